Source: an optimization exercise on an open RTL-to-GDS flow (aim: small area and a short achievable clock period). Production flows keep margins and buffers that such runs may drop.
Where RTL was checked, it was by simulation tests only, not by an equivalence proof against the original.
Order is by start time. A run may have started before the one above it ended, and the first run may already hold edits.
Not every run is shown, and edits may drop behaviour that the tests do not exercise.
Only the layout flow was run in runs 1, 21 and 23; the RTL was not checked for function there.
The clock port is modelled as an ideal driver; clocking choices that lean on that would not hold on a real chip.
No activity file was given, so power comes from the tool's default toggle rates.

## flow/design.v

```verilog
package fb_pkg;
    localparam int PIX_W        = 16;                       
    localparam int WORD_W       = 64;                       
    localparam int PIX_PER_WORD = WORD_W / PIX_W;           
    localparam int H_PIX        = 32;                       
    localparam int V_LINES      = 8;                        
    localparam int BURST_WORDS  = H_PIX / PIX_PER_WORD;     
    localparam int ADDR_W       = 20;                       
    localparam int LINE_BYTES   = BURST_WORDS * WORD_W / 8;
    localparam int BANK_BYTES   = LINE_BYTES * V_LINES;     
    localparam int LINE_IDX_W   = $clog2(V_LINES);
    localparam int WORD_IDX_W   = $clog2(BURST_WORDS);
    localparam int LANE_W       = $clog2(PIX_PER_WORD);     
    localparam logic [2:0] ST_IDLE  = 3'd0;
    localparam logic [2:0] ST_WADDR = 3'd1;
    localparam logic [2:0] ST_WDATA = 3'd2;
    localparam logic [2:0] ST_RADDR = 3'd3;
    localparam logic [2:0] ST_RDATA = 3'd4;
    typedef union packed
    {
        logic [WORD_W-1:0]                 raw;
        logic [PIX_PER_WORD-1:0][PIX_W-1:0] pix;
    } pix_word_t;
endpackage
`timescale 1ns/1ps
import fb_pkg::*;
module line_writer
(
    input  logic              ddr_clk,
    input  logic              rst_n,
    input  logic              pix_fsync,
    input  logic              pix_valid,
    input  logic [PIX_W-1:0]  pix_data,
    input  logic              wr_ready,
    input  logic              wr_done,
    input  logic              wr_data_re,
    output logic              wr_req,
    output logic [ADDR_W-1:0] wr_addr,
    output logic [WORD_W-1:0] wr_data,
    output logic              wr_overflow,
    output logic              frame_done,
    output logic              done_bank
);
    logic [WORD_W-1:0]     line_mem [2*BURST_WORDS];    
    logic [LINE_IDX_W-1:0] buf_line [2];                
    fb_pkg::pix_word_t             pack_q;                      
    fb_pkg::pix_word_t             pack_nxt;
    logic [LANE_W-1:0]     in_lane, lane_c;
    logic [WORD_IDX_W-1:0] in_word, word_c;
    logic [LINE_IDX_W-1:0] in_line, line_c;
    logic                  in_buf;                      
    logic [1:0]            buf_full;
    logic                  pix_take, word_end, line_end;
    logic                  out_buf;                     
    logic [WORD_IDX_W-1:0] out_word;
    logic                  wr_busy;                     
    logic                  wr_bank;
    always_comb
    begin
        lane_c   = pix_fsync ? '0 : in_lane;            
        word_c   = pix_fsync ? '0 : in_word;
        line_c   = pix_fsync ? '0 : in_line;
        pack_nxt = pack_q;
        pack_nxt.pix[lane_c] = pix_data;                
    end
    assign pix_take = pix_valid && !(&buf_full);        
    assign word_end = pix_take && (lane_c == LANE_W'(PIX_PER_WORD - 1));
    assign line_end = word_end && (word_c == WORD_IDX_W'(BURST_WORDS - 1));
    always_ff @(posedge ddr_clk)
    begin
        if (pix_take)
            pack_q <= pack_nxt;
        if (word_end)
            line_mem[{in_buf, word_c}] <= pack_nxt.raw;
        if (line_end)
            buf_line[in_buf] <= line_c;                 
    end
    always_ff @(posedge ddr_clk)
    begin
        if (!rst_n)
        begin
            in_lane     <= '0;
            in_word     <= '0;
            in_line     <= '0;
            in_buf      <= 1'b0;
            buf_full    <= 2'b00;
            out_buf     <= 1'b0;
            out_word    <= '0;
            wr_busy     <= 1'b0;
            wr_bank     <= 1'b0;
            wr_overflow <= 1'b0;
        end
        else
        begin
            if (pix_valid && (&buf_full))
                wr_overflow <= 1'b1;                    
            if (pix_take)
            begin
                in_lane <= lane_c + 1'b1;
                in_word <= word_end ? word_c + 1'b1 : word_c;
                in_line <= line_end ? line_c + 1'b1 : line_c;
            end
            if (line_end)
            begin
                buf_full[in_buf] <= 1'b1;               
                in_buf           <= ~in_buf;
            end
            if (wr_ready)
                wr_busy <= 1'b1;
            if (wr_data_re)
                out_word <= out_word + 1'b1;            
            if (wr_done)
            begin
                wr_busy           <= 1'b0;
                buf_full[out_buf] <= 1'b0;
                out_buf           <= ~out_buf;
                out_word          <= '0;
                if (frame_done)
                    wr_bank <= ~wr_bank;                
            end
        end
    end
    assign wr_req     = buf_full[out_buf] && !wr_busy;
    assign wr_data    = line_mem[{out_buf, out_word}];
    assign wr_addr    = ADDR_W'(int'(wr_bank) * BANK_BYTES
                        + int'(buf_line[out_buf]) * LINE_BYTES);
    assign frame_done = wr_done && (buf_line[out_buf] == LINE_IDX_W'(V_LINES - 1));
    assign done_bank  = wr_bank;                        
endmodule
`timescale 1ns/1ps
import fb_pkg::*;
module line_reader
(
    input  logic              ddr_clk,
    input  logic              rst_n,
    input  logic              rd_fsync,
    input  logic              rd_en,
    input  logic              frame_done,
    input  logic              done_bank,
    input  logic              rd_ready,
    input  logic              rd_done,
    input  logic              rd_data_en,
    input  logic [WORD_W-1:0] rd_data,
    output logic              vout_de,
    output logic [PIX_W-1:0]  vout_data,
    output logic              init_done,
    output logic              rd_req,
    output logic [ADDR_W-1:0] rd_addr,
    output logic              rd_underrun
);
    logic [WORD_W-1:0]     line_mem [2*BURST_WORDS];    
    fb_pkg::pix_word_t             cur_word;
    logic                  last_bank;                   
    logic                  rd_bank;                     
    logic                  active;                      
    logic                  flush;                       
    logic                  rd_busy;
    logic [1:0]            buf_valid;
    logic                  fetch_buf;
    logic [WORD_IDX_W-1:0] fetch_word;
    logic [LINE_IDX_W-1:0] fetch_line;
    logic                  fetch_all;                   
    logic                  out_buf;
    logic [WORD_IDX_W-1:0] out_word;
    logic [LANE_W-1:0]     out_lane;
    logic [LINE_IDX_W-1:0] out_line;
    logic                  pix_ok;
    always_ff @(posedge ddr_clk)
    begin
        if (rd_data_en)
            line_mem[{fetch_buf, fetch_word}] <= rd_data;
    end
    assign cur_word.raw = line_mem[{out_buf, out_word}];
    assign pix_ok       = active && buf_valid[out_buf];
    assign rd_req       = active && !rd_busy && !fetch_all && !buf_valid[fetch_buf];
    assign rd_addr      = ADDR_W'(int'(rd_bank) * BANK_BYTES + int'(fetch_line) * LINE_BYTES);
    always_ff @(posedge ddr_clk)
    begin
        if (!rst_n)
        begin
            init_done   <= 1'b0;
            last_bank   <= 1'b0;
            rd_bank     <= 1'b0;
            active      <= 1'b0;
            flush       <= 1'b0;
            rd_busy     <= 1'b0;
            buf_valid   <= 2'b00;
            fetch_buf   <= 1'b0;
            fetch_word  <= '0;
            fetch_line  <= '0;
            fetch_all   <= 1'b0;
            out_buf     <= 1'b0;
            out_word    <= '0;
            out_lane    <= '0;
            out_line    <= '0;
            vout_de     <= 1'b0;
            vout_data   <= '0;
            rd_underrun <= 1'b0;
        end
        else
        begin
            vout_de <= rd_en;                           
            if (frame_done)
            begin
                init_done <= 1'b1;                      
                last_bank <= done_bank;
            end
            if (rd_ready)
                rd_busy <= 1'b1;
            if (rd_data_en)
                fetch_word <= fetch_word + 1'b1;
            if (rd_done)
            begin
                rd_busy    <= 1'b0;
                fetch_word <= '0;
                flush      <= 1'b0;
                if (!flush)
                begin
                    buf_valid[fetch_buf] <= 1'b1;       
                    fetch_buf            <= ~fetch_buf;
                    fetch_line           <= fetch_line + 1'b1;
                    if (fetch_line == LINE_IDX_W'(V_LINES - 1))
                        fetch_all <= 1'b1;
                end
            end
            if (rd_fsync)
            begin
                rd_bank    <= last_bank;                
                active     <= init_done;
                flush      <= (rd_busy && !rd_done) || rd_ready;  
                buf_valid  <= 2'b00;
                fetch_buf  <= 1'b0;
                fetch_line <= '0;
                fetch_all  <= 1'b0;
                out_buf    <= 1'b0;
                out_word   <= '0;
                out_lane   <= '0;
                out_line   <= '0;
                vout_data  <= '0;
            end
            else if (rd_en)
            begin
                if (pix_ok)
                begin
                    vout_data <= cur_word.pix[out_lane];
                    out_lane  <= out_lane + 1'b1;
                    if (out_lane == LANE_W'(PIX_PER_WORD - 1))
                    begin
                        out_word <= out_word + 1'b1;
                        if (out_word == WORD_IDX_W'(BURST_WORDS - 1))
                        begin
                            buf_valid[out_buf] <= 1'b0;     
                            out_buf            <= ~out_buf;
                            out_line           <= out_line + 1'b1;
                            if (out_line == LINE_IDX_W'(V_LINES - 1))
                                active <= 1'b0;         
                        end
                    end
                end
                else
                begin
                    vout_data <= '0;
                    if (active)
                        rd_underrun <= 1'b1;            
                end
            end
        end
    end
endmodule
`timescale 1ns/1ps
import fb_pkg::*;
module burst_master
(
    input  logic              ddr_clk,
    input  logic              rst_n,
    input  logic              wr_req,
    input  logic [ADDR_W-1:0] wr_addr,
    input  logic [WORD_W-1:0] wr_data,
    input  logic              rd_req,
    input  logic [ADDR_W-1:0] rd_addr,
    input  logic              axi_awready,
    input  logic              axi_wready,
    input  logic              axi_arready,
    input  logic              axi_rvalid,
    input  logic              axi_rlast,
    input  logic [WORD_W-1:0] axi_rdata,
    output logic              wr_ready,
    output logic              wr_done,
    output logic              wr_data_re,
    output logic              rd_ready,
    output logic              rd_done,
    output logic              rd_data_en,
    output logic [WORD_W-1:0] rd_data,
    output logic [ADDR_W-1:0] axi_awaddr,
    output logic [ADDR_W-1:0] axi_araddr,
    output logic              axi_awvalid,
    output logic              axi_wvalid,
    output logic              axi_wlast,
    output logic              axi_arvalid,
    output logic [WORD_W-1:0] axi_wdata
);
    logic [2:0]            state;
    logic [WORD_IDX_W-1:0] beat;                        
    logic [ADDR_W-1:0]     cmd_addr;                    
    logic                  last_wr;                     
    logic                  grant_wr;
    logic                  grant_rd;
    assign grant_wr = (state == ST_IDLE) && wr_req && (!rd_req || !last_wr);
    assign grant_rd = (state == ST_IDLE) && rd_req && !grant_wr;
    assign wr_ready = grant_wr;                         
    assign rd_ready = grant_rd;
    assign axi_awvalid = (state == ST_WADDR);
    assign axi_arvalid = (state == ST_RADDR);
    assign axi_awaddr  = cmd_addr;
    assign axi_araddr  = cmd_addr;
    assign axi_wvalid = (state == ST_WDATA);
    assign axi_wdata  = wr_data;
    assign axi_wlast  = axi_wvalid && (beat == WORD_IDX_W'(BURST_WORDS - 1));
    assign wr_data_re = axi_wvalid && axi_wready;
    assign wr_done    = wr_data_re && axi_wlast;
    assign rd_data_en = (state == ST_RDATA) && axi_rvalid;
    assign rd_data    = axi_rdata;
    assign rd_done    = rd_data_en && axi_rlast;
    always_ff @(posedge ddr_clk)
    begin
        if (grant_wr || grant_rd)
            cmd_addr <= grant_wr ? wr_addr : rd_addr;
    end
    always_ff @(posedge ddr_clk)
    begin
        if (!rst_n)
        begin
            state   <= ST_IDLE;
            beat    <= '0;
            last_wr <= 1'b0;
        end
        else
        begin
            case (state)
                ST_IDLE:
                begin
                    if (grant_wr)
                    begin
                        state   <= ST_WADDR;
                        last_wr <= 1'b1;
                    end
                    else if (grant_rd)
                    begin
                        state   <= ST_RADDR;
                        last_wr <= 1'b0;
                    end
                end
                ST_WADDR:
                begin
                    if (axi_awready)
                    begin
                        state <= ST_WDATA;              
                        beat  <= '0;
                    end
                end
                ST_WDATA:
                begin
                    if (wr_data_re)
                    begin
                        beat <= beat + 1'b1;
                        if (axi_wlast)
                            state <= ST_IDLE;
                    end
                end
                ST_RADDR:
                begin
                    if (axi_arready)
                        state <= ST_RDATA;
                end
                ST_RDATA:
                begin
                    if (rd_done)
                        state <= ST_IDLE;               
                end
                default:
                    state <= ST_IDLE;
            endcase
        end
    end
endmodule
`timescale 1ns/1ps
import fb_pkg::*;
module frame_buf_top
(
    input  logic              ddr_clk,
    input  logic              rst_n,
    input  logic              pix_fsync,
    input  logic              pix_valid,
    input  logic [PIX_W-1:0]  pix_data,
    input  logic              rd_fsync,
    input  logic              rd_en,
    output logic              vout_de,
    output logic [PIX_W-1:0]  vout_data,
    output logic              init_done,
    output logic              wr_overflow,
    output logic              rd_underrun,
    input  logic              axi_awready,
    input  logic              axi_wready,
    input  logic              axi_arready,
    input  logic              axi_rvalid,
    input  logic              axi_rlast,
    input  logic [WORD_W-1:0] axi_rdata,
    output logic [ADDR_W-1:0] axi_awaddr,
    output logic [ADDR_W-1:0] axi_araddr,
    output logic              axi_awvalid,
    output logic              axi_wvalid,
    output logic              axi_wlast,
    output logic              axi_arvalid,
    output logic [WORD_W-1:0] axi_wdata
);
    logic              wr_req, wr_ready, wr_done, wr_data_re;
    logic [ADDR_W-1:0] wr_addr;
    logic [WORD_W-1:0] wr_data;
    logic              rd_req, rd_ready, rd_done, rd_data_en;
    logic [ADDR_W-1:0] rd_addr;
    logic [WORD_W-1:0] rd_data;
    logic              frame_done, done_bank;
    line_writer i_writer (
        .ddr_clk     (ddr_clk),
        .rst_n       (rst_n),
        .pix_fsync   (pix_fsync),
        .pix_valid   (pix_valid),
        .pix_data    (pix_data),
        .wr_ready    (wr_ready),
        .wr_done     (wr_done),
        .wr_data_re  (wr_data_re),
        .wr_req      (wr_req),
        .wr_addr     (wr_addr),
        .wr_data     (wr_data),
        .wr_overflow (wr_overflow),
        .frame_done  (frame_done),
        .done_bank   (done_bank)
    );
    line_reader i_reader (
        .ddr_clk     (ddr_clk),
        .rst_n       (rst_n),
        .rd_fsync    (rd_fsync),
        .rd_en       (rd_en),
        .frame_done  (frame_done),
        .done_bank   (done_bank),
        .rd_ready    (rd_ready),
        .rd_done     (rd_done),
        .rd_data_en  (rd_data_en),
        .rd_data     (rd_data),
        .vout_de     (vout_de),
        .vout_data   (vout_data),
        .init_done   (init_done),
        .rd_req      (rd_req),
        .rd_addr     (rd_addr),
        .rd_underrun (rd_underrun)
    );
    burst_master i_master (
        .ddr_clk     (ddr_clk),
        .rst_n       (rst_n),
        .wr_req      (wr_req),
        .wr_addr     (wr_addr),
        .wr_data     (wr_data),
        .rd_req      (rd_req),
        .rd_addr     (rd_addr),
        .axi_awready (axi_awready),
        .axi_wready  (axi_wready),
        .axi_arready (axi_arready),
        .axi_rvalid  (axi_rvalid),
        .axi_rlast   (axi_rlast),
        .axi_rdata   (axi_rdata),
        .wr_ready    (wr_ready),
        .wr_done     (wr_done),
        .wr_data_re  (wr_data_re),
        .rd_ready    (rd_ready),
        .rd_done     (rd_done),
        .rd_data_en  (rd_data_en),
        .rd_data     (rd_data),
        .axi_awaddr  (axi_awaddr),
        .axi_araddr  (axi_araddr),
        .axi_awvalid (axi_awvalid),
        .axi_wvalid  (axi_wvalid),
        .axi_wlast   (axi_wlast),
        .axi_arvalid (axi_arvalid),
        .axi_wdata   (axi_wdata)
    );
endmodule
```

## flow/run.sh

```bash
#!/bin/bash
# synth_recipe.tcl (not shown) runs the flow's synth.tcl, then flattens the netlist and writes it again
# the make line also repeats each setting of config.mk as NAME=value (left out here)
make -C /OpenROAD-flow-scripts/flow DESIGN_CONFIG=/design/flow/config.mk WORK_HOME=/design/flow/orfs CLKGATE_MAP_FILE= SYNTH_SCRIPT=/design/flow/synth_recipe.tcl finish
```

## flow/config.mk

```make
export PLATFORM = sky130hd
export DESIGN_NAME = frame_buf_top
export DESIGN_NICKNAME = frame_buf_top
export VERILOG_FILES = /design/flow/design.v
export SDC_FILE = /design/flow/constraint.sdc
export NUM_CORES = 4
export LEC_CHECK = 0
export CAP_MARGIN = 20
export CORE_MARGIN = 2
export CORE_UTILIZATION = 40
export SLEW_MARGIN = 20
```

## flow/constraint.sdc

```tcl
create_clock -name core_clock -period 5.5 [get_ports {ddr_clk}]
set_input_delay 1.1000 -clock core_clock [delete_from_list [all_inputs] [get_ports {ddr_clk}]]
set_output_delay 1.1000 -clock core_clock [all_outputs]
set_load 0.01 [all_outputs]
```

==> metrics.yaml, run 1 <==
status:
  status: "timing/DRC/antenna clean"
global_routing:
  gr-total-overflow: 0
  grt_start_max_net_pins: 92
  grt_pass1_vias: 40900
  track_usage_pct: 18.6
  grt_pass1_wl_um: 290000
  antenna_found_initial: 33
sta:
  finalHoldWorstSlack_ns: 0.460
  min_period_ns: 4.94
  skew_ns: 0.114
  finalCritPeriodShare_pct: 89.9
  rsz0062_at_grt: "no"
  fmax_mhz: 202
  finalHoldViolations: 0
  fin_tns_setup_ns: 0
  setup_viol: 0
  max-slew-margin-rel_pct: 28.8
  tightest_slew_ns: 1.07
  slew_violations: 0
synth:
  synth_top_area_share_pct: 75.8
  synthArstFlopShare_pct: 0
  synth_area_leaders: "edfxtp_1, mux4_2, mux2i_1, dfxtp_1, a22oi_1"
  synth-edff-count: 2122
  synthTopCellsByCount: "edfxtp_1, mux4_2, mux2i_1, nand2_1, a22oi_1"
  syn_area_um2: 84100
  synth.largest_area_cell: "edfxtp_1"
  yosysWarnings: 3
  syn_inst: 3898
  synth_cell_type_count: 51
  syn_area_per_cell_um2: 21.6
  yosys_register_bits: 2191
  synth_ff_type: "edfxtp_1"
  yosysMostFrequentCell: "edfxtp_1"
  seq_area_frac_synth_pct: 77.4
critical_path:
  crit_path_top_delay_cell: "dfxtp_4"
  crit_path_cell_trace: "buf_12 -> mux4_2 -> mux4_2 -> clkdlybuf4s50_1"
  cp_data_arrival_time_ns: 3.84
  critical_path_class: "reg -> out"
  critPathLaunchType: "flip-flop"
  crit_path_frequent_cell: "mux4_2"
  crit_path_max_fanout: 47
  cp_top_family: "multiplexers"
  required_ns: 4.40
  critPathMaxStageDelay_ns: 0.77
  end_kind: "primary output"
  path_buf_inv: 2
clocking:
  clock_latency_ns: 0.87
  tritoncts: "done"
  numCtsBuffers: 216
  cts_buffer_depth: 3
  clkSlewWorstSetupHoldPaths_ns: 0.06
  clock-sinks: 2191
  postCtsSetupBuffers: 0
  root_buffer: "clkbuf_16"
  htreeDepth: 4
  hold_buffers: 0
  ctsResizeCount: 0
floorplan:
  io_pins: 219
  dieHeight_um: 462
  fp.dieArea_um2: 214000
  rows: 168
  core_um2: 209000
  fp.dieW_um: 462
  initial_core_util_pct: 40.2
power_and_ir_drop:
  intPower_w: 0.0267
  p_comb_share_pct: 3.3
  seqPwrFrac_pct: 55.2
  switchingPower_w: 0.00681
  peakVddDrop_v: 0.000320
  switching_share_pct: 20.4
  pwr-share-clk_pct: 41.5
  p_leak_nw: 29.4
  power.density_nw_per_um2: 344
place:
  post-dp-hpwl_um: 108000
  gp_congestion: 0.737
  port_buffers: 186
route:
  ant_nets: 0
  drc: 0
  drtPass1Iterations: 5
  vias_per_cell: 5.50
  drtIter0Drc: 4109
  wl_um: 200000
  wire_per_inst_um: 27.6
  num_vias: 40000
min_path:
  hold_path.class: "reg -> reg"
cells_and_area:
  drive_gt1_share_pct: 23.5
  synthToLayoutAreaGrowth_pct: 15.6
  num-nets-final: 4391
  fillCellCount: 17200
job:
  drv_cap: 0
## power groups by stage
stage	clock, W	combinational, W	sequential (W)
2_1_floorplan	0	0.000598	0.0188
3_3_place_gp	0	0.00108	0.0188
3_5_place_dp	0	0.00111	0.0188
4_1_cts	0.0142	0.00111	0.0185
5_1_grt	0.0149	0.00119	0.0185
6_report	0.0139	0.00109	0.0185
## sequential cells by signal, indices dropped and copies added, names as in the netlist, 4 cells and up, named ones only
signal              cells
i_writer.buf_line       6
i_master.cmd_addr       4
i_reader.line_mem    1024
i_reader.vout_data     16
i_writer.line_mem    1024
i_writer.pack_q        64
## per-layer routing
layer,up-vias,global-route usage (%),routed length [um]
li1,16900,-,-
met1,21600,25.0,83000
met2,1138,31.2,100000
met3,298,3.42,11800
met4,38,4.64,4710
met5,-,0,246
## worst register-to-register path, delay by kind of cell (launching register included)
kind                     cells  cell delay [ns]
adder cells (fa/ha/maj)      1             0.80
buffers and inverters        1             0.21
AND/OR/NAND/NOR              3             1.16
flip-flops                   1             0.30
AO/OA/AOI/OAI                1             0.53
## worst paths after layout
kind / endpoint / cells after the start / slack (ns) / from
worst min register to register: i_master.beat[2] / 2 / 0.46 / i_master.beat[2]
worst max register to register: i_writer.line_mem[1][1] / 6 / 2.17 / i_writer.in_lane[0]
worst min-delay path: i_master.beat[2] / 2 / 0.46 / i_master.beat[2]
worst max-delay path: axi_wdata[34] / 4 / 0.56 / i_writer.out_word[0]
## stage by stage
stage / total power, W / std cells / utilization (%) / cell area [um^2] / setup slack (ns)
floorplan: 0.0194 / 3929 / - / 84200 / 0.534
CTS: 0.0338 / 7260 / 46.5 / 97200 / 0.412
finish: 0.0335 / 7267 / 46.5 / 97200 / 0.558
global placement: 0.0199 / 6862 / 43.3 / 90500 / 0.682
detailed placement: 0.0200 / 6862 / 43.3 / 90500 / 0.576
global route: 0.0345 / 7264 / 46.5 / 97200 / 0.334
## final cells by class
class / count / area [um^2] / share of cell area, %
flip-flops and latches: 2191 / 65100 / 67.0
well taps: 2805 / 3510 / 3.61
inverters: 74 / 278 / 0.286
clock inverters: 125 / 1020 / 1.05
repair buffers: 366 / 3700 / 3.81
clock buffers: 273 / 5660 / 5.82
multi-input cells: 1426 / 17900 / 18.4
diodes: 7 / 17.5 / 0.0180
## placed cells by master, fill, tap and decap left out, types with 8 or more instances in the layout
master,count
buf_4,140
nor4_1,15
nor2_1,53
a21oi_1,77
mux4_2,496
a221o_1,16
clkinv_1,54
edfxtp_1,2122
clkinv_2,42
nor3_1,17
a22oi_1,100
mux2_2,22
buf_12,39
o22ai_1,10
nor2b_1,22
ha_1,25
conb_1,32
inv_1,74
a211oi_1,9
o21ai_0,70
clkbuf_1,55
nand2_1,121
bufinv_16,10
mux2i_1,222
clkbuf_16,218
clkdlybuf4s50_1,186
dfxtp_1,61
nor2_4,30
xnor2_1,8
## cells by family (layout without fill, tap and decap cells)
family                     Yosys count  in the layout  synth area share [%]
xor gates and xnor gates            11             11                 0.115
AOI/OAI and AO/OA                  306            306                  2.34
DFF                               2191           2191                  77.4
adders and majority gates           25             25                 0.372
buffers and inverters              312            838                  1.80
muxes                              740            740                  16.2
and+or+nand+nor                    312            312                  1.70
other                                1             39               0.00446
==> inputs of run 2 (changes only) <==
==> flow/design.v (replaced) <==
package fb_pkg;
    localparam int PIX_W        = 16;                       
    localparam int WORD_W       = 64;                       
    localparam int PIX_PER_WORD = WORD_W / PIX_W;           
    localparam int H_PIX        = 32;                       
    localparam int V_LINES      = 8;                        
    localparam int BURST_WORDS  = H_PIX / PIX_PER_WORD;     
    localparam int ADDR_W       = 20;                       
    localparam int LINE_BYTES   = BURST_WORDS * WORD_W / 8;
    localparam int BANK_BYTES   = LINE_BYTES * V_LINES;     
    localparam int LINE_IDX_W   = $clog2(V_LINES);
    localparam int WORD_IDX_W   = $clog2(BURST_WORDS);
    localparam int LANE_W       = $clog2(PIX_PER_WORD);     
    localparam int ST_WADDR = 0;
    localparam int ST_WDATA = 1;
    localparam int ST_RADDR = 2;
    localparam int ST_RDATA = 3;
endpackage
`timescale 1ns/1ps
import fb_pkg::*;
module line_writer
(
    input  logic              ddr_clk,
    input  logic              rst_n,
    input  logic              pix_fsync,
    input  logic              pix_valid,
    input  logic [PIX_W-1:0]  pix_data,
    input  logic              wr_busy,
    input  logic              wr_done,
    input  logic              wr_data_re,
    input  logic              wr_start,
    output logic              wr_req,
    output logic [3:0]        wr_addr,
    output logic [WORD_W-1:0] wr_data,
    output logic              wr_overflow,
    output logic              frame_done,
    output logic              done_bank
);
    logic [WORD_W-1:0]     chain [2][BURST_WORDS];      
    logic [LINE_IDX_W-1:0] buf_line [2];                
    logic [LANE_W-1:0]     in_lane, lane_c;
    logic [WORD_IDX_W-1:0] in_word, word_c;
    logic [LINE_IDX_W-1:0] in_line, line_c;
    logic                  in_buf;                      
    logic [1:0]            buf_full;
    logic                  pix_take, word_end, line_end, word_start;
    logic                  out_buf;                     
    logic                  wr_bank;
    logic [1:0]            shift;
    logic                  send;
    assign lane_c   = pix_fsync ? '0 : in_lane;         
    assign word_c   = pix_fsync ? '0 : in_word;
    assign line_c   = pix_fsync ? '0 : in_line;
    assign pix_take   = pix_valid && !(&buf_full);      
    assign word_end   = pix_take && (lane_c == LANE_W'(PIX_PER_WORD - 1));
    assign line_end   = word_end && (word_c == WORD_IDX_W'(BURST_WORDS - 1));
    assign word_start = pix_take && (lane_c == '0);    
    assign send     = wr_start || wr_data_re;
    assign shift[0] = (word_start && !in_buf) || (send && !out_buf);
    assign shift[1] = (word_start &&  in_buf) || (send &&  out_buf);
    always_ff @(posedge ddr_clk)
    begin
        for (int b = 0; b < 2; b++)
        begin
            if (shift[b])
                for (int s = 0; s < BURST_WORDS - 1; s++)
                    chain[b][s] <= chain[b][s+1];
            for (int l = 0; l < PIX_PER_WORD; l++)
                if (pix_take && (in_buf == b[0]) && (lane_c == l[LANE_W-1:0]))
                    chain[b][BURST_WORDS-1][l*PIX_W +: PIX_W] <= pix_data;
        end
        if (line_end)
            buf_line[in_buf] <= line_c;                 
        if (send)
            wr_data <= chain[out_buf][0];
    end
    always_ff @(posedge ddr_clk)
    begin
        if (!rst_n)
        begin
            in_lane     <= '0;
            in_word     <= '0;
            in_line     <= '0;
            in_buf      <= 1'b0;
            buf_full    <= 2'b00;
            out_buf     <= 1'b0;
            wr_bank     <= 1'b0;
            wr_overflow <= 1'b0;
        end
        else
        begin
            if (pix_valid && (&buf_full))
                wr_overflow <= 1'b1;                    
            if (pix_take)
            begin
                in_lane <= lane_c + 1'b1;
                in_word <= word_end ? word_c + 1'b1 : word_c;
                in_line <= line_end ? line_c + 1'b1 : line_c;
            end
            if (line_end)
            begin
                buf_full[in_buf] <= 1'b1;               
                in_buf           <= ~in_buf;
            end
            if (wr_done)
            begin
                buf_full[out_buf] <= 1'b0;
                out_buf           <= ~out_buf;
                if (frame_done)
                    wr_bank <= ~wr_bank;                
            end
        end
    end
    assign wr_req     = buf_full[out_buf] && !wr_busy;
    assign wr_addr    = {wr_bank, buf_line[out_buf]};
    assign frame_done = wr_done && (buf_line[out_buf] == LINE_IDX_W'(V_LINES - 1));
    assign done_bank  = wr_bank;                        
endmodule
`timescale 1ns/1ps
import fb_pkg::*;
module line_reader
(
    input  logic              ddr_clk,
    input  logic              rst_n,
    input  logic              rd_fsync,
    input  logic              rd_en,
    input  logic              frame_done,
    input  logic              done_bank,
    input  logic              rd_ready,
    input  logic              rd_busy,
    input  logic              rd_done,
    input  logic              rd_data_en,
    input  logic [WORD_W-1:0] rd_data,
    output logic              vout_de,
    output logic [PIX_W-1:0]  vout_data,
    output logic              init_done,
    output logic              rd_req,
    output logic [3:0]        rd_addr,
    output logic              rd_underrun
);
    logic [WORD_W-1:0]     chain [2][BURST_WORDS];      
    logic                  last_bank;                   
    logic                  rd_bank;                     
    logic                  active;                      
    logic                  flush;                       
    logic [1:0]            buf_valid;
    logic [LINE_IDX_W-1:0] fetch_line;                  
    logic                  fetch_all;                   
    logic [WORD_IDX_W-1:0] out_word;
    logic [LANE_W-1:0]     out_lane;
    logic [LINE_IDX_W-1:0] out_line;                    
    logic                  fetch_buf, out_buf;
    logic                  pix_ok, show, word_done;
    logic [WORD_W-1:0]     head;
    logic [1:0]            shift;
    assign fetch_buf = fetch_line[0];
    assign out_buf   = out_line[0];
    assign pix_ok    = active && buf_valid[out_buf];
    assign show      = rd_en && !rd_fsync && pix_ok;
    assign word_done = show && (out_lane == LANE_W'(PIX_PER_WORD - 1));
    assign rd_req    = active && !rd_busy && !fetch_all && !buf_valid[fetch_buf];
    assign rd_addr   = {rd_bank, fetch_line};
    assign head      = chain[out_buf][0];
    assign shift[0] = (rd_data_en && !fetch_buf) || (word_done && !out_buf);
    assign shift[1] = (rd_data_en &&  fetch_buf) || (word_done &&  out_buf);
    always_ff @(posedge ddr_clk)
    begin
        for (int b = 0; b < 2; b++)
            if (shift[b])
            begin
                for (int s = 0; s < BURST_WORDS - 1; s++)
                    chain[b][s] <= chain[b][s+1];
                chain[b][BURST_WORDS-1] <= rd_data;
            end
        vout_data <= pix_ok && !rd_fsync ? head[out_lane*PIX_W +: PIX_W] : '0;
    end
    always_ff @(posedge ddr_clk)
    begin
        if (!rst_n)
        begin
            init_done   <= 1'b0;
            last_bank   <= 1'b0;
            rd_bank     <= 1'b0;
            active      <= 1'b0;
            flush       <= 1'b0;
            buf_valid   <= 2'b00;
            fetch_line  <= '0;
            fetch_all   <= 1'b0;
            out_word    <= '0;
            out_lane    <= '0;
            out_line    <= '0;
            vout_de     <= 1'b0;
            rd_underrun <= 1'b0;
        end
        else
        begin
            vout_de <= rd_en;                           
            if (frame_done)
            begin
                init_done <= 1'b1;                      
                last_bank <= done_bank;
            end
            if (rd_done)
            begin
                flush <= 1'b0;
                if (!flush)
                begin
                    buf_valid[fetch_buf] <= 1'b1;       
                    fetch_line           <= fetch_line + 1'b1;
                    if (fetch_line == LINE_IDX_W'(V_LINES - 1))
                        fetch_all <= 1'b1;
                end
            end
            if (rd_fsync)
            begin
                rd_bank    <= last_bank;                
                active     <= init_done;
                flush      <= (rd_busy && !rd_done) || rd_ready;  
                buf_valid  <= 2'b00;
                fetch_line <= '0;
                fetch_all  <= 1'b0;
                out_word   <= '0;
                out_lane   <= '0;
                out_line   <= '0;
            end
            else if (rd_en)
            begin
                if (pix_ok)
                begin
                    out_lane <= out_lane + 1'b1;
                    if (out_lane == LANE_W'(PIX_PER_WORD - 1))
                    begin
                        out_word <= out_word + 1'b1;
                        if (out_word == WORD_IDX_W'(BURST_WORDS - 1))
                        begin
                            buf_valid[out_buf] <= 1'b0;     
                            out_line           <= out_line + 1'b1;
                            if (out_line == LINE_IDX_W'(V_LINES - 1))
                                active <= 1'b0;         
                        end
                    end
                end
                else if (active)
                    rd_underrun <= 1'b1;                
            end
        end
    end
endmodule
`timescale 1ns/1ps
import fb_pkg::*;
module burst_master
(
    input  logic              ddr_clk,
    input  logic              rst_n,
    input  logic              wr_req,
    input  logic [3:0]        wr_addr,
    input  logic              rd_req,
    input  logic [3:0]        rd_addr,
    input  logic              axi_awready,
    input  logic              axi_wready,
    input  logic              axi_arready,
    input  logic              axi_rvalid,
    input  logic              axi_rlast,
    output logic              wr_ready,
    output logic              wr_busy,
    output logic              wr_done,
    output logic              wr_data_re,
    output logic              wr_start,
    output logic              rd_ready,
    output logic              rd_busy,
    output logic              rd_done,
    output logic              rd_data_en,
    output logic [3:0]        cmd_addr,
    output logic              axi_awvalid,
    output logic              axi_wvalid,
    output logic              axi_wlast,
    output logic              axi_arvalid
);
    logic [3:0]            state;                       
    logic [WORD_IDX_W-1:0] beat;                        
    logic                  last_wr;                     
    logic                  last_beat;                   
    logic                  idle;
    logic                  grant_wr;
    logic                  grant_rd;
    assign idle     = (state == 4'd0);
    assign grant_wr = idle && wr_req && (!rd_req || !last_wr);
    assign grant_rd = idle && rd_req && !grant_wr;
    assign wr_ready = grant_wr;
    assign rd_ready = grant_rd;
    assign wr_busy  = state[ST_WADDR] || state[ST_WDATA];
    assign rd_busy  = state[ST_RADDR] || state[ST_RDATA];
    assign axi_awvalid = state[ST_WADDR];
    assign axi_arvalid = state[ST_RADDR];
    assign axi_wvalid  = state[ST_WDATA];
    assign axi_wlast   = last_beat;                     
    assign wr_start    = state[ST_WADDR] && axi_awready;
    assign wr_data_re  = state[ST_WDATA] && axi_wready;
    assign wr_done     = wr_data_re && last_beat;
    assign rd_data_en  = state[ST_RDATA] && axi_rvalid;
    assign rd_done     = rd_data_en && axi_rlast;
    always_ff @(posedge ddr_clk)
    begin
        if (grant_wr || grant_rd)
            cmd_addr <= grant_wr ? wr_addr : rd_addr;
    end
    always_ff @(posedge ddr_clk)
    begin
        if (!rst_n)
        begin
            state   <= 4'd0;
            beat      <= '0;
            last_beat <= 1'b0;
            last_wr   <= 1'b0;
        end
        else
        begin
            if (grant_wr)
            begin
                state   <= 4'd1 << ST_WADDR;
                last_wr <= 1'b1;
            end
            if (grant_rd)
            begin
                state   <= 4'd1 << ST_RADDR;
                last_wr <= 1'b0;
            end
            if (state[ST_WADDR] && axi_awready)
                state <= 4'd1 << ST_WDATA;
            if (wr_data_re)
            begin
                beat      <= beat + 1'b1;
                last_beat <= (beat == WORD_IDX_W'(BURST_WORDS - 2));
            end
            if (wr_done)
                state <= 4'd0;
            if (state[ST_RADDR] && axi_arready)
                state <= 4'd1 << ST_RDATA;
            if (rd_done)
                state <= 4'd0;
        end
    end
endmodule
`timescale 1ns/1ps
import fb_pkg::*;
module frame_buf_top
(
    input  logic              ddr_clk,
    input  logic              rst_n,
    input  logic              pix_fsync,
    input  logic              pix_valid,
    input  logic [PIX_W-1:0]  pix_data,
    input  logic              rd_fsync,
    input  logic              rd_en,
    output logic              vout_de,
    output logic [PIX_W-1:0]  vout_data,
    output logic              init_done,
    output logic              wr_overflow,
    output logic              rd_underrun,
    input  logic              axi_awready,
    input  logic              axi_wready,
    input  logic              axi_arready,
    input  logic              axi_rvalid,
    input  logic              axi_rlast,
    input  logic [WORD_W-1:0] axi_rdata,
    output logic [ADDR_W-1:0] axi_awaddr,
    output logic [ADDR_W-1:0] axi_araddr,
    output logic              axi_awvalid,
    output logic              axi_wvalid,
    output logic              axi_wlast,
    output logic              axi_arvalid,
    output logic [WORD_W-1:0] axi_wdata
);
    logic              wr_req, wr_ready, wr_done, wr_data_re, wr_busy, wr_start;
    logic [3:0]        wr_addr;                     
    logic              rd_req, rd_ready, rd_done, rd_data_en, rd_busy;
    logic [3:0]        rd_addr;
    logic              frame_done, done_bank;
    logic [3:0]        cmd_addr;
    line_writer i_writer (
        .ddr_clk     (ddr_clk),
        .rst_n       (rst_n),
        .pix_fsync   (pix_fsync),
        .pix_valid   (pix_valid),
        .pix_data    (pix_data),
        .wr_busy     (wr_busy),
        .wr_done     (wr_done),
        .wr_data_re  (wr_data_re),
        .wr_start    (wr_start),
        .wr_req      (wr_req),
        .wr_addr     (wr_addr),
        .wr_data     (axi_wdata),
        .wr_overflow (wr_overflow),
        .frame_done  (frame_done),
        .done_bank   (done_bank)
    );
    line_reader i_reader (
        .ddr_clk     (ddr_clk),
        .rst_n       (rst_n),
        .rd_fsync    (rd_fsync),
        .rd_en       (rd_en),
        .frame_done  (frame_done),
        .done_bank   (done_bank),
        .rd_ready    (rd_ready),
        .rd_busy     (rd_busy),
        .rd_done     (rd_done),
        .rd_data_en  (rd_data_en),
        .rd_data     (axi_rdata),
        .vout_de     (vout_de),
        .vout_data   (vout_data),
        .init_done   (init_done),
        .rd_req      (rd_req),
        .rd_addr     (rd_addr),
        .rd_underrun (rd_underrun)
    );
    burst_master i_master (
        .ddr_clk     (ddr_clk),
        .rst_n       (rst_n),
        .wr_req      (wr_req),
        .wr_addr     (wr_addr),
        .rd_req      (rd_req),
        .rd_addr     (rd_addr),
        .axi_awready (axi_awready),
        .axi_wready  (axi_wready),
        .axi_arready (axi_arready),
        .axi_rvalid  (axi_rvalid),
        .axi_rlast   (axi_rlast),
        .wr_ready    (wr_ready),
        .wr_busy     (wr_busy),
        .wr_done     (wr_done),
        .wr_data_re  (wr_data_re),
        .wr_start    (wr_start),
        .rd_ready    (rd_ready),
        .rd_busy     (rd_busy),
        .rd_done     (rd_done),
        .rd_data_en  (rd_data_en),
        .cmd_addr    (cmd_addr),
        .axi_awvalid (axi_awvalid),
        .axi_wvalid  (axi_wvalid),
        .axi_wlast   (axi_wlast),
        .axi_arvalid (axi_arvalid)
    );
    assign axi_awaddr = {10'd0, cmd_addr, 6'd0};
    assign axi_araddr = {10'd0, cmd_addr, 6'd0};
endmodule
==> metrics.yaml, run 2 <==
sta:
  rsz0062_at_grt: "no"  # unchanged
  min_period_ns: 3.62  # was 4.94 ns
  setup_viol: 0  # unchanged
  fin_tns_setup_ns: 0  # unchanged
  finalCritPeriodShare_pct: 65.9  # was 89.9%
  finalHoldViolations: 0  # unchanged
  max-slew-margin-rel_pct: 29.3  # was 28.8%
  finalHoldWorstSlack_ns: 0.387  # was 0.460 ns
  setup_slack_ns: 1.88  # was 0.558 ns
  skew_ns: 0.0415  # was 0.114 ns
  fmax_mhz: 276  # was 202 MHz
  slew_violations: 0  # unchanged
  tightest_slew_ns: 1.06  # was 1.07 ns
cells_and_area:
  insertedDiodeCount: 0  # was 7
  reg.largest.list: "i_reader.chain x1024, i_writer.chain x1024, i_writer.wr_data x64"  # was i_reader.line_mem x1024, i_writer.line_mem x1024, i_writer.pack_q x64
  final_cell_mix: "edfxtp_1, clkbuf_16, clkdlybuf4s50_1"  # was edfxtp_1, mux4_2, mux2i_1
  synthToLayoutAreaGrowth_pct: 16.8  # was 15.6%
  num-nets-final: 3081  # was 4391
  drive_gt1_share_pct: 14.3  # was 23.5%
  layout_commonest_cell: "edfxtp_1"  # unchanged
critical_path:
  cp_data_arrival_time_ns: 4.07  # was 3.84 ns
  crit_path_max_fanout: 59  # was 47
  crit_path_top_delay_cell: "clkdlybuf4s50_1"  # was dfxtp_4
  critical_path_class: "in -> reg"  # was reg -> out
  required_ns: 5.94  # was 4.40 ns
  path_buf_inv: 4  # was 2
  critPathLaunchType: "input pin"  # was flip-flop
  crit_path_frequent_cell: "buf_4"  # was mux4_2
  critPathMaxStageDelay_ns: 0.76  # was 0.77 ns
  crit_path_cell_trace: "clkdlybuf4s50_1 -> nor2b_1 -> inv_1 -> ha_1 -> and3_2 -> buf_4 -> a21o_4 -> buf_4"  # was buf_12 -> mux4_2 -> mux4_2 -> clkdlybuf4s50_1
  end_kind: "flip-flop"  # was primary output
  cp_top_family: "buffers and inverters"  # was multiplexers
floorplan:
  core_um2: 170000  # was 209000 um^2
  io_pins: 219  # unchanged
  fp.dieArea_um2: 174000  # was 214000 um^2
  rows: 151  # was 168
  dieHeight_um: 418  # was 462 um
  initial_core_util_pct: 40.3  # was 40.2%
  fp.dieW_um: 418  # was 462 um
synth:
  yosysWarnings: 5  # was 3
  syn_area_per_cell_um2: 26.6  # was 21.6 um^2
  synth_area_leaders: "edfxtp_1, dfxtp_1, mux2_2, mux4_2, buf_4"  # was edfxtp_1, mux4_2, mux2i_1, dfxtp_1, a22oi_1
  synthArstFlopShare_pct: 0  # unchanged
  seq_area_frac_synth_pct: 94.9  # was 77.4%
  syn_area_um2: 68400  # was 84100 um^2
  synthTopCellsByCount: "edfxtp_1, mux2_2, dfxtp_1, buf_4, mux4_2"  # was edfxtp_1, mux4_2, mux2i_1, nand2_1, a22oi_1
  yosysMostFrequentCell: "edfxtp_1"  # unchanged
  synth-edff-count: 2122  # unchanged
  synth_top_area_share_pct: 93.1  # was 75.8%
  synth_ff_type: "edfxtp_1"  # unchanged
  synth.largest_area_cell: "edfxtp_1"  # unchanged
  syn_inst: 2575  # was 3898
  synth_cell_type_count: 56  # was 51
  yosys_register_bits: 2183  # was 2191
clocking:
  clkSlewWorstSetupHoldPaths_ns: 0.07  # was 0.06 ns
  cts_buffer_depth: 3  # unchanged
  htreeDepth: 4  # unchanged
  ctsResizeCount: 0  # unchanged
  clock_latency_ns: 0.80  # was 0.87 ns
  postCtsSetupBuffers: 0  # unchanged
  numCtsBuffers: 202  # was 216
  root_buffer: "clkbuf_16"  # unchanged
  clock-sinks: 2183  # was 2191
  hold_buffers: 0  # unchanged
  tritoncts: "done"  # unchanged
global_routing:
  grt_start_max_net_pins: 173  # was 92
  grt_pass1_vias: 24000  # was 40900
  gr-total-overflow: 0  # unchanged
  track_usage_pct: 10.5  # was 18.6%
  antenna_found_initial: 9  # was 33
  grt_pass1_wl_um: 139000  # was 290000 um
job:
  drv_cap: 0  # unchanged
route:
  num_vias: 23900  # was 40000
  wl_um: 92200  # was 200000 um
  ant_nets: 0  # unchanged
  vias_per_cell: 4.46  # was 5.50
  drtPass1Iterations: 5  # unchanged
  drtIter0Drc: 2123  # was 4109
  drc: 0  # unchanged
  wire_per_inst_um: 17.2  # was 27.6 um
place:
  pre_cts_ws_ns: 1.03  # was 0.576 ns
  gp_congestion: 0.708  # was 0.737
  port_buffers: 186  # unchanged
  post-dp-hpwl_um: 51100  # was 108000 um
power_and_ir_drop:
  peakVddDrop_v: 0.000314  # was 0.000320 V
  power.density_nw_per_um2: 401  # was 344 nW/um^2
  p_leak_nw: 25.1  # was 29.4 nW
status:
  status: "timing/DRC/antenna clean"  # unchanged
min_path:
  hold_path.class: "reg -> reg"  # unchanged
run 2: cell count changes after synthesis, sizes merged, moves of 80 or more:
cell | before | now
mux4 | 496 | 32
a22oi | 100 | 1
buf | 139 | 43
nand2 | 121 | 24
mux2i | 222 | 13
nor2 | 83 | 3
run 2: routing by layer:
metal | part of all wire (%) | track usage [%] | up-vias
li1 | - | - | 11200
met1 | 41 | 12.7 | 12100
met2 | 52 | 18.1 | 459
met3 | 4.6 | 2.71 | 182
met4 | 2.8 | 4.17 | 6
met5 | 0.041 | 0 | -
run 2: worst paths after layout:
path	from	end	slack, ns	cells past startpoint
max	pix_fsync	i_writer.chain[12][3]	1.88	8
max reg2reg	i_reader.out_line[0]	i_reader.chain[4][53]	2.08	5
min	i_reader.chain[15][24]	i_reader.chain[14][24]	0.39	0
min reg2reg	i_reader.chain[15][24]	i_reader.chain[14][24]	0.39	0
run 2: cells by family (layout without fill, tap and decap cells):
kind of cell / count (synthesis) / in the layout / share of synthesized area, %
other: 1 / 32 / 0.00548
muxes: 113 / 113 / 2.37
DFF: 2183 / 2183 / 94.9
AOI/OAI and AO/OA: 84 / 84 / 0.911
buffers and inverters: 79 / 619 / 0.653
adders and majority gates: 16 / 16 / 0.293
and+or+nand+nor: 96 / 96 / 0.814
xor gates and xnor gates: 3 / 3 / 0.0384
run 2: cell type report:
cell class                 count  area [um^2]
multi-input combinational    344         3250
inverter                      10         37.5
sequential                  2183        65000
clock buffer                 259         5320
timing repair buffer         233         2460
tap                         2218         2780
fill                       13600        89700
clock inverter               117         1130
run 2: report_power, final:
group          internal (W)  switching [W]  leakage [nW]
combinational      0.000107       0.000197          2.10
sequential           0.0184      0.0000558          19.9
clock               0.00763        0.00572          3.13
run 2: stage by stage:
| stage | std cells | cell area (um^2) | total power, W | util, % |
|---|---|---|---|---|
| after floorplan | 2606 | 68600 | 0.0189 | - |
| after global placement | 4987 | 73400 | 0.0191 | 43.3 |
| after detailed placement | 4987 | 73400 | 0.0191 | 43.3 |
| after CTS | 5363 | 79900 | 0.0325 | 47.1 |
| after global routing | 5364 | 79900 | 0.0332 | 47.1 |
| final | 5364 | 79900 | 0.0321 | 47.1 |
==> inputs of run 3 (changes only) <==
--- a/flow/config.mk
+++ b/flow/config.mk
@@ -8,4 +8,5 @@
 export CAP_MARGIN = 20
 export CORE_MARGIN = 2
 export CORE_UTILIZATION = 40
+export SETUP_SLACK_MARGIN = 3.2
 export SLEW_MARGIN = 20
==> metrics.yaml, run 3 <==
clocking:
  htreeDepth: 4  # unchanged
  root_buffer: "clkbuf_16"  # unchanged
  clock_latency_ns: 0.82  # was 0.80 ns
  clkSlewWorstSetupHoldPaths_ns: 0.06  # was 0.07 ns
  hold_buffers: 0  # unchanged
  clock-sinks: 2183  # unchanged
  cts_buffer_depth: 3  # unchanged
  numCtsBuffers: 206  # was 202
  tritoncts: "done"  # unchanged
route:
  drc: 0  # unchanged
  drtPass1Iterations: 5  # unchanged
  vias_per_cell: 4.48  # was 4.46
  wl_um: 97800  # was 92200 um
  drtIter0Drc: 2104  # was 2123
  num_vias: 24400  # was 23900
  ant_nets: 0  # unchanged
  wire_per_inst_um: 18.0  # was 17.2 um
critical_path:
  cp_data_arrival_time_ns: 1.54  # was 4.07 ns
  reg2reg_from: "i_writer.out_buf"  # was i_reader.out_line[0]
  regToRegEndpoint: "i_writer.chain[0][22]"  # was i_reader.chain[4][53]
  crit_path_cell_trace: "buf_2"  # was clkdlybuf4s50_1 -> nor2b_1 -> inv_1 -> ha_1 -> and3_2 -> buf_4 -> a21o_4 -> buf_4
  crit_path_top_delay_cell: "edfxtp_1"  # was clkdlybuf4s50_1
  cp_top_family: "flip-flops"  # was buffers and inverters
  critPathLaunchType: "flip-flop"  # was input pin
  r2r_cells: 5  # unchanged
  end_kind: "primary output"  # was flip-flop
  required_ns: 4.40  # was 5.94 ns
  reg2reg_slack_ns: 3.30  # was 2.08 ns
  critPathMaxStageDelay_ns: 0.53  # was 0.76 ns
  crit_path_max_fanout: 1  # was 59
  path_buf_inv: 1  # was 4
  critical_path_class: "reg -> out"  # was in -> reg
synth:
  yosysMostFrequentCell: "edfxtp_1"  # unchanged
  synth_ff_type: "edfxtp_1"  # unchanged
  synth_cell_type_count: 56  # unchanged
  syn_area_per_cell_um2: 26.6  # unchanged
  synth_area_leaders: "edfxtp_1, dfxtp_1, mux2_2, mux4_2, buf_4"  # unchanged
  synth.largest_area_cell: "edfxtp_1"  # unchanged
  seq_area_frac_synth_pct: 94.9  # unchanged
  synthTopCellsByCount: "edfxtp_1, mux2_2, dfxtp_1, buf_4, mux4_2"  # unchanged
  synth-edff-count: 2122  # unchanged
  syn_inst: 2575  # unchanged
  synth_top_area_share_pct: 93.1  # unchanged
  yosys_register_bits: 2183  # unchanged
  yosysWarnings: 5  # unchanged
  syn_area_um2: 68400  # unchanged
  synthArstFlopShare_pct: 0  # unchanged
floorplan:
  fp.dieArea_um2: 174000  # unchanged
  initial_core_util_pct: 40.3  # unchanged
  rows: 151  # unchanged
  fp.dieW_um: 418  # unchanged
  dieHeight_um: 418  # unchanged
  core_um2: 170000  # unchanged
  io_pins: 219  # unchanged
cells_and_area:
  final_cell_mix: "edfxtp_1, clkbuf_16, clkdlybuf4s50_1"  # unchanged
  synthToLayoutAreaGrowth_pct: 18.8  # was 16.8%
  instances_no_fill: 5443  # was 5364
  fillCellCount: 13500  # was 13600
  reg.largest.list: "i_reader.chain x1024, i_writer.chain x1024, i_writer.wr_data x64"  # unchanged
  layout_commonest_cell: "edfxtp_1"  # unchanged
  drive_gt1_share_pct: 20.4  # was 14.3%
  num-nets-final: 3148  # was 3081
sta:
  min_period_ns: 2.64  # was 3.62 ns
  skew_ns: 0.0502  # was 0.0415 ns
  setup_viol: 0  # unchanged
  rsz0062_at_grt: "yes"  # was no
  finalCritPeriodShare_pct: 48.1  # was 65.9%
  finalHoldViolations: 0  # unchanged
  tightest_slew_ns: 0.787  # was 1.06 ns
  fmax_mhz: 378  # was 276 MHz
  max-slew-margin-rel_pct: 47.4  # was 29.3%
  fin_tns_setup_ns: 0  # unchanged
  slew_violations: 0  # unchanged
power_and_ir_drop:
  p_leak_nw: 25.9  # was 25.1 nW
  peakVddDrop_v: 0.000326  # was 0.000314 V
  power.density_nw_per_um2: 399  # was 401 nW/um^2
global_routing:
  antenna_found_initial: 11  # was 9
  grt_pass1_vias: 24200  # was 24000
  grt_pass1_wl_um: 146000  # was 139000 um
  gr-total-overflow: 0  # unchanged
  track_usage_pct: 11.1  # was 10.5%
  grt_start_max_net_pins: 97  # was 173
place:
  gp_congestion: 0.711  # was 0.708
  port_buffers: 186  # unchanged
  post-dp-hpwl_um: 51000  # was 51100 um
  place_inst: 4994  # was 4987
min_path:
  hold_path.class: "reg -> reg"  # unchanged
  hp-start: "i_writer.chain[6][32]"  # was i_reader.chain[15][24]
  whs_path_depth: 0  # unchanged
  min_to: "i_writer.chain[5][32]"  # was i_reader.chain[14][24]
job:
  drv_cap: 0  # unchanged
status:
  status: "timing/DRC/antenna clean"  # unchanged
==> run 3: power by group <==
| group | switching (W) | internal, W | total [W] |
|---|---|---|---|
| combinational | 0.000206 | 0.000122 | 0.000329 |
| sequential | 0.0000587 | 0.0183 | 0.0184 |
| clock | 0.00585 | 0.00782 | 0.0137 |
| total | 0.00611 | 0.0263 | 0.0324 |
==> run 3: layout make-up <==
cell class / count / area, um^2 / area share (%)
Antenna cell: 4 / 10.0 / 0.0123
Clock buffer: 273 / 5480 / 6.74
Clock inverter: 115 / 1230 / 1.51
Inverter: 10 / 37.5 / 0.0462
Multi-Input combinational cell: 351 / 3430 / 4.22
Sequential cell: 2183 / 65000 / 80.0
Tap cell: 2218 / 2780 / 3.41
Timing Repair Buffer: 289 / 3310 / 4.07
==> run 3: worst max path at each step <==
stage / to / start / cells after the start / slack, ns
after CTS: axi_wdata[14] / i_writer.wr_data[14] / 1 / 2.74
after global placement: i_writer.chain[14][12] / pix_fsync / 8 / 1.20
final: axi_wdata[14] / i_writer.wr_data[14] / 1 / 2.86
after floorplan: i_reader.chain[0][0] / rd_en / 3 / -8.06
after detailed placement: i_writer.chain[14][59] / pix_fsync / 8 / 1.14
after global routing: axi_wdata[14] / i_writer.wr_data[14] / 1 / 2.79
==> run 3: stage by stage <==
stage / utilization (%) / power (W) / hold WS, ns / setup WS (ns) / area [um^2]
after detailed placement: 43.4 / 0.0191 / 0.405 / 1.14 / 73600
after global routing: 47.9 / 0.0335 / 0.392 / 2.79 / 81300
after floorplan: - / 0.0189 / 0.400 / -8.06 / 68700
after CTS: 47.6 / 0.0328 / 0.385 / 2.74 / 80800
after global placement: 43.3 / 0.0191 / 0.400 / 1.20 / 73500
final: 47.9 / 0.0324 / 0.381 / 2.86 / 81300
==> run 3: repair_timing <==
action                                   CTS  global route
setup buffers                             25             2
endpoints found under the setup margin  2116          1407
endpoints found under the hold margin      0             0
pin swaps                                  4             1
gates cloned                              17            13
gates resized for setup                  506            30
==> run 3: kinds of logic after synthesis <==
logic type	synth area share, %
AO/OA/AOI/OAI	0.911
XOR/XNOR	0.0384
adder cells (fa/ha/maj)	0.293
buffers and inverters	0.653
flip-flops	94.9
multiplexers	2.37
other	0.00548
AND/OR/NAND/NOR	0.814
==> run 3: per-layer routing <==
metal	global-route usage [%]	up-vias	wire length [um]
met4	4.20	0	2460
met3	2.46	184	4360
met5	0	-	0
li1	-	11400	-
met1	14.0	12300	40700
met2	18.9	473	50300
==> inputs of run 4 (changes only) <==
--- a/flow/design.v
+++ b/flow/design.v
@@ -28,7 +28,6 @@
     input  logic              wr_busy,
     input  logic              wr_done,
     input  logic              wr_data_re,
-    input  logic              wr_start,
     output logic              wr_req,
     output logic [3:0]        wr_addr,
     output logic [WORD_W-1:0] wr_data,
@@ -47,7 +46,6 @@
     logic                  out_buf;                     
     logic                  wr_bank;
     logic [1:0]            shift;
-    logic                  send;
     assign lane_c   = pix_fsync ? '0 : in_lane;         
     assign word_c   = pix_fsync ? '0 : in_word;
     assign line_c   = pix_fsync ? '0 : in_line;
@@ -55,9 +53,8 @@
     assign word_end   = pix_take && (lane_c == LANE_W'(PIX_PER_WORD - 1));
     assign line_end   = word_end && (word_c == WORD_IDX_W'(BURST_WORDS - 1));
     assign word_start = pix_take && (lane_c == '0);    
-    assign send     = wr_start || wr_data_re;
-    assign shift[0] = (word_start && !in_buf) || (send && !out_buf);
-    assign shift[1] = (word_start &&  in_buf) || (send &&  out_buf);
+    assign shift[0] = (word_start && !in_buf) || (wr_data_re && !out_buf);
+    assign shift[1] = (word_start &&  in_buf) || (wr_data_re &&  out_buf);
     always_ff @(posedge ddr_clk)
     begin
         for (int b = 0; b < 2; b++)
@@ -71,8 +68,7 @@
         end
         if (line_end)
             buf_line[in_buf] <= line_c;                 
-        if (send)
-            wr_data <= chain[out_buf][0];
+        wr_data <= chain[out_buf][wr_data_re ? 1 : 0];
     end
     always_ff @(posedge ddr_clk)
     begin
@@ -265,12 +261,12 @@
     output logic              wr_busy,
     output logic              wr_done,
     output logic              wr_data_re,
-    output logic              wr_start,
     output logic              rd_ready,
     output logic              rd_busy,
     output logic              rd_done,
     output logic              rd_data_en,
-    output logic [3:0]        cmd_addr,
+    output logic [3:0]        aw_addr,
+    output logic [3:0]        ar_addr,
     output logic              axi_awvalid,
     output logic              axi_wvalid,
     output logic              axi_wlast,
@@ -294,15 +290,18 @@
     assign axi_arvalid = state[ST_RADDR];
     assign axi_wvalid  = state[ST_WDATA];
     assign axi_wlast   = last_beat;                     
-    assign wr_start    = state[ST_WADDR] && axi_awready;
     assign wr_data_re  = state[ST_WDATA] && axi_wready;
     assign wr_done     = wr_data_re && last_beat;
     assign rd_data_en  = state[ST_RDATA] && axi_rvalid;
     assign rd_done     = rd_data_en && axi_rlast;
     always_ff @(posedge ddr_clk)
+        aw_addr <= wr_addr;
+    always_ff @(posedge ddr_clk)
     begin
-        if (grant_wr || grant_rd)
-            cmd_addr <= grant_wr ? wr_addr : rd_addr;
+        if (!rst_n)
+            ar_addr <= '0;
+        else if (grant_rd)
+            ar_addr <= rd_addr;
     end
     always_ff @(posedge ddr_clk)
     begin
@@ -371,12 +370,12 @@
     output logic              axi_arvalid,
     output logic [WORD_W-1:0] axi_wdata
 );
-    logic              wr_req, wr_ready, wr_done, wr_data_re, wr_busy, wr_start;
+    logic              wr_req, wr_ready, wr_done, wr_data_re, wr_busy;
     logic [3:0]        wr_addr;                     
     logic              rd_req, rd_ready, rd_done, rd_data_en, rd_busy;
     logic [3:0]        rd_addr;
     logic              frame_done, done_bank;
-    logic [3:0]        cmd_addr;
+    logic [3:0]        aw_addr, ar_addr;
     line_writer i_writer (
         .ddr_clk     (ddr_clk),
         .rst_n       (rst_n),
@@ -386,7 +385,6 @@
         .wr_busy     (wr_busy),
         .wr_done     (wr_done),
         .wr_data_re  (wr_data_re),
-        .wr_start    (wr_start),
         .wr_req      (wr_req),
         .wr_addr     (wr_addr),
         .wr_data     (axi_wdata),
@@ -429,17 +427,17 @@
         .wr_busy     (wr_busy),
         .wr_done     (wr_done),
         .wr_data_re  (wr_data_re),
-        .wr_start    (wr_start),
         .rd_ready    (rd_ready),
         .rd_busy     (rd_busy),
         .rd_done     (rd_done),
         .rd_data_en  (rd_data_en),
-        .cmd_addr    (cmd_addr),
+        .aw_addr     (aw_addr),
+        .ar_addr     (ar_addr),
         .axi_awvalid (axi_awvalid),
         .axi_wvalid  (axi_wvalid),
         .axi_wlast   (axi_wlast),
         .axi_arvalid (axi_arvalid)
     );
-    assign axi_awaddr = {10'd0, cmd_addr, 6'd0};
-    assign axi_araddr = {10'd0, cmd_addr, 6'd0};
+    assign axi_awaddr = {10'd0, aw_addr, 6'd0};
+    assign axi_araddr = {10'd0, ar_addr, 6'd0};
 endmodule
--- a/flow/config.mk
+++ b/flow/config.mk
@@ -7,6 +7,9 @@
 export LEC_CHECK = 0
 export CAP_MARGIN = 20
 export CORE_MARGIN = 2
-export CORE_UTILIZATION = 40
-export SETUP_SLACK_MARGIN = 3.2
+export CORE_UTILIZATION = 65
+export CTS_BUF_LIST = sky130_fd_sc_hd__clkbuf_16
+export CTS_CLUSTER_DIAMETER = 80
+export CTS_CLUSTER_SIZE = 32
+export SETUP_SLACK_MARGIN = 3.15
 export SLEW_MARGIN = 20
==> metrics.yaml, run 4 <==
critical_path:
  crit_path_max_fanout: 20  # was 1
  cp_data_arrival_time_ns: 2.76  # was 1.54 ns
  crit_path_cell_trace: "dlygate4sd2_1 -> nand4_1 -> o32ai_4 -> buf_12 -> buf_4 -> bufbuf_16"  # was buf_2
  critical_path_class: "in -> reg"  # was reg -> out
  crit_path_top_delay_cell: "o32ai_4"  # was edfxtp_1
  required_ns: 5.91  # was 4.40 ns
  critPathMaxStageDelay_ns: 0.45  # was 0.53 ns
  end_kind: "flip-flop"  # was primary output
  reg2reg_slack_ns: 3.28  # was 3.30 ns
  critPathLaunchType: "input pin"  # was flip-flop
route:
  num_vias: 23700  # was 24400
  vias_per_cell: 5.42  # was 4.48
  drtPass1Iterations: 6  # was 5
  wire_per_inst_um: 21.5  # was 18.0 um
  drc: 0  # unchanged
  wl_um: 94200  # was 97800 um
  ant_nets: 0  # unchanged
  drtIter0Drc: 2244  # was 2104
clocking:
  clock-sinks: 2187  # was 2183
  clock_latency_ns: 0.70  # was 0.82 ns
  htreeDepth: 3  # was 4
  clkSlewWorstSetupHoldPaths_ns: 0.11  # was 0.06 ns
  hold_buffers: 0  # unchanged
  cts_buffer_depth: 3  # unchanged
  tritoncts: "done"  # unchanged
  root_buffer: "clkbuf_16"  # unchanged
  numCtsBuffers: 78  # was 206
global_routing:
  grt_pass1_vias: 23700  # was 24200
  grt_pass1_wl_um: 141000  # was 146000 um
  gr-total-overflow: 0  # unchanged
  grt_start_max_net_pins: 73  # was 97
  track_usage_pct: 17.6  # was 11.1%
  antenna_found_initial: 5  # was 11
cells_and_area:
  layout_commonest_cell: "edfxtp_1"  # unchanged
  drive_gt1_share_pct: 16.2  # was 20.4%
  final_cell_mix: "edfxtp_1, mux4_2, clkdlybuf4s50_1"  # was edfxtp_1, clkbuf_16, clkdlybuf4s50_1
  fin_util_pct: 72.3  # was 47.9%
  num-nets-final: 3030  # was 3148
  reg.largest.list: "i_reader.chain x1024, i_writer.chain x1024, i_writer.wr_data x64"  # unchanged
  synthToLayoutAreaGrowth_pct: 10.8  # was 18.8%
sta:
  setup_viol: 0  # unchanged
  finalHoldViolations: 0  # unchanged
  fmax_mhz: 426  # was 378 MHz
  finalCritPeriodShare_pct: 42.7  # was 48.1%
  skew_ns: 0.0201  # was 0.0502 ns
  max-slew-margin-rel_pct: 40.3  # was 47.4%
  setup_slack_ns: 3.15  # was 2.86 ns
  rsz0062_at_grt: "yes"  # unchanged
  min_period_ns: 2.35  # was 2.64 ns
  slew_violations: 0  # unchanged
  tightest_slew_ns: 0.894  # was 0.787 ns
floorplan:
  io_pins: 219  # unchanged
  dieHeight_um: 329  # was 418 um
  fp.dieArea_um2: 108000  # was 174000 um^2
  initial_core_util_pct: 65.2  # was 40.3%
  rows: 119  # was 151
  core_um2: 105000  # was 170000 um^2
  fp.dieW_um: 329  # was 418 um
synth:
  syn_area_per_cell_um2: 26.5  # was 26.6 um^2
  synthArstFlopShare_pct: 0  # unchanged
  synth_area_leaders: "edfxtp_1, dfxtp_1, mux4_2, buf_4, mux2i_1"  # was edfxtp_1, dfxtp_1, mux2_2, mux4_2, buf_4
  synth_ff_type: "edfxtp_1"  # unchanged
  synth_top_area_share_pct: 90.1  # was 93.1%
  syn_area_um2: 68500  # was 68400 um^2
  syn_inst: 2581  # was 2575
  synth-edff-count: 2054  # was 2122
  yosysWarnings: 5  # unchanged
  synth.largest_area_cell: "edfxtp_1"  # unchanged
  synthTopCellsByCount: "edfxtp_1, dfxtp_1, mux4_2, nor2_1, buf_4"  # was edfxtp_1, mux2_2, dfxtp_1, buf_4, mux4_2
  yosysMostFrequentCell: "edfxtp_1"  # unchanged
  seq_area_frac_synth_pct: 93.9  # was 94.9%
  synth_cell_type_count: 46  # was 56
  yosys_register_bits: 2187  # was 2183
status:
  status: "timing/DRC/antenna clean"  # unchanged
place:
  post-dp-hpwl_um: 51500  # was 51000 um
  gp_congestion: 0.743  # was 0.711
  pre_cts_ws_ns: 1.20  # was 1.14 ns
  port_buffers: 186  # unchanged
power_and_ir_drop:
  peakVddDrop_v: 0.000393  # was 0.000326 V
  p_comb_share_pct: 1.5  # was 1.0%
  switching_share_pct: 18.1  # was 18.9%
  seqPwrFrac_pct: 71.0  # was 56.8%
  intPower_w: 0.0212  # was 0.0263 W
  p_leak_nw: 24.2  # was 25.9 nW
  switchingPower_w: 0.00470  # was 0.00611 W
  pwr-share-clk_pct: 27.5  # was 42.2%
  power.density_nw_per_um2: 341  # was 399 nW/um^2
job:
  drv_cap: 0  # unchanged
min_path:
  hold_path.class: "reg -> reg"  # unchanged
run 4: cell types whose count changed after synthesis, moves of 6 or more:
cell / previous run / this run
edfxtp_1: 2122 / 2054
nor2_1: 3 / 53
clkbuf_1: 26 / 11
mux4_2: 32 / 96
a21oi_1: 18 / 12
mux2_2: 66 / 4
mux2i_1: 13 / 25
buf_2: 6 / 15
a22o_1: 17 / 0
nand4_1: 10 / 4
dfxtp_1: 61 / 133
o31ai_1: 8 / 1
run 4: final timing paths:
kind / from / endpoint / cells after the start
max: rd_en / i_reader.chain[6][6] / 6
min: i_writer.wr_bank / i_master.aw_addr[3] / 0
max reg2reg: i_reader.out_lane[1] / i_reader.chain[6][6] / 6
min reg2reg: i_writer.wr_bank / i_master.aw_addr[3] / 0
run 4: timing repair:
item,in CTS,in global routing
endpoints found under the hold margin,0,0
pin swaps,8,4
setup buffers,36,10
cloned,25,3
setup endpoints to repair,2189,1078
resized for setup,536,22
run 4: layout make-up:
class                      instances  area [um^2]
timing repair buffer             295         3400
fill                            5934        29100
tap                             1391         1740
inverter                           9         33.8
multi-input combinational        352         3990
clock buffer                      81         2030
sequential                      2187        64400
antenna                            1         2.50
clock inverter                    59          268
run 4: cells by family (layout without fill, tap and decap cells):
family / Yosys count / count (layout) / share of synthesized area, %
AO/OA/AOI/OAI: 42 / 47 / 0.435
XOR/XNOR: 11 / 11 / 0.141
adder cells (fa/ha/maj): 16 / 16 / 0.292
buffers and inverters: 78 / 444 / 0.712
flip-flops: 2187 / 2187 / 93.9
multiplexers: 126 / 126 / 3.61
other: 1 / 33 / 0.00548
AND/OR/NAND/NOR: 120 / 120 / 0.862
run 4: routing by layer:
metal	GRT usage, %	up-vias	wire length, um
li1	-	11000	-
met1	25.3	12200	40700
met2	29.0	410	47600
met3	2.73	110	4010
met4	4.61	4	1800
met5	0	-	26
run 4: critical path, delay by kind of cell:
family | cells | cell delay, ns
AOI/OAI and AO/OA | 1 | 0.45
buffers and inverters | 4 | 0.93
and+or+nand+nor | 1 | 0.26
run 4: power groups by stage:
stage	combinational [W]	clock, W	sequential (W)
5_1_grt	0.000424	0.00792	0.0184
2_1_floorplan	0.000163	0	0.0188
6_report	0.000395	0.00713	0.0184
3_5_place_dp	0.000384	0	0.0188
3_3_place_gp	0.000375	0	0.0188
4_1_cts	0.000394	0.00742	0.0184
run 4: through the flow:
step | hold slack (ns) | cells | TNS, ns | instance area (um^2) | power, W
global route | 0.401 | 4374 | 0 | 75900 | 0.0268
finish | 0.396 | 4375 | 0 | 75900 | 0.0259
floorplan | 0.363 | 2612 | -8848.92 | 68700 | 0.0189
detailed placement | 0.380 | 4160 | 0 | 72400 | 0.0192
global placement | 0.376 | 4160 | 0 | 72400 | 0.0191
CTS | 0.396 | 4361 | 0 | 75700 | 0.0262
==> inputs of run 5 (changes only) <==
==> flow/flow/run.sh (new file) <==
#!/bin/bash
# Standard layout, with the port buffers built from buf_2 cells.
cp standard.sh standard_sh_copy.log
export BUFFER_PORTS_ARGS="-buffer_cell sky130_fd_sc_hd__buf_2"
bash standard.sh > standard.log 2>&1
==> flow/standard.sh (new file) <==
#!/bin/bash
# synth_recipe.tcl (not shown) runs the flow's synth.tcl, then flattens the netlist and writes it again
# the make line also repeats each setting of config.mk as NAME=value (left out here)
make -C /OpenROAD-flow-scripts/flow DESIGN_CONFIG=/design/flow/config.mk WORK_HOME=/design/flow/orfs CLKGATE_MAP_FILE= SYNTH_SCRIPT=/design/flow/synth_recipe.tcl "${@:-finish}"
removed: flow/run.sh
==> metrics.yaml, run 5 <==
status:
  status: "timing/DRC/antenna clean"  # unchanged
critical_path:
  required_ns: 5.84  # was 5.91 ns
  cp_data_arrival_time_ns: 2.67  # was 2.76 ns
  crit_path_cell_trace: "buf_12 -> ha_2 -> nand4_1 -> buf_4 -> o32ai_4 -> buf_4 -> buf_12"  # was dlygate4sd2_1 -> nand4_1 -> o32ai_4 -> buf_12 -> buf_4 -> bufbuf_16
  regToRegEndpoint: "i_reader.chain[0][36]"  # was i_reader.chain[6][6]
  r2r_cells: 7  # was 6
  critical_path_class: "reg -> reg"  # was in -> reg
  crit_path_top_delay_cell: "dfxtp_2"  # was o32ai_4
  critPathLaunchType: "flip-flop"  # was input pin
  critPathMaxStageDelay_ns: 0.39  # was 0.45 ns
  end_kind: "flip-flop"  # unchanged
  reg2reg_from: "i_reader.out_lane[0]"  # was i_reader.out_lane[1]
  crit_path_max_fanout: 76  # was 20
  reg2reg_slack_ns: 3.16  # was 3.28 ns
synth:
  synth-edff-count: 2054  # unchanged
  synth_cell_type_count: 46  # unchanged
  syn_inst: 2581  # unchanged
  yosys_register_bits: 2187  # unchanged
  synth_ff_type: "edfxtp_1"  # unchanged
  synthTopCellsByCount: "edfxtp_1, dfxtp_1, mux4_2, nor2_1, buf_4"  # unchanged
  yosysMostFrequentCell: "edfxtp_1"  # unchanged
  syn_area_um2: 68500  # unchanged
  yosysWarnings: 5  # unchanged
  synth_top_area_share_pct: 90.1  # unchanged
  seq_area_frac_synth_pct: 93.9  # unchanged
  synth_area_leaders: "edfxtp_1, dfxtp_1, mux4_2, buf_4, mux2i_1"  # unchanged
  syn_area_per_cell_um2: 26.5  # unchanged
  synth.largest_area_cell: "edfxtp_1"  # unchanged
  synthArstFlopShare_pct: 0  # unchanged
global_routing:
  grt_pass1_wl_um: 138000  # was 141000 um
  track_usage_pct: 17.2  # was 17.6%
  antenna_found_initial: 9  # was 5
  grt_pass1_vias: 23300  # was 23700
  gr-total-overflow: 0  # unchanged
  grt_start_max_net_pins: 79  # was 73
place:
  place_inst: 4165  # was 4160
  place_area_um2: 71500  # was 72400 um^2
  port_buffers: 186  # unchanged
  post-dp-hpwl_um: 52100  # was 51500 um
  pre_cts_ws_ns: 1.50  # was 1.20 ns
  gp_congestion: 0.748  # was 0.743
floorplan:
  fp.dieW_um: 329  # unchanged
  io_pins: 219  # unchanged
  rows: 119  # unchanged
  initial_core_util_pct: 65.2  # unchanged
  core_um2: 105000  # unchanged
  dieHeight_um: 329  # unchanged
  fp.dieArea_um2: 108000  # unchanged
cells_and_area:
  final_cell_mix: "edfxtp_1, buf_2, dfxtp_1"  # was edfxtp_1, mux4_2, clkdlybuf4s50_1
  instances_no_fill: 4352  # was 4375
  reg.largest.list: "i_reader.chain x1024, i_writer.chain x1024, i_writer.wr_data x64"  # unchanged
  fin_util_pct: 71.2  # was 72.3%
  num-nets-final: 3008  # was 3030
  fin_area_um2: 74700  # was 75900 um^2
  synthToLayoutAreaGrowth_pct: 9.11  # was 10.8%
  layout_commonest_cell: "edfxtp_1"  # unchanged
  drive_gt1_share_pct: 17.6  # was 16.2%
sta:
  min_period_ns: 2.34  # was 2.35 ns
  rsz0062_at_grt: "yes"  # unchanged
  max-slew-margin-rel_pct: 32.4  # was 40.3%
  finalCritPeriodShare_pct: 42.5  # was 42.7%
  tightest_slew_ns: 1.01  # was 0.894 ns
  finalHoldViolations: 0  # unchanged
  fmax_mhz: 428  # was 426 MHz
  skew_ns: 0.0323  # was 0.0201 ns
  slew_violations: 0  # unchanged
  fin_tns_setup_ns: 0  # unchanged
  setup_slack_ns: 3.16  # was 3.15 ns
  setup_viol: 0  # unchanged
clocking:
  clkSlewWorstSetupHoldPaths_ns: 0.12  # was 0.11 ns
  numCtsBuffers: 78  # unchanged
  clock-sinks: 2187  # unchanged
  hold_buffers: 0  # unchanged
  tritoncts: "done"  # unchanged
  cts_buffer_depth: 3  # unchanged
  clock_latency_ns: 0.68  # was 0.70 ns
  htreeDepth: 3  # unchanged
  root_buffer: "clkbuf_16"  # unchanged
job:
  drv_cap: 0  # unchanged
power_and_ir_drop:
  p_leak_nw: 23.9  # was 24.2 nW
  peakVddDrop_v: 0.000297  # was 0.000393 V
  power.density_nw_per_um2: 345  # was 341 nW/um^2
min_path:
  hold_path.class: "reg -> reg"  # unchanged
  hp-start: "i_writer.wr_bank"  # unchanged
  whs_path_depth: 0  # unchanged
  min_to: "i_master.aw_addr[3]"  # unchanged
route:
  ant_nets: 0  # unchanged
  drtIter0Drc: 1947  # was 2244
  wl_um: 91900  # was 94200 um
  num_vias: 23600  # was 23700
  vias_per_cell: 5.43  # was 5.42
  drc: 0  # unchanged
  drtPass1Iterations: 7  # was 6
  wire_per_inst_um: 21.1  # was 21.5 um
==> run 5: cell counts after synthesis <==
No cell type changed its count.
==> run 5: metal layers <==
layer / vias to the layer above / GRT usage [%] / part of all wire (%) / routed length (um)
met5: - / 0 / 0.037 / 34
met3: 113 / 2.92 / 4.3 / 3940
met2: 370 / 28.0 / 50 / 46200
met1: 12200 / 24.8 / 43 / 39800
li1: 10900 / - / - / -
met4: 6 / 4.94 / 2.2 / 1980
==> run 5: worst max path at each step <==
stage	cells past startpoint	endpoint	slack, ns	startpoint
4_1_cts	4	i_writer.wr_data[22]	3.12	axi_wready
3_3_place_gp	5	i_writer.chain[8][62]	1.64	pix_valid
5_1_grt	7	i_reader.chain[1][5]	3.11	i_reader.out_lane[0]
3_5_place_dp	5	i_writer.chain[10][37]	1.50	pix_valid
6_report	7	i_reader.chain[0][36]	3.16	i_reader.out_lane[0]
2_1_floorplan	2	i_reader.chain[10][0]	-9.10	rd_en
==> run 5: worst max-delay path: cells and delay by family (launching register included) <==
kind,cells,cell delay (ns)
flip-flops,1,0.39
buffers and inverters,4,0.93
AO/OA/AOI/OAI,1,0.29
adder cells (fa/ha/maj),1,0.20
AND/OR/NAND/NOR,1,0.12
==> run 5: cell families (layout without fill, tap and decap cells) <==
kind of cell	Yosys count	count (layout)	synth area share, %
AND/OR/NAND/NOR	120	120	0.862
XOR/XNOR	11	11	0.141
buffers and inverters	78	422	0.712
multiplexers	126	126	3.61
flip-flops	2187	2187	93.9
AO/OA/AOI/OAI	42	46	0.435
adder cells (fa/ha/maj)	16	16	0.292
other	1	33	0.00548
==> run 5: cell type report <==
| class | instances | area (um^2) |
|---|---|---|
| inverters | 9 | 33.8 |
| diodes | 1 | 2.50 |
| flip-flops and latches | 2187 | 64400 |
| multi-input cells | 351 | 3950 |
| clock buffers | 79 | 1980 |
| fillers | 6060 | 30200 |
| repair buffers | 274 | 2350 |
| clock inverters | 60 | 265 |
| well taps | 1391 | 1740 |
==> run 5: timing repair <==
action,4_1_cts,5_1_grt
setup buffers,30,3
gates cloned,13,1
pin swaps,3,0
gates resized for setup,87,17
setup endpoints to repair,2030,634
==> run 5: metrics by stage <==
| step | total power [W] | hold WS [ns] |
|---|---|---|
| 6_report | 0.0258 | 0.386 |
| 5_1_grt | 0.0266 | 0.402 |
| 4_1_cts | 0.0261 | 0.390 |
| 3_5_place_dp | 0.0191 | 0.378 |
| 3_3_place_gp | 0.0191 | 0.375 |
| 2_1_floorplan | 0.0189 | 0.363 |
==> run 5: report_power, final <==
part           switching (W)  internal (W)  leakage (nW)
logic               0.000220      0.000122          2.78
registers          0.0000832        0.0183          19.9
clock network        0.00433       0.00272          1.28
==> inputs of run 6 (changes only) <==
--- a/flow/design.v
+++ b/flow/design.v
@@ -25,9 +25,10 @@
     input  logic              pix_fsync,
     input  logic              pix_valid,
     input  logic [PIX_W-1:0]  pix_data,
+    input  logic              axi_wready,
     input  logic              wr_busy,
+    input  logic              wr_start,
     input  logic              wr_done,
-    input  logic              wr_data_re,
     output logic              wr_req,
     output logic [3:0]        wr_addr,
     output logic [WORD_W-1:0] wr_data,
@@ -37,24 +38,32 @@
 );
     logic [WORD_W-1:0]     chain [2][BURST_WORDS];      
     logic [LINE_IDX_W-1:0] buf_line [2];                
-    logic [LANE_W-1:0]     in_lane, lane_c;
+    logic [LANE_W-1:0]     in_lane, lane_c, in_lane_n;
     logic [WORD_IDX_W-1:0] in_word, word_c;
     logic [LINE_IDX_W-1:0] in_line, line_c;
-    logic                  in_buf;                      
-    logic [1:0]            buf_full;
-    logic                  pix_take, word_end, line_end, word_start;
-    logic                  out_buf;                     
+    logic                  in_buf, in_buf_n;            
+    logic [1:0]            buf_full, buf_full_n;
+    logic                  pix_take, word_end, line_end;
+    logic                  out_buf, out_buf_n;          
     logic                  wr_bank;
+    logic                  sending, sending_n;          
+    logic                  lane0_q;                     
+    logic [1:0]            fill_q, fill_n;              
+    logic [1:0]            send_q, send_n;              
+    logic                  beat;
     logic [1:0]            shift;
     assign lane_c   = pix_fsync ? '0 : in_lane;         
     assign word_c   = pix_fsync ? '0 : in_word;
     assign line_c   = pix_fsync ? '0 : in_line;
-    assign pix_take   = pix_valid && !(&buf_full);      
-    assign word_end   = pix_take && (lane_c == LANE_W'(PIX_PER_WORD - 1));
-    assign line_end   = word_end && (word_c == WORD_IDX_W'(BURST_WORDS - 1));
-    assign word_start = pix_take && (lane_c == '0);    
-    assign shift[0] = (word_start && !in_buf) || (wr_data_re && !out_buf);
-    assign shift[1] = (word_start &&  in_buf) || (wr_data_re &&  out_buf);
+    assign pix_take = pix_valid && !(&buf_full);        
+    assign word_end = pix_take && (lane_c == LANE_W'(PIX_PER_WORD - 1));
+    assign line_end = word_end && (word_c == WORD_IDX_W'(BURST_WORDS - 1));
+    assign beat     = axi_wready && sending;
+    for (genvar b = 0; b < 2; b++)
+    begin : g_shift
+        assign shift[b] = (pix_valid && fill_q[b] && (pix_fsync || lane0_q))
+                       || (axi_wready && send_q[b]);
+    end
     always_ff @(posedge ddr_clk)
     begin
         for (int b = 0; b < 2; b++)
@@ -63,12 +72,30 @@
                 for (int s = 0; s < BURST_WORDS - 1; s++)
                     chain[b][s] <= chain[b][s+1];
             for (int l = 0; l < PIX_PER_WORD; l++)
-                if (pix_take && (in_buf == b[0]) && (lane_c == l[LANE_W-1:0]))
+                if (pix_valid && fill_q[b]
+                    && (pix_fsync ? (l == 0) : (in_lane == l[LANE_W-1:0])))
                     chain[b][BURST_WORDS-1][l*PIX_W +: PIX_W] <= pix_data;
         end
         if (line_end)
             buf_line[in_buf] <= line_c;                 
-        wr_data <= chain[out_buf][wr_data_re ? 1 : 0];
+        wr_data <= chain[out_buf][beat ? 1 : 0];
+    end
+    always_comb
+    begin
+        in_lane_n  = pix_take ? lane_c + 1'b1 : in_lane;
+        buf_full_n = buf_full;
+        if (line_end)
+            buf_full_n[in_buf] = 1'b1;                  
+        if (wr_done)
+            buf_full_n[out_buf] = 1'b0;
+        in_buf_n   = in_buf ^ line_end;
+        out_buf_n  = out_buf ^ wr_done;
+        sending_n  = wr_start || (sending && !wr_done);
+        for (int b = 0; b < 2; b++)
+        begin
+            fill_n[b] = !(&buf_full_n) && (in_buf_n == b[0]);
+            send_n[b] = sending_n && (out_buf_n == b[0]);
+        end
     end
     always_ff @(posedge ddr_clk)
     begin
@@ -82,6 +109,10 @@
             out_buf     <= 1'b0;
             wr_bank     <= 1'b0;
             wr_overflow <= 1'b0;
+            sending     <= 1'b0;
+            lane0_q     <= 1'b1;
+            fill_q      <= 2'b01;
+            send_q      <= 2'b00;
         end
         else
         begin
@@ -89,22 +120,19 @@
                 wr_overflow <= 1'b1;                    
             if (pix_take)
             begin
-                in_lane <= lane_c + 1'b1;
                 in_word <= word_end ? word_c + 1'b1 : word_c;
                 in_line <= line_end ? line_c + 1'b1 : line_c;
             end
-            if (line_end)
-            begin
-                buf_full[in_buf] <= 1'b1;               
-                in_buf           <= ~in_buf;
-            end
-            if (wr_done)
-            begin
-                buf_full[out_buf] <= 1'b0;
-                out_buf           <= ~out_buf;
-                if (frame_done)
-                    wr_bank <= ~wr_bank;                
-            end
+            in_lane  <= in_lane_n;
+            lane0_q  <= (in_lane_n == '0);
+            buf_full <= buf_full_n;
+            in_buf   <= in_buf_n;
+            out_buf  <= out_buf_n;
+            sending  <= sending_n;
+            fill_q   <= fill_n;
+            send_q   <= send_n;
+            if (frame_done)
+                wr_bank <= ~wr_bank;                    
         end
     end
     assign wr_req     = buf_full[out_buf] && !wr_busy;
@@ -137,28 +165,30 @@
     logic [WORD_W-1:0]     chain [2][BURST_WORDS];      
     logic                  last_bank;                   
     logic                  rd_bank;                     
-    logic                  active;                      
+    logic                  active, active_n;            
     logic                  flush;                       
-    logic [1:0]            buf_valid;
+    logic [1:0]            buf_valid, buf_valid_n;
     logic [LINE_IDX_W-1:0] fetch_line;                  
     logic                  fetch_all;                   
     logic [WORD_IDX_W-1:0] out_word;
-    logic [LANE_W-1:0]     out_lane;
-    logic [LINE_IDX_W-1:0] out_line;                    
+    logic [LANE_W-1:0]     out_lane, out_lane_n;
+    logic [LINE_IDX_W-1:0] out_line, out_line_n;        
     logic                  fetch_buf, out_buf;
-    logic                  pix_ok, show, word_done;
+    logic                  pix_ok;
+    logic [1:0]            last_q, last_n;              
     logic [WORD_W-1:0]     head;
     logic [1:0]            shift;
     assign fetch_buf = fetch_line[0];
     assign out_buf   = out_line[0];
     assign pix_ok    = active && buf_valid[out_buf];
-    assign show      = rd_en && !rd_fsync && pix_ok;
-    assign word_done = show && (out_lane == LANE_W'(PIX_PER_WORD - 1));
     assign rd_req    = active && !rd_busy && !fetch_all && !buf_valid[fetch_buf];
     assign rd_addr   = {rd_bank, fetch_line};
     assign head      = chain[out_buf][0];
-    assign shift[0] = (rd_data_en && !fetch_buf) || (word_done && !out_buf);
-    assign shift[1] = (rd_data_en &&  fetch_buf) || (word_done &&  out_buf);
+    for (genvar b = 0; b < 2; b++)
+    begin : g_shift
+        assign shift[b] = (rd_data_en && (fetch_buf == b[0]))
+                       || (rd_en && !rd_fsync && last_q[b]);
+    end
     always_ff @(posedge ddr_clk)
     begin
         for (int b = 0; b < 2; b++)
@@ -170,6 +200,38 @@
             end
         vout_data <= pix_ok && !rd_fsync ? head[out_lane*PIX_W +: PIX_W] : '0;
     end
+    always_comb
+    begin
+        active_n    = active;
+        buf_valid_n = buf_valid;
+        out_lane_n  = out_lane;
+        out_line_n  = out_line;
+        if (rd_done && !flush)
+            buf_valid_n[fetch_buf] = 1'b1;              
+        if (rd_fsync)
+        begin
+            active_n    = init_done;
+            buf_valid_n = 2'b00;
+            out_lane_n  = '0;
+            out_line_n  = '0;
+        end
+        else if (rd_en && pix_ok)
+        begin
+            out_lane_n = out_lane + 1'b1;
+            if (out_lane == LANE_W'(PIX_PER_WORD - 1)
+                && out_word == WORD_IDX_W'(BURST_WORDS - 1))
+            begin
+                buf_valid_n[out_buf] = 1'b0;            
+                out_line_n           = out_line + 1'b1;
+                if (out_line == LINE_IDX_W'(V_LINES - 1))
+                    active_n = 1'b0;                    
+            end
+        end
+        for (int b = 0; b < 2; b++)
+            last_n[b] = active_n && buf_valid_n[out_line_n[0]]
+                        && (out_lane_n == LANE_W'(PIX_PER_WORD - 1))
+                        && (out_line_n[0] == b[0]);
+    end
     always_ff @(posedge ddr_clk)
     begin
         if (!rst_n)
@@ -185,12 +247,18 @@
             out_word    <= '0;
             out_lane    <= '0;
             out_line    <= '0;
+            last_q      <= 2'b00;
             vout_de     <= 1'b0;
             rd_underrun <= 1'b0;
         end
         else
         begin
-            vout_de <= rd_en;                           
+            vout_de   <= rd_en;                         
+            active    <= active_n;
+            buf_valid <= buf_valid_n;
+            out_lane  <= out_lane_n;
+            out_line  <= out_line_n;
+            last_q    <= last_n;
             if (frame_done)
             begin
                 init_done <= 1'b1;                      
@@ -201,8 +269,7 @@
                 flush <= 1'b0;
                 if (!flush)
                 begin
-                    buf_valid[fetch_buf] <= 1'b1;       
-                    fetch_line           <= fetch_line + 1'b1;
+                    fetch_line <= fetch_line + 1'b1;
                     if (fetch_line == LINE_IDX_W'(V_LINES - 1))
                         fetch_all <= 1'b1;
                 end
@@ -210,31 +277,17 @@
             if (rd_fsync)
             begin
                 rd_bank    <= last_bank;                
-                active     <= init_done;
                 flush      <= (rd_busy && !rd_done) || rd_ready;  
-                buf_valid  <= 2'b00;
                 fetch_line <= '0;
                 fetch_all  <= 1'b0;
                 out_word   <= '0;
-                out_lane   <= '0;
-                out_line   <= '0;
             end
             else if (rd_en)
             begin
                 if (pix_ok)
                 begin
-                    out_lane <= out_lane + 1'b1;
                     if (out_lane == LANE_W'(PIX_PER_WORD - 1))
-                    begin
                         out_word <= out_word + 1'b1;
-                        if (out_word == WORD_IDX_W'(BURST_WORDS - 1))
-                        begin
-                            buf_valid[out_buf] <= 1'b0;     
-                            out_line           <= out_line + 1'b1;
-                            if (out_line == LINE_IDX_W'(V_LINES - 1))
-                                active <= 1'b0;         
-                        end
-                    end
                 end
                 else if (active)
                     rd_underrun <= 1'b1;                
@@ -261,6 +314,7 @@
     output logic              wr_busy,
     output logic              wr_done,
     output logic              wr_data_re,
+    output logic              wr_start,
     output logic              rd_ready,
     output logic              rd_busy,
     output logic              rd_done,
@@ -290,6 +344,7 @@
     assign axi_arvalid = state[ST_RADDR];
     assign axi_wvalid  = state[ST_WDATA];
     assign axi_wlast   = last_beat;                     
+    assign wr_start    = state[ST_WADDR] && axi_awready;
     assign wr_data_re  = state[ST_WDATA] && axi_wready;
     assign wr_done     = wr_data_re && last_beat;
     assign rd_data_en  = state[ST_RDATA] && axi_rvalid;
@@ -370,7 +425,7 @@
     output logic              axi_arvalid,
     output logic [WORD_W-1:0] axi_wdata
 );
-    logic              wr_req, wr_ready, wr_done, wr_data_re, wr_busy;
+    logic              wr_req, wr_ready, wr_done, wr_data_re, wr_busy, wr_start;
     logic [3:0]        wr_addr;                     
     logic              rd_req, rd_ready, rd_done, rd_data_en, rd_busy;
     logic [3:0]        rd_addr;
@@ -382,9 +437,10 @@
         .pix_fsync   (pix_fsync),
         .pix_valid   (pix_valid),
         .pix_data    (pix_data),
+        .axi_wready  (axi_wready),
         .wr_busy     (wr_busy),
+        .wr_start    (wr_start),
         .wr_done     (wr_done),
-        .wr_data_re  (wr_data_re),
         .wr_req      (wr_req),
         .wr_addr     (wr_addr),
         .wr_data     (axi_wdata),
@@ -427,6 +483,7 @@
         .wr_busy     (wr_busy),
         .wr_done     (wr_done),
         .wr_data_re  (wr_data_re),
+        .wr_start    (wr_start),
         .rd_ready    (rd_ready),
         .rd_busy     (rd_busy),
         .rd_done     (rd_done),
==> metrics.yaml, run 6 <==
clocking:
  htreeDepth: 3  # unchanged
  root_buffer: "clkbuf_16"  # unchanged
  clock_latency_ns: 0.67  # was 0.68 ns
  cts_buffer_depth: 3  # unchanged
  numCtsBuffers: 79  # was 78
  clock-sinks: 2195  # was 2187
  hold_buffers: 0  # unchanged
  tritoncts: "done"  # unchanged
  clkSlewWorstSetupHoldPaths_ns: 0.12  # about the same
route:
  wire_per_inst_um: 21.0  # was 21.1 um
  num_vias: 23700  # was 23600
  drtIter0Drc: 2219  # was 1947
  ant_nets: 0  # unchanged
  drtPass1Iterations: 7  # unchanged
  wl_um: 91500  # was 91900 um
  drc: 0  # unchanged
  vias_per_cell: 5.44  # was 5.43
cells_and_area:
  num-nets-final: 3015  # was 3008
  fin_area_um2: 74600  # was 74700 um^2
  fillCellCount: 6029  # was 6060
  multiInputGateArea_um2: 4010  # was 3950 um^2
  synthToLayoutAreaGrowth_pct: 8.64  # was 9.11%
  reg.largest.list: "i_reader.chain x1024, i_writer.chain x1024, i_writer.wr_data x64"  # unchanged
  final_cell_mix: "edfxtp_1, buf_2, dfxtp_1"  # unchanged
  layout_commonest_cell: "edfxtp_1"  # unchanged
  register_area_um2: 64600  # was 64400 um^2
  drive_gt1_share_pct: 17.1  # was 17.6%
  fin_util_pct: 71.1  # was 71.2%
sta:
  setup_viol: 0  # unchanged
  rsz0062_at_grt: "yes"  # unchanged
  skew_ns: 0.0248  # was 0.0323 ns
  tightest_slew_ns: 0.906  # was 1.01 ns
  finalCritPeriodShare_pct: 42.2  # was 42.5%
  max-slew-margin-rel_pct: 39.5  # was 32.4%
  min_period_ns: 2.32  # was 2.34 ns
  fin_tns_setup_ns: 0  # unchanged
  fmax_mhz: 431  # was 428 MHz
  finalHoldViolations: 0  # unchanged
  slew_violations: 0  # unchanged
place:
  post-dp-hpwl_um: 52800  # was 52100 um
  port_buffers: 186  # unchanged
  gp_congestion: 0.805  # was 0.748
  place_area_um2: 71700  # was 71500 um^2
floorplan:
  rows: 119  # unchanged
  core_um2: 105000  # unchanged
  io_pins: 219  # unchanged
  initial_core_util_pct: 65.4  # was 65.2%
  fp.dieW_um: 329  # about the same
  dieHeight_um: 329  # about the same
  fp.dieArea_um2: 108000  # about the same
critical_path:
  cp.depth: 8  # was 7
  crit_path_max_fanout: 15  # was 76
  r2r_cells: 2  # was 7
  crit_path_top_delay_cell: "ha_2"  # was dfxtp_2
  reg2reg_slack_ns: 3.24  # was 3.16 ns
  end_kind: "flip-flop"  # unchanged
  critPathLaunchType: "input pin"  # was flip-flop
  cp_data_arrival_time_ns: 2.90  # was 2.67 ns
  critPathMaxStageDelay_ns: 0.28  # was 0.39 ns
  path_buf_inv: 2  # was 4
  critical_path_class: "in -> reg"  # was reg -> reg
  cp_top_family: "simple AND/OR/NAND/NOR gates"  # was buffers and inverters
  crit_path_frequent_cell: "and2_1"
  required_ns: 6.08  # was 5.84 ns
  crit_path_cell_trace: "buf_4 -> nand2b_1 -> inv_1 -> ha_2 -> and2_1 -> and2_1 -> ha_1 -> nor3_1"  # was buf_12 -> ha_2 -> nand4_1 -> buf_4 -> o32ai_4 -> buf_4 -> buf_12
global_routing:
  track_usage_pct: 17.1  # was 17.2%
  gr-total-overflow: 0  # unchanged
  grt_start_max_net_pins: 117  # was 79
  grt_pass1_vias: 23500  # was 23300
  grt_pass1_wl_um: 139000  # was 138000 um
  antenna_found_initial: 5  # was 9
min_path:
  hold_path.class: "reg -> reg"  # unchanged
  whs_path_depth: 0  # unchanged
synth:
  seq_area_frac_synth_pct: 93.9  # about the same
  synth-edff-count: 2054  # unchanged
  synth_area_leaders: "edfxtp_1, dfxtp_1, mux4_2, mux2i_1, buf_4"  # was edfxtp_1, dfxtp_1, mux4_2, buf_4, mux2i_1
  synth_cell_type_count: 55  # was 46
  syn_area_per_cell_um2: 26.3  # was 26.5 um^2
  synthTopCellsByCount: "edfxtp_1, dfxtp_1, mux4_2, nor2_1, buf_4"  # unchanged
  yosys_register_bits: 2195  # was 2187
  syn_inst: 2614  # was 2581
  synth_top_area_share_pct: 89.8  # was 90.1%
  yosysMostFrequentCell: "edfxtp_1"  # unchanged
  synth.largest_area_cell: "edfxtp_1"  # unchanged
  syn_area_um2: 68700  # was 68500 um^2
  yosysWarnings: 5  # unchanged
  synthArstFlopShare_pct: 0  # unchanged
  synth_ff_type: "edfxtp_1"  # unchanged
power_and_ir_drop:
  p_leak_nw: 23.9  # about the same
  power.density_nw_per_um2: 349  # was 345 nW/um^2
  peakVddDrop_v: 0.000397  # was 0.000297 V
job:
  drv_cap: 0  # unchanged
status:
  status: "timing/DRC/antenna clean"  # unchanged
[run 6: repair_timing]
item / CTS / global route
pin swaps: 4 / 0
setup buffers: 16 / 0
setup endpoints to repair: 1530 / 76
gates cloned: 5 / 0
resized for setup: 82 / 8
[run 6: worst register-to-register path: stages, from the launching register on]
cell and delay, ns:
dfxtp_1 0.70, a32o_4 0.66, buf_12 0.47
[run 6: metrics by stage]
| step | setup WS [ns] | hold WS (ns) | total power [W] | instances |
|---|---|---|---|---|
| global placement | 2.14 | 0.370 | 0.0191 | 4198 |
| detailed placement | 2.01 | 0.375 | 0.0192 | 4198 |
| global route | 3.12 | 0.402 | 0.0270 | 4362 |
| finish | 3.18 | 0.399 | 0.0260 | 4364 |
| CTS | 3.09 | 0.392 | 0.0264 | 4360 |
| floorplan | -4.39 | 0.363 | 0.0190 | 2645 |
[run 6: cell type report]
cell class	instances	area share, %
diodes	4	0.0134
clock buffers	84	2.82
clock inverters	57	0.382
inverters	9	0.0453
multi-input cells	378	5.38
flip-flops and latches	2195	86.6
well taps	1391	2.33
repair buffers	246	2.45
[run 6: final timing paths]
| kind | start | to |
|---|---|---|
| min | i_writer.wr_bank | i_master.aw_addr[3] |
| min reg2reg | i_writer.wr_bank | i_master.aw_addr[3] |
| max | pix_fsync | i_writer.fill_q[1] |
| max reg2reg | i_master.state[3] | i_reader.chain[14][28] |
[run 6: power by group]
part	internal [W]	leakage, nW	switching (W)
registers	0.0184	19.9	0.0000830
clock network	0.00288	1.34	0.00439
logic	0.000111	2.61	0.000228
[run 6: kinds of logic (layout without fill, tap and decap cells)]
kind of cell | count (synthesis) | count (layout) | share of synthesized area, %
flops | 2195 | 2195 | 93.9
simple gates | 138 | 138 | 0.957
mux | 127 | 127 | 3.61
buf+inv | 75 | 396 | 0.616
compound gates | 55 | 58 | 0.514
fa+ha+maj | 15 | 15 | 0.273
xor+xnor | 8 | 8 | 0.102
other cells | 1 | 36 | 0.00546
[run 6: routing by layer]
layer  vias to the layer above  routed length [um]  track usage [%]  share of wire, %
met1                     12200               39000             24.2                43
met2                       412               47000             28.6                51
met4                         2                2000             4.93               2.2
li1                      11000                   -                -                 -
met3                       118                3420             2.43               3.7
met5                         -                  13                0             0.014
==> inputs of run 7 (changes only) <==
==> flow/design.v: back to that of run 4 <==
--- a/flow/config.mk
+++ b/flow/config.mk
@@ -11,5 +11,5 @@
 export CTS_BUF_LIST = sky130_fd_sc_hd__clkbuf_16
 export CTS_CLUSTER_DIAMETER = 80
 export CTS_CLUSTER_SIZE = 32
-export SETUP_SLACK_MARGIN = 3.15
+export SETUP_SLACK_MARGIN = 3.3
 export SLEW_MARGIN = 20
==> metrics.yaml, run 7 <==
critical_path:
  crit_path_max_fanout: 2  # was 15
  required_ns: 4.40  # was 6.08 ns
  end_kind: "primary output"  # was flip-flop
  path_buf_inv: 1  # was 2
  critPathMaxStageDelay_ns: 0.41  # was 0.28 ns
  critical_path_class: "reg -> out"  # was in -> reg
  crit_path_top_delay_cell: "dfxtp_4"  # was ha_2
  critPathLaunchType: "flip-flop"  # was input pin
  cp_top_family: "flip-flops"  # was simple AND/OR/NAND/NOR gates
  cp_data_arrival_time_ns: 1.22  # was 2.90 ns
  crit_path_cell_trace: "buf_6"  # was buf_4 -> nand2b_1 -> inv_1 -> ha_2 -> and2_1 -> and2_1 -> ha_1 -> nor3_1
synth:
  synth_top_area_share_pct: 90.1  # was 89.8%
  yosys_register_bits: 2187  # was 2195
  syn_inst: 2581  # was 2614
  syn_area_per_cell_um2: 26.5  # was 26.3 um^2
  yosysWarnings: 5  # unchanged
  synth.largest_area_cell: "edfxtp_1"  # unchanged
  yosysMostFrequentCell: "edfxtp_1"  # unchanged
  synth-edff-count: 2054  # unchanged
  synthArstFlopShare_pct: 0  # unchanged
  synth_cell_type_count: 46  # was 55
  synthTopCellsByCount: "edfxtp_1, dfxtp_1, mux4_2, nor2_1, buf_4"  # unchanged
  synth_area_leaders: "edfxtp_1, dfxtp_1, mux4_2, buf_4, mux2i_1"  # was edfxtp_1, dfxtp_1, mux4_2, mux2i_1, buf_4
  synth_ff_type: "edfxtp_1"  # unchanged
  syn_area_um2: 68500  # was 68700 um^2
  seq_area_frac_synth_pct: 93.9  # about the same
sta:
  fin_tns_setup_ns: 0  # unchanged
  slew_violations: 0  # unchanged
  rsz0062_at_grt: "yes"  # unchanged
  setup_viol: 0  # unchanged
  min_period_ns: 2.32  # about the same
  max-slew-margin-rel_pct: 36.3  # was 39.5%
  setup_slack_ns: 3.18  # about the same
  tightest_slew_ns: 0.956  # was 0.906 ns
  finalCritPeriodShare_pct: 42.1  # was 42.2%
  finalHoldViolations: 0  # unchanged
  fmax_mhz: 431  # about the same
  skew_ns: 0.0314  # was 0.0248 ns
floorplan:
  io_pins: 219  # unchanged
  dieHeight_um: 329  # about the same
  fp.dieW_um: 329  # about the same
  fp.dieArea_um2: 108000  # about the same
  core_um2: 105000  # unchanged
  rows: 119  # unchanged
  initial_core_util_pct: 65.2  # was 65.4%
place:
  pre_cts_ws_ns: 1.50  # was 2.01 ns
  gp_congestion: 0.748  # was 0.805
  place_inst: 4165  # was 4198
  place_area_um2: 71500  # was 71700 um^2
  port_buffers: 186  # unchanged
  post-dp-hpwl_um: 52100  # was 52800 um
clocking:
  clock-sinks: 2187  # was 2195
  htreeDepth: 3  # unchanged
  cts_buffer_depth: 3  # unchanged
  root_buffer: "clkbuf_16"  # unchanged
  clkSlewWorstSetupHoldPaths_ns: 0.11  # was 0.12 ns
  numCtsBuffers: 78  # was 79
  clock_latency_ns: 0.69  # was 0.67 ns
  tritoncts: "done"  # unchanged
power_and_ir_drop:
  power.density_nw_per_um2: 340  # was 349 nW/um^2
  p_leak_nw: 24.4  # was 23.9 nW
  peakVddDrop_v: 0.000296  # was 0.000397 V
  total_power_w: 0.0258  # was 0.0260 W
cells_and_area:
  multiInputGateArea_um2: 3970  # was 4010 um^2
  instances_no_fill: 4389  # was 4364
  register_area_um2: 64500  # was 64600 um^2
  layout_commonest_cell: "edfxtp_1"  # unchanged
  fillCellCount: 5912  # was 6029
  synthToLayoutAreaGrowth_pct: 11.0  # was 8.64%
  num-nets-final: 3045  # was 3015
  reg.largest.list: "i_reader.chain x1024, i_writer.chain x1024, i_writer.wr_data x64"  # unchanged
  final_cell_mix: "edfxtp_1, buf_2, clkbuf_16"  # was edfxtp_1, buf_2, dfxtp_1
  fin_area_um2: 76000  # was 74600 um^2
  drive_gt1_share_pct: 20.0  # was 17.1%
route:
  wire_per_inst_um: 21.6  # was 21.0 um
  drtPass1Iterations: 5  # was 7
  ant_nets: 0  # unchanged
  drc: 0  # unchanged
  vias_per_cell: 5.43  # was 5.44
  drtIter0Drc: 1974  # was 2219
  num_vias: 23800  # was 23700
  wl_um: 95000  # was 91500 um
global_routing:
  grt_pass1_vias: 23400  # was 23500
  gr-total-overflow: 0  # unchanged
  grt_pass1_wl_um: 139000  # about the same
  grt_start_max_net_pins: 71  # was 117
  track_usage_pct: 17.3  # was 17.1%
  antenna_found_initial: 9  # was 5
job:
  drv_cap: 0  # unchanged
min_path:
  hold_path.class: "reg -> reg"  # unchanged
status:
  status: "timing/DRC/antenna clean"  # unchanged
run 7: changes by cell type after synthesis, moves of 5 or more:
cell      change
buf_6         +5
nor2_1        -5
nor3_1        -6
and3_1        +5
nand2_1       -8
clkbuf_1     -10
dfxtp_1       -8
o21ai_0       -9
run 7: final timing paths:
kind,startpoint,to,slack [ns],cells after the start
setup / recovery,i_reader.init_done,init_done,3.18,1
hold / removal,i_writer.wr_bank,i_master.aw_addr[3],0.39,0
hold reg to reg,i_writer.wr_bank,i_master.aw_addr[3],0.39,0
setup reg to reg,i_reader.out_lane[0],i_reader.chain[8][13],3.31,8
run 7: cell type report:
class,instances,share of cell area [%]
Antenna cell,1,0.00329
Clock buffer,79,2.60
Clock inverter,60,0.349
Inverter,9,0.0444
Multi-Input combinational cell,352,5.22
Sequential cell,2187,84.8
Tap cell,1391,2.29
Timing Repair Buffer,310,4.67
run 7: per-layer routing:
layer  vias up  wire length (um)  track usage [%]
met3       112              4060             3.01
met1     12300             41400             24.9
li1      11000                 -                -
met2       393             47500             28.1
met5         -                34                0
met4         6              2010             5.01
run 7: timing repair:
item,4_1_cts,5_1_grt
resized for setup,170,72
pin swaps,3,3
hold buffers,0,0
endpoints found under the setup margin,2143,1810
cloned,15,24
setup buffers,35,10
run 7: cell families after synthesis:
family / share of synthesized area [%]
DFF: 93.9
muxes: 3.61
and+or+nand+nor: 0.862
buffers and inverters: 0.712
AOI/OAI and AO/OA: 0.435
adders and majority gates: 0.292
xor gates and xnor gates: 0.141
other: 0.00548
run 7: through the flow:
step	util, %	hold slack, ns
5_1_grt	72.4	0.402
3_3_place_gp	68.1	0.375
4_1_cts	71.5	0.390
2_1_floorplan	-	0.363
6_report	72.4	0.387
3_5_place_dp	68.1	0.378
run 7: power by group:
| part | internal [W] | switching, W |
|---|---|---|
| combinational | 0.000145 | 0.000222 |
| clock | 0.00272 | 0.00434 |
| sequential | 0.0183 | 0.0000876 |
==> inputs of run 8 (changes only) <==
==> flow/design.v: back to that of run 6 <==
==> metrics.yaml, run 8 <==
global_routing:
  track_usage_pct: 17.2  # was 17.3%
  grt_pass1_vias: 23600  # was 23400
  antenna_found_initial: 4  # was 9
  gr-total-overflow: 0  # unchanged
  grt_pass1_wl_um: 140000  # was 139000 um
  grt_start_max_net_pins: 117  # was 71
cells_and_area:
  reg.largest.list: "i_reader.chain x1024, i_writer.chain x1024, i_writer.wr_data x64"  # unchanged
  synthToLayoutAreaGrowth_pct: 9.48  # was 11.0%
  register_area_um2: 64700  # was 64500 um^2
  instances_no_fill: 4374  # was 4389
  fin_area_um2: 75200  # was 76000 um^2
  layout_commonest_cell: "edfxtp_1"  # unchanged
  drive_gt1_share_pct: 18.8  # was 20.0%
  fillCellCount: 5984  # was 5912
  final_cell_mix: "edfxtp_1, buf_2, mux4_2"  # was edfxtp_1, buf_2, clkbuf_16
  num-nets-final: 3026  # was 3045
  multiInputGateArea_um2: 4080  # was 3970 um^2
critical_path:
  critical_path_class: "reg -> out"  # unchanged
  regToRegEndpoint: "i_master.ar_addr[2]"  # was i_reader.chain[8][13]
  required_ns: 4.40  # about the same
  crit_path_max_fanout: 1  # was 2
  r2r_cells: 5  # was 8
  cp_data_arrival_time_ns: 1.22  # about the same
  crit_path_cell_trace: "buf_6"  # unchanged
  path_buf_inv: 1  # unchanged
  critPathLaunch: "i_reader.vout_data[5]"  # was i_reader.init_done
  reg2reg_from: "i_master.state[0]"  # was i_reader.out_lane[0]
  crit_path_end: "vout_data[5]"  # was init_done
  cp.depth: 1  # unchanged
  end_kind: "primary output"  # unchanged
  critPathMaxStageDelay_ns: 0.42  # was 0.41 ns
  crit_path_top_delay_cell: "dfxtp_4"  # unchanged
  reg2reg_slack_ns: 3.49  # was 3.31 ns
  critPathLaunchType: "flip-flop"  # unchanged
  cp_top_family: "flip-flops"  # unchanged
place:
  place_inst: 4198  # was 4165
  gp_congestion: 0.805  # was 0.748
  post-dp-hpwl_um: 52800  # was 52100 um
  place_area_um2: 71700  # was 71500 um^2
  port_buffers: 186  # unchanged
route:
  drc: 0  # unchanged
  ant_nets: 0  # unchanged
  wl_um: 92400  # was 95000 um
  drtIter0Drc: 2284  # was 1974
  vias_per_cell: 5.45  # was 5.43
  drtPass1Iterations: 6  # was 5
  wire_per_inst_um: 21.1  # was 21.6 um
  num_vias: 23800  # about the same
synth:
  synth_ff_type: "edfxtp_1"  # unchanged
  synthArstFlopShare_pct: 0  # unchanged
  syn_area_per_cell_um2: 26.3  # was 26.5 um^2
  synth-edff-count: 2054  # unchanged
  synth_top_area_share_pct: 89.8  # was 90.1%
  yosysWarnings: 5  # unchanged
  yosys_register_bits: 2195  # was 2187
  seq_area_frac_synth_pct: 93.9  # about the same
  synthTopCellsByCount: "edfxtp_1, dfxtp_1, mux4_2, nor2_1, buf_4"  # unchanged
  syn_area_um2: 68700  # was 68500 um^2
  syn_inst: 2614  # was 2581
  yosysMostFrequentCell: "edfxtp_1"  # unchanged
  synth_area_leaders: "edfxtp_1, dfxtp_1, mux4_2, mux2i_1, buf_4"  # was edfxtp_1, dfxtp_1, mux4_2, buf_4, mux2i_1
  synth.largest_area_cell: "edfxtp_1"  # unchanged
  synth_cell_type_count: 55  # was 46
sta:
  finalCritPeriodShare_pct: 42.1  # about the same
  min_period_ns: 2.32  # about the same
  rsz0062_at_grt: "yes"  # unchanged
  skew_ns: 0.0255  # was 0.0314 ns
  finalHoldWorstSlack_ns: 0.398  # was 0.387 ns
  finalHoldViolations: 0  # unchanged
  max-slew-margin-rel_pct: 42.3  # was 36.3%
  tightest_slew_ns: 0.864  # was 0.956 ns
  setup_viol: 0  # unchanged
  slew_violations: 0  # unchanged
  fmax_mhz: 432  # was 431 MHz
power_and_ir_drop:
  p_leak_nw: 24.1  # was 24.4 nW
  peakVddDrop_v: 0.000399  # was 0.000296 V
  power.density_nw_per_um2: 347  # was 340 nW/um^2
clocking:
  tritoncts: "done"  # unchanged
  clock_latency_ns: 0.67  # was 0.69 ns
  clkSlewWorstSetupHoldPaths_ns: 0.11  # about the same
  cts_buffer_depth: 3  # unchanged
  root_buffer: "clkbuf_16"  # unchanged
  htreeDepth: 3  # unchanged
  numCtsBuffers: 79  # was 78
  clock-sinks: 2195  # was 2187
floorplan:
  initial_core_util_pct: 65.4  # was 65.2%
  io_pins: 219  # unchanged
  core_um2: 105000  # unchanged
  rows: 119  # unchanged
  dieHeight_um: 329  # about the same
  fp.dieW_um: 329  # about the same
  fp.dieArea_um2: 108000  # about the same
min_path:
  hold_path.class: "reg -> reg"  # unchanged
status:
  status: "timing/DRC/antenna clean"  # unchanged
job:
  drv_cap: 0  # unchanged
-- run 8: changes by cell type in the layout (fill, tap and decap cells not counted), moves of 6 or more --
cell       before  now
dfxtp_2        47   54
nor3_2          0    7
nand2_1        18   24
buf_12         29   17
clkbuf_16     101   84
buf_16         21    3
o21ai_0         8   14
inv_1          59   53
-- run 8: logic make-up after synthesis --
group,Yosys count,synth area share [%]
flops,2195,93.9
simple gates,138,0.957
mux,127,3.61
buf+inv,75,0.616
compound gates,55,0.514
fa+ha+maj,15,0.273
xor+xnor,8,0.102
other cells,1,0.00546
-- run 8: cell type report --
| type | instances | area share, % |
|---|---|---|
| tap | 1391 | 2.31 |
| clock buffer | 84 | 2.80 |
| multi-input combinational | 379 | 5.42 |
| timing repair buffer | 256 | 3.04 |
| clock inverter | 57 | 0.379 |
| sequential | 2195 | 86.0 |
| inverter | 9 | 0.0533 |
| antenna | 3 | 0.00998 |
-- run 8: what timing repair did --
item | CTS | global route
hold endpoints to repair | 0 | 0
pin swaps | 4 | 0
endpoints found under the setup margin | 1954 | 810
hold buffers | 0 | 0
resized for setup | 152 | 47
cloned | 7 | 0
setup buffers | 23 | 2
-- run 8: routing by layer --
metal | share of wire (%) | vias up | wire (um) | track usage, %
met5 | 0.014 | - | 13 | 0
met4 | 2.0 | 2 | 1890 | 4.90
met3 | 3.8 | 114 | 3500 | 2.46
met2 | 52 | 407 | 47800 | 28.9
met1 | 42 | 12300 | 39200 | 24.3
li1 | - | 11000 | - | -
-- run 8: stage by stage --
step | total power (W) | worst slack [ns] | TNS (ns) | utilization (%)
floorplan | 0.0190 | -4.39 | -7229.41 | -
global placement | 0.0191 | 2.14 | 0 | 68.3
detailed placement | 0.0192 | 2.01 | 0 | 68.3
CTS | 0.0264 | 3.09 | 0 | 71.4
global route | 0.0270 | 3.12 | 0 | 71.6
finish | 0.0261 | 3.18 | 0 | 71.6
-- run 8: how the worst min path moves through the flow --
stage,to,cells after the start,from
finish,i_master.aw_addr[3],0,i_writer.wr_bank
global route,i_master.aw_addr[3],0,i_writer.wr_bank
floorplan,i_master.aw_addr[3],0,i_writer.wr_bank
global placement,i_master.aw_addr[3],0,i_writer.wr_bank
detailed placement,i_master.aw_addr[3],0,i_writer.wr_bank
CTS,i_master.aw_addr[3],0,i_writer.wr_bank
-- run 8: power by group --
part	switching, W	total [W]	internal (W)
logic	0.000231	0.000365	0.000134
registers	0.0000876	0.0184	0.0184
clock network	0.00440	0.00728	0.00288
total	0.00472	0.0261	0.0214
==> inputs of run 9 (changes only) <==
==> flow/flow/run.sh (replaced) <==
#!/bin/bash
# Standard layout with two changes: the port buffers are buf_2 cells, and
# after placement each flip-flop that drives an output port is moved next to
# that port's buffer (then legalised) before clock tree synthesis.
set -euo pipefail
export BUFFER_PORTS_ARGS="-buffer_cell sky130_fd_sc_hd__buf_2"
bash standard.sh synth floorplan place > standard_place.log 2>&1
PLACE_ODB=$(pwd)/orfs/results/sky130hd/frame_buf_top/base/3_place.odb
PLACE_ODB=$PLACE_ODB openroad -no_init -exit flow/move_out_ffs.tcl > move_out_ffs.log 2>&1
bash standard.sh > standard_finish.log 2>&1
==> flow/flow/move_out_ffs.tcl (new file) <==
# Move each flip-flop that drives an output port's buffer next to that buffer,
# then legalise.  Reads and rewrites the placed design given in PLACE_ODB.
read_db $::env(PLACE_ODB)
set block [ord::get_db_block]
set moved 0
foreach bt [$block getBTerms] {
  if {[$bt getIoType] != "OUTPUT"} continue
  set net [$bt getNet]
  if {$net == "NULL"} continue
  foreach it [$net getITerms] {
    if {![$it isOutputSignal]} continue
    set buf [$it getInst]
    foreach it2 [$buf getITerms] {
      if {![$it2 isInputSignal]} continue
      set n2 [$it2 getNet]
      if {$n2 == "NULL"} continue
      foreach it3 [$n2 getITerms] {
        if {![$it3 isOutputSignal]} continue
        set ff [$it3 getInst]
        if {![string match "*df*" [[$ff getMaster] getName]]} continue
        set loc [$buf getLocation]
        $ff setLocation [lindex $loc 0] [lindex $loc 1]
        $ff setPlacementStatus PLACED
        incr moved
      }
    }
  }
}
puts "moved $moved output flip-flops"
detailed_placement
check_placement -verbose
write_db $::env(PLACE_ODB)
--- a/flow/config.mk
+++ b/flow/config.mk
@@ -7,9 +7,9 @@
 export LEC_CHECK = 0
 export CAP_MARGIN = 20
 export CORE_MARGIN = 2
-export CORE_UTILIZATION = 65
+export CORE_UTILIZATION = 82
 export CTS_BUF_LIST = sky130_fd_sc_hd__clkbuf_16
 export CTS_CLUSTER_DIAMETER = 80
 export CTS_CLUSTER_SIZE = 32
-export SETUP_SLACK_MARGIN = 3.3
+export SETUP_SLACK_MARGIN = 3.4
 export SLEW_MARGIN = 20
==> metrics.yaml, run 9 <==
status:
  status: "aborted with a tool error"  # was timing/DRC/antenna clean
  firstError: "[ERROR DPL-0033] detailed placement checks failed during check placement."
  failing_step: "3_5_place_dp"
synth:
  synth_cell_type_count: 55  # unchanged
  syn_inst: 2614  # unchanged
  synth_ff_type: "edfxtp_1"  # unchanged
  synthTopCellsByCount: "edfxtp_1, dfxtp_1, mux4_2, nor2_1, buf_4"  # unchanged
  yosysMostFrequentCell: "edfxtp_1"  # unchanged
  seq_area_frac_synth_pct: 93.9  # unchanged
  synth_area_leaders: "edfxtp_1, dfxtp_1, mux4_2, mux2i_1, buf_4"  # unchanged
  synthArstFlopShare_pct: 0  # unchanged
  yosys_register_bits: 2195  # unchanged
  synth_top_area_share_pct: 89.8  # unchanged
  synth.largest_area_cell: "edfxtp_1"  # unchanged
  syn_area_per_cell_um2: 26.3  # unchanged
  synth-edff-count: 2054  # unchanged
  yosysWarnings: 5  # unchanged
  syn_area_um2: 68700  # unchanged
floorplan:
  initial_core_util_pct: 82.5  # was 65.4%
  fp.dieW_um: 293  # was 329 um
  dieHeight_um: 293  # was 329 um
  rows: 106  # was 119
  io_pins: 219  # unchanged
place:
  gp_congestion: 0.823  # was 0.805
  port_buffers: 186  # unchanged
  post-dp-hpwl_um: 72600  # was 52800 um
## run 9: worst min-delay path by stage
stage | startpoint | end | slack [ns] | cells after the start
floorplan | i_writer.wr_bank | i_master.aw_addr[3] | 0.36 | 0
global placement | i_writer.wr_bank | i_master.aw_addr[3] | 0.37 | 0
## run 9: metrics by stage
step | hold WS [ns] | worst slack (ns)
after floorplan | 0.363 | -4.39
after global placement | 0.374 | 2.20
## run 9: power by group through the flow
stage / clock [W] / combinational (W) / sequential, W
floorplan: 0 / 0.000160 / 0.0189
global placement: 0 / 0.000309 / 0.0188
## run 9: cells by family after synthesis
| logic type | after synthesis | share of synthesized area (%) |
|---|---|---|
| muxes | 127 | 3.61 |
| and+or+nand+nor | 138 | 0.957 |
| other | 1 | 0.00546 |
| adders and majority gates | 15 | 0.273 |
| buffers and inverters | 75 | 0.616 |
| xor gates and xnor gates | 8 | 0.102 |
| AOI/OAI and AO/OA | 55 | 0.514 |
| DFF | 2195 | 93.9 |
==> inputs of run 10 (changes only) <==
--- a/flow/config.mk
+++ b/flow/config.mk
@@ -7,7 +7,7 @@
 export LEC_CHECK = 0
 export CAP_MARGIN = 20
 export CORE_MARGIN = 2
-export CORE_UTILIZATION = 82
+export CORE_UTILIZATION = 65
 export CTS_BUF_LIST = sky130_fd_sc_hd__clkbuf_16
 export CTS_CLUSTER_DIAMETER = 80
 export CTS_CLUSTER_SIZE = 32
==> metrics.yaml, run 10 <==
status:
  status: "timing/DRC/antenna clean"  # was aborted with a tool error
critical_path:
  crit_path_top_delay_cell: "dfxtp_4"
  path_buf_inv: 1
  cp.depth: 1
  r2r_cells: 2
  cp_top_family: "flip-flops"
  critical_path_class: "reg -> out"
  end_kind: "primary output"
  critPathLaunchType: "flip-flop"
  crit_path_cell_trace: "buf_6"
  crit_path_max_fanout: 2
  cp_data_arrival_time_ns: 1.16
  critPathMaxStageDelay_ns: 0.37
  required_ns: 4.40
clocking:
  numCtsBuffers: 79
  hold_buffers: 0
  clock_latency_ns: 0.68
  root_buffer: "clkbuf_16"
  htreeDepth: 3
  tritoncts: "done"
  clkSlewWorstSetupHoldPaths_ns: 0.11
  clock-sinks: 2195
  cts_buffer_depth: 3
job:
  drv_cap: 0
sta:
  setup_slack_ns: 3.24
  min_period_ns: 2.26
  skew_ns: 0.0173
  rsz0062_at_grt: "yes"
  slew_violations: 0
  finalHoldViolations: 0
  max-slew-margin-rel_pct: 53.2
  tightest_slew_ns: 0.702
  setup_viol: 0
  fmax_mhz: 443
  finalCritPeriodShare_pct: 41.0
place:
  pre_cts_ws_ns: 2.01
  gp_congestion: 0.805  # was 0.823
  post-dp-hpwl_um: 52800  # was 72600 um
  port_buffers: 186  # unchanged
  place_inst: 4198
route:
  ant_nets: 0
  vias_per_cell: 5.44
  drtPass1Iterations: 6
  drtIter0Drc: 2124
  wl_um: 93600
  num_vias: 23800
  drc: 0
  wire_per_inst_um: 21.4
cells_and_area:
  synthToLayoutAreaGrowth_pct: 9.33
  drive_gt1_share_pct: 18.6
  num-nets-final: 3029
  reg.largest.list: "i_reader.chain x1024, i_writer.chain x1024, i_writer.wr_data x64"
  instances_no_fill: 4373
  final_cell_mix: "edfxtp_1, buf_2, mux4_2"
  layout_commonest_cell: "edfxtp_1"
global_routing:
  track_usage_pct: 17.5
  antenna_found_initial: 4
  grt_pass1_vias: 23700
  grt_start_max_net_pins: 117
  grt_pass1_wl_um: 142000
  gr-total-overflow: 0
floorplan:
  rows: 119  # was 106
  dieHeight_um: 329  # was 293 um
  initial_core_util_pct: 65.4  # was 82.5%
  fp.dieW_um: 329  # was 293 um
  fp.dieArea_um2: 108000
  io_pins: 219  # unchanged
  core_um2: 105000
synth:
  synthTopCellsByCount: "edfxtp_1, dfxtp_1, mux4_2, nor2_1, buf_4"  # unchanged
  synthArstFlopShare_pct: 0  # unchanged
  synth.largest_area_cell: "edfxtp_1"  # unchanged
  synth_ff_type: "edfxtp_1"  # unchanged
  yosys_register_bits: 2195  # unchanged
  syn_area_per_cell_um2: 26.3  # unchanged
  yosysWarnings: 5  # unchanged
  synth_cell_type_count: 55  # unchanged
  syn_inst: 2614  # unchanged
  yosysMostFrequentCell: "edfxtp_1"  # unchanged
  synth_top_area_share_pct: 89.8  # unchanged
  synth-edff-count: 2054  # unchanged
  syn_area_um2: 68700  # unchanged
  synth_area_leaders: "edfxtp_1, dfxtp_1, mux4_2, mux2i_1, buf_4"  # unchanged
  seq_area_frac_synth_pct: 93.9  # unchanged
power_and_ir_drop:
  power.density_nw_per_um2: 345
  peakVddDrop_v: 0.000389
  p_leak_nw: 24.0
  total_power_w: 0.0259
min_path:
  whs_path_depth: 0
  hold_path.class: "reg -> reg"
## run 10: cell counts after synthesis
No cell type changed its count.
## run 10: per-layer routing
layer | track usage (%) | share of wire (%) | vias to the layer above
li1 | - | - | 11000
met1 | 25.2 | 43 | 12200
met2 | 28.9 | 51 | 393
met3 | 2.50 | 3.3 | 144
met4 | 5.09 | 2.6 | 0
met5 | 0 | 0 | -
## run 10: where the power goes
part           leakage [nW]  total [W]  switching (W)  internal (W)
Combinational          2.81   0.000373       0.000242      0.000131
Sequential             19.9     0.0184      0.0000800        0.0184
Clock                  1.29    0.00709        0.00435       0.00274
## run 10: logic make-up after synthesis
kind of cell	Yosys count	share of synthesized area, %
AOI/OAI and AO/OA	55	0.514
xor gates and xnor gates	8	0.102
adders and majority gates	15	0.273
buffers and inverters	75	0.616
DFF	2195	93.9
muxes	127	3.61
other	1	0.00546
and+or+nand+nor	138	0.957
## run 10: per-stage QoR
stage / instance area, um^2 / hold slack (ns) / utilization [%] / TNS, ns
after detailed placement: 71700 / 0.375 / 68.3 / 0
after CTS: 74700 / 0.390 / 71.2 / 0
final: 75100 / 0.387 / 71.5 / 0
after global routing: 75100 / 0.413 / 71.5 / 0
after global placement: 71700 / 0.370 / 68.3 / 0
after floorplan: 68900 / 0.363 / - / -7229.41
## run 10: timing repair
| item | 4_1_cts | 5_1_grt |
|---|---|---|
| cloned | 7 | 1 |
| setup endpoints to repair | 2046 | 341 |
| pin swaps | 4 | 1 |
| setup buffers | 24 | 3 |
| gates resized for setup | 108 | 79 |
## run 10: final timing paths
check / from / slack [ns] / end
setup / recovery: i_master.state[1] / 3.24 / axi_wvalid
hold / removal: i_writer.wr_bank / 0.39 / i_master.aw_addr[3]
setup reg to reg: i_master.state[3] / 3.50 / i_reader.chain[14][56]
hold reg to reg: i_writer.wr_bank / 0.39 / i_master.aw_addr[3]
## run 10: cell type report
class                      count  area [um^2]
clock inverter                55          243
multi-input combinational    379         4120
fill                        5939        29900
timing repair buffer         259         2300
tap                         1391         1740
antenna                        4         10.0
clock buffer                  81         2030
inverter                       9         40.0
sequential                  2195        64600
==> inputs of run 11 (changes only) <==
==> flow/config.mk (replaced) <==
export PLATFORM = sky130hd
export DESIGN_NAME = frame_buf_top
export DESIGN_NICKNAME = frame_buf_top
export VERILOG_FILES = /design/flow/design.v
export SDC_FILE = /design/flow/constraint.sdc
export NUM_CORES = 4
export LEC_CHECK = 0
export CAP_MARGIN = 5
export CORE_MARGIN = 2
export CORE_UTILIZATION = 65
export CTS_BUF_LIST = sky130_fd_sc_hd__clkbuf_16
export CTS_CLUSTER_DIAMETER = 80
export CTS_CLUSTER_SIZE = 32
export SETUP_SLACK_MARGIN = 3.3
export SLEW_MARGIN = 5
==> metrics.yaml, run 11 <==
synth:
  synth-edff-count: 2054  # unchanged
  synth_cell_type_count: 55  # unchanged
  synth_ff_type: "edfxtp_1"  # unchanged
  synth_area_leaders: "edfxtp_1, dfxtp_1, mux4_2, mux2i_1, buf_4"  # unchanged
  yosys_register_bits: 2195  # unchanged
  synth.largest_area_cell: "edfxtp_1"  # unchanged
  yosysMostFrequentCell: "edfxtp_1"  # unchanged
  syn_inst: 2614  # unchanged
  yosysWarnings: 5  # unchanged
  synthArstFlopShare_pct: 0  # unchanged
  seq_area_frac_synth_pct: 93.9  # unchanged
  syn_area_per_cell_um2: 26.3  # unchanged
  synth_top_area_share_pct: 89.8  # unchanged
  synthTopCellsByCount: "edfxtp_1, dfxtp_1, mux4_2, nor2_1, buf_4"  # unchanged
  syn_area_um2: 68700  # unchanged
place:
  port_buffers: 186  # unchanged
  gp_congestion: 0.805  # unchanged
  post-dp-hpwl_um: 52800  # unchanged
  place_area_um2: 71700  # unchanged
  pre_cts_ws_ns: 2.01  # unchanged
  place_inst: 4198  # unchanged
route:
  drtIter0Drc: 2153  # was 2124
  wl_um: 93600  # about the same
  wire_per_inst_um: 21.4  # about the same
  num_vias: 23800  # about the same
  drc: 0  # unchanged
  drtPass1Iterations: 5  # was 6
  vias_per_cell: 5.44  # about the same
  ant_nets: 0  # unchanged
cells_and_area:
  synthToLayoutAreaGrowth_pct: 9.22  # was 9.33%
  reg.largest.list: "i_reader.chain x1024, i_writer.chain x1024, i_writer.wr_data x64"  # unchanged
  num-nets-final: 3029  # unchanged
  final_cell_mix: "edfxtp_1, buf_2, mux4_2"  # unchanged
  fin_util_pct: 71.5  # about the same
  drive_gt1_share_pct: 18.4  # was 18.6%
  layout_commonest_cell: "edfxtp_1"  # unchanged
  instances_no_fill: 4372  # was 4373
  fin_area_um2: 75000  # was 75100 um^2
clocking:
  numCtsBuffers: 79  # unchanged
  tritoncts: "done"  # unchanged
  clock-sinks: 2195  # unchanged
  root_buffer: "clkbuf_16"  # unchanged
  hold_buffers: 0  # unchanged
  htreeDepth: 3  # unchanged
  cts_buffer_depth: 3  # unchanged
  clock_latency_ns: 0.68  # about the same
  clkSlewWorstSetupHoldPaths_ns: 0.11  # about the same
min_path:
  hold_path.class: "reg -> reg"  # unchanged
job:
  drv_cap: 0  # unchanged
sta:
  tightest_slew_ns: 0.710  # was 0.702 ns
  setup_viol: 0  # unchanged
  setup_slack_ns: 3.24  # about the same
  finalHoldWorstSlack_ns: 0.386  # was 0.387 ns
  fmax_mhz: 443  # about the same
  max-slew-margin-rel_pct: 52.7  # was 53.2%
  skew_ns: 0.0174  # was 0.0173 ns
  rsz0062_at_grt: "yes"  # unchanged
  finalCritPeriodShare_pct: 41.1  # was 41.0%
  min_period_ns: 2.26  # about the same
  finalHoldViolations: 0  # unchanged
  slew_violations: 0  # unchanged
global_routing:
  gr-total-overflow: 0  # unchanged
  grt_pass1_wl_um: 142000  # about the same
  track_usage_pct: 17.5  # about the same
  grt_pass1_vias: 23700  # about the same
  grt_start_max_net_pins: 117  # unchanged
  antenna_found_initial: 4  # unchanged
critical_path:
  crit_path_max_fanout: 2  # unchanged
  path_buf_inv: 1  # unchanged
  end_kind: "primary output"  # unchanged
  cp_top_family: "flip-flops"  # unchanged
  required_ns: 4.40  # about the same
  critPathLaunchType: "flip-flop"  # unchanged
  cp_data_arrival_time_ns: 1.16  # about the same
  critical_path_class: "reg -> out"  # unchanged
  crit_path_top_delay_cell: "dfxtp_4"  # unchanged
  critPathMaxStageDelay_ns: 0.37  # about the same
  crit_path_cell_trace: "buf_6"  # unchanged
power_and_ir_drop:
  p_leak_nw: 24.0  # about the same
  p_comb_share_pct: 1.4  # about the same
  switching_share_pct: 18.1  # was 18.0%
  pwr-share-clk_pct: 27.4  # about the same
  peakVddDrop_v: 0.000390  # was 0.000389 V
  seqPwrFrac_pct: 71.2  # about the same
  power.density_nw_per_um2: 345  # about the same
  intPower_w: 0.0212  # about the same
  switchingPower_w: 0.00468  # was 0.00467 W
floorplan:
  io_pins: 219  # unchanged
  rows: 119  # unchanged
  dieHeight_um: 329  # unchanged
  fp.dieArea_um2: 108000  # unchanged
  core_um2: 105000  # unchanged
  fp.dieW_um: 329  # unchanged
  initial_core_util_pct: 65.4  # unchanged
status:
  status: "timing/DRC/antenna clean"  # unchanged
==> run 11: cell counts after synthesis <==
No cell type changed its count.
==> run 11: routing by layer <==
metal	GRT usage (%)	routed length, um	vias up
met5	0	0	-
met4	4.93	2590	0
met3	2.46	3210	142
met2	29.0	47700	399
met1	25.1	40100	12200
li1	-	-	11000
==> run 11: worst paths after layout <==
| path | start | endpoint | slack, ns | cells after the start |
|---|---|---|---|---|
| hold / removal | i_writer.wr_bank | i_master.aw_addr[3] | 0.39 | 0 |
| hold reg to reg | i_writer.wr_bank | i_master.aw_addr[3] | 0.39 | 0 |
| setup / recovery | i_master.state[1] | axi_wvalid | 3.24 | 1 |
| setup reg to reg | i_master.state[3] | i_reader.chain[15][33] | 3.49 | 2 |
==> run 11: final cells by class <==
class / instances / area, um^2
Multi-Input combinational cell: 379 / 4070
Inverter: 9 / 40.0
Clock inverter: 55 / 243
Sequential cell: 2195 / 64600
Fill cell: 5944 / 30000
Timing Repair Buffer: 259 / 2270
Tap cell: 1391 / 1740
Clock buffer: 81 / 2030
Antenna cell: 3 / 7.51
==> run 11: stage by stage <==
stage | TNS (ns) | total power (W)
finish | 0 | 0.0259
global placement | 0 | 0.0191
CTS | 0 | 0.0262
global route | 0 | 0.0268
detailed placement | 0 | 0.0192
floorplan | -7229.41 | 0.0190
==> run 11: kinds of logic (layout without fill, tap and decap cells) <==
kind of cell | Yosys count | in the layout | synth area share (%)
flops | 2195 | 2195 | 93.9
simple gates | 138 | 138 | 0.957
mux | 127 | 127 | 3.61
buf+inv | 75 | 404 | 0.616
compound gates | 55 | 59 | 0.514
fa+ha+maj | 15 | 15 | 0.273
xor+xnor | 8 | 8 | 0.102
other cells | 1 | 35 | 0.00546
==> run 11: worst reg2reg max path: cells and delay by family, from the launching register on <==
family          cells  cell delay (ns)
compound gates      1             0.51
buf+inv             1             0.47
flops               1             0.58
==> run 11: power groups by stage <==
stage               Sequential, W  Combinational (W)  Clock, W
finish                     0.0184           0.000371   0.00710
global route               0.0185           0.000400   0.00793
CTS                        0.0184           0.000364   0.00738
detailed placement         0.0188           0.000335         0
global placement           0.0188           0.000322         0
floorplan                  0.0189           0.000160         0
==> run 11: timing repair <==
| item | CTS | global route |
|---|---|---|
| pin swaps | 4 | 1 |
| cloned | 7 | 1 |
| gates resized for setup | 95 | 77 |
| setup buffers | 22 | 5 |
| endpoints found under the setup margin | 1970 | 484 |
==> inputs of run 12 (changes only) <==
--- a/flow/config.mk
+++ b/flow/config.mk
@@ -5,11 +5,11 @@
 export SDC_FILE = /design/flow/constraint.sdc
 export NUM_CORES = 4
 export LEC_CHECK = 0
-export CAP_MARGIN = 5
+export CAP_MARGIN = 20
 export CORE_MARGIN = 2
 export CORE_UTILIZATION = 65
 export CTS_BUF_LIST = sky130_fd_sc_hd__clkbuf_16
 export CTS_CLUSTER_DIAMETER = 80
 export CTS_CLUSTER_SIZE = 32
 export SETUP_SLACK_MARGIN = 3.3
-export SLEW_MARGIN = 5
+export SLEW_MARGIN = 20
==> metrics.yaml, run 12 <==
floorplan:
  io_pins: 219  # unchanged
  core_um2: 105000  # unchanged
  fp.dieW_um: 329  # unchanged
  dieHeight_um: 329  # unchanged
  rows: 119  # unchanged
  initial_core_util_pct: 65.4  # unchanged
  fp.dieArea_um2: 108000  # unchanged
synth:
  yosysMostFrequentCell: "edfxtp_1"  # unchanged
  synth-edff-count: 2054  # unchanged
  synth_cell_type_count: 55  # unchanged
  synthTopCellsByCount: "edfxtp_1, dfxtp_1, mux4_2, nor2_1, buf_4"  # unchanged
  synth.largest_area_cell: "edfxtp_1"  # unchanged
  synth_area_leaders: "edfxtp_1, dfxtp_1, mux4_2, mux2i_1, buf_4"  # unchanged
  yosysWarnings: 5  # unchanged
  seq_area_frac_synth_pct: 93.9  # unchanged
  syn_area_um2: 68700  # unchanged
  synth_top_area_share_pct: 89.8  # unchanged
  yosys_register_bits: 2195  # unchanged
  synthArstFlopShare_pct: 0  # unchanged
  synth_ff_type: "edfxtp_1"  # unchanged
  syn_area_per_cell_um2: 26.3  # unchanged
  syn_inst: 2614  # unchanged
global_routing:
  grt_start_max_net_pins: 117  # unchanged
  grt_pass1_wl_um: 142000  # unchanged
  antenna_found_initial: 4  # unchanged
  track_usage_pct: 17.5  # unchanged
  grt_pass1_vias: 23700  # unchanged
  gr-total-overflow: 0  # unchanged
critical_path:
  crit_path_max_fanout: 2  # unchanged
  crit_path_cell_trace: "buf_6"  # unchanged
  cp_data_arrival_time_ns: 1.16  # about the same
  required_ns: 4.40  # about the same
  crit_path_top_delay_cell: "dfxtp_4"  # unchanged
  path_buf_inv: 1  # unchanged
  critPathLaunchType: "flip-flop"  # unchanged
  cp_top_family: "flip-flops"  # unchanged
  critPathMaxStageDelay_ns: 0.37  # about the same
  end_kind: "primary output"  # unchanged
  critical_path_class: "reg -> out"  # unchanged
job:
  drv_cap: 0  # unchanged
status:
  status: "timing/DRC/antenna clean"  # unchanged
sta:
  finalCritPeriodShare_pct: 41.1  # unchanged
  setup_viol: 0  # unchanged
  skew_ns: 0.0174  # unchanged
  max-slew-margin-rel_pct: 52.7  # unchanged
  slew_violations: 0  # unchanged
  min_period_ns: 2.26  # unchanged
  rsz0062_at_grt: "yes"  # unchanged
  tightest_slew_ns: 0.710  # unchanged
  fmax_mhz: 443  # unchanged
  finalHoldViolations: 0  # unchanged
power_and_ir_drop:
  power.density_nw_per_um2: 345  # unchanged
  total_power_w: 0.0259  # unchanged
  peakVddDrop_v: 0.000390  # unchanged
  p_leak_nw: 24.0  # unchanged
route:
  ant_nets: 0  # unchanged
  num_vias: 23800  # unchanged
  wire_per_inst_um: 21.4  # unchanged
  drtIter0Drc: 2153  # unchanged
  drc: 0  # unchanged
  wl_um: 93600  # unchanged
  drtPass1Iterations: 5  # unchanged
  vias_per_cell: 5.44  # unchanged
place:
  place_area_um2: 71700  # unchanged
  gp_congestion: 0.805  # unchanged
  port_buffers: 186  # unchanged
  place_inst: 4198  # unchanged
  post-dp-hpwl_um: 52800  # unchanged
cells_and_area:
  reg.largest.list: "i_reader.chain x1024, i_writer.chain x1024, i_writer.wr_data x64"  # unchanged
  fin_util_pct: 71.5  # unchanged
  layout_commonest_cell: "edfxtp_1"  # unchanged
  fin_area_um2: 75000  # unchanged
  drive_gt1_share_pct: 18.4  # unchanged
  final_cell_mix: "edfxtp_1, buf_2, mux4_2"  # unchanged
  num-nets-final: 3029  # unchanged
  instances_no_fill: 4372  # unchanged
  synthToLayoutAreaGrowth_pct: 9.22  # unchanged
clocking:
  numCtsBuffers: 79  # unchanged
  clock-sinks: 2195  # unchanged
  hold_buffers: 0  # unchanged
  cts_buffer_depth: 3  # unchanged
  tritoncts: "done"  # unchanged
  root_buffer: "clkbuf_16"  # unchanged
  clkSlewWorstSetupHoldPaths_ns: 0.11  # about the same
  clock_latency_ns: 0.68  # about the same
  htreeDepth: 3  # unchanged
min_path:
  hold_path.class: "reg -> reg"  # unchanged
## run 12: cell counts after synthesis
No cell type changed its count.
## run 12: area by class of cell
| class | count | area [um^2] |
|---|---|---|
| inverter | 9 | 40.0 |
| sequential | 2195 | 64600 |
| timing repair buffer | 259 | 2270 |
| clock inverter | 55 | 243 |
| tap | 1391 | 1740 |
| fill | 5944 | 30000 |
| clock buffer | 81 | 2030 |
| antenna | 3 | 7.51 |
| multi-input combinational | 379 | 4070 |
## run 12: kinds of logic after synthesis
family,count (synthesis),share of synthesized area (%)
and+or+nand+nor,138,0.957
muxes,127,3.61
DFF,2195,93.9
AOI/OAI and AO/OA,55,0.514
adders and majority gates,15,0.273
buffers and inverters,75,0.616
other,1,0.00546
xor gates and xnor gates,8,0.102
## run 12: per-stage QoR
step	worst slack, ns	hold WS [ns]	TNS, ns
floorplan	-4.39	0.363	-7229.41
global placement	2.14	0.370	0
detailed placement	2.01	0.375	0
CTS	3.18	0.390	0
global route	3.18	0.413	0
finish	3.24	0.386	0
## run 12: worst paths after layout
path / depth (start not counted) / from / end / slack, ns
setup / recovery: 1 / i_master.state[1] / axi_wvalid / 3.24
hold / removal: 0 / i_writer.wr_bank / i_master.aw_addr[3] / 0.39
setup reg to reg: 2 / i_master.state[3] / i_reader.chain[15][33] / 3.49
hold reg to reg: 0 / i_writer.wr_bank / i_master.aw_addr[3] / 0.39
## run 12: report_power, final
group / internal, W / switching (W) / leakage [nW]
sequential: 0.0184 / 0.0000800 / 19.9
combinational: 0.000130 / 0.000241 / 2.79
clock: 0.00274 / 0.00436 / 1.29
total: 0.0212 / 0.00468 / 24.0
## run 12: routing by layer
metal,share of wire (%),track usage [%]
met3,3.4,2.46
met2,51,29.0
met1,43,25.1
met4,2.8,4.93
met5,0,0
## run 12: what timing repair did
action | 4_1_cts | 5_1_grt
hold endpoints to repair | 0 | 0
gates resized for setup | 95 | 77
setup buffers | 22 | 5
endpoints found under the setup margin | 1970 | 484
cloned | 7 | 1
pin swaps | 4 | 1
==> inputs of run 13 (changes only) <==
--- a/flow/config.mk
+++ b/flow/config.mk
@@ -7,7 +7,7 @@
 export LEC_CHECK = 0
 export CAP_MARGIN = 20
 export CORE_MARGIN = 2
-export CORE_UTILIZATION = 65
+export CORE_UTILIZATION = 70
 export CTS_BUF_LIST = sky130_fd_sc_hd__clkbuf_16
 export CTS_CLUSTER_DIAMETER = 80
 export CTS_CLUSTER_SIZE = 32
==> metrics.yaml, run 13 <==
place:
  gp_congestion: 0.764  # was 0.805
  port_buffers: 186  # unchanged
  post-dp-hpwl_um: 49900  # was 52800 um
  place_area_um2: 71500  # was 71700 um^2
  pre_cts_ws_ns: 2.13  # was 2.01 ns
power_and_ir_drop:
  peakVddDrop_v: 0.000313  # was 0.000390 V
  p_comb_share_pct: 1.4  # about the same
  p_leak_nw: 24.0  # about the same
  seqPwrFrac_pct: 71.5  # was 71.2%
  switchingPower_w: 0.00457  # was 0.00468 W
  power.density_nw_per_um2: 344  # was 345 nW/um^2
  intPower_w: 0.0212  # about the same
  switching_share_pct: 17.7  # was 18.1%
  pwr-share-clk_pct: 27.0  # was 27.4%
critical_path:
  critPathLaunchType: "input pin"  # was flip-flop
  critical_path_class: "in -> reg"  # was reg -> out
  required_ns: 5.80  # was 4.40 ns
  crit_path_cell_trace: "buf_2 -> nor2b_4 -> a32o_4 -> buf_16"  # was buf_6
  end_kind: "flip-flop"  # was primary output
  cp_data_arrival_time_ns: 2.56  # was 1.16 ns
  crit_path_max_fanout: 123  # was 2
  crit_path_top_delay_cell: "buf_16"  # was dfxtp_4
  critPathMaxStageDelay_ns: 0.45  # was 0.37 ns
route:
  drc: 0  # unchanged
  wire_per_inst_um: 21.0  # was 21.4 um
  drtIter0Drc: 2117  # was 2153
  ant_nets: 0  # unchanged
  wl_um: 89400  # was 93600 um
  num_vias: 23600  # was 23800
  drtPass1Iterations: 5  # unchanged
  vias_per_cell: 5.56  # was 5.44
cells_and_area:
  synthToLayoutAreaGrowth_pct: 9.13  # was 9.22%
  fin_util_pct: 77.3  # was 71.5%
  fin_area_um2: 74900  # was 75000 um^2
  layout_commonest_cell: "edfxtp_1"  # unchanged
  drive_gt1_share_pct: 18.7  # was 18.4%
  num-nets-final: 3024  # was 3029
  final_cell_mix: "edfxtp_1, buf_2, mux4_2"  # unchanged
  fillCellCount: 4860  # was 5944
  reg.largest.list: "i_reader.chain x1024, i_writer.chain x1024, i_writer.wr_data x64"  # unchanged
global_routing:
  gr-total-overflow: 0  # unchanged
  use_met1_pct: 25.5  # was 25.1%
  grt_start_max_net_pins: 124  # was 117
  grt_pass1_vias: 23500  # was 23700
  grt.busiest_layer: "met2"  # unchanged
  use_met3_pct: 2.35  # was 2.46%
  antenna_found_initial: 4  # unchanged
  grt_use_met2_pct: 30.2  # was 29.0%
  grt_pass1_wl_um: 136000  # was 142000 um
  track_usage_pct: 18.0  # was 17.5%
sta:
  fmax_mhz: 444  # was 443 MHz
  setup_slack_ns: 3.25  # was 3.24 ns
  tightest_slew_ns: 0.861  # was 0.710 ns
  finalCritPeriodShare_pct: 41.0  # was 41.1%
  skew_ns: 0.0169  # was 0.0174 ns
  rsz0062_at_grt: "yes"  # unchanged
  max-slew-margin-rel_pct: 42.6  # was 52.7%
  setup_viol: 0  # unchanged
  finalHoldViolations: 0  # unchanged
  slew_violations: 0  # unchanged
  min_period_ns: 2.25  # was 2.26 ns
job:
  drv_cap: 0  # unchanged
clocking:
  htreeDepth: 3  # unchanged
  clkSlewWorstSetupHoldPaths_ns: 0.11  # about the same
  clock-sinks: 2195  # unchanged
  clock_latency_ns: 0.67  # was 0.68 ns
  numCtsBuffers: 78  # was 79
  tritoncts: "done"  # unchanged
  root_buffer: "clkbuf_16"  # unchanged
  cts_buffer_depth: 3  # unchanged
synth:
  synth_xor_area_share_pct: 0.102  # unchanged
  synth_top_area_share_pct: 89.8  # unchanged
  synth_cell_type_count: 55  # unchanged
  synthAdderAreaFrac_pct: 0.273  # unchanged
  synthTopCellsByCount: "edfxtp_1, dfxtp_1, mux4_2, nor2_1, buf_4"  # unchanged
  synth.largest_area_cell: "edfxtp_1"  # unchanged
  synth_ff_type: "edfxtp_1"  # unchanged
  synth_comb_area_leader: "multiplexers"  # unchanged
  syn_inst: 2614  # unchanged
  yosys_register_bits: 2195  # unchanged
  synthArstFlopShare_pct: 0  # unchanged
  seq_area_frac_synth_pct: 93.9  # unchanged
  synthMuxAreaShare_pct: 3.61  # unchanged
  yosys.area_share.simple_pct: 0.956  # unchanged
  yosysWarnings: 5  # unchanged
  syn_area_per_cell_um2: 26.3  # unchanged
  yosysMostFrequentCell: "edfxtp_1"  # unchanged
  syn_area_um2: 68700  # unchanged
  synth_area_leaders: "edfxtp_1, dfxtp_1, mux4_2, mux2i_1, buf_4"  # unchanged
  synth-edff-count: 2054  # unchanged
  synth_compound_area_share_pct: 0.514  # unchanged
min_path:
  hold_path.class: "reg -> reg"  # unchanged
floorplan:
  fp.dieArea_um2: 101000  # was 108000 um^2
  fp.dieW_um: 317  # was 329 um
  core_um2: 97000  # was 105000 um^2
  rows: 114  # was 119
  dieHeight_um: 317  # was 329 um
  io_pins: 219  # unchanged
  initial_core_util_pct: 70.8  # was 65.4%
status:
  status: "timing/DRC/antenna clean"  # unchanged
[run 13: worst max-delay path: cells and delay by family]
| kind | cells | cell delay, ns |
|---|---|---|
| buf+inv | 2 | 0.59 |
| compound gates | 1 | 0.43 |
| simple gates | 1 | 0.26 |
[run 13: stage by stage]
| stage | total power, W | setup TNS, ns | instances | hold WS [ns] |
|---|---|---|---|---|
| after floorplan | 0.0190 | -7229.41 | 2645 | 0.363 |
| after global placement | 0.0191 | 0 | 4082 | 0.372 |
| after detailed placement | 0.0192 | 0 | 4082 | 0.384 |
| after CTS | 0.0260 | 0 | 4249 | 0.400 |
| after global routing | 0.0266 | 0 | 4254 | 0.415 |
| final | 0.0258 | 0 | 4256 | 0.414 |
[run 13: final timing paths]
kind | start | slack [ns] | to | depth (start not counted)
worst max-delay path | rd_en | 3.25 | i_reader.chain[8][51] | 4
worst min-delay path | i_writer.wr_bank | 0.41 | i_master.aw_addr[3] | 0
worst max register to register | i_reader.fetch_line[0] | 3.41 | i_reader.chain[8][51] | 2
worst min register to register | i_writer.wr_bank | 0.41 | i_master.aw_addr[3] | 0
[run 13: routing by layer]
metal / part of all wire, % / routed length, um / up-vias
li1: - / - / 11000
met1: 42 / 37600 / 12100
met2: 52 / 46700 / 402
met3: 3.6 / 3200 / 120
met4: 2.2 / 1990 / 2
met5: 0.017 / 15 / -
[run 13: power by group through the flow]
stage                     sequential [W]  clock [W]  combinational, W
after floorplan                   0.0189          0          0.000160
after global placement            0.0188          0          0.000316
after detailed placement          0.0188          0          0.000325
after CTS                         0.0184    0.00724          0.000349
after global routing              0.0185    0.00774          0.000405
final                             0.0185    0.00697          0.000373
[run 13: final cells by class]
| class | instances | area, um^2 | area share, % |
|---|---|---|---|
| Sequential cell | 2195 | 64600 | 86.2 |
| Tap cell | 1276 | 1600 | 2.13 |
| Timing Repair Buffer | 255 | 2380 | 3.18 |
| Multi-Input combinational cell | 379 | 4050 | 5.41 |
| Inverter | 9 | 38.8 | 0.0518 |
| Antenna cell | 2 | 5.00 | 0.00668 |
| Clock buffer | 81 | 2030 | 2.70 |
| Clock inverter | 59 | 228 | 0.304 |
[run 13: cell families (layout without fill, tap and decap cells)]
group / after synthesis / count (layout)
simple gates: 138 / 139
buf+inv: 75 / 404
flops: 2195 / 2195
fa+ha+maj: 15 / 15
xor+xnor: 8 / 8
compound gates: 55 / 58
other cells: 1 / 34
mux: 127 / 127
[run 13: repair_timing]
action / in CTS / in global routing
gates resized for setup: 97 / 119
hold endpoints to repair: 0 / 0
endpoints found under the setup margin: 1844 / 731
setup buffers: 21 / 3
cloned: 6 / 2
pin swaps: 5 / 0
hold buffers: 0 / 0
==> inputs of run 14 (changes only) <==
--- a/flow/config.mk
+++ b/flow/config.mk
@@ -7,9 +7,10 @@
 export LEC_CHECK = 0
 export CAP_MARGIN = 20
 export CORE_MARGIN = 2
-export CORE_UTILIZATION = 70
+export CORE_UTILIZATION = 65
 export CTS_BUF_LIST = sky130_fd_sc_hd__clkbuf_16
 export CTS_CLUSTER_DIAMETER = 80
 export CTS_CLUSTER_SIZE = 32
+export GPL_ROUTABILITY_DRIVEN = 0
 export SETUP_SLACK_MARGIN = 3.3
 export SLEW_MARGIN = 20
==> metrics.yaml, run 14 <==
synth:
  synth_ff_type: "edfxtp_1"  # unchanged
  synth_area_leaders: "edfxtp_1, dfxtp_1, mux4_2, mux2i_1, buf_4"  # unchanged
  yosysWarnings: 5  # unchanged
  synth-edff-count: 2054  # unchanged
  seq_area_frac_synth_pct: 93.9  # unchanged
  synthTopCellsByCount: "edfxtp_1, dfxtp_1, mux4_2, nor2_1, buf_4"  # unchanged
  synth.largest_area_cell: "edfxtp_1"  # unchanged
  yosys_register_bits: 2195  # unchanged
  synthArstFlopShare_pct: 0  # unchanged
  syn_area_um2: 68700  # unchanged
  yosysMostFrequentCell: "edfxtp_1"  # unchanged
  syn_inst: 2614  # unchanged
  syn_area_per_cell_um2: 26.3  # unchanged
  synth_top_area_share_pct: 89.8  # unchanged
  synth_cell_type_count: 55  # unchanged
sta:
  fmax_mhz: 443  # was 444 MHz
  setup_viol: 0  # unchanged
  skew_ns: 0.0174  # was 0.0169 ns
  min_period_ns: 2.26  # was 2.25 ns
  max-slew-margin-rel_pct: 52.7  # was 42.6%
  fin_tns_setup_ns: 0  # unchanged
  tightest_slew_ns: 0.710  # was 0.861 ns
  finalCritPeriodShare_pct: 41.1  # was 41.0%
  finalHoldViolations: 0  # unchanged
  slew_violations: 0  # unchanged
  rsz0062_at_grt: "yes"  # unchanged
  setup_slack_ns: 3.24  # was 3.25 ns
route:
  drc: 0  # unchanged
  wl_um: 93600  # was 89400 um
  vias_per_cell: 5.44  # was 5.56
  ant_nets: 0  # unchanged
  drtPass1Iterations: 5  # unchanged
  wire_per_inst_um: 21.4  # was 21.0 um
  num_vias: 23800  # was 23600
  drtIter0Drc: 2153  # was 2117
critical_path:
  path_buf_inv: 1  # was 2
  critPathMaxStageDelay_ns: 0.37  # was 0.45 ns
  cp_data_arrival_time_ns: 1.16  # was 2.56 ns
  required_ns: 4.40  # was 5.80 ns
  r2r_cells: 2  # unchanged
  crit_path_cell_trace: "buf_6"  # was buf_2 -> nor2b_4 -> a32o_4 -> buf_16
  critPathLaunchType: "flip-flop"  # was input pin
  regToRegEndpoint: "i_reader.chain[15][33]"  # was i_reader.chain[8][51]
  end_kind: "primary output"  # was flip-flop
  critPathLaunch: "i_master.state[1]"  # was rd_en
  cp_top_family: "flip-flops"  # was buffers and inverters
  reg2reg_slack_ns: 3.49  # was 3.41 ns
  critical_path_class: "reg -> out"  # was in -> reg
  crit_path_top_delay_cell: "dfxtp_4"  # was buf_16
  crit_path_max_fanout: 2  # was 123
  reg2reg_from: "i_master.state[3]"  # was i_reader.fetch_line[0]
power_and_ir_drop:
  p_leak_nw: 24.0  # about the same
  peakVddDrop_v: 0.000390  # was 0.000313 V
  power.density_nw_per_um2: 345  # was 344 nW/um^2
global_routing:
  gr-total-overflow: 0  # unchanged
  grt_pass1_vias: 23700  # was 23500
  grt_pass1_wl_um: 142000  # was 136000 um
  grt_start_max_net_pins: 117  # was 124
  antenna_found_initial: 4  # unchanged
  track_usage_pct: 17.5  # was 18.0%
min_path:
  whs_path_depth: 0  # unchanged
  hp-start: "i_writer.wr_bank"  # unchanged
  min_to: "i_master.aw_addr[3]"  # unchanged
  hold_path.class: "reg -> reg"  # unchanged
clocking:
  clock-sinks: 2195  # unchanged
  numCtsBuffers: 79  # was 78
  root_buffer: "clkbuf_16"  # unchanged
  clock_latency_ns: 0.68  # was 0.67 ns
  tritoncts: "done"  # unchanged
  clkSlewWorstSetupHoldPaths_ns: 0.11  # about the same
  cts_buffer_depth: 3  # unchanged
  htreeDepth: 3  # unchanged
cells_and_area:
  num-nets-final: 3029  # was 3024
  layout_commonest_cell: "edfxtp_1"  # unchanged
  drive_gt1_share_pct: 18.4  # was 18.7%
  reg.largest.list: "i_reader.chain x1024, i_writer.chain x1024, i_writer.wr_data x64"  # unchanged
  fin_area_um2: 75000  # was 74900 um^2
  synthToLayoutAreaGrowth_pct: 9.22  # was 9.13%
  fin_util_pct: 71.5  # was 77.3%
  final_cell_mix: "edfxtp_1, buf_2, mux4_2"  # unchanged
floorplan:
  fp.dieW_um: 329  # was 317 um
  dieHeight_um: 329  # was 317 um
  initial_core_util_pct: 65.4  # was 70.8%
  core_um2: 105000  # was 97000 um^2
  rows: 119  # was 114
  io_pins: 219  # unchanged
  fp.dieArea_um2: 108000  # was 101000 um^2
place:
  post-dp-hpwl_um: 52800  # was 49900 um
  place_area_um2: 71700  # was 71500 um^2
  pre_cts_ws_ns: 2.01  # was 2.13 ns
  port_buffers: 186  # unchanged
status:
  status: "timing/DRC/antenna clean"  # unchanged
job:
  drv_cap: 0  # unchanged
-- run 14: layer usage --
layer  GRT usage (%)  vias up  share of wire (%)
met5               0        -                  0
met4            4.93        0                2.8
met3            2.46      142                3.4
met2            29.0      399                 51
met1            25.1    12200                 43
li1                -    11000                  -
-- run 14: cell type report --
| type | instances | area [um^2] |
|---|---|---|
| inverter | 9 | 40.0 |
| timing repair buffer | 259 | 2270 |
| fill | 5944 | 30000 |
| clock inverter | 55 | 243 |
| multi-input combinational | 379 | 4070 |
| tap | 1391 | 1740 |
| clock buffer | 81 | 2030 |
| sequential | 2195 | 64600 |
| antenna | 3 | 7.51 |
-- run 14: repair_timing --
action                                  in CTS  in global routing
gates cloned                                 7                  1
pin swaps                                    4                  1
endpoints found under the setup margin    1970                484
hold buffers                                 0                  0
resized for setup                           95                 77
setup buffers                               22                  5
-- run 14: metrics by stage --
stage / hold slack [ns] / std cells / power (W)
global route: 0.413 / 4371 / 0.0268
floorplan: 0.363 / 2645 / 0.0190
CTS: 0.390 / 4363 / 0.0262
global placement: 0.370 / 4198 / 0.0191
finish: 0.386 / 4372 / 0.0259
detailed placement: 0.375 / 4198 / 0.0192
-- run 14: power breakdown --
part | total [W] | internal, W | switching, W
Clock | 0.00710 | 0.00274 | 0.00436
Combinational | 0.000371 | 0.000130 | 0.000241
Sequential | 0.0184 | 0.0184 | 0.0000800
-- run 14: cell families after synthesis --
kind of cell / synth area share (%)
AOI/OAI and AO/OA: 0.514
xor gates and xnor gates: 0.102
adders and majority gates: 0.273
buffers and inverters: 0.616
DFF: 93.9
muxes: 3.61
other: 0.00546
and+or+nand+nor: 0.957
-- run 14: how the worst max path moves through the flow --
stage                            endpoint  slack [ns]  cells after the start
floorplan            i_reader.chain[0][0]       -4.39                      2
global placement    i_writer.chain[1][32]        2.14                      4
detailed placement  i_writer.chain[1][32]        2.01                      4
CTS                         axi_araddr[6]        3.18                      1
global route                axi_araddr[6]        3.18                      1
finish                         axi_wvalid        3.24                      1
==> inputs of run 15 (changes only) <==
--- a/flow/design.v
+++ b/flow/design.v
@@ -48,6 +48,8 @@
     logic                  wr_bank;
     logic                  sending, sending_n;          
     logic                  lane0_q;                     
+    logic                  last_q;                      
+    logic [WORD_IDX_W-1:0] in_word_n;
     logic [1:0]            fill_q, fill_n;              
     logic [1:0]            send_q, send_n;              
     logic                  beat;
@@ -57,7 +59,7 @@
     assign line_c   = pix_fsync ? '0 : in_line;
     assign pix_take = pix_valid && !(&buf_full);        
     assign word_end = pix_take && (lane_c == LANE_W'(PIX_PER_WORD - 1));
-    assign line_end = word_end && (word_c == WORD_IDX_W'(BURST_WORDS - 1));
+    assign line_end = pix_take && !pix_fsync && last_q;  
     assign beat     = axi_wready && sending;
     for (genvar b = 0; b < 2; b++)
     begin : g_shift
@@ -83,6 +85,7 @@
     always_comb
     begin
         in_lane_n  = pix_take ? lane_c + 1'b1 : in_lane;
+        in_word_n  = pix_take ? (word_end ? word_c + 1'b1 : word_c) : in_word;
         buf_full_n = buf_full;
         if (line_end)
             buf_full_n[in_buf] = 1'b1;                  
@@ -111,6 +114,7 @@
             wr_overflow <= 1'b0;
             sending     <= 1'b0;
             lane0_q     <= 1'b1;
+            last_q      <= 1'b0;
             fill_q      <= 2'b01;
             send_q      <= 2'b00;
         end
@@ -119,12 +123,12 @@
             if (pix_valid && (&buf_full))
                 wr_overflow <= 1'b1;                    
             if (pix_take)
-            begin
-                in_word <= word_end ? word_c + 1'b1 : word_c;
                 in_line <= line_end ? line_c + 1'b1 : line_c;
-            end
             in_lane  <= in_lane_n;
+            in_word  <= in_word_n;
             lane0_q  <= (in_lane_n == '0);
+            last_q   <= (in_lane_n == LANE_W'(PIX_PER_WORD - 1))
+                        && (in_word_n == WORD_IDX_W'(BURST_WORDS - 1));
             buf_full <= buf_full_n;
             in_buf   <= in_buf_n;
             out_buf  <= out_buf_n;
@@ -340,9 +344,10 @@
     assign rd_ready = grant_rd;
     assign wr_busy  = state[ST_WADDR] || state[ST_WDATA];
     assign rd_busy  = state[ST_RADDR] || state[ST_RDATA];
-    assign axi_awvalid = state[ST_WADDR];
-    assign axi_arvalid = state[ST_RADDR];
-    assign axi_wvalid  = state[ST_WDATA];
+    logic [2:0]            vld_q;
+    assign axi_awvalid = vld_q[0];
+    assign axi_wvalid  = vld_q[1];
+    assign axi_arvalid = vld_q[2];
     assign axi_wlast   = last_beat;                     
     assign wr_start    = state[ST_WADDR] && axi_awready;
     assign wr_data_re  = state[ST_WDATA] && axi_wready;
@@ -354,6 +359,17 @@
     always_ff @(posedge ddr_clk)
     begin
         if (!rst_n)
+            vld_q <= '0;
+        else
+        begin
+            vld_q[0] <= grant_wr || (state[ST_WADDR] && !axi_awready);
+            vld_q[1] <= (state[ST_WADDR] && axi_awready) || (state[ST_WDATA] && !wr_done);
+            vld_q[2] <= grant_rd || (state[ST_RADDR] && !axi_arready);
+        end
+    end
+    always_ff @(posedge ddr_clk)
+    begin
+        if (!rst_n)
             ar_addr <= '0;
         else if (grant_rd)
             ar_addr <= rd_addr;
--- a/flow/config.mk
+++ b/flow/config.mk
@@ -11,6 +11,5 @@
 export CTS_BUF_LIST = sky130_fd_sc_hd__clkbuf_16
 export CTS_CLUSTER_DIAMETER = 80
 export CTS_CLUSTER_SIZE = 32
-export GPL_ROUTABILITY_DRIVEN = 0
 export SETUP_SLACK_MARGIN = 3.3
 export SLEW_MARGIN = 20
==> metrics.yaml, run 15 <==
status:
  status: "timing/DRC/antenna clean"  # unchanged
cells_and_area:
  synthToLayoutAreaGrowth_pct: 9.15  # was 9.22%
  drive_gt1_share_pct: 17.9  # was 18.4%
  multiInputGateArea_um2: 4070  # about the same
  layout_commonest_cell: "edfxtp_1"  # unchanged
  reg.largest.list: "i_reader.chain x1024, i_writer.chain x1024, i_writer.wr_data x64"  # unchanged
  fillCellCount: 6101  # was 5944
  register_area_um2: 64700  # was 64600 um^2
  final_cell_mix: "edfxtp_1, buf_2, mux4_2"  # unchanged
  num-nets-final: 3026  # was 3029
  fin_util_pct: 71.4  # was 71.5%
power_and_ir_drop:
  power.density_nw_per_um2: 345  # about the same
  pwr-share-clk_pct: 27.2  # was 27.4%
  intPower_w: 0.0213  # was 0.0212 W
  switching_share_pct: 17.9  # was 18.1%
  switchingPower_w: 0.00464  # was 0.00468 W
  seqPwrFrac_pct: 71.3  # was 71.2%
  total_power_w: 0.0259  # about the same
  p_leak_nw: 24.1  # was 24.0 nW
  p_comb_share_pct: 1.5  # was 1.4%
  peakVddDrop_v: 0.000293  # was 0.000390 V
floorplan:
  io_pins: 219  # unchanged
  dieHeight_um: 329  # about the same
  initial_core_util_pct: 65.4  # about the same
  fp.dieW_um: 329  # about the same
  rows: 119  # unchanged
  fp.dieArea_um2: 108000  # about the same
  core_um2: 105000  # about the same
min_path:
  hold_path.class: "reg -> reg"  # unchanged
  min_to: "i_master.aw_addr[3]"  # unchanged
  whs_path_depth: 0  # unchanged
  hp-start: "i_writer.wr_bank"  # unchanged
route:
  drtPass1Iterations: 5  # unchanged
  drtIter0Drc: 2099  # was 2153
  num_vias: 23700  # was 23800
  wl_um: 90700  # was 93600 um
  vias_per_cell: 5.41  # was 5.44
  drc: 0  # unchanged
  ant_nets: 0  # unchanged
  wire_per_inst_um: 20.7  # was 21.4 um
clocking:
  cts_buffer_depth: 3  # unchanged
  clock-sinks: 2199  # was 2195
  clkSlewWorstSetupHoldPaths_ns: 0.11  # about the same
  numCtsBuffers: 78  # was 79
  root_buffer: "clkbuf_16"  # unchanged
  clock_latency_ns: 0.68  # about the same
  tritoncts: "done"  # unchanged
  htreeDepth: 3  # unchanged
synth:
  synth-edff-count: 2054  # unchanged
  synth_top_area_share_pct: 89.7  # was 89.8%
  yosys_register_bits: 2199  # was 2195
  synth.largest_area_cell: "edfxtp_1"  # unchanged
  syn_inst: 2625  # was 2614
  synth_cell_type_count: 54  # was 55
  yosysWarnings: 5  # unchanged
  synthTopCellsByCount: "edfxtp_1, dfxtp_1, mux4_2, nor2_1, buf_4"  # unchanged
  synthArstFlopShare_pct: 0  # unchanged
  yosysMostFrequentCell: "edfxtp_1"  # unchanged
  synth_area_leaders: "edfxtp_1, dfxtp_1, mux4_2, mux2i_1, buf_4"  # unchanged
  seq_area_frac_synth_pct: 93.9  # about the same
  syn_area_um2: 68800  # was 68700 um^2
  synth_ff_type: "edfxtp_1"  # unchanged
  syn_area_per_cell_um2: 26.2  # was 26.3 um^2
job:
  drv_cap: 0  # unchanged
critical_path:
  end_kind: "flip-flop"  # was primary output
  crit_path_max_fanout: 90  # was 2
  r2r_cells: 4  # was 2
  reg2reg_slack_ns: 3.53  # was 3.49 ns
  reg2reg_from: "i_reader.out_line[0]"  # was i_master.state[3]
  regToRegEndpoint: "i_reader.vout_data[0]"  # was i_reader.chain[15][33]
  cp_data_arrival_time_ns: 2.57  # was 1.16 ns
  required_ns: 5.82  # was 4.40 ns
  critical_path_class: "in -> reg"  # was reg -> out
  critPathLaunchType: "input pin"  # was flip-flop
global_routing:
  grt_start_max_net_pins: 126  # was 117
  grt_pass1_wl_um: 137000  # was 142000 um
  gr-total-overflow: 0  # unchanged
  track_usage_pct: 16.7  # was 17.5%
  grt_pass1_vias: 23600  # was 23700
  antenna_found_initial: 5  # was 4
sta:
  fin_tns_setup_ns: 0  # unchanged
  setup_viol: 0  # unchanged
  finalHoldWorstSlack_ns: 0.403  # was 0.386 ns
  tightest_slew_ns: 1.00  # was 0.710 ns
  skew_ns: 0.0213  # was 0.0174 ns
  rsz0062_at_grt: "yes"  # unchanged
  fmax_mhz: 444  # was 443 MHz
  slew_violations: 0  # unchanged
  max-slew-margin-rel_pct: 33.4  # was 52.7%
  finalCritPeriodShare_pct: 40.9  # was 41.1%
  min_period_ns: 2.25  # was 2.26 ns
  finalHoldViolations: 0  # unchanged
place:
  post-dp-hpwl_um: 50100  # was 52800 um
  port_buffers: 186  # unchanged
  gp_congestion: 0.760
==> run 15: cell types whose count changed in the layout (fill, tap and decap cells not counted), moves of 3 or more <==
| cell | delta |
|---|---|
| inv_1 | +7 |
| buf_4 | -11 |
| clkbuf_16 | +3 |
| dfxtp_2 | +12 |
| buf_16 | +6 |
| dfxtp_4 | -6 |
| a21oi_1 | +4 |
| buf_2 | -5 |
| o21ai_2 | -3 |
| a22oi_1 | -3 |
==> run 15: layout make-up <==
| type | count | area share (%) |
|---|---|---|
| timing repair buffer | 249 | 3.07 |
| multi-input combinational | 384 | 5.42 |
| clock buffer | 81 | 2.70 |
| clock inverter | 59 | 0.303 |
| sequential | 2199 | 86.1 |
| inverter | 9 | 0.0500 |
| tap | 1391 | 2.32 |
| antenna | 3 | 0.0100 |
==> run 15: power by group through the flow <==
stage	clock, W	combinational [W]	sequential, W
finish	0.00704	0.000382	0.0185
global placement	0	0.000324	0.0188
global route	0.00786	0.000413	0.0185
detailed placement	0	0.000331	0.0189
floorplan	0	0.000160	0.0189
CTS	0.00733	0.000364	0.0185
==> run 15: worst max path at each step <==
stage / startpoint / cells after the start / slack [ns] / to
4_1_cts: i_writer.wr_data[24] / 1 / 3.20 / axi_wdata[24]
6_report: pix_valid / 5 / 3.25 / i_writer.chain[0][13]
2_1_floorplan: axi_rvalid / 2 / -4.39 / i_reader.chain[0][0]
3_3_place_gp: pix_valid / 4 / 2.21 / i_writer.chain[8][16]
3_5_place_dp: pix_valid / 4 / 2.17 / i_writer.chain[14][14]
5_1_grt: i_writer.wr_data[50] / 1 / 3.20 / axi_wdata[50]
==> run 15: what timing repair did <==
action                                  4_1_cts  5_1_grt
setup buffers                                20        0
endpoints found under the setup margin     1742      979
pin swaps                                     4        0
gates cloned                                  6        4
gates resized for setup                      97       74
hold buffers                                  0        0
==> run 15: routing by layer <==
layer	vias to the layer above	share of wire [%]	wire length [um]	global-route usage [%]
li1	11000	-	-	-
met4	2	2.0	1780	4.46
met1	12100	43	38800	23.7
met3	113	3.6	3220	2.38
met2	417	52	46900	28.2
met5	-	0.012	11	0
==> run 15: per-stage QoR <==
stage | cells | cell area [um^2] | setup slack (ns)
2_1_floorplan | 2656 | 69000 | -4.39
3_3_place_gp | 4202 | 71800 | 2.21
3_5_place_dp | 4202 | 71800 | 2.17
4_1_cts | 4368 | 74700 | 3.20
5_1_grt | 4374 | 75100 | 3.20
6_report | 4375 | 75100 | 3.25
==> run 15: kinds of logic after synthesis <==
group / after synthesis / share of synthesized area, %
buf+inv: 77 / 0.626
mux: 128 / 3.62
fa+ha+maj: 14 / 0.255
xor+xnor: 8 / 0.102
other cells: 1 / 0.00545
compound gates: 56 / 0.515
flops: 2199 / 93.9
simple gates: 142 / 1.00
==> run 15: worst max-delay path, cell delays in order <==
cell,delay (ns)
buf_2,0.16
nand2_1,0.33
o21ai_4,0.28
buf_12,0.22
buf_12,0.41
==> inputs of run 16 (changes only) <==
--- a/flow/config.mk
+++ b/flow/config.mk
@@ -11,5 +11,5 @@
 export CTS_BUF_LIST = sky130_fd_sc_hd__clkbuf_16
 export CTS_CLUSTER_DIAMETER = 80
 export CTS_CLUSTER_SIZE = 32
-export SETUP_SLACK_MARGIN = 3.3
+export SETUP_SLACK_MARGIN = 3.4
 export SLEW_MARGIN = 20
==> metrics.yaml, run 16 <==
status:
  status: "timing/DRC/antenna clean"  # unchanged
synth:
  synthTopCellsByCount: "edfxtp_1, dfxtp_1, mux4_2, nor2_1, buf_4"  # unchanged
  yosysMostFrequentCell: "edfxtp_1"  # unchanged
  syn_inst: 2625  # unchanged
  synth_area_leaders: "edfxtp_1, dfxtp_1, mux4_2, mux2i_1, buf_4"  # unchanged
  synth_cell_type_count: 54  # unchanged
  synth-edff-count: 2054  # unchanged
  synth_ff_type: "edfxtp_1"  # unchanged
  syn_area_um2: 68800  # unchanged
  yosysWarnings: 5  # unchanged
  synth.largest_area_cell: "edfxtp_1"  # unchanged
  syn_area_per_cell_um2: 26.2  # unchanged
  synthArstFlopShare_pct: 0  # unchanged
  synth_top_area_share_pct: 89.7  # unchanged
  seq_area_frac_synth_pct: 93.9  # unchanged
  yosys_register_bits: 2199  # unchanged
power_and_ir_drop:
  power.density_nw_per_um2: 344  # was 345 nW/um^2
  p_comb_share_pct: 1.5  # about the same
  switching_share_pct: 17.9  # about the same
  pwr-share-clk_pct: 27.2  # about the same
  switchingPower_w: 0.00464  # about the same
  seqPwrFrac_pct: 71.3  # about the same
  intPower_w: 0.0213  # about the same
  p_leak_nw: 24.1  # about the same
  peakVddDrop_v: 0.000294  # was 0.000293 V
sta:
  tightest_slew_ns: 0.986  # was 1.00 ns
  skew_ns: 0.0184  # was 0.0213 ns
  max-slew-margin-rel_pct: 34.3  # was 33.4%
  min_period_ns: 2.23  # was 2.25 ns
  finalCritPeriodShare_pct: 40.5  # was 40.9%
  slew_violations: 0  # unchanged
  rsz0062_at_grt: "yes"  # unchanged
  setup_viol: 0  # unchanged
  fmax_mhz: 448  # was 444 MHz
  finalHoldViolations: 0  # unchanged
critical_path:
  cp.depth: 1  # was 5
  cp_top_family: "flip-flops"  # was buffers and inverters
  crit_path_cell_trace: "buf_6"  # was buf_2 -> nand2_1 -> o21ai_4 -> buf_12 -> buf_12
  crit_path_top_delay_cell: "dfxtp_2"  # was buf_12
  path_buf_inv: 1  # was 3
  critPathLaunchType: "flip-flop"  # was input pin
  crit_path_max_fanout: 1  # was 90
  critPathMaxStageDelay_ns: 0.35  # was 0.41 ns
  cp_data_arrival_time_ns: 1.13  # was 2.57 ns
  critical_path_class: "reg -> out"  # was in -> reg
  end_kind: "primary output"  # was flip-flop
  required_ns: 4.40  # was 5.82 ns
  r2r_cells: 2  # was 4
clocking:
  root_buffer: "clkbuf_16"  # unchanged
  cts_buffer_depth: 3  # unchanged
  numCtsBuffers: 78  # unchanged
  tritoncts: "done"  # unchanged
  htreeDepth: 3  # unchanged
  clock-sinks: 2199  # unchanged
  clock_latency_ns: 0.68  # about the same
  clkSlewWorstSetupHoldPaths_ns: 0.11  # about the same
  hold_buffers: 0  # unchanged
cells_and_area:
  num-nets-final: 3033  # was 3026
  drive_gt1_share_pct: 18.2  # was 17.9%
  reg.largest.list: "i_reader.chain x1024, i_writer.chain x1024, i_writer.wr_data x64"  # unchanged
  fillCellCount: 6092  # was 6101
  final_cell_mix: "edfxtp_1, buf_2, mux4_2"  # unchanged
  synthToLayoutAreaGrowth_pct: 9.33  # was 9.15%
  layout_commonest_cell: "edfxtp_1"  # unchanged
  fin_area_um2: 75200  # was 75100 um^2
  fin_util_pct: 71.6  # was 71.4%
place:
  place_area_um2: 71800  # unchanged
  gp_congestion: 0.760  # unchanged
  post-dp-hpwl_um: 50100  # unchanged
  port_buffers: 186  # unchanged
floorplan:
  io_pins: 219  # unchanged
  fp.dieW_um: 329  # unchanged
  dieHeight_um: 329  # unchanged
  fp.dieArea_um2: 108000  # unchanged
  core_um2: 105000  # unchanged
  rows: 119  # unchanged
  initial_core_util_pct: 65.4  # unchanged
route:
  ant_nets: 0  # unchanged
  vias_per_cell: 5.42  # was 5.41
  met2_length_um: 47100  # was 46900 um
  wl_met3_um: 3190  # was 3220 um
  drtIter0Drc: 1932  # was 2099
  wl_um: 91100  # was 90700 um
  drtPass1Iterations: 7  # was 5
  drc: 0  # unchanged
  num_vias: 23700  # about the same
  wire_per_inst_um: 20.8  # was 20.7 um
  highest_layer: "met5"  # unchanged
  wl_met1_um: 39000  # was 38800 um
min_path:
  hold_path.class: "reg -> reg"  # unchanged
  whs_path_depth: 0  # unchanged
global_routing:
  grt_pass1_vias: 23600  # about the same
  antenna_found_initial: 5  # unchanged
  gr-total-overflow: 0  # unchanged
  grt_pass1_wl_um: 138000  # was 137000 um
  track_usage_pct: 16.8  # was 16.7%
  grt_start_max_net_pins: 126  # unchanged
job:
  drv_cap: 0  # unchanged
## run 16: through the flow
stage / cells / TNS [ns] / power, W / worst slack (ns) / hold WS (ns)
CTS: 4365 / 0 / 0.0262 / 3.20 / 0.403
global route: 4381 / 0 / 0.0268 / 3.20 / 0.409
global placement: 4202 / 0 / 0.0192 / 2.21 / 0.370
detailed placement: 4202 / 0 / 0.0192 / 2.17 / 0.388
finish: 4382 / 0 / 0.0259 / 3.27 / 0.403
floorplan: 2656 / -7228.55 / 0.0191 / -4.39 / 0.363
## run 16: logic make-up after synthesis
kind of cell / share of synthesized area (%)
AO/OA/AOI/OAI: 0.515
XOR/XNOR: 0.102
adder cells (fa/ha/maj): 0.255
buffers and inverters: 0.626
flip-flops: 93.9
multiplexers: 3.62
other: 0.00545
AND/OR/NAND/NOR: 1.00
## run 16: routing by layer
layer | vias to the layer above | track usage, %
met3 | 124 | 2.38
met4 | 2 | 4.46
met5 | - | 0
met1 | 12100 | 23.7
met2 | 399 | 28.3
li1 | 11100 | -
## run 16: layout make-up
| cell class | count | area (um^2) | area share [%] |
|---|---|---|---|
| sequential | 2199 | 64700 | 86.0 |
| multi-input combinational | 384 | 4090 | 5.43 |
| timing repair buffer | 256 | 2410 | 3.20 |
| clock buffer | 81 | 2030 | 2.69 |
| tap | 1391 | 1740 | 2.31 |
| clock inverter | 59 | 228 | 0.303 |
| inverter | 9 | 37.5 | 0.0499 |
| antenna | 3 | 7.51 | 0.00998 |
## run 16: path summary, 6_finish.rpt
path / start / to / slack, ns
min reg2reg: i_writer.wr_bank / i_master.aw_addr[3] / 0.40
max: i_writer.wr_data[38] / axi_wdata[38] / 3.27
min: i_writer.wr_bank / i_master.aw_addr[3] / 0.40
max reg2reg: i_master.state[3] / i_reader.chain[10][50] / 3.46
## run 16: repair_timing
item                                     CTS  global route
endpoints found under the setup margin  1938          1128
hold endpoints to repair                   0             0
gates resized for setup                  105            74
setup buffers                             16             8
pin swaps                                  4             1
cloned                                     7             6
## run 16: power by group through the flow
stage | combinational (W) | sequential (W) | clock [W]
finish | 0.000389 | 0.0185 | 0.00704
global route | 0.000421 | 0.0185 | 0.00786
CTS | 0.000374 | 0.0185 | 0.00733
detailed placement | 0.000331 | 0.0189 | 0
global placement | 0.000324 | 0.0188 | 0
floorplan | 0.000160 | 0.0189 | 0
## run 16: worst register-to-register path, cell delays in order (launching register included)
cell and delay (ns):
dfxtp_2 0.57, a32o_4 0.54, buf_12 0.50
==> inputs of run 17 (changes only) <==
==> flow/flow/run.sh (replaced) <==
#!/bin/bash
set -euo pipefail
export BUFFER_PORTS_ARGS="-buffer_cell sky130_fd_sc_hd__buf_2"
RES=$(pwd)/orfs/results/sky130hd/frame_buf_top/base
bash standard.sh synth floorplan place > standard_place.log 2>&1
PLACE_ODB=$RES/3_place.odb openroad -no_init -exit flow/move_out_ffs.tcl > move_out_ffs.log 2>&1
bash standard.sh cts > standard_cts.log 2>&1
CTS_ODB=$RES/4_cts.odb CLOCK_PORT=ddr_clk openroad -no_init -exit flow/split_root.tcl > split_root.log 2>&1
bash standard.sh > standard_finish.log 2>&1
==> flow/flow/split_root.tcl (new file) <==
read_db $::env(CTS_ODB)
set block [ord::get_db_block]
set port  $::env(CLOCK_PORT)
set cnet  [[$block findBTerm $port] getNet]
set sinks {}
foreach it [$cnet getITerms] { lappend sinks $it }
if {[llength $sinks] != 1} {
  puts "clock port feeds [llength $sinks] cells, left as it is"
  write_db $::env(CTS_ODB)
  exit
}
set root    [[lindex $sinks 0] getInst]
set master  [$root getMaster]
set rootnet {}
foreach it [$root getITerms] { if {[$it isOutputSignal]} { set rootnet [$it getNet] } }
set rloc [$root getLocation]
set rx [lindex $rloc 0]; set ry [lindex $rloc 1]
# group the loads of the root by quadrant around the root
array set grp {}
foreach it [$rootnet getITerms] {
  if {![$it isInputSignal]} continue
  set loc [[$it getInst] getLocation]
  set q [expr {([lindex $loc 0] > $rx ? 1 : 0) + ([lindex $loc 1] > $ry ? 2 : 0)}]
  lappend grp($q) $it
}
set quads [lsort [array names grp]]
puts "root [$root getName] drives [llength [$rootnet getITerms]] pins in quadrants $quads"
set first 1
foreach q $quads {
  set sx 0; set sy 0; set n 0
  foreach it $grp($q) { set loc [[$it getInst] getLocation]; incr sx [lindex $loc 0]; incr sy [lindex $loc 1]; incr n }
  set cx [expr {$sx / $n}]; set cy [expr {$sy / $n}]
  if {$first} {
    # the original root keeps the first quadrant
    $root setLocation $cx $cy
    set first 0
    puts "quadrant $q: [$root getName] at $cx $cy drives $n"
    continue
  }
  set name "${port}_root_q$q"
  set buf [odb::dbInst_create $block $master $name]
  set net [odb::dbNet_create $block "${port}_rootnet_q$q"]
  $net setSigType CLOCK
  [$buf findITerm A] connect $cnet
  [$buf findITerm X] connect $net
  foreach it $grp($q) { $it disconnect; $it connect $net }
  $buf setLocation $cx $cy
  $buf setPlacementStatus PLACED
  puts "quadrant $q: $name at $cx $cy drives $n"
}
detailed_placement
check_placement -verbose
write_db $::env(CTS_ODB)
--- a/flow/config.mk
+++ b/flow/config.mk
@@ -11,5 +11,5 @@
 export CTS_BUF_LIST = sky130_fd_sc_hd__clkbuf_16
 export CTS_CLUSTER_DIAMETER = 80
 export CTS_CLUSTER_SIZE = 32
-export SETUP_SLACK_MARGIN = 3.4
+export SETUP_SLACK_MARGIN = 3.7
 export SLEW_MARGIN = 20
==> metrics.yaml, run 17 <==
critical_path:
  cp_top_family: "flip-flops"  # unchanged
  crit_path_cell_trace: "buf_6"  # unchanged
  critPathMaxStageDelay_ns: 0.36  # was 0.35 ns
  critPathLaunchType: "flip-flop"  # unchanged
  critical_path_class: "reg -> out"  # unchanged
  crit_path_max_fanout: 2  # was 1
  crit_path_top_delay_cell: "dfxtp_2"  # unchanged
  path_buf_inv: 1  # unchanged
  end_kind: "primary output"  # unchanged
  required_ns: 4.40  # about the same
  cp_data_arrival_time_ns: 1.00  # was 1.13 ns
clocking:
  root_buffer: "clkbuf_16"  # unchanged
  clkSlewWorstSetupHoldPaths_ns: 0.11  # about the same
  clock-sinks: 2199  # unchanged
  clock_latency_ns: 0.56  # was 0.68 ns
  htreeDepth: 3  # unchanged
  cts_buffer_depth: 3  # unchanged
  tritoncts: "done"  # unchanged
  numCtsBuffers: 78  # unchanged
  hold_buffers: 0  # unchanged
status:
  status: "timing/DRC/antenna clean"  # unchanged
job:
  drv_cap: 0  # unchanged
place:
  gp_congestion: 0.760  # unchanged
  port_buffers: 186  # unchanged
  pre_cts_ws_ns: 2.17  # unchanged
  post-dp-hpwl_um: 50100  # unchanged
  place_area_um2: 71800  # unchanged
synth:
  synth_area_leaders: "edfxtp_1, dfxtp_1, mux4_2, mux2i_1, buf_4"  # unchanged
  yosysWarnings: 5  # unchanged
  synthArstFlopShare_pct: 0  # unchanged
  synth-edff-count: 2054  # unchanged
  seq_area_frac_synth_pct: 93.9  # unchanged
  synth_ff_type: "edfxtp_1"  # unchanged
  syn_inst: 2625  # unchanged
  synthTopCellsByCount: "edfxtp_1, dfxtp_1, mux4_2, nor2_1, buf_4"  # unchanged
  syn_area_per_cell_um2: 26.2  # unchanged
  yosys_register_bits: 2199  # unchanged
  synth_top_area_share_pct: 89.7  # unchanged
  synth.largest_area_cell: "edfxtp_1"  # unchanged
  yosysMostFrequentCell: "edfxtp_1"  # unchanged
  syn_area_um2: 68800  # unchanged
  synth_cell_type_count: 54  # unchanged
route:
  wl_um: 107000  # was 91100 um
  wire_per_inst_um: 23.2  # was 20.8 um
  vias_per_cell: 5.49  # was 5.42
  num_vias: 25200  # was 23700
  drc: 0  # unchanged
  drtIter0Drc: 1965  # was 1932
  drtPass1Iterations: 5  # was 7
  ant_nets: 0  # unchanged
sta:
  tightest_slew_ns: 0.741  # was 0.986 ns
  skew_ns: 0.0302  # was 0.0184 ns
  fin_tns_setup_ns: 0  # unchanged
  finalCritPeriodShare_pct: 38.2  # was 40.5%
  min_period_ns: 2.10  # was 2.23 ns
  rsz0062_at_grt: "yes"  # unchanged
  setup_slack_ns: 3.40  # was 3.27 ns
  setup_viol: 0  # unchanged
  fmax_mhz: 476  # was 448 MHz
  max-slew-margin-rel_pct: 50.6  # was 34.3%
  slew_violations: 0  # unchanged
  finalHoldViolations: 0  # unchanged
floorplan:
  dieHeight_um: 329  # unchanged
  io_pins: 219  # unchanged
  rows: 119  # unchanged
  core_um2: 105000  # unchanged
  fp.dieArea_um2: 108000  # unchanged
  fp.dieW_um: 329  # unchanged
  initial_core_util_pct: 65.4  # unchanged
cells_and_area:
  fin_area_um2: 79600  # was 75200 um^2
  reg.largest.list: "i_reader.chain x1024, i_writer.chain x1024, i_writer.wr_data x64"  # unchanged
  num-nets-final: 3244  # was 3033
  drive_gt1_share_pct: 24.1  # was 18.2%
  fin_util_pct: 75.8  # was 71.6%
  final_cell_mix: "edfxtp_1, clkbuf_16, buf_2"  # was edfxtp_1, buf_2, mux4_2
  layout_commonest_cell: "edfxtp_1"  # unchanged
  synthToLayoutAreaGrowth_pct: 15.8  # was 9.33%
  fillCellCount: 5536  # was 6092
power_and_ir_drop:
  p_leak_nw: 26.1  # was 24.1 nW
  seqPwrFrac_pct: 70.7  # was 71.3%
  peakVddDrop_v: 0.000295  # was 0.000294 V
  power.density_nw_per_um2: 328  # was 344 nW/um^2
  total_power_w: 0.0262  # was 0.0259 W
  pwr-share-clk_pct: 27.5  # was 27.2%
  switching_share_pct: 18.1  # was 17.9%
  p_comb_share_pct: 1.8  # was 1.5%
  intPower_w: 0.0214  # was 0.0213 W
  switchingPower_w: 0.00472  # was 0.00464 W
min_path:
  hold_path.class: "reg -> reg"  # unchanged
global_routing:
  grt_pass1_wl_um: 143000  # was 138000 um
  track_usage_pct: 17.6  # was 16.8%
  grt_pass1_vias: 24100  # was 23600
  antenna_found_initial: 5  # unchanged
  gr-total-overflow: 0  # unchanged
  grt_start_max_net_pins: 91  # was 126
## run 17: cell counts after synthesis
No cell type changed its count.
## run 17: cells by family (layout without fill, tap and decap cells)
kind of cell | Yosys count | after routing | synth area share [%]
AO/OA/AOI/OAI | 56 | 60 | 0.515
XOR/XNOR | 8 | 8 | 0.102
adder cells (fa/ha/maj) | 14 | 14 | 0.255
buffers and inverters | 77 | 616 | 0.626
flip-flops | 2199 | 2199 | 93.9
multiplexers | 128 | 128 | 3.62
other | 1 | 35 | 0.00545
AND/OR/NAND/NOR | 142 | 142 | 1.00
## run 17: final timing paths
check	start	end	slack, ns	depth (start not counted)
worst min register to register	i_writer.wr_bank	i_master.aw_addr[3]	0.40	0
worst min-delay path	i_writer.wr_bank	i_master.aw_addr[3]	0.40	0
worst max register to register	i_master.state[3]	i_reader.chain[5][16]	3.63	7
worst max-delay path	i_master.ar_addr[2]	axi_araddr[8]	3.40	1
## run 17: layer usage
layer  vias up  track usage (%)  share of wire (%)
met5         -                0              0.010
met4         2             3.60                1.8
met3       131             2.60                3.8
met2       512             30.1                 53
met1     13100             24.8                 41
li1      11500                -                  -
## run 17: through the flow
step / hold slack, ns / std cells
after floorplan: 0.363 / 2656
after global placement: 0.370 / 4202
final: 0.403 / 4593
after CTS: 0.403 / 4407
after global routing: 0.409 / 4592
after detailed placement: 0.388 / 4202
## run 17: area by class of cell
type | instances | area [um^2] | area share [%]
Tap cell | 1391 | 1740 | 2.19
Timing Repair Buffer | 464 | 6530 | 8.20
Clock buffer | 81 | 2030 | 2.55
Clock inverter | 59 | 228 | 0.286
Antenna cell | 3 | 7.51 | 0.00943
Multi-Input combinational cell | 384 | 4300 | 5.40
Inverter | 9 | 43.8 | 0.0550
Buffer | 3 | 75.1 | 0.0943
Sequential cell | 2199 | 64700 | 81.2
## run 17: power groups by stage
stage	Combinational [W]	Sequential (W)	Clock, W
2_1_floorplan	0.000160	0.0189	0
3_3_place_gp	0.000324	0.0188	0
3_5_place_dp	0.000331	0.0189	0
4_1_cts	0.000409	0.0185	0.00733
5_1_grt	0.000512	0.0185	0.00794
6_report	0.000480	0.0185	0.00719
## run 17: timing repair
action,4_1_cts,5_1_grt
setup buffers,39,66
setup endpoints to repair,2194,2051
resized for setup,169,215
gates cloned,26,114
pin swaps,7,14
==> inputs of run 18 (changes only) <==
--- a/flow/config.mk
+++ b/flow/config.mk
@@ -11,5 +11,5 @@
 export CTS_BUF_LIST = sky130_fd_sc_hd__clkbuf_16
 export CTS_CLUSTER_DIAMETER = 80
 export CTS_CLUSTER_SIZE = 32
-export SETUP_SLACK_MARGIN = 3.7
+export SETUP_SLACK_MARGIN = 3.55
 export SLEW_MARGIN = 20
==> metrics.yaml, run 18 <==
route:
  wire_per_inst_um: 22.0  # was 23.2 um
  ant_nets: 0  # unchanged
  num_vias: 24300  # was 25200
  drc: 0  # unchanged
  wl_um: 98000  # was 107000 um
  drtPass1Iterations: 5  # unchanged
  vias_per_cell: 5.45  # was 5.49
  drtIter0Drc: 1935  # was 1965
cells_and_area:
  fin_area_um2: 76800  # was 79600 um^2
  num-nets-final: 3105  # was 3244
  fillCellCount: 5924  # was 5536
  layout_commonest_cell: "edfxtp_1"  # unchanged
  drive_gt1_share_pct: 20.4  # was 24.1%
  reg.largest.list: "i_reader.chain x1024, i_writer.chain x1024, i_writer.wr_data x64"  # unchanged
  final_cell_mix: "edfxtp_1, clkbuf_16, buf_2"  # unchanged
  synthToLayoutAreaGrowth_pct: 11.6  # was 15.8%
  fin_util_pct: 73.0  # was 75.8%
critical_path:
  cp_top_family: "flip-flops"  # unchanged
  crit_path_top_delay_cell: "dfxtp_1"  # was dfxtp_2
  end_kind: "primary output"  # unchanged
  reg2reg_from: "i_master.state[3]"  # unchanged
  reg2reg_slack_ns: 3.69  # was 3.63 ns
  crit_path_cell_trace: "buf_2"  # was buf_6
  critPathMaxStageDelay_ns: 0.33  # was 0.36 ns
  cp_data_arrival_time_ns: 1.00  # about the same
  critPathLaunch: "i_writer.wr_data[50]"  # was i_master.ar_addr[2]
  critPathLaunchType: "flip-flop"  # unchanged
  regToRegEndpoint: "i_master.ar_addr[0]"  # was i_reader.chain[5][16]
  r2r_cells: 4  # was 7
  required_ns: 4.40  # about the same
  crit_path_max_fanout: 1  # was 2
  critical_path_class: "reg -> out"  # unchanged
  path_buf_inv: 1  # unchanged
clocking:
  tritoncts: "done"  # unchanged
  clkSlewWorstSetupHoldPaths_ns: 0.11  # about the same
  htreeDepth: 3  # unchanged
  clock_latency_ns: 0.55  # was 0.56 ns
  root_buffer: "clkbuf_16"  # unchanged
  cts_buffer_depth: 3  # unchanged
  numCtsBuffers: 78  # unchanged
  clock-sinks: 2199  # unchanged
  hold_buffers: 0  # unchanged
status:
  status: "timing/DRC/antenna clean"  # unchanged
place:
  gp_congestion: 0.760  # unchanged
  place_area_um2: 71800  # unchanged
  port_buffers: 186  # unchanged
  post-dp-hpwl_um: 50100  # unchanged
  pre_cts_ws_ns: 2.17  # unchanged
floorplan:
  fp.dieW_um: 329  # unchanged
  core_um2: 105000  # unchanged
  dieHeight_um: 329  # unchanged
  rows: 119  # unchanged
  initial_core_util_pct: 65.4  # unchanged
  fp.dieArea_um2: 108000  # unchanged
  io_pins: 219  # unchanged
synth:
  synth.largest_area_cell: "edfxtp_1"  # unchanged
  syn_area_um2: 68800  # unchanged
  seq_area_frac_synth_pct: 93.9  # unchanged
  yosysWarnings: 5  # unchanged
  synth_ff_type: "edfxtp_1"  # unchanged
  synthTopCellsByCount: "edfxtp_1, dfxtp_1, mux4_2, nor2_1, buf_4"  # unchanged
  syn_area_per_cell_um2: 26.2  # unchanged
  yosys_register_bits: 2199  # unchanged
  synth_cell_type_count: 54  # unchanged
  yosysMostFrequentCell: "edfxtp_1"  # unchanged
  synthArstFlopShare_pct: 0  # unchanged
  synth_area_leaders: "edfxtp_1, dfxtp_1, mux4_2, mux2i_1, buf_4"  # unchanged
  synth_top_area_share_pct: 89.7  # unchanged
  syn_inst: 2625  # unchanged
  synth-edff-count: 2054  # unchanged
power_and_ir_drop:
  intPower_w: 0.0214  # about the same
  power.density_nw_per_um2: 339  # was 328 nW/um^2
  switchingPower_w: 0.00466  # was 0.00472 W
  peakVddDrop_v: 0.000295  # about the same
  seqPwrFrac_pct: 70.9  # was 70.7%
  pwr-share-clk_pct: 27.4  # was 27.5%
  p_comb_share_pct: 1.7  # was 1.8%
  p_leak_nw: 24.8  # was 26.1 nW
  switching_share_pct: 17.9  # was 18.1%
min_path:
  hp-start: "i_writer.wr_bank"  # unchanged
  whs_path_depth: 0  # unchanged
  hold_path.class: "reg -> reg"  # unchanged
  min_to: "i_master.aw_addr[3]"  # unchanged
global_routing:
  antenna_found_initial: 4  # was 5
  grt_pass1_wl_um: 139000  # was 143000 um
  gr-total-overflow: 0  # unchanged
  track_usage_pct: 17.0  # was 17.6%
  grt_pass1_vias: 23800  # was 24100
  grt_start_max_net_pins: 126  # was 91
sta:
  tightest_slew_ns: 0.768  # was 0.741 ns
  slew_violations: 0  # unchanged
  finalHoldWorstSlack_ns: 0.403  # about the same
  rsz0062_at_grt: "yes"  # unchanged
  fmax_mhz: 475  # was 476 MHz
  min_period_ns: 2.10  # about the same
  fin_tns_setup_ns: 0  # unchanged
  skew_ns: 0.0230  # was 0.0302 ns
  setup_slack_ns: 3.40  # about the same
  max-slew-margin-rel_pct: 48.8  # was 50.6%
  finalHoldViolations: 0  # unchanged
  finalCritPeriodShare_pct: 38.3  # was 38.2%
  setup_viol: 0  # unchanged
job:
  drv_cap: 0  # unchanged
[run 18: changes by cell type in the layout (fill, tap and decap cells not counted), sizes merged]
cell | previous run | this run
buf | 391 | 291
clkbuf | 156 | 118
bufbuf | 1 | 0
clkinv | 2 | 3
diode | 3 | 2
inv | 66 | 65
[run 18: area by class of cell]
type	instances	area, um^2	share of cell area (%)
tap	1391	1740	2.27
antenna	2	5.00	0.00652
clock inverter	59	228	0.297
buffer	3	75.1	0.0978
timing repair buffer	325	3790	4.93
clock buffer	81	2030	2.64
inverter	9	42.5	0.0554
sequential	2199	64700	84.3
multi-input combinational	384	4170	5.43
[run 18: how the worst max path moves through the flow]
stage / end / slack, ns / cells after the start
6_report: axi_wdata[50] / 3.40 / 1
3_3_place_gp: i_writer.chain[8][16] / 2.21 / 4
2_1_floorplan: i_reader.chain[0][0] / -4.39 / 2
3_5_place_dp: i_writer.chain[14][14] / 2.17 / 4
5_1_grt: axi_wdata[50] / 3.35 / 1
4_1_cts: axi_wdata[24] / 3.20 / 1
[run 18: timing repair]
item | in CTS | in global routing
setup buffers | 23 | 28
resized for setup | 125 | 122
setup endpoints to repair | 2003 | 2031
pin swaps | 6 | 3
cloned | 14 | 41
[run 18: power groups by stage]
stage	Clock, W	Sequential [W]	Combinational, W
final	0.00714	0.0185	0.000433
after global routing	0.00792	0.0185	0.000465
after CTS	0.00733	0.0185	0.000393
after detailed placement	0	0.0189	0.000331
after global placement	0	0.0188	0.000324
after floorplan	0	0.0189	0.000160
[run 18: kinds of logic after synthesis]
| family | Yosys count | synth area share, % |
|---|---|---|
| flops | 2199 | 93.9 |
| buf+inv | 77 | 0.626 |
| compound gates | 56 | 0.515 |
| xor+xnor | 8 | 0.102 |
| mux | 128 | 3.62 |
| fa+ha+maj | 14 | 0.255 |
| other cells | 1 | 0.00545 |
| simple gates | 142 | 1.00 |
[run 18: metrics by stage]
step	power, W	std cells
2_1_floorplan	0.0191	2656
3_3_place_gp	0.0192	4202
3_5_place_dp	0.0192	4202
4_1_cts	0.0262	4379
5_1_grt	0.0269	4452
6_report	0.0261	4453
[run 18: routing by layer]
metal / track usage [%] / vias to the layer above / share of wire (%)
met4: 3.60 / 2 / 1.9
met2: 28.8 / 432 / 52
li1: - / 11200 / -
met5: 0 / - / 0.011
met3: 2.61 / 127 / 3.6
met1: 24.1 / 12500 / 43
==> inputs of run 19 (changes only) <==
--- a/flow/config.mk
+++ b/flow/config.mk
@@ -11,5 +11,5 @@
 export CTS_BUF_LIST = sky130_fd_sc_hd__clkbuf_16
 export CTS_CLUSTER_DIAMETER = 80
 export CTS_CLUSTER_SIZE = 32
-export SETUP_SLACK_MARGIN = 3.55
+export SETUP_SLACK_MARGIN = 3.47
 export SLEW_MARGIN = 20
==> metrics.yaml, run 19 <==
min_path:
  hold_path.class: "reg -> reg"  # unchanged
sta:
  rsz0062_at_grt: "yes"  # unchanged
  slew_violations: 0  # unchanged
  finalHoldViolations: 0  # unchanged
  skew_ns: 0.0224  # was 0.0230 ns
  min_period_ns: 2.17  # was 2.10 ns
  tightest_slew_ns: 0.995  # was 0.768 ns
  fmax_mhz: 461  # was 475 MHz
  setup_viol: 0  # unchanged
  max-slew-margin-rel_pct: 33.7  # was 48.8%
  finalCritPeriodShare_pct: 39.4  # was 38.3%
place:
  port_buffers: 186  # unchanged
  post-dp-hpwl_um: 50100  # unchanged
  gp_congestion: 0.760  # unchanged
  place_inst: 4202  # unchanged
clocking:
  clock_latency_ns: 0.55  # about the same
  numCtsBuffers: 78  # unchanged
  root_buffer: "clkbuf_16"  # unchanged
  clock-sinks: 2199  # unchanged
  hold_buffers: 0  # unchanged
  htreeDepth: 3  # unchanged
  cts_buffer_depth: 3  # unchanged
  clkSlewWorstSetupHoldPaths_ns: 0.11  # about the same
  tritoncts: "done"  # unchanged
synth:
  syn_area_um2: 68800  # unchanged
  synthAdderAreaFrac_pct: 0.255  # unchanged
  syn_inst: 2625  # unchanged
  synthArstFlopShare_pct: 0  # unchanged
  syn_area_per_cell_um2: 26.2  # unchanged
  synth_cell_type_count: 54  # unchanged
  synth_comb_area_leader: "multiplexers"  # unchanged
  synth_compound_area_share_pct: 0.515  # unchanged
  yosysMostFrequentCell: "edfxtp_1"  # unchanged
  synthTopCellsByCount: "edfxtp_1, dfxtp_1, mux4_2, nor2_1, buf_4"  # unchanged
  synth_area_leaders: "edfxtp_1, dfxtp_1, mux4_2, mux2i_1, buf_4"  # unchanged
  yosysWarnings: 5  # unchanged
  seq_area_frac_synth_pct: 93.9  # unchanged
  synthMuxAreaShare_pct: 3.62  # unchanged
  yosys_register_bits: 2199  # unchanged
  synth_ff_type: "edfxtp_1"  # unchanged
  synth_xor_area_share_pct: 0.102  # unchanged
  yosys.area_share.simple_pct: 1.00  # unchanged
  synth.largest_area_cell: "edfxtp_1"  # unchanged
  synth_top_area_share_pct: 89.7  # unchanged
  synth-edff-count: 2054  # unchanged
cells_and_area:
  final_cell_mix: "edfxtp_1, buf_2, mux4_2, clkbuf_16, buf_6"  # was edfxtp_1, clkbuf_16, buf_2
  instances_no_fill: 4401  # was 4453
  fillCellCount: 6021  # was 5924
  num-nets-final: 3052  # was 3105
  drive_gt1_share_pct: 18.9  # was 20.4%
  synthToLayoutAreaGrowth_pct: 10.1  # was 11.6%
  layout_commonest_cell: "edfxtp_1"  # unchanged
  reg.largest.list: "i_reader.chain x1024, i_writer.chain x1024, i_writer.wr_data x64"  # unchanged
  fin_util_pct: 72.1  # was 73.0%
critical_path:
  cp_data_arrival_time_ns: 2.40  # was 1.00 ns
  crit_path_max_fanout: 51  # was 1
  critical_path_class: "in -> reg"  # was reg -> out
  required_ns: 5.73  # was 4.40 ns
  end_kind: "flip-flop"  # was primary output
  critPathLaunchType: "input pin"  # was flip-flop
global_routing:
  gr-total-overflow: 0  # unchanged
  antenna_found_initial: 5  # was 4
  track_usage_pct: 16.8  # was 17.0%
  grt_start_max_net_pins: 102  # was 126
  grt_pass1_vias: 23700  # was 23800
  grt_pass1_wl_um: 138000  # was 139000 um
route:
  drc: 0  # unchanged
  wire_per_inst_um: 21.1  # was 22.0 um
  vias_per_cell: 5.43  # was 5.45
  drtPass1Iterations: 5  # unchanged
  drtIter0Drc: 1994  # was 1935
  wl_um: 93000  # was 98000 um
  num_vias: 23900  # was 24300
  ant_nets: 0  # unchanged
power_and_ir_drop:
  power.density_nw_per_um2: 343  # was 339 nW/um^2
  peakVddDrop_v: 0.000293  # was 0.000295 V
  p_leak_nw: 24.4  # was 24.8 nW
floorplan:
  core_um2: 105000  # unchanged
  io_pins: 219  # unchanged
  rows: 119  # unchanged
  fp.dieArea_um2: 108000  # unchanged
  dieHeight_um: 329  # unchanged
  initial_core_util_pct: 65.4  # unchanged
  fp.dieW_um: 329  # unchanged
status:
  status: "timing/DRC/antenna clean"  # unchanged
job:
  drv_cap: 0  # unchanged
run 19: final cells by class:
class | count | area [um^2] | share of cell area [%]
inverters | 9 | 35.0 | 0.0462
clock inverters | 59 | 228 | 0.301
repair buffers | 272 | 2860 | 3.78
diodes | 3 | 7.51 | 0.00991
flip-flops and latches | 2199 | 64700 | 85.4
multi-input cells | 384 | 4110 | 5.43
plain buffers | 3 | 75.1 | 0.0991
clock buffers | 81 | 2030 | 2.68
well taps | 1391 | 1740 | 2.30
run 19: path summary, 6_finish.rpt:
kind	start	end	slack, ns	cells past startpoint
min reg2reg	i_writer.wr_bank	i_master.aw_addr[3]	0.40	0
min	i_writer.wr_bank	i_master.aw_addr[3]	0.40	0
max	pix_valid	i_writer.chain[8][10]	3.33	6
max reg2reg	i_reader.out_lane[0]	i_reader.vout_data[0]	3.59	4
run 19: critical path, cell delays in order:
cell and delay (ns):
buf_2 0.16, nand2_2 0.23, o21ai_4 0.22, buf_12 0.21, buf_12 0.16, buf_16 0.24
run 19: metrics by stage:
stage | worst slack (ns) | instance area, um^2 | hold slack (ns) | TNS (ns) | power, W
floorplan | -4.39 | 69000 | 0.363 | -7228.55 | 0.0191
global route | 3.30 | 75800 | 0.409 | 0 | 0.0268
CTS | 3.20 | 74900 | 0.403 | 0 | 0.0262
finish | 3.33 | 75800 | 0.404 | 0 | 0.0260
detailed placement | 2.17 | 71800 | 0.388 | 0 | 0.0192
global placement | 2.21 | 71800 | 0.370 | 0 | 0.0192
run 19: repair_timing:
action | CTS | global route
cloned | 11 | 12
setup buffers | 18 | 12
resized for setup | 116 | 96
pin swaps | 4 | 3
setup endpoints to repair | 1997 | 1986
endpoints found under the hold margin | 0 | 0
run 19: per-layer routing:
metal  vias up  track usage (%)  routed length (um)
met5         -                0                  11
met4         2             3.55                1750
met3       120             2.57                3190
met2       375             28.4               47700
met1     12300             24.0               40300
li1      11100                -                   -
run 19: cells by family after synthesis:
family | Yosys count
AO/OA/AOI/OAI | 56
XOR/XNOR | 8
adder cells (fa/ha/maj) | 14
buffers and inverters | 77
flip-flops | 2199
multiplexers | 128
other | 1
AND/OR/NAND/NOR | 142
run 19: where the power goes:
group / leakage [nW] / switching [W] / internal, W / total, W
sequential: 20.0 / 0.0000817 / 0.0184 / 0.0185
clock: 1.35 / 0.00430 / 0.00282 / 0.00713
combinational: 3.05 / 0.000240 / 0.000140 / 0.000380
total: 24.4 / 0.00463 / 0.0214 / 0.0260
==> inputs of run 20 (changes only) <==
--- a/flow/flow/run.sh
+++ b/flow/flow/run.sh
@@ -6,4 +6,5 @@
 PLACE_ODB=$RES/3_place.odb openroad -no_init -exit flow/move_out_ffs.tcl > move_out_ffs.log 2>&1
 bash standard.sh cts > standard_cts.log 2>&1
 CTS_ODB=$RES/4_cts.odb CLOCK_PORT=ddr_clk openroad -no_init -exit flow/split_root.tcl > split_root.log 2>&1
+CTS_ODB=$RES/4_cts.odb CLOCK_PORT=ddr_clk openroad -no_init -exit flow/skip_mid.tcl > skip_mid.log 2>&1
 bash standard.sh > standard_finish.log 2>&1
==> flow/flow/skip_mid.tcl (new file) <==
# After split_root.tcl: let each root buffer drive the leaf buffers of its
# quadrant directly, removing the middle level of the clock tree.  Every
# register's clock still passes through the same number of buffers (a root
# and a leaf).  Reads and rewrites the design given in CTS_ODB.
read_db $::env(CTS_ODB)
set block [ord::get_db_block]
set cnet  [[$block findBTerm $::env(CLOCK_PORT)] getNet]
set removed 0
foreach rit [$cnet getITerms] {
  set root [$rit getInst]
  set rnet {}
  foreach it [$root getITerms] { if {[$it isOutputSignal]} { set rnet [$it getNet] } }
  set mids {}
  foreach it [$rnet getITerms] { if {[$it isInputSignal]} { lappend mids [$it getInst] } }
  set leaves {}
  set ok 1
  foreach m $mids {
    if {![string match "*clkbuf*" [[$m getMaster] getName]]} { set ok 0 }
  }
  if {!$ok} { puts "root [$root getName]: a load is not a clock buffer, left as it is"; continue }
  set sx 0; set sy 0; set n 0
  foreach m $mids {
    set mnet {}
    foreach it [$m getITerms] { if {[$it isOutputSignal]} { set mnet [$it getNet] } }
    foreach it [$mnet getITerms] {
      if {[$it isInputSignal]} {
        lappend leaves $it
        set loc [[$it getInst] getLocation]; incr sx [lindex $loc 0]; incr sy [lindex $loc 1]; incr n
      }
    }
    foreach it [$m getITerms] { $it disconnect }
    odb::dbInst_destroy $m
    odb::dbNet_destroy $mnet
    incr removed
  }
  foreach it $leaves { $it connect $rnet }
  $root setLocation [expr {$sx / $n}] [expr {$sy / $n}]
  puts "root [$root getName] now drives $n leaf buffers"
}
puts "removed $removed middle buffers"
detailed_placement
check_placement -verbose
write_db $::env(CTS_ODB)
--- a/flow/config.mk
+++ b/flow/config.mk
@@ -11,5 +11,5 @@
 export CTS_BUF_LIST = sky130_fd_sc_hd__clkbuf_16
 export CTS_CLUSTER_DIAMETER = 80
 export CTS_CLUSTER_SIZE = 32
-export SETUP_SLACK_MARGIN = 3.47
+export SETUP_SLACK_MARGIN = 3.55
 export SLEW_MARGIN = 20
==> metrics.yaml, run 20 <==
job:
  drv_cap: 0  # unchanged
floorplan:
  dieHeight_um: 329  # unchanged
  fp.dieW_um: 329  # unchanged
  initial_core_util_pct: 65.4  # unchanged
  core_um2: 105000  # unchanged
  rows: 119  # unchanged
  fp.dieArea_um2: 108000  # unchanged
  io_pins: 219  # unchanged
cells_and_area:
  num-nets-final: 3110  # was 3052
  drive_gt1_share_pct: 20.5  # was 18.9%
  layout_commonest_cell: "edfxtp_1"  # unchanged
  multiInputGateArea_um2: 4190  # was 4110 um^2
  synthToLayoutAreaGrowth_pct: 11.6  # was 10.1%
  register_area_um2: 64700  # unchanged
  final_cell_mix: "edfxtp_1, buf_2, clkbuf_16"  # was edfxtp_1, buf_2, mux4_2, clkbuf_16, buf_6
  reg.largest.list: "i_reader.chain x1024, i_writer.chain x1024, i_writer.wr_data x64"  # unchanged
  fillCellCount: 5919  # was 6021
power_and_ir_drop:
  p_comb_share_pct: 1.7  # was 1.5%
  peakVddDrop_v: 0.000294  # was 0.000293 V
  pwr-share-clk_pct: 26.4  # was 27.4%
  p_leak_nw: 24.8  # was 24.4 nW
  switching_share_pct: 17.9  # was 17.8%
  seqPwrFrac_pct: 71.9  # was 71.1%
  intPower_w: 0.0211  # was 0.0214 W
  switchingPower_w: 0.00461  # was 0.00463 W
  power.density_nw_per_um2: 335  # was 343 nW/um^2
min_path:
  hold_path.class: "reg -> reg"  # unchanged
route:
  wl_um: 98100  # was 93000 um
  vias_per_cell: 5.44  # was 5.43
  ant_nets: 0  # unchanged
  drtPass1Iterations: 4  # was 5
  drc: 0  # unchanged
  drtIter0Drc: 2027  # was 1994
  num_vias: 24300  # was 23900
  wire_per_inst_um: 22.0  # was 21.1 um
place:
  port_buffers: 186  # unchanged
  post-dp-hpwl_um: 50100  # unchanged
  gp_congestion: 0.760  # unchanged
  pre_cts_ws_ns: 2.17  # unchanged
critical_path:
  critPathLaunchType: "flip-flop"  # was input pin
  required_ns: 4.40  # was 5.73 ns
  crit_path_max_fanout: 1  # was 51
  crit_path_cell_trace: "buf_6"  # was buf_2 -> nand2_2 -> o21ai_4 -> buf_12 -> buf_12 -> buf_16
  critical_path_class: "reg -> out"  # was in -> reg
  end_kind: "primary output"  # was flip-flop
  critPathMaxStageDelay_ns: 0.35  # was 0.24 ns
  reg2reg_slack_ns: 3.70  # was 3.59 ns
  cp_top_family: "flip-flops"  # was buffers and inverters
  cp_data_arrival_time_ns: 0.99  # was 2.40 ns
  path_buf_inv: 1  # was 4
  crit_path_top_delay_cell: "dfxtp_2"  # was buf_16
synth:
  syn_area_per_cell_um2: 26.2  # unchanged
  synth-edff-count: 2054  # unchanged
  synth.largest_area_cell: "edfxtp_1"  # unchanged
  synth_area_leaders: "edfxtp_1, dfxtp_1, mux4_2, mux2i_1, buf_4"  # unchanged
  syn_inst: 2625  # unchanged
  synth_cell_type_count: 54  # unchanged
  synth_ff_type: "edfxtp_1"  # unchanged
  yosys_register_bits: 2199  # unchanged
  syn_area_um2: 68800  # unchanged
  seq_area_frac_synth_pct: 93.9  # unchanged
  yosysMostFrequentCell: "edfxtp_1"  # unchanged
  synthTopCellsByCount: "edfxtp_1, dfxtp_1, mux4_2, nor2_1, buf_4"  # unchanged
  synth_top_area_share_pct: 89.7  # unchanged
  yosysWarnings: 5  # unchanged
  synthArstFlopShare_pct: 0  # unchanged
global_routing:
  antenna_found_initial: 4  # was 5
  grt_start_max_net_pins: 126  # was 102
  grt_pass1_vias: 23700  # about the same
  track_usage_pct: 17.2  # was 16.8%
  gr-total-overflow: 0  # unchanged
  grt_pass1_wl_um: 139000  # was 138000 um
clocking:
  numCtsBuffers: 78  # unchanged
  cts_buffer_depth: 3  # unchanged
  clock-sinks: 2199  # unchanged
  htreeDepth: 3  # unchanged
  hold_buffers: 0  # unchanged
  clock_latency_ns: 0.54  # was 0.55 ns
  tritoncts: "done"  # unchanged
  root_buffer: "clkbuf_16"  # unchanged
  clkSlewWorstSetupHoldPaths_ns: 0.11  # about the same
sta:
  tightest_slew_ns: 0.758  # was 0.995 ns
  min_period_ns: 2.09  # was 2.17 ns
  finalHoldWorstSlack_ns: 0.401  # was 0.404 ns
  setup_viol: 0  # unchanged
  finalCritPeriodShare_pct: 38.1  # was 39.4%
  fmax_mhz: 478  # was 461 MHz
  skew_ns: 0.0226  # was 0.0224 ns
  max-slew-margin-rel_pct: 49.5  # was 33.7%
  slew_violations: 0  # unchanged
  rsz0062_at_grt: "yes"  # unchanged
  setup_slack_ns: 3.41  # was 3.33 ns
  finalHoldViolations: 0  # unchanged
status:
  status: "timing/DRC/antenna clean"  # unchanged
run 20: cell counts after synthesis:
Identical to the previous run, type by type.
run 20: layout make-up:
type | instances | share of cell area (%)
sequential | 2199 | 84.3
timing repair buffer | 338 | 5.19
clock inverter | 59 | 0.297
antenna | 2 | 0.00652
inverter | 9 | 0.0554
tap | 1391 | 2.27
multi-input combinational | 384 | 5.45
buffer | 3 | 0.0978
clock buffer | 73 | 2.38
run 20: layer usage:
metal	vias up	share of wire (%)	wire length (um)	GRT usage (%)
li1	11200	-	-	-
met1	12500	42	41700	24.1
met2	408	52	51000	28.8
met3	102	3.7	3640	3.08
met4	2	1.8	1740	4.16
met5	-	0.011	11	0
run 20: path summary, 6_finish.rpt:
kind,depth (start not counted),end,from
setup / recovery,1,axi_wdata[38],i_writer.wr_data[38]
hold / removal,0,i_master.aw_addr[3],i_writer.wr_bank
setup reg to reg,5,i_reader.chain[5][60],i_master.state[3]
hold reg to reg,0,i_master.aw_addr[3],i_writer.wr_bank
run 20: stage by stage:
step	area [um^2]	power (W)	setup TNS (ns)	utilization, %	instances
CTS	75100	0.0262	0	71.5	4379
global placement	71800	0.0192	0	68.3	4202
floorplan	69000	0.0191	-7228.55	-	2656
global route	76800	0.0265	0	73.0	4457
finish	76800	0.0257	0	73.0	4458
detailed placement	71800	0.0192	0	68.3	4202
run 20: kinds of logic after synthesis:
family | share of synthesized area [%]
DFF | 93.9
and+or+nand+nor | 1.00
muxes | 3.62
buffers and inverters | 0.626
AOI/OAI and AO/OA | 0.515
adders and majority gates | 0.255
xor gates and xnor gates | 0.102
other | 0.00545
run 20: timing repair:
action / in CTS / in global routing
gates resized for setup: 125 / 135
setup buffers: 23 / 39
setup endpoints to repair: 2003 / 2030
cloned: 14 / 43
pin swaps: 6 / 4
run 20: power groups by stage:
stage                     logic (W)  clock network (W)  registers, W
after detailed placement   0.000331                  0        0.0189
after CTS                  0.000393            0.00733        0.0185
after global routing       0.000477            0.00755        0.0185
after floorplan            0.000160                  0        0.0189
final                      0.000445            0.00679        0.0185
after global placement     0.000324                  0        0.0188
==> inputs of run 21 (changes only) <==
--- a/flow/design.v
+++ b/flow/design.v
@@ -155,6 +155,8 @@
     input  logic              frame_done,
     input  logic              done_bank,
     input  logic              rd_ready,
+    input  logic              rd_start,
+    input  logic              axi_rvalid,
     input  logic              rd_busy,
     input  logic              rd_done,
     input  logic              rd_data_en,
@@ -180,6 +182,9 @@
     logic                  fetch_buf, out_buf;
     logic                  pix_ok;
     logic [1:0]            last_q, last_n;              
+    logic                  reading, reading_n;          
+    logic [LINE_IDX_W-1:0] fetch_line_n;
+    logic [1:0]            fill_q, fill_n;              
     logic [WORD_W-1:0]     head;
     logic [1:0]            shift;
     assign fetch_buf = fetch_line[0];
@@ -190,7 +195,7 @@
     assign head      = chain[out_buf][0];
     for (genvar b = 0; b < 2; b++)
     begin : g_shift
-        assign shift[b] = (rd_data_en && (fetch_buf == b[0]))
+        assign shift[b] = (axi_rvalid && fill_q[b])
                        || (rd_en && !rd_fsync && last_q[b]);
     end
     always_ff @(posedge ddr_clk)
@@ -235,6 +240,14 @@
             last_n[b] = active_n && buf_valid_n[out_line_n[0]]
                         && (out_lane_n == LANE_W'(PIX_PER_WORD - 1))
                         && (out_line_n[0] == b[0]);
+        fetch_line_n = fetch_line;
+        if (rd_done && !flush)
+            fetch_line_n = fetch_line + 1'b1;
+        if (rd_fsync)
+            fetch_line_n = '0;
+        reading_n = rd_start || (reading && !rd_done);
+        for (int b = 0; b < 2; b++)
+            fill_n[b] = reading_n && (fetch_line_n[0] == b[0]);
     end
     always_ff @(posedge ddr_clk)
     begin
@@ -252,6 +265,8 @@
             out_lane    <= '0;
             out_line    <= '0;
             last_q      <= 2'b00;
+            reading     <= 1'b0;
+            fill_q      <= 2'b00;
             vout_de     <= 1'b0;
             rd_underrun <= 1'b0;
         end
@@ -263,6 +278,9 @@
             out_lane  <= out_lane_n;
             out_line  <= out_line_n;
             last_q    <= last_n;
+            reading   <= reading_n;
+            fill_q    <= fill_n;
+            fetch_line <= fetch_line_n;
             if (frame_done)
             begin
                 init_done <= 1'b1;                      
@@ -271,18 +289,13 @@
             if (rd_done)
             begin
                 flush <= 1'b0;
-                if (!flush)
-                begin
-                    fetch_line <= fetch_line + 1'b1;
-                    if (fetch_line == LINE_IDX_W'(V_LINES - 1))
-                        fetch_all <= 1'b1;
-                end
+                if (!flush && fetch_line == LINE_IDX_W'(V_LINES - 1))
+                    fetch_all <= 1'b1;
             end
             if (rd_fsync)
             begin
                 rd_bank    <= last_bank;                
                 flush      <= (rd_busy && !rd_done) || rd_ready;  
-                fetch_line <= '0;
                 fetch_all  <= 1'b0;
                 out_word   <= '0;
             end
@@ -320,6 +333,7 @@
     output logic              wr_data_re,
     output logic              wr_start,
     output logic              rd_ready,
+    output logic              rd_start,
     output logic              rd_busy,
     output logic              rd_done,
     output logic              rd_data_en,
@@ -352,6 +366,7 @@
     assign wr_start    = state[ST_WADDR] && axi_awready;
     assign wr_data_re  = state[ST_WDATA] && axi_wready;
     assign wr_done     = wr_data_re && last_beat;
+    assign rd_start    = state[ST_RADDR] && axi_arready;
     assign rd_data_en  = state[ST_RDATA] && axi_rvalid;
     assign rd_done     = rd_data_en && axi_rlast;
     always_ff @(posedge ddr_clk)
@@ -443,7 +458,7 @@
 );
     logic              wr_req, wr_ready, wr_done, wr_data_re, wr_busy, wr_start;
     logic [3:0]        wr_addr;                     
-    logic              rd_req, rd_ready, rd_done, rd_data_en, rd_busy;
+    logic              rd_req, rd_ready, rd_done, rd_data_en, rd_busy, rd_start;
     logic [3:0]        rd_addr;
     logic              frame_done, done_bank;
     logic [3:0]        aw_addr, ar_addr;
@@ -472,6 +487,8 @@
         .frame_done  (frame_done),
         .done_bank   (done_bank),
         .rd_ready    (rd_ready),
+        .rd_start    (rd_start),
+        .axi_rvalid  (axi_rvalid),
         .rd_busy     (rd_busy),
         .rd_done     (rd_done),
         .rd_data_en  (rd_data_en),
@@ -501,6 +518,7 @@
         .wr_data_re  (wr_data_re),
         .wr_start    (wr_start),
         .rd_ready    (rd_ready),
+        .rd_start    (rd_start),
         .rd_busy     (rd_busy),
         .rd_done     (rd_done),
         .rd_data_en  (rd_data_en),
==> metrics.yaml, run 21 <==
place:
  post-dp-hpwl_um: 53000  # was 50100 um
  gp_congestion: 0.760  # unchanged
  port_buffers: 186  # unchanged
  place_inst: 4218  # was 4202
sta:
  finalCritPeriodShare_pct: 39.1  # was 38.1%
  rsz0062_at_grt: "yes"  # unchanged
  max-slew-margin-rel_pct: 50.2  # was 49.5%
  slew_violations: 0  # unchanged
  tightest_slew_ns: 0.747  # was 0.758 ns
  fin_tns_setup_ns: 0  # unchanged
  fmax_mhz: 465  # was 478 MHz
  skew_ns: 0.0175  # was 0.0226 ns
  min_period_ns: 2.15  # was 2.09 ns
  setup_viol: 0  # unchanged
  finalHoldViolations: 0  # unchanged
critical_path:
  critPathMaxStageDelay_ns: 0.37  # was 0.35 ns
  cp_data_arrival_time_ns: 1.05  # was 0.99 ns
  crit_path_cell_trace: "buf_8"  # was buf_6
  crit_path_max_fanout: 2  # was 1
  reg2reg_from: "i_reader.out_lane[0]"  # was i_master.state[3]
  reg2reg_slack_ns: 3.62  # was 3.70 ns
  critPathLaunchType: "flip-flop"  # unchanged
  path_buf_inv: 1  # unchanged
  crit_path_top_delay_cell: "dfxtp_2"  # unchanged
  end_kind: "primary output"  # unchanged
  cp_top_family: "flip-flops"  # unchanged
  regToRegEndpoint: "i_reader.last_q[0]"  # was i_reader.chain[5][60]
  required_ns: 4.40  # about the same
  r2r_cells: 5  # unchanged
  critical_path_class: "reg -> out"  # unchanged
route:
  drtPass1Iterations: 5  # was 4
  ant_nets: 0  # unchanged
  vias_per_cell: 5.44  # about the same
  drtIter0Drc: 2133  # was 2027
  wl_um: 97600  # was 98100 um
  drc: 0  # unchanged
  num_vias: 24300  # about the same
  wire_per_inst_um: 21.8  # was 22.0 um
floorplan:
  initial_core_util_pct: 65.5  # was 65.4%
  rows: 119  # unchanged
  fp.dieW_um: 330  # was 329 um
  fp.dieArea_um2: 109000  # was 108000 um^2
  core_um2: 105000  # unchanged
  io_pins: 219  # unchanged
  dieHeight_um: 330  # was 329 um
clocking:
  htreeDepth: 3  # unchanged
  tritoncts: "done"  # unchanged
  root_buffer: "clkbuf_16"  # unchanged
  numCtsBuffers: 79  # was 78
  clock-sinks: 2202  # was 2199
  clock_latency_ns: 0.54  # about the same
  clkSlewWorstSetupHoldPaths_ns: 0.11  # about the same
  cts_buffer_depth: 3  # unchanged
cells_and_area:
  layout_commonest_cell: "edfxtp_1"  # unchanged
  register_area_um2: 64700  # about the same
  fillCellCount: 5885  # was 5919
  final_cell_mix: "edfxtp_1, buf_2, clkbuf_16"  # unchanged
  fin_util_pct: 73.0  # about the same
  num-nets-final: 3119  # was 3110
  instances_no_fill: 4473  # was 4458
  reg.largest.list: "i_reader.chain x1024, i_writer.chain x1024, i_writer.wr_data x64"  # unchanged
  multiInputGateArea_um2: 4180  # was 4190 um^2
  drive_gt1_share_pct: 20.5  # about the same
  synthToLayoutAreaGrowth_pct: 11.4  # was 11.6%
power_and_ir_drop:
  power.density_nw_per_um2: 337  # was 335 nW/um^2
  p_leak_nw: 24.9  # was 24.8 nW
  seqPwrFrac_pct: 71.6  # was 71.9%
  pwr-share-clk_pct: 26.9  # was 26.4%
  peakVddDrop_v: 0.000291  # was 0.000294 V
  switchingPower_w: 0.00467  # was 0.00461 W
  switching_share_pct: 18.1  # was 17.9%
  p_comb_share_pct: 1.6  # was 1.7%
  intPower_w: 0.0212  # was 0.0211 W
synth:
  synth.largest_area_cell: "edfxtp_1"  # unchanged
  synthArstFlopShare_pct: 0  # unchanged
  synth_ff_type: "edfxtp_1"  # unchanged
  synth-edff-count: 2054  # unchanged
  yosysWarnings: 5  # unchanged
  synth_cell_type_count: 52  # was 54
  synthTopCellsByCount: "edfxtp_1, dfxtp_1, mux4_2, nor2_1, buf_4"  # unchanged
  synth_top_area_share_pct: 89.6  # was 89.7%
  syn_area_um2: 68900  # was 68800 um^2
  seq_area_frac_synth_pct: 93.9  # about the same
  syn_area_per_cell_um2: 26.2  # about the same
  yosys_register_bits: 2202  # was 2199
  syn_inst: 2633  # was 2625
  yosysMostFrequentCell: "edfxtp_1"  # unchanged
  synth_area_leaders: "edfxtp_1, dfxtp_1, mux4_2, mux2i_1, buf_4"  # unchanged
min_path:
  whs_path_depth: 0  # unchanged
  min_to: "i_master.aw_addr[3]"  # unchanged
  hp-start: "i_writer.wr_bank"  # unchanged
  hold_path.class: "reg -> reg"  # unchanged
global_routing:
  antenna_found_initial: 3  # was 4
  grt_start_max_net_pins: 96  # was 126
  track_usage_pct: 17.7  # was 17.2%
  grt_pass1_vias: 23800  # was 23700
  grt_pass1_wl_um: 141000  # was 139000 um
  gr-total-overflow: 0  # unchanged
status:
  status: "timing/DRC/antenna clean"  # unchanged
job:
  drv_cap: 0  # unchanged
-- run 21: worst max-delay path by stage --
stage	from	endpoint	slack, ns	cells after the start
CTS	i_master.ar_addr[2]	axi_araddr[8]	3.15	1
finish	i_master.ar_addr[2]	axi_araddr[8]	3.35	1
floorplan	pix_fsync	i_writer.chain[0][0]	-3.47	3
global placement	pix_valid	i_writer.chain[0][37]	2.05	4
global route	i_master.ar_addr[1]	axi_araddr[7]	3.31	1
detailed placement	pix_valid	i_writer.chain[2][37]	1.99	4
-- run 21: metrics by stage --
step           worst slack [ns]  hold WS [ns]  power (W)  instance area [um^2]
2_1_floorplan             -3.47         0.363     0.0191                 69000
3_3_place_gp               2.05         0.376     0.0192                 71900
3_5_place_dp               1.99         0.381     0.0192                 71900
4_1_cts                    3.15         0.397     0.0264                 75300
5_1_grt                    3.31         0.407     0.0267                 76700
6_report                   3.35         0.393     0.0259                 76700
-- run 21: logic make-up (layout without fill, tap and decap cells) --
family | count (synthesis) | count (layout) | share of synthesized area [%]
other | 1 | 33 | 0.00545
multiplexers | 128 | 128 | 3.61
AND/OR/NAND/NOR | 139 | 140 | 0.972
adder cells (fa/ha/maj) | 14 | 14 | 0.254
flip-flops | 2202 | 2202 | 93.9
buffers and inverters | 81 | 492 | 0.645
XOR/XNOR | 8 | 8 | 0.102
AO/OA/AOI/OAI | 60 | 65 | 0.549
-- run 21: cell type report --
type | instances | area share [%]
inverter | 13 | 0.0717
sequential | 2202 | 84.4
clock inverter | 65 | 0.375
buffer | 3 | 0.0978
timing repair buffer | 336 | 4.92
antenna | 1 | 0.00326
multi-input combinational | 387 | 5.45
tap | 1391 | 2.27
clock buffer | 75 | 2.45
-- run 21: repair_timing --
item / in CTS / in global routing
setup buffers: 41 / 28
endpoints found under the setup margin: 2107 / 2010
gates resized for setup: 116 / 160
hold buffers: 0 / 0
cloned: 12 / 30
pin swaps: 5 / 5
-- run 21: per-layer routing --
metal	track usage (%)	wire, um	vias to the layer above
met3	2.45	3240	115
met5	0	0	-
li1	-	-	11200
met2	29.7	50500	401
met1	24.7	41800	12600
met4	5.42	2050	0
-- run 21: power by group through the flow --
stage          Clock, W  Sequential (W)  Combinational, W
4_1_cts         0.00751          0.0185          0.000385
3_5_place_dp          0          0.0189          0.000333
2_1_floorplan         0          0.0189          0.000162
3_3_place_gp          0          0.0189          0.000325
5_1_grt         0.00773          0.0185          0.000439
6_report        0.00695          0.0185          0.000409
==> inputs of run 22 (changes only) <==
==> flow/design.v: back to that of run 15 <==
--- a/flow/config.mk
+++ b/flow/config.mk
@@ -11,5 +11,5 @@
 export CTS_BUF_LIST = sky130_fd_sc_hd__clkbuf_16
 export CTS_CLUSTER_DIAMETER = 80
 export CTS_CLUSTER_SIZE = 32
-export SETUP_SLACK_MARGIN = 3.55
+export SETUP_SLACK_MARGIN = 3.5
 export SLEW_MARGIN = 20
==> metrics.yaml, run 22 <==
floorplan:
  rows: 119  # unchanged
  dieHeight_um: 329  # was 330 um
  initial_core_util_pct: 65.4  # was 65.5%
  core_um2: 105000  # unchanged
  fp.dieW_um: 329  # was 330 um
  io_pins: 219  # unchanged
  fp.dieArea_um2: 108000  # was 109000 um^2
sta:
  slew_violations: 0  # unchanged
  max-slew-margin-rel_pct: 33.8  # was 50.2%
  finalCritPeriodShare_pct: 38.5  # was 39.1%
  skew_ns: 0.0285  # was 0.0175 ns
  setup_viol: 0  # unchanged
  tightest_slew_ns: 0.993  # was 0.747 ns
  min_period_ns: 2.12  # was 2.15 ns
  fmax_mhz: 473  # was 465 MHz
  finalHoldViolations: 0  # unchanged
  rsz0062_at_grt: "yes"  # unchanged
synth:
  synth_area_leaders: "edfxtp_1, dfxtp_1, mux4_2, mux2i_1, buf_4"  # unchanged
  synth-edff-count: 2054  # unchanged
  yosysWarnings: 5  # unchanged
  synth_ff_type: "edfxtp_1"  # unchanged
  synth_top_area_share_pct: 89.7  # was 89.6%
  syn_inst: 2625  # was 2633
  syn_area_per_cell_um2: 26.2  # about the same
  synthArstFlopShare_pct: 0  # unchanged
  syn_area_um2: 68800  # was 68900 um^2
  seq_area_frac_synth_pct: 93.9  # about the same
  synth_cell_type_count: 54  # was 52
  synth.largest_area_cell: "edfxtp_1"  # unchanged
  yosys_register_bits: 2199  # was 2202
  synthTopCellsByCount: "edfxtp_1, dfxtp_1, mux4_2, nor2_1, buf_4"  # unchanged
  yosysMostFrequentCell: "edfxtp_1"  # unchanged
critical_path:
  path_buf_inv: 3  # was 1
  cp_data_arrival_time_ns: 2.35  # was 1.05 ns
  critPathLaunchType: "input pin"  # was flip-flop
  crit_path_max_fanout: 46  # was 2
  crit_path_top_delay_cell: "clkbuf_16"  # was dfxtp_2
  critical_path_class: "in -> reg"  # was reg -> out
  critPathMaxStageDelay_ns: 0.33  # was 0.37 ns
  crit_path_cell_trace: "buf_2 -> nand2_1 -> o21ai_4 -> buf_12 -> clkbuf_16"  # was buf_8
  end_kind: "flip-flop"  # was primary output
  required_ns: 5.73  # was 4.40 ns
  cp_top_family: "buffers and inverters"  # was flip-flops
place:
  place_area_um2: 71800  # was 71900 um^2
  post-dp-hpwl_um: 50100  # was 53000 um
  port_buffers: 186  # unchanged
  place_inst: 4202  # was 4218
  gp_congestion: 0.760  # unchanged
global_routing:
  grt_start_max_net_pins: 95  # was 96
  grt_pass1_vias: 23600  # was 23800
  gr-total-overflow: 0  # unchanged
  track_usage_pct: 17.0  # was 17.7%
  grt_pass1_wl_um: 138000  # was 141000 um
  antenna_found_initial: 4  # was 3
route:
  wire_per_inst_um: 21.4  # was 21.8 um
  wl_um: 94300  # was 97600 um
  drtIter0Drc: 2032  # was 2133
  vias_per_cell: 5.43  # was 5.44
  drtPass1Iterations: 5  # unchanged
  ant_nets: 0  # unchanged
  drc: 0  # unchanged
  num_vias: 23900  # was 24300
clocking:
  clkSlewWorstSetupHoldPaths_ns: 0.11  # about the same
  cts_buffer_depth: 3  # unchanged
  numCtsBuffers: 78  # was 79
  clock-sinks: 2199  # was 2202
  root_buffer: "clkbuf_16"  # unchanged
  clock_latency_ns: 0.54  # about the same
  htreeDepth: 3  # unchanged
  tritoncts: "done"  # unchanged
  hold_buffers: 0  # unchanged
cells_and_area:
  synthToLayoutAreaGrowth_pct: 10.2  # was 11.4%
  fin_area_um2: 75800  # was 76700 um^2
  drive_gt1_share_pct: 19.0  # was 20.5%
  final_cell_mix: "edfxtp_1, buf_2, mux4_2"  # was edfxtp_1, buf_2, clkbuf_16
  reg.largest.list: "i_reader.chain x1024, i_writer.chain x1024, i_writer.wr_data x64"  # unchanged
  fillCellCount: 6018  # was 5885
  instances_no_fill: 4402  # was 4473
  layout_commonest_cell: "edfxtp_1"  # unchanged
  num-nets-final: 3054  # was 3119
power_and_ir_drop:
  switching_share_pct: 17.9  # was 18.1%
  pwr-share-clk_pct: 26.4  # was 26.9%
  seqPwrFrac_pct: 72.0  # was 71.6%
  power.density_nw_per_um2: 338  # was 337 nW/um^2
  switchingPower_w: 0.00459  # was 0.00467 W
  p_leak_nw: 24.4  # was 24.9 nW
  peakVddDrop_v: 0.000292  # was 0.000291 V
  p_comb_share_pct: 1.6  # about the same
  intPower_w: 0.0211  # was 0.0212 W
min_path:
  hold_path.class: "reg -> reg"  # unchanged
job:
  drv_cap: 0  # unchanged
status:
  status: "timing/DRC/antenna clean"  # unchanged
run 22: cell count changes after synthesis, moves of 3 or more:
cell | before | now
nand2_1 | 21 | 26
inv_1 | 12 | 8
nor2_1 | 60 | 56
buf_1 | 3 | 0
dfxtp_1 | 148 | 145
nor3_1 | 11 | 8
run 22: cells by family (layout without fill, tap and decap cells):
kind of cell | Yosys count | after routing | share of synthesized area (%)
flip-flops | 2199 | 2199 | 93.9
AND/OR/NAND/NOR | 142 | 142 | 1.00
multiplexers | 128 | 128 | 3.62
buffers and inverters | 77 | 426 | 0.626
AO/OA/AOI/OAI | 56 | 60 | 0.515
adder cells (fa/ha/maj) | 14 | 14 | 0.255
XOR/XNOR | 8 | 8 | 0.102
other | 1 | 34 | 0.00545
run 22: repair_timing:
action,4_1_cts,5_1_grt
resized for setup,122,104
pin swaps,5,2
setup buffers,20,11
setup endpoints to repair,2000,2039
gates cloned,12,20
run 22: final timing paths:
kind,startpoint,endpoint,slack [ns],cells past startpoint
setup / recovery,axi_wready,i_writer.chain[5][8],3.38,5
hold / removal,i_writer.wr_bank,i_master.aw_addr[3],0.40,0
setup reg to reg,i_writer.out_buf,i_writer.wr_data[2],3.58,3
hold reg to reg,i_writer.wr_bank,i_master.aw_addr[3],0.40,0
run 22: worst register-to-register path: cells and delay by family, from the launching register on:
family	cells	cell delay, ns
buffers and inverters	2	0.84
multiplexers	1	0.55
flip-flops	1	0.38
run 22: area by class of cell:
cell class	instances	area (um^2)	area share, %
tap	1391	1740	2.30
inverter	9	35.0	0.0462
timing repair buffer	282	3110	4.10
multi-input combinational	384	4140	5.45
antenna	2	5.00	0.00660
buffer	3	75.1	0.0990
sequential	2199	64700	85.3
clock inverter	59	228	0.300
clock buffer	73	1830	2.41
run 22: power groups by stage:
stage | Combinational (W) | Sequential [W] | Clock (W)
floorplan | 0.000160 | 0.0189 | 0
global placement | 0.000324 | 0.0188 | 0
detailed placement | 0.000331 | 0.0189 | 0
CTS | 0.000372 | 0.0185 | 0.00733
global route | 0.000436 | 0.0185 | 0.00756
finish | 0.000405 | 0.0185 | 0.00678
run 22: through the flow:
step                      utilization (%)  setup TNS [ns]  hold WS [ns]  setup slack (ns)  power, W
after global routing                 72.1               0         0.409              3.35    0.0265
final                                72.1               0         0.402              3.38    0.0257
after CTS                            71.3               0         0.403              3.20    0.0262
after global placement               68.3               0         0.370              2.21    0.0192
after floorplan                         -        -7228.55         0.363             -4.39    0.0191
after detailed placement             68.3               0         0.388              2.17    0.0192
run 22: metal layers:
| metal | routed length, um | part of all wire (%) | up-vias | global-route usage, % |
|---|---|---|---|---|
| met3 | 3280 | 3.5 | 104 | 3.18 |
| met4 | 1620 | 1.7 | 2 | 4.00 |
| met1 | 40300 | 43 | 12300 | 23.8 |
| li1 | - | - | 11100 | - |
| met5 | 11 | 0.012 | - | 0 |
| met2 | 49000 | 52 | 391 | 28.5 |
==> inputs of run 23 (changes only) <==
--- a/flow/design.v
+++ b/flow/design.v
@@ -367,14 +367,17 @@
             vld_q[2] <= grant_rd || (state[ST_RADDR] && !axi_arready);
         end
     end
+    logic [3:0]            ar_hold;
     always_ff @(posedge ddr_clk)
     begin
         if (!rst_n)
-            ar_addr <= '0;
+            ar_hold <= '0;
         else if (grant_rd)
-            ar_addr <= rd_addr;
+            ar_hold <= rd_addr;
     end
     always_ff @(posedge ddr_clk)
+        ar_addr <= grant_rd ? rd_addr : ar_hold;
+    always_ff @(posedge ddr_clk)
     begin
         if (!rst_n)
         begin
--- a/flow/config.mk
+++ b/flow/config.mk
@@ -11,5 +11,5 @@
 export CTS_BUF_LIST = sky130_fd_sc_hd__clkbuf_16
 export CTS_CLUSTER_DIAMETER = 80
 export CTS_CLUSTER_SIZE = 32
-export SETUP_SLACK_MARGIN = 3.5
+export SETUP_SLACK_MARGIN = 3.55
 export SLEW_MARGIN = 20
==> metrics.yaml, run 23 <==
global_routing:
  grt_pass1_vias: 23600  # about the same
  gr-total-overflow: 0  # unchanged
  grt_start_max_net_pins: 101  # was 95
  track_usage_pct: 17.4  # was 17.0%
  grt_pass1_wl_um: 141000  # was 138000 um
  antenna_found_initial: 6  # was 4
clocking:
  numCtsBuffers: 79  # was 78
  clock_latency_ns: 0.53  # was 0.54 ns
  clock-sinks: 2203  # was 2199
  cts_buffer_depth: 3  # unchanged
  tritoncts: "done"  # unchanged
  root_buffer: "clkbuf_16"  # unchanged
  htreeDepth: 3  # unchanged
  hold_buffers: 0  # unchanged
  clkSlewWorstSetupHoldPaths_ns: 0.11  # about the same
floorplan:
  rows: 119  # unchanged
  io_pins: 219  # unchanged
  core_um2: 105000  # about the same
  fp.dieW_um: 330  # was 329 um
  initial_core_util_pct: 65.5  # was 65.4%
  fp.dieArea_um2: 109000  # was 108000 um^2
  dieHeight_um: 330  # was 329 um
cells_and_area:
  fillCellCount: 5855  # was 6018
  layout_commonest_cell: "edfxtp_1"  # unchanged
  instances_no_fill: 4443  # was 4402
  final_cell_mix: "edfxtp_1, buf_2, clkbuf_16"  # was edfxtp_1, buf_2, mux4_2
  num-nets-final: 3095  # was 3054
  drive_gt1_share_pct: 20.2  # was 19.0%
  reg.largest.list: "i_reader.chain x1024, i_writer.chain x1024, i_writer.wr_data x64"  # unchanged
  synthToLayoutAreaGrowth_pct: 11.0  # was 10.2%
synth:
  synthTopCellsByCount: "edfxtp_1, dfxtp_1, mux4_2, nor2_1, buf_4"  # unchanged
  syn_area_um2: 69000  # was 68800 um^2
  seq_area_frac_synth_pct: 93.8  # was 93.9%
  yosysWarnings: 5  # unchanged
  syn_area_per_cell_um2: 26.2  # about the same
  synth.largest_area_cell: "edfxtp_1"  # unchanged
  synth_area_leaders: "edfxtp_1, dfxtp_1, mux4_2, buf_4, mux2i_1"  # was edfxtp_1, dfxtp_1, mux4_2, mux2i_1, buf_4
  synthArstFlopShare_pct: 0  # unchanged
  syn_inst: 2637  # was 2625
  synth_top_area_share_pct: 89.4  # was 89.7%
  yosysMostFrequentCell: "edfxtp_1"  # unchanged
  synth_cell_type_count: 53  # was 54
  synth-edff-count: 2054  # unchanged
  yosys_register_bits: 2203  # was 2199
  synth_ff_type: "edfxtp_1"  # unchanged
critical_path:
  end_kind: "flip-flop"  # unchanged
  critical_path_class: "in -> reg"  # unchanged
  critPathLaunchType: "input pin"  # unchanged
  cp_data_arrival_time_ns: 2.35  # about the same
  required_ns: 5.68  # was 5.73 ns
  crit_path_max_fanout: 83  # was 46
job:
  drv_cap: 0  # unchanged
route:
  drc: 0  # unchanged
  ant_nets: 0  # unchanged
  vias_per_cell: 5.44  # was 5.43
  drtPass1Iterations: 5  # unchanged
  drtIter0Drc: 2067  # was 2032
  num_vias: 24200  # was 23900
  wire_per_inst_um: 21.7  # was 21.4 um
  wl_um: 96500  # was 94300 um
sta:
  fmax_mhz: 462  # was 473 MHz
  slew_violations: 0  # unchanged
  skew_ns: 0.0276  # was 0.0285 ns
  max-slew-margin-rel_pct: 51.7  # was 33.8%
  tightest_slew_ns: 0.724  # was 0.993 ns
  rsz0062_at_grt: "yes"  # unchanged
  finalCritPeriodShare_pct: 39.4  # was 38.5%
  min_period_ns: 2.17  # was 2.12 ns
  finalHoldViolations: 0  # unchanged
  setup_viol: 0  # unchanged
  setup_slack_ns: 3.33  # was 3.38 ns
place:
  post-dp-hpwl_um: 50400  # was 50100 um
  pre_cts_ws_ns: 2.20  # was 2.17 ns
  place_inst: 4215  # was 4202
  port_buffers: 186  # unchanged
  gp_congestion: 0.791  # was 0.760
power_and_ir_drop:
  power.density_nw_per_um2: 337  # was 338 nW/um^2
  peakVddDrop_v: 0.000339  # was 0.000292 V
  p_leak_nw: 24.6  # was 24.4 nW
status:
  status: "timing/DRC/antenna clean"  # unchanged
min_path:
  hold_path.class: "reg -> reg"  # unchanged
==> run 23: cell types whose count changed in the layout (fill, tap and decap cells not counted), moves of 4 or more <==
cell       delta
nor3_1        +4
mux2i_1       -7
buf_2         -7
mux2_2        +4
clkbuf_16     +4
buf_12        +7
and2_1        +4
buf_4        +13
buf_8         +6
a21oi_1       +6
==> run 23: kinds of logic after synthesis <==
| logic type | share of synthesized area, % |
|---|---|
| AO/OA/AOI/OAI | 0.570 |
| other | 0.00544 |
| XOR/XNOR | 0.0889 |
| flip-flops | 93.8 |
| multiplexers | 3.60 |
| buffers and inverters | 0.635 |
| adder cells (fa/ha/maj) | 0.254 |
| AND/OR/NAND/NOR | 1.09 |
==> run 23: power breakdown <==
group	switching, W	internal [W]	total [W]
sequential	0.0000854	0.0184	0.0185
combinational	0.000250	0.000167	0.000418
clock	0.00428	0.00257	0.00685
total	0.00462	0.0212	0.0258
==> run 23: worst max-delay path, stage by stage <==
cell	delay [ns]
buf_2	0.19
nand2_2	0.18
o21ai_4	0.18
buf_12	0.16
bufbuf_16	0.50
==> run 23: stage by stage <==
stage / utilization [%] / hold slack [ns] / TNS [ns] / instance area [um^2] / total power [W]
6_report: 72.7 / 0.406 / 0 / 76600 / 0.0258
3_3_place_gp: 68.3 / 0.372 / 0 / 71900 / 0.0192
3_5_place_dp: 68.3 / 0.383 / 0 / 71900 / 0.0192
2_1_floorplan: - / 0.363 / -7123.67 / 69200 / 0.0191
4_1_cts: 71.6 / 0.407 / 0 / 75400 / 0.0263
5_1_grt: 72.7 / 0.413 / 0 / 76600 / 0.0266
==> run 23: cell type report <==
cell class,instances,area (um^2),area share (%)
flip-flops and latches,2203,64800,84.6
well taps,1391,1740,2.27
clock inverters,61,272,0.355
inverters,9,41.3,0.0539
multi-input cells,392,4260,5.56
repair buffers,310,3580,4.68
plain buffers,3,75.1,0.0981
diodes,1,2.50,0.00327
clock buffers,73,1830,2.39
==> run 23: path summary, 6_finish.rpt <==
| path | slack, ns | cells after the start | end | from |
|---|---|---|---|---|
| worst min-delay path | 0.41 | 0 | i_reader.chain[5][60] | i_reader.chain[6][60] |
| worst max register to register | 3.64 | 4 | i_reader.chain[13][52] | i_master.state[3] |
| worst max-delay path | 3.33 | 5 | i_writer.chain[12][41] | pix_valid |
| worst min register to register | 0.41 | 0 | i_reader.chain[5][60] | i_reader.chain[6][60] |
==> run 23: repair_timing <==
| item | in CTS | in global routing |
|---|---|---|
| gates resized for setup | 111 | 160 |
| cloned | 18 | 24 |
| pin swaps | 5 | 4 |
| endpoints found under the setup margin | 2093 | 1765 |
| setup buffers | 29 | 19 |
==> run 23: routing by layer <==
layer	global-route usage, %	wire (um)	vias up
li1	-	-	11200
met1	24.2	41100	12500
met2	29.7	50700	370
met3	2.46	3050	105
met4	4.67	1620	4
met5	0	27	-
==> inputs of run 24 (changes only) <==
--- a/flow/design.v
+++ b/flow/design.v
@@ -367,17 +367,14 @@
             vld_q[2] <= grant_rd || (state[ST_RADDR] && !axi_arready);
         end
     end
-    logic [3:0]            ar_hold;
     always_ff @(posedge ddr_clk)
     begin
         if (!rst_n)
-            ar_hold <= '0;
+            ar_addr <= '0;
         else if (grant_rd)
-            ar_hold <= rd_addr;
+            ar_addr <= rd_addr;
     end
     always_ff @(posedge ddr_clk)
-        ar_addr <= grant_rd ? rd_addr : ar_hold;
-    always_ff @(posedge ddr_clk)
     begin
         if (!rst_n)
         begin
--- a/flow/config.mk
+++ b/flow/config.mk
@@ -7,7 +7,7 @@
 export LEC_CHECK = 0
 export CAP_MARGIN = 20
 export CORE_MARGIN = 2
-export CORE_UTILIZATION = 65
+export CORE_UTILIZATION = 70
 export CTS_BUF_LIST = sky130_fd_sc_hd__clkbuf_16
 export CTS_CLUSTER_DIAMETER = 80
 export CTS_CLUSTER_SIZE = 32
==> metrics.yaml, run 24 <==
clocking:
  clock_latency_ns: 0.55  # was 0.53 ns
  numCtsBuffers: 79  # unchanged
  cts_buffer_depth: 3  # unchanged
  hold_buffers: 0  # unchanged
  clock-sinks: 2199  # was 2203
  root_buffer: "clkbuf_16"  # unchanged
  clkSlewWorstSetupHoldPaths_ns: 0.11  # about the same
  tritoncts: "done"  # unchanged
  htreeDepth: 3  # unchanged
synth:
  synth_area_leaders: "edfxtp_1, dfxtp_1, mux4_2, mux2i_1, buf_4"  # was edfxtp_1, dfxtp_1, mux4_2, buf_4, mux2i_1
  synth.largest_area_cell: "edfxtp_1"  # unchanged
  synthArstFlopShare_pct: 0  # unchanged
  synth-edff-count: 2054  # unchanged
  synth_cell_type_count: 54  # was 53
  synthTopCellsByCount: "edfxtp_1, dfxtp_1, mux4_2, nor2_1, buf_4"  # unchanged
  yosysMostFrequentCell: "edfxtp_1"  # unchanged
  syn_area_um2: 68800  # was 69000 um^2
  synth_ff_type: "edfxtp_1"  # unchanged
  yosysWarnings: 5  # unchanged
  synth_top_area_share_pct: 89.7  # was 89.4%
  syn_inst: 2625  # was 2637
  syn_area_per_cell_um2: 26.2  # about the same
  yosys_register_bits: 2199  # was 2203
  seq_area_frac_synth_pct: 93.9  # was 93.8%
cells_and_area:
  synthToLayoutAreaGrowth_pct: 11.0  # about the same
  reg.largest.list: "i_reader.chain x1024, i_writer.chain x1024, i_writer.wr_data x64"  # unchanged
  insertedDiodeCount: 0  # was 1
  final_cell_mix: "edfxtp_1, buf_2, clkbuf_16"  # unchanged
  layout_commonest_cell: "edfxtp_1"  # unchanged
  instances_no_fill: 4343  # was 4443
  num-nets-final: 3106  # was 3095
  fin_area_um2: 76300  # was 76600 um^2
  drive_gt1_share_pct: 20.0  # was 20.2%
floorplan:
  fp.dieW_um: 318  # was 330 um
  core_um2: 97000  # was 105000 um^2
  io_pins: 219  # unchanged
  fp.dieArea_um2: 101000  # was 109000 um^2
  rows: 114  # was 119
  initial_core_util_pct: 70.9  # was 65.5%
  dieHeight_um: 318  # was 330 um
global_routing:
  grt_start_max_net_pins: 84  # was 101
  grt_pass1_wl_um: 146000  # was 141000 um
  grt.busiest_layer: "met2"  # unchanged
  use_met3_pct: 2.56  # was 2.46%
  antenna_found_initial: 1  # was 6
  gr-total-overflow: 0  # unchanged
  use_met1_pct: 27.1  # was 24.2%
  grt_use_met2_pct: 33.4  # was 29.7%
  grt_pass1_vias: 24300  # was 23600
  track_usage_pct: 19.5  # was 17.4%
power_and_ir_drop:
  switchingPower_w: 0.00467  # was 0.00462 W
  intPower_w: 0.0212  # about the same
  seqPwrFrac_pct: 71.5  # was 71.8%
  power.density_nw_per_um2: 338  # was 337 nW/um^2
  p_comb_share_pct: 1.6  # about the same
  switching_share_pct: 18.1  # was 17.9%
  peakVddDrop_v: 0.000398  # was 0.000339 V
  p_leak_nw: 24.7  # was 24.6 nW
  pwr-share-clk_pct: 26.9  # was 26.6%
sta:
  skew_ns: 0.0312  # was 0.0276 ns
  finalCritPeriodShare_pct: 38.8  # was 39.4%
  finalHoldViolations: 0  # unchanged
  slew_violations: 0  # unchanged
  max-slew-margin-rel_pct: 44.3  # was 51.7%
  fmax_mhz: 469  # was 462 MHz
  min_period_ns: 2.13  # was 2.17 ns
  setup_viol: 0  # unchanged
  tightest_slew_ns: 0.835  # was 0.724 ns
  setup_slack_ns: 3.37  # was 3.33 ns
  rsz0062_at_grt: "yes"  # unchanged
route:
  wl_um: 99900  # was 96500 um
  drtIter0Drc: 2214  # was 2067
  num_vias: 24400  # was 24200
  ant_nets: 0  # unchanged
  drtPass1Iterations: 5  # unchanged
  vias_per_cell: 5.63  # was 5.44
  drc: 0  # unchanged
  wire_per_inst_um: 23.0  # was 21.7 um
critical_path:
  crit_path_top_delay_cell: "dfxtp_2"  # was bufbuf_16
  end_kind: "primary output"  # was flip-flop
  critPathMaxStageDelay_ns: 0.36  # was 0.50 ns
  cp_data_arrival_time_ns: 1.03  # was 2.35 ns
  cp_top_family: "flip-flops"  # was buffers and inverters
  crit_path_cell_trace: "buf_6"  # was buf_2 -> nand2_2 -> o21ai_4 -> buf_12 -> bufbuf_16
  r2r_cells: 7  # was 4
  crit_path_max_fanout: 2  # was 83
  critPathLaunchType: "flip-flop"  # was input pin
  path_buf_inv: 1  # was 3
  critical_path_class: "reg -> out"  # was in -> reg
  required_ns: 4.40  # was 5.68 ns
  cp.depth: 1  # was 5
place:
  place_inst: 4103  # was 4215
  pre_cts_ws_ns: 2.01  # was 2.20 ns
  gp_congestion: 0.788  # was 0.791
  post-dp-hpwl_um: 52500  # was 50400 um
  place_area_um2: 71700  # was 71900 um^2
  port_buffers: 186  # unchanged
status:
  status: "timing/DRC/antenna clean"  # unchanged
min_path:
  hold_path.class: "reg -> reg"  # unchanged
  whs_path_depth: 0  # unchanged
job:
  drv_cap: 0  # unchanged
## run 24: cell count changes in the layout (fill, tap and decap cells not counted), moves of 5 or more
cell | before | now
mux2i_1 | 21 | 28
buf_2 | 108 | 126
buf_4 | 45 | 56
dfxtp_2 | 76 | 59
buf_16 | 25 | 20
buf_12 | 18 | 27
a21oi_1 | 23 | 17
dfxtp_1 | 70 | 86
buf_6 | 81 | 75
## run 24: cell families after synthesis
family          count (synthesis)  synth area share (%)
simple gates                  142                  1.00
flops                        2199                  93.9
buf+inv                        77                 0.626
compound gates                 56                 0.515
xor+xnor                        8                 0.102
other cells                     1               0.00545
mux                           128                  3.62
fa+ha+maj                      14                 0.255
## run 24: worst paths after layout
path,from,to,slack [ns]
worst max register to register,i_master.state[3],i_reader.chain[0][6],3.58
worst min-delay path,i_writer.wr_bank,i_master.aw_addr[3],0.39
worst min register to register,i_writer.wr_bank,i_master.aw_addr[3],0.39
worst max-delay path,i_master.ar_addr[2],axi_araddr[8],3.37
## run 24: repair_timing
action,4_1_cts,5_1_grt
endpoints found under the setup margin,2063,2050
gates cloned,13,24
pin swaps,5,7
resized for setup,126,127
setup buffers,27,34
## run 24: metrics by stage
stage / power, W / hold slack (ns) / utilization [%] / TNS [ns]
finish: 0.0258 / 0.392 / 78.7 / 0
CTS: 0.0263 / 0.394 / 77.5 / 0
detailed placement: 0.0192 / 0.383 / 74.0 / 0
floorplan: 0.0191 / 0.363 / - / -7228.55
global route: 0.0266 / 0.410 / 78.7 / 0
global placement: 0.0192 / 0.374 / 74.0 / 0
## run 24: area by class of cell
type | instances | area (um^2)
Buffer | 3 | 75.1
Clock buffer | 75 | 1880
Clock inverter | 64 | 299
Fill cell | 4711 | 20600
Inverter | 9 | 40.0
Multi-Input combinational cell | 385 | 4190
Sequential cell | 2199 | 64700
Tap cell | 1276 | 1600
Timing Repair Buffer | 332 | 3610
## run 24: per-layer routing
metal	routed length (um)	up-vias
li1	-	11200
met1	41700	12700
met2	52600	471
met3	3700	104
met4	1880	0
met5	0	-
## run 24: power groups by stage
stage	sequential (W)	combinational, W	clock (W)
2_1_floorplan	0.0189	0.000160	0
3_3_place_gp	0.0189	0.000324	0
3_5_place_dp	0.0189	0.000335	0
5_1_grt	0.0185	0.000442	0.00764
4_1_cts	0.0185	0.000378	0.00740
6_report	0.0185	0.000413	0.00694

static timing again, ports no longer ideal:
No port has a modelled driver above. Below, the same layouts with a new extraction and two added sets of constraints. Step 1 sets driving cells, clkbuf_16 on the clock port and buf_2 on the other inputs (assumed; they add their load-dependent delay and slew). Step 2 adds t to the input delays and takes it off the output delays; t is the mean of the earliest and latest rising clock arrival at the registers after step 1. Input paths then give back, and output paths get back, about the clock's delay inside the block. Slacks: no drivers / after step 1 / after step 2; pairs: no drivers / after step 1.
run | t, ns | slack for setup (ns) | clock arrival spread, ns | worst data-port slew with drivers (ns) | pins driven straight from the clock port
run 1 | 0.902 | 0.558 / 0.466 / 0.509 | 0.117 / 0.116 | 0.27 | 1
run 2 | 0.856 | 1.876 / 1.853 / 0.997 | 0.045 / 0.044 | 0.14 | 1
run 3 | 0.871 | 2.855 / 2.778 / 2.322 | 0.053 / 0.053 | 0.18 | 1
run 4 | 0.755 | 3.154 / 3.098 / 2.449 | 0.026 / 0.026 | 0.15 | 1
run 5 | 0.742 | 3.162 / 3.111 / 2.471 | 0.034 / 0.034 | 0.16 | 1
run 6 | 0.736 | 3.179 / 3.114 / 2.478 | 0.038 / 0.038 | 0.11 | 1
run 7 | 0.746 | 3.182 / 3.108 / 2.588 | 0.036 / 0.037 | 0.16 | 1
run 8 | 0.736 | 3.184 / 3.112 / 2.637 | 0.037 / 0.038 | 0.12 | 1
run 10 | 0.742 | 3.242 / 3.172 / 2.647 | 0.023 / 0.023 | 0.12 | 1
run 11 | 0.741 | 3.241 / 3.170 / 2.619 | 0.024 / 0.024 | 0.12 | 1
run 12 | 0.741 | 3.241 / 3.170 / 2.619 | 0.024 / 0.024 | 0.12 | 1
run 13 | 0.726 | 3.245 / 3.194 / 2.562 | 0.018 / 0.018 | 0.08 | 1
run 14 | 0.741 | 3.241 / 3.170 / 2.619 | 0.024 / 0.024 | 0.12 | 1
run 15 | 0.736 | 3.249 / 3.199 / 2.558 | 0.028 / 0.029 | 0.09 | 1
run 16 | 0.736 | 3.270 / 3.199 / 2.651 | 0.024 / 0.024 | 0.09 | 1
run 17 | 0.695 | 3.398 / 3.245 / 2.874 | 0.033 / 0.034 | 0.12 | 4
run 18 | 0.689 | 3.396 / 3.249 / 2.881 | 0.029 / 0.027 | 0.08 | 4
run 19 | 0.688 | 3.331 / 3.248 / 2.765 | 0.031 / 0.031 | 0.09 | 4
run 20 | 0.676 | 3.406 / 3.254 / 2.881 | 0.030 / 0.029 | 0.08 | 4
run 21 | 0.681 | 3.351 / 3.199 / 2.849 | 0.030 / 0.030 | 0.17 | 4
run 22 | 0.669 | 3.384 / 3.262 / 2.834 | 0.035 / 0.034 | 0.08 | 4
run 23 | 0.661 | 3.334 / 3.245 / 2.792 | 0.041 / 0.041 | 0.10 | 4
run 24 | 0.682 | 3.366 / 3.215 / 2.782 | 0.038 / 0.038 | 0.16 | 4
After both steps setup and hold are still met in every run listed. The setup slack of run 2, which loses most, moves by -0.023 ns with the drivers and by -0.879 ns with both steps.
